Background: an optimization exercise with open tools, aiming at small area and a short achievable clock period. Do not read the settings as production practice.
The RTL was checked by simulation tests, not by an equivalence proof against the original design.
The runs stand in the order in which they began. Some may have run side by side, so a run need not build on the results above it, and the first need not be the original design.
Not every run is shown, and edits may drop behaviour that the tests do not exercise.

**flow/design.v**
```verilog
module data_mem_ctrl #(
    parameter int DATA_W = 32,
    parameter int DEPTH  = 64
) (
    input  logic                clk,
    input  logic                rst_n,
    input  logic                req,
    input  logic                we,
    input  logic [31:0]         addr,
    input  logic [DATA_W-1:0]   wdata,
    input  logic [DATA_W/8-1:0] be,
    output logic                ready,
    output logic                rvalid,
    output logic [DATA_W-1:0]   rdata,
    output logic                err
);
    localparam int BW    = DATA_W / 8;
    localparam int OFF_W = $clog2(BW);
    localparam int AW    = $clog2(DEPTH);
    typedef enum logic {
        CLEAR,
        IDLE
    } state_e;
    state_e              state_q, state_d;
    logic [AW-1:0]       cnt_q, cnt_d;
    logic [DATA_W-1:0]   mem_q [DEPTH];
    logic [AW-1:0]       widx;
    logic                acc;
    logic                rd_acc;
    logic                wr_acc;
    logic                oor;
    logic [DATA_W-1:0]   wmerge;
    logic                rvalid_q, rvalid_d;
    logic [DATA_W-1:0]   rdata_q, rdata_d;
    logic                unused_addr;
    assign unused_addr = ^addr;
    assign widx   = addr[OFF_W +: AW];
    assign acc    = req & ready;
    assign rd_acc = acc & ~we;
    assign wr_acc = acc & we;
    assign oor = (addr >= 32'(DEPTH * BW));
    always_comb begin
        state_d = state_q;
        cnt_d   = cnt_q;
        ready   = 1'b0;
        case (state_q)
            CLEAR: begin
                cnt_d = cnt_q + 1'b1;
                if (cnt_q == AW'(DEPTH - 1)) begin
                    state_d = IDLE;
                    cnt_d   = '0;
                end
            end
            IDLE: begin
                ready = 1'b1;
            end
        endcase
    end
    always_ff @(posedge clk or negedge rst_n) begin
        if (!rst_n) begin
            state_q <= CLEAR;
            cnt_q   <= '0;
        end else begin
            state_q <= state_d;
            cnt_q   <= cnt_d;
        end
    end
    always_comb begin
        wmerge = mem_q[widx];
        for (int i = 0; i < BW; i++) begin
            if (be[i]) begin
                wmerge[8*i +: 8] = wdata[8*i +: 8];
            end
        end
    end
    always_ff @(posedge clk) begin
        if (state_q == CLEAR) begin
            mem_q[cnt_q] <= '0;
        end else if (wr_acc && !oor) begin
            mem_q[widx] <= wmerge;
        end
    end
    always_comb begin
        rvalid_d = rd_acc;
        rdata_d  = rdata_q;
        if (rd_acc) begin
            rdata_d = oor ? '0 : mem_q[widx];
        end
    end
    always_ff @(posedge clk or negedge rst_n) begin
        if (!rst_n) begin
            rvalid_q <= 1'b0;
            rdata_q  <= '0;
        end else begin
            rvalid_q <= rvalid_d;
            rdata_q  <= rdata_d;
        end
    end
    assign rvalid = rvalid_q;
    assign rdata  = rdata_q;
    logic err_q, err_d;
    assign err_d = acc & oor;
    always_ff @(posedge clk or negedge rst_n) begin
        if (!rst_n) begin
            err_q <= 1'b0;
        end else begin
            err_q <= err_d;
        end
    end
    assign err = err_q;
endmodule
```
**flow/run.sh**
```bash
#!/bin/bash
# synth_recipe.tcl (not shown) runs the flow's synth.tcl, then flattens the netlist and writes it again
# the make line also repeats each setting of config.mk as NAME=value (left out here)
make -C /OpenROAD-flow-scripts/flow DESIGN_CONFIG=/design/flow/config.mk WORK_HOME=/design/flow/orfs CLKGATE_MAP_FILE= SYNTH_SCRIPT=/design/flow/synth_recipe.tcl finish
```
**flow/config.mk**
```make
export PLATFORM = sky130hd
export DESIGN_NAME = data_mem_ctrl
export DESIGN_NICKNAME = data_mem_ctrl
export VERILOG_FILES = /design/flow/design.v
export SDC_FILE = /design/flow/constraint.sdc
export NUM_CORES = 4
export LEC_CHECK = 0
export CAP_MARGIN = 20
export CORE_MARGIN = 2
export CORE_UTILIZATION = 40
export SLEW_MARGIN = 20
```
**flow/constraint.sdc**
```tcl
create_clock -name core_clock -period 3.5 [get_ports {clk}]
set_input_delay 0.7000 -clock core_clock [delete_from_list [all_inputs] [get_ports {clk}]]
set_output_delay 0.7000 -clock core_clock [all_outputs]
set_load 0.01 [all_outputs]
```
==> impl_metrics.tcl, run 1 <==
set metrics [dict create \
    via_count 44571 \
    io_pins 107 \
    wl_per_cell_um 26.4 \
    synth-seq-cells 2089 \
    yosysMostFrequentCell "edfxtp_1" \
    grt-busiest-layer "met2" \
    grt_pass1_wl_mm 308 \
    cts_root_buf "clkbuf_16" \
    netlist.top_cell.by_area "edfxtp_1" \
    start_kind "primary input" \
    maxSlewViolCount 0 \
    synthDominantCellAreaShare 0.756 \
    grt_pass1_vias 44721 \
    routed_via_density 5.51 \
    cts_buffer_depth 3 \
    synth_warnings 1 \
    tns_ns 0 \
    rows 165 \
    worst_skew_pair.late_latency_ns 0.84 \
    period_needed_ns 3.20 \
    final_util 0.490 \
    final_hold_viol_count 0 \
    setup_viol 0 \
    slew-limit-headroom 0.176 \
    yosysUniqueCellTypes 55 \
    die_height_um 455 \
    start_util 0.402 \
    met2_usage 0.339 \
    drtIter0Drc 4368 \
    synth_area_leaders "edfxtp_1, mux2i_1, a22oi_1, dfrtp_1, o22ai_1" \
    drc_errors 0 \
    rsz0062_at_grt "no" \
    core-area_um2 202000 \
    n_fill_cell 16625 \
    worstMarginPinSlew_ns 1.24 \
    crit_path_frequent_cell "buf_12" \
    use_met1 0.272 \
    cp_max_fo 42 \
    maxCapViolCount 0 \
    crit_arrival_ns 3.75 \
    min_period_over_period 0.914 \
    fmax_mhz 313 \
    critical_path_buf_inv_count 5 \
    clkTransAtPathRegs_ns 0.06 \
    cts_tree "built" \
    io_buffers 104 \
    synth_flop_cell "edfxtp_1" \
    antenna_found_initial 3 \
    syn_to_final_growth_pct 21.7 \
    dr.pass1.iters 5 \
    yosysSeqAreaShare 0.769 \
    synth_edf_count 2048 \
    min_path_type "primary input to asynchronous set/reset pin" \
    place_hpwl_mm 136 \
    numCtsBuffers 201 \
    overflow 0 \
    finClkSkew_ns 0.0308 \
    syn_avg_cell_area_um2 17.6 \
    die_w_um 455 \
    cp_cell_sequence "clkdlybuf4s50_1 -> buf_12 -> nand4b_1 -> buf_12 -> o21ai_0 -> nor2_1 -> o221ai_1 -> o41ai_1 -> buf_4 -> o21ai_4 -> buf_12" \
    crit_family "buffers and inverters" \
    drive_gt1_frac 0.186 \
    dieArea_um2 207000 \
    grt_usage 0.205 \
    finalWirelength_mm 214 \
    syn-num-nets 4683 \
    ant_nets 0 \
    required_ns 4.05 \
    clkSinkCount 2089 \
    cpPeakStageDelay_ns 0.78 \
    critPathKind "primary input to flop" \
    ctsResizeCount 0 \
    grt_max_degree 65 \
    htreeDepth 4 \
    grt_use_met3 0.0367 \
    synthCells 4610 \
    syn-cell-area_um2 81300 \
    endpoint_kind "flop" \
    cpMaxStageDelayCell "o41ai_1" \
    gp_congestion 0.832 \
    ys_top_cells_by_count "edfxtp_1, mux2i_1, a22oi_1, nor2_1, o22ai_1" \
    synthArstFlopShare 0.0196 \
    nets 5321 \
    status "timing/DRC/antenna clean" \
]
[logic make-up after synthesis]
logic type,after synthesis,synth area share
xor gates and xnor gates,2,0.000215
adders and majority gates,1,0.000154
DFF,2089,0.769
AOI/OAI and AO/OA,655,0.0560
buffers and inverters,279,0.0163
muxes,1026,0.126
and+or+nand+nor,558,0.0321
[cell type report]
| type | instances | area, µm² | area share |
|---|---|---|---|
| inverters | 5 | 18.8 | 0.000190 |
| diodes | 3 | 7.51 | 0.0000758 |
| clock inverters | 115 | 948 | 0.00958 |
| well taps | 2672 | 3340 | 0.0338 |
| repair buffers | 709 | 8420 | 0.0851 |
| clock buffers | 248 | 5250 | 0.0530 |
| multi-input cells | 2242 | 18500 | 0.187 |
| flip-flops and latches | 2089 | 62500 | 0.632 |
[what timing repair did]
item,4_1_cts,5_1_grt
endpoints found under the hold margin,20,0
setup buffers,0,0
hold buffers,1,0
[through the flow]
step / hold WS [ns] / worst slack, ns / std cells / instance area, µm²
2_1_floorplan: 0.404 / -0.750 / 4610 / 81400
3_3_place_gp: 0.468 / -0.645 / 7716 / 92800
3_5_place_dp: 0.475 / -0.637 / 7716 / 92800
4_1_cts: 0.399 / 0.247 / 8080 / 99000
5_1_grt: 0.463 / 0.281 / 8082 / 99000
6_report: 0.428 / 0.303 / 8083 / 99000
[cell usage in the layout, fill, tap and decap left out, types with 74 or more instances in the layout]
cell type,netlist,final
edfxtp_1,2048,2048
mux2i_1,1025,1025
buf_4,21,378
a22oi_1,266,266
buf_12,0,226
clkbuf_16,0,203
o22ai_1,160,158
nand3_1,157,156
nor2_1,198,139
clkdlybuf4s50_1,0,101
nand2_1,75,74
[state kept, by name, indices dropped and copies added, names as in the netlist]
| register | cells |
|---|---|
| cnt_q | 6 |
| err_q | 1 |
| mem_q | 2048 |
| rdata_q | 32 |
| rvalid_q | 1 |
| state_q | 1 |
[worst paths after layout]
kind	start	slack (ns)	end	cells after the start
hold / removal	rst_n	0.43	rdata_q[25]$_DFFE_PN0P_	2
max in group asynchronous	rst_n	2.16	rdata_q[3]$_DFFE_PN0P_	3
setup reg to reg	state_q$_DFF_PN0_	0.57	mem_q[45][1]$_DFFE_PP_	7
setup / recovery	addr[4]	0.30	mem_q[45][31]$_DFFE_PP_	11
hold reg to reg	rdata_q[6]$_DFFE_PN0P_	0.48	rdata_q[6]$_DFFE_PN0P_	2
min in group core_clock	req	0.47	err_q$_DFF_PN0_	3
[routing by layer]
metal / part of all wire / wire length (µm) / vias up
met5: 0 / 0 / -
met4: 0.035 / 7410 / 0
met3: 0.063 / 13500 / 339
met2: 0.49 / 104000 / 1415
met1: 0.42 / 89100 / 23000
li1: - / - / 19817
Power of run 1 is not shown: the default activity estimate is doubtful for this run.
==> inputs of run 2 (changes only) <==
==> flow/design.v (replaced) <==
module data_mem_slice3 (
    input  logic [2:0] en_a,
    input  logic [2:0] en_b,
    input  logic       w,
    input  logic [2:0] s_n,
    input  logic [2:0] sel,
    output logic [2:0] y_n,
    output logic       r
);
    assign y_n = ~((en_a & {3{w}}) | (~en_b & ~s_n));
    assign r   = ~(|(sel & s_n));
endmodule
module data_mem_tail #(
    parameter int NG = 21
) (
    input  logic          en_a,
    input  logic          en_b,
    input  logic          w,
    input  logic          s_n,
    input  logic          sel,
    input  logic [NG-1:0] g,
    output logic          y_n,
    output logic          r
);
    assign y_n = ~((en_a & w) | (~en_b & ~s_n));
    assign r   = (&g) & ~(sel & s_n);
endmodule
module data_mem_ctrl #(
    parameter int DATA_W = 32,
    parameter int DEPTH  = 64
) (
    input  logic                clk,
    input  logic                rst_n,
    input  logic                req,
    input  logic                we,
    input  logic [31:0]         addr,
    input  logic [DATA_W-1:0]   wdata,
    input  logic [DATA_W/8-1:0] be,
    output logic                ready,
    output logic                rvalid,
    output logic [DATA_W-1:0]   rdata,
    output logic                err
);
    localparam int BW    = DATA_W / 8;
    localparam int AW    = $clog2(DEPTH);
    localparam int NG    = (DEPTH - 1) / 3;    
    logic [AW:0]         cnt_q;
    logic                clearing;
    always_ff @(posedge clk or negedge rst_n) begin
        if (!rst_n) begin
            cnt_q <= '0;
        end else if (!cnt_q[AW]) begin
            cnt_q <= cnt_q + 1'b1;
        end
    end
    assign ready    = cnt_q[AW];
    assign clearing = ~cnt_q[AW];
    logic [AW-1:0]       widx;
    logic                acc;
    logic                oor;
    logic [DEPTH-1:0]    dec;
    assign widx = addr[2 +: AW];
    assign acc  = req & ready;
    assign oor  = |addr[31:AW+2];
    always_comb begin
        dec = '0;
        dec[widx] = 1'b1;
    end
    logic [DEPTH-1:0]    row_en;
    logic [BW-1:0]       lane_en;
    logic [DATA_W-1:0]   wcol;
    logic [BW-1:0]       en [DEPTH];
    assign row_en  = dec | {DEPTH{clearing}};
    assign lane_en = ({BW{acc & we & ~oor}} & be) | {BW{clearing}};
    assign wcol    = wdata & {DATA_W{ready}};
    always_comb begin
        for (int r = 0; r < DEPTH; r++) begin
            en[r] = {BW{row_en[r]}} & lane_en;
        end
    end
    logic [DATA_W-1:0]   mem_n [DEPTH];
    logic [DATA_W-1:0]   nxt_n [DEPTH];
    logic [DATA_W-1:0]   rword;
    for (genvar b = 0; b < DATA_W; b++) begin : g_bit
        logic [NG-1:0] grp;
        for (genvar g = 0; g < NG; g++) begin : g_grp
            logic [2:0] en3;
            logic [2:0] s3;
            logic [2:0] y3;
            assign en3 = {en[3*g+2][b/8], en[3*g+1][b/8], en[3*g][b/8]};
            assign s3  = {mem_n[3*g+2][b], mem_n[3*g+1][b], mem_n[3*g][b]};
            data_mem_slice3 u_s (
                .en_a(en3),
                .en_b(en3),
                .w   (wcol[b]),
                .s_n (s3),
                .sel (dec[3*g +: 3]),
                .y_n (y3),
                .r   (grp[g])
            );
            assign nxt_n[3*g][b]   = y3[0];
            assign nxt_n[3*g+1][b] = y3[1];
            assign nxt_n[3*g+2][b] = y3[2];
        end
        data_mem_tail #(.NG(NG)) u_t (
            .en_a(en[DEPTH-1][b/8]),
            .en_b(en[DEPTH-1][b/8]),
            .w   (wcol[b]),
            .s_n (mem_n[DEPTH-1][b]),
            .sel (dec[DEPTH-1]),
            .g   (grp),
            .y_n (nxt_n[DEPTH-1][b]),
            .r   (rword[b])
        );
    end
    always_ff @(posedge clk) begin
        for (int r = 0; r < DEPTH; r++) begin
            mem_n[r] <= nxt_n[r];
        end
    end
    logic                rd_acc;
    logic                rvalid_q;
    logic [DATA_W-1:0]   rdata_q;
    logic                err_q;
    assign rd_acc = acc & ~we;
    always_ff @(posedge clk or negedge rst_n) begin
        if (!rst_n) begin
            rvalid_q <= 1'b0;
            rdata_q  <= '0;
            err_q    <= 1'b0;
        end else begin
            rvalid_q <= rd_acc;
            err_q    <= acc & oor;
            if (rd_acc) begin
                rdata_q <= rword & {DATA_W{~oor}};
            end
        end
    end
    assign rvalid = rvalid_q;
    assign rdata  = rdata_q;
    assign err    = err_q;
endmodule
--- a/flow/config.mk
+++ b/flow/config.mk
@@ -10,2 +10,4 @@
 export CORE_UTILIZATION = 40
 export SLEW_MARGIN = 20
+export SYNTH_HIERARCHICAL = 1
+export SYNTH_MINIMUM_KEEP_SIZE = 0
==> run 2 against run 1 <==
- synthesized cell count grew 26%
- sequential cell count unchanged
- critical path type unchanged
- via count rose by 40%
- now fails the layout checks on setup timing
- die area is 11% lower
- fmax fell by 15%
- final area down 4.9%
- first-iteration DRC count rose by 110%
- worst hold slack worse by 0.18 ns
- global-route usage increased by 8.2 points
==> impl_metrics.tcl, run 2 <==
set metrics [dict create \
    routed_via_density 6.45 \
    r2r_slack_ns 0.79 \
    setup_ws_ns -0.255 \
    drtIter0Drc 9035 \
    synthArstFlopShare 0.0196 \
    cts_buffer_depth 3 \
    required_ns 4.27 \
    maxCapViolCount 0 \
    drive_gt1_frac 0.226 \
    cp_max_fo 6 \
    overflow 0 \
    setup_viol 28 \
    top_regs "mem_n: 2048 flops, rdata_q: 32 flops, cnt_q: 7 flops" \
    crit_arrival_ns 4.53 \
    ant_nets 0 \
    io_buffers 104 \
    via_count 62260 \
    dr.pass1.iters 9 \
    start_util 0.401 \
    syn_avg_cell_area_um2 12.5 \
    wl_per_cell_um 28.7 \
    syn_to_final_growth_pct 30.3 \
    place_hpwl_mm 188 \
    status "failed layout checks" \
    yosysUniqueCellTypes 54 \
    n_fill_cell 15487 \
    reg2reg_to "mem_n[3][24]$_DFF_P_" \
    die_height_um 429 \
    rsz0062_at_grt "yes" \
    grt_pass1_vias 58775 \
    synth_area_leaders "dfxtp_1, a2bb2oi_1, a222oi_1, dfrtp_1, a21oi_1" \
    gp_congestion 0.985 \
    synth_edf_count 0 \
    syn-num-nets 5879 \
    syn-cell-area_um2 72300 \
    clkTransAtPathRegs_ns 0.06 \
    layout_commonest_cell "dfxtp_1" \
    maxSlewViolCount 0 \
    nets 7170 \
    finalWirelength_mm 277 \
    design_area_um2 94200 \
    dieArea_um2 184000 \
    die_w_um 429 \
    violations "setup timing" \
    synth_warnings 13 \
    grt_pass1_wl_mm 402 \
    start_kind "primary input" \
    crit_path_frequent_cell "buf_6" \
    ys_top_cells_by_count "dfxtp_1, a2bb2oi_1, a222oi_1, a21oi_1, nand4_1" \
    antenna_found_initial 12 \
    grt_max_degree 112 \
    cpPeakStageDelay_ns 0.70 \
    worstMarginPinSlew_ns 1.16 \
    htreeDepth 4 \
    yosysSeqAreaShare 0.581 \
    endpoint_kind "flop" \
    worst_skew_pair.late_latency_ns 0.88 \
    num_antenna_cells 0 \
    slew-limit-headroom 0.227 \
    synthCells 5802 \
    synth-seq-cells 2089 \
    numCtsBuffers 213 \
    grt_usage 0.287 \
    whs_ns 0.243 \
    min_path_type "primary input to asynchronous set/reset pin" \
    place_area_um2 85000 \
    fmax_mhz 266 \
    rows 156 \
    largest_reg_flops 2048 \
    synthDominantCellAreaShare 0.567 \
    netlist.top_cell.by_area "dfxtp_1" \
    critical_path_buf_inv_count 5 \
    crit_family "compound AO/OA/AOI/OAI gates" \
    r2r_cells 7 \
    min_period_over_period 1.07 \
    yosysMostFrequentCell "dfxtp_1" \
    rr_startpoint "cnt_q[6]$_DFF_PN0_" \
    synth_flop_cell "dfxtp_1" \
    top_register "mem_n" \
    cpMaxStageDelayCell "or4_4" \
    cp_cell_sequence "buf_6 -> or3_4 -> o31a_4 -> buf_6 -> o211ai_1 -> inv_2 -> buf_12 -> buf_6 -> a222oi_1 -> nand4_1 -> or4_4 -> a2111oi_4 -> nand2_1 -> o21ai_1" \
    core-area_um2 180000 \
    final_hold_viol_count 0 \
    layout_common_cells "dfxtp_1, a2bb2oi_1, buf_4, a222oi_1, clkbuf_16" \
    critPathKind "primary input to flop" \
    drc_errors 0 \
    io_pins 107 \
    cts_tree "built" \
    finClkSkew_ns 0.0444 \
    clkSinkCount 2089 \
    period_needed_ns 3.75 \
    cts_root_buf "clkbuf_16" \
]
[run 2: cell types whose count changed in the layout (fill, tap and decap cells not counted), moves of 58 or more]
cell / delta
o22ai_1: -156
o21ai_0: -61
mux2i_1: -1025
a22oi_1: -266
edfxtp_1: -2048
nand3_1: -123
nand4_1: +95
a21oi_1: +181
dfxtp_1: +2048
buf_4: +536
a222oi_1: +672
clkbuf_8: +58
buf_12: -129
a2bb2oi_1: +2016
[run 2: area by class of cell]
cell class              instances  area (µm²)  area share
repair buffers               1164       10500       0.112
clock buffers                 318        6300      0.0670
well taps                    2370        2970      0.0315
clock inverters                81        1290      0.0137
multi-input cells            3577       30900       0.328
inverters                      48         193     0.00205
flip-flops and latches       2089       42000       0.446
[run 2: layer usage]
layer / global-route usage / part of all wire
met1: 0.387 / 0.42
met2: 0.447 / 0.45
met5: 0 / 0.00025
met4: 0.124 / 0.046
met3: 0.0547 / 0.093
[run 2: through the flow]
| step | setup WS (ns) | std cells | setup TNS [ns] | util |
|---|---|---|---|---|
| floorplan | -0.376 | 5802 | -24.20 | - |
| global placement | -1.90 | 9183 | -644.24 | 0.471 |
| detailed placement | -1.90 | 9184 | -669.56 | 0.472 |
| CTS | -0.207 | 9611 | -1.14 | 0.518 |
| global route | -0.270 | 9647 | -4.49 | 0.523 |
| finish | -0.255 | 9647 | -3.54 | 0.523 |
[run 2: logic make-up (layout without fill, tap and decap cells)]
group | after synthesis | count (layout) | share of synthesized area
compound gates | 3064 | 3066 | 0.373
fa+ha+maj | 5 | 5 | 0.000866
simple gates | 497 | 497 | 0.0353
mux | 1 | 1 | 0.000156
buf+inv | 138 | 1611 | 0.00779
flops | 2089 | 2089 | 0.581
xor+xnor | 8 | 8 | 0.000970
[run 2: worst reg2reg max path, delay by kind of cell, from the launching register on]
family / cells / cell delay, ns
flip-flops: 1 / 0.56
AND/OR/NAND/NOR: 1 / 0.24
buffers and inverters: 3 / 1.01
AO/OA/AOI/OAI: 3 / 0.71
[run 2: timing repair]
item / CTS / global route
resized for setup: 120 / 89
setup buffers: 31 / 32
endpoints found under the setup margin: 33 / 32
hold buffers: 1 / 0
endpoints found under the hold margin: 8 / 0
pin swaps: 113 / 132
gates cloned: 5 / 7
[run 2: per-module statistics from Yosys, one instance, submodules excluded, a selection]
module	times used	flip-flops and latches
data_mem_slice3	672	0
data_mem_ctrl	1	2089
[run 2: worst max-delay path by stage]
stage | startpoint | to | slack, ns | cells past startpoint
final | addr[5] | rdata_q[24]$_DFFE_PN0P_ | -0.25 | 14
after global routing | addr[5] | rdata_q[24]$_DFFE_PN0P_ | -0.27 | 14
after CTS | addr[4] | rdata_q[10]$_DFFE_PN0P_ | -0.21 | 14
after detailed placement | addr[2] | rdata_q[24]$_DFFE_PN0P_ | -1.90 | 18
after global placement | addr[2] | rdata_q[24]$_DFFE_PN0P_ | -1.90 | 18
after floorplan | addr[5] | rdata_q[0]$_DFFE_PN0P_ | -0.38 | 12
Power of run 2 is not shown: the default activity estimate is doubtful for this run.
==> inputs of run 3 (changes only) <==
--- a/flow/config.mk
+++ b/flow/config.mk
@@ -8,5 +8,6 @@
 export CAP_MARGIN = 20
 export CORE_MARGIN = 2
-export CORE_UTILIZATION = 40
+export CORE_UTILIZATION = 60
+export CTS_BUF_LIST = sky130_fd_sc_hd__clkbuf_4 sky130_fd_sc_hd__clkbuf_8
 export SLEW_MARGIN = 20
 export SYNTH_HIERARCHICAL = 1
==> run 3 against run 2 <==
- the layout still fails its checks (setup timing)
- fmax up 1.0%
- register-to-register slack worse by 0.17 ns
- setup slack better by 0.038 ns
- final area down 1.7%
- critical path depth unchanged
- worst hold slack better by 0.010 ns
- routed wire length down 11%
- critical path type unchanged
- highest routed layer unchanged
==> impl_metrics.tcl, run 3 <==
set metrics [dict create \
    place_inst 8335 \
    layout_common_cells "dfxtp_1, a2bb2oi_1, buf_4, a222oi_1, clkbuf_8" \
    syn-cell-area_um2 72300 \
    clkSinkCount 2089 \
    synthArstFlopShare 0.0196 \
    core-area_um2 120000 \
    cp_max_fo 7 \
    top_layer "met5" \
    worst_skew_pair.late_latency_ns 1.02 \
    stdcell_count 8977 \
    die_w_um 351 \
    endpoint_kind "flop" \
    rsz0062_at_grt "yes" \
    period_needed_ns 3.72 \
    antenna_found_initial 9 \
    netlist.top_cell.by_area "dfxtp_1" \
    synthSimpleGateAreaFrac 0.0353 \
    grt_max_degree 123 \
    yosysMostFrequentCell "dfxtp_1" \
    synth_warnings 13 \
    reg2reg_to "mem_n[62][22]$_DFF_P_" \
    yosysSeqAreaShare 0.581 \
    synthDominantCellAreaShare 0.567 \
    start_kind "primary input" \
    syn_avg_cell_area_um2 12.5 \
    overflow 0 \
    synthCells 5802 \
    place_hpwl_mm 166 \
    setup_ws_ns -0.217 \
    dr.pass1.iters 12 \
    final_hold_viol_count 0 \
    cts_root_buf "clkbuf_8" \
    whs_ns 0.253 \
    synth_compound_area_frac 0.373 \
    via_count 61985 \
    drive_gt1_frac 0.240 \
    rr_startpoint "cnt_q[6]$_DFF_PN0_" \
    io_buffers 104 \
    crit_arrival_ns 4.64 \
    worstMarginPinSlew_ns 1.11 \
    ant_nets 0 \
    synth-seq-cells 2089 \
    wl_per_cell_um 27.5 \
    min_period_over_period 1.06 \
    syn-num-nets 5879 \
    r2r_cells 7 \
    start_util 0.604 \
    syn_to_final_growth_pct 28.0 \
    drc_errors 0 \
    nets 7197 \
    synth_edf_count 0 \
    maxCapViolCount 0 \
    wl_met1_mm 101 \
    min_path_type "primary input to asynchronous set/reset pin" \
    grt_usage 0.388 \
    violations "setup timing" \
    slew-limit-headroom 0.259 \
    top_regs "mem_n: 2048 flops, rdata_q: 32 flops, cnt_q: 7 flops" \
    top_register "mem_n" \
    crit_path_frequent_cell "buf_6" \
    synth_flop_cell "dfxtp_1" \
    drtIter0Drc 8736 \
    maxSlewViolCount 0 \
    wl_met3_mm 23.9 \
    io_pins 107 \
    yosysUniqueCellTypes 54 \
    required_ns 4.42 \
    htreeDepth 5 \
    cpMaxStageDelayCell "or4_4" \
    synthXorXnorAreaFrac 0.000969 \
    critPathKind "primary input to flop" \
    r2r_slack_ns 0.62 \
    cts_buffer_depth 4 \
    synthMuxAreaShare 0.000156 \
    cp_cell_sequence "buf_6 -> or3_4 -> o31a_1 -> buf_12 -> buf_6 -> o211ai_1 -> inv_2 -> buf_6 -> a222oi_1 -> nand4_1 -> or4_4 -> a2111oi_4 -> nand2_1 -> o21ai_1" \
    numCtsBuffers 338 \
    clkTransAtPathRegs_ns 0.06 \
    dieArea_um2 123000 \
    rows 127 \
    finClkSkew_ns 0.0453 \
    gp_congestion 0.995 \
    finalWirelength_mm 247 \
    cts_tree "built" \
    wl_met2_mm 109 \
    die_height_um 351 \
    synth_adder_area_share 0.000866 \
    grt_pass1_vias 58925 \
    critical_path_buf_inv_count 5 \
    crit_family "simple AND/OR/NAND/NOR gates" \
    grt_pass1_wl_mm 368 \
    ys_top_cells_by_count "dfxtp_1, a2bb2oi_1, a222oi_1, a21oi_1, nand4_1" \
    fmax_mhz 269 \
    status "failed layout checks" \
    cpPeakStageDelay_ns 0.71 \
    largest_reg_flops 2048 \
    synth_comb_area_leader "compound AO/OA/AOI/OAI gates" \
    layout_commonest_cell "dfxtp_1" \
    setup_viol 27 \
    synth_area_leaders "dfxtp_1, a2bb2oi_1, a222oi_1, dfrtp_1, a21oi_1" \
    routed_via_density 6.90 \
]
run 3: worst register-to-register path, delay by kind of cell, from the launching register on:
family | cells | cell delay [ns]
and+or+nand+nor | 2 | 0.44
DFF | 1 | 0.51
AOI/OAI and AO/OA | 3 | 1.10
buffers and inverters | 2 | 0.69
run 3: metal layers:
layer  vias up  GRT usage
met5         -          0
met4        12      0.193
met3       634     0.0829
met2      3256      0.596
met1     29986      0.519
li1      28097          -
run 3: metrics by stage:
step / cell area, µm² / utilization / setup slack, ns / TNS [ns]
after global placement: 84100 / 0.703 / -1.67 / -524.55
after CTS: 92000 / 0.769 / -0.0454 / -0.165
after global routing: 92500 / 0.773 / -0.297 / -4.06
final: 92500 / 0.773 / -0.217 / -2.08
after detailed placement: 84100 / 0.703 / -1.72 / -636.05
after floorplan: 72500 / - / -0.376 / -24.20
run 3: per-module statistics from Yosys (local to each module, per instance), a selection:
module | flip-flops and latches | times used | cells inside
data_mem_slice3 | 0 | 672 | 4
data_mem_ctrl | 2089 | 1 | 2794
run 3: kinds of logic (layout without fill, tap and decap cells):
| group | Yosys count | after routing |
|---|---|---|
| AOI/OAI and AO/OA | 3064 | 3064 |
| DFF | 2089 | 2089 |
| and+or+nand+nor | 497 | 497 |
| buffers and inverters | 138 | 1698 |
| xor gates and xnor gates | 8 | 8 |
| adders and majority gates | 5 | 5 |
| muxes | 1 | 1 |
| other | 0 | 3 |
run 3: worst max path at each step:
stage                              end  slack (ns)  cells past startpoint     from
3_5_place_dp   rdata_q[20]$_DFFE_PN0P_       -1.72                     17  addr[2]
6_report       rdata_q[20]$_DFFE_PN0P_       -0.22                     14  addr[5]
3_3_place_gp   rdata_q[20]$_DFFE_PN0P_       -1.67                     16  addr[2]
5_1_grt        rdata_q[20]$_DFFE_PN0P_       -0.30                     14  addr[5]
2_1_floorplan   rdata_q[0]$_DFFE_PN0P_       -0.38                     12  addr[5]
4_1_cts        rdata_q[17]$_DFFE_PN0P_       -0.05                     16  addr[4]
run 3: final cells by class:
class	count	area, µm²
Multi-Input combinational cell	3575	30600
Clock buffer	532	6690
Fill cell	7859	27100
Timing Repair Buffer	1067	10500
Tap cell	1612	2020
Timing Repair inverter	1	5.00
Clock inverter	50	487
Sequential cell	2089	42000
Antenna cell	3	7.51
Inverter	48	240
run 3: what timing repair did:
| item | CTS | global route |
|---|---|---|
| hold buffers | 1 | 0 |
| endpoints found under the setup margin | 32 | 32 |
| gates cloned | 2 | 2 |
| pin swaps | 59 | 64 |
| endpoints found under the hold margin | 19 | 0 |
| setup buffers | 30 | 25 |
| resized for setup | 98 | 54 |
Power of run 3 is not shown: the default activity estimate is doubtful for this run.
==> inputs of run 4 (changes only) <==
==> flow/design.v (replaced) <==
module data_mem_pdec3 (
    input  logic [2:0] a,
    input  logic       all,
    output logic [7:0] y_n
);
    always_comb begin
        for (int i = 0; i < 8; i++) begin
            y_n[i] = ~((a == 3'(i)) | all);
        end
    end
endmodule
module data_mem_nor2 (
    input  logic a,
    input  logic b,
    output logic y
);
    assign y = ~(a | b);
endmodule
module data_mem_nand2 (
    input  logic a,
    input  logic b,
    output logic y
);
    assign y = ~(a & b);
endmodule
module data_mem_nand3 (
    input  logic [2:0] a,
    output logic       y
);
    assign y = ~&a;
endmodule
module data_mem_nand4 (
    input  logic [3:0] a,
    output logic       y
);
    assign y = ~&a;
endmodule
module data_mem_slice3 (
    input  logic [2:0] en_na,
    input  logic [2:0] en_nb,
    input  logic       w_n,
    input  logic [2:0] q,
    input  logic [2:0] sel,
    output logic [2:0] y,
    output logic       r_n
);
    assign y   = (en_na & q) | (~en_nb & {3{~w_n}});
    assign r_n = ~(|(sel & q));
endmodule
module data_mem_slice4 (
    input  logic [3:0] en_na,
    input  logic [3:0] en_nb,
    input  logic       w_n,
    input  logic [3:0] q,
    input  logic [3:0] sel,
    output logic [3:0] y,
    output logic       r3_n,
    output logic       r1_n
);
    assign y    = (en_na & q) | (~en_nb & {4{~w_n}});
    assign r3_n = ~(|(sel[2:0] & q[2:0]));
    assign r1_n = ~(sel[3] & q[3]);
endmodule
module data_mem_ctrl #(
    parameter int DATA_W = 32,
    parameter int DEPTH  = 64
) (
    input  logic                clk,
    input  logic                rst_n,
    input  logic                req,
    input  logic                we,
    input  logic [31:0]         addr,
    input  logic [DATA_W-1:0]   wdata,
    input  logic [DATA_W/8-1:0] be,
    output logic                ready,
    output logic                rvalid,
    output logic [DATA_W-1:0]   rdata,
    output logic                err
);
    localparam int BW    = DATA_W / 8;
    localparam int AW    = $clog2(DEPTH);
    localparam int NG    = 20;               
    logic [AW:0]         cnt_q;
    logic                clearing;
    always_ff @(posedge clk or negedge rst_n) begin
        if (!rst_n) begin
            cnt_q <= '0;
        end else if (!cnt_q[AW]) begin
            cnt_q <= cnt_q + 1'b1;
        end
    end
    assign ready    = cnt_q[AW];
    assign clearing = ~cnt_q[AW];
    logic                acc;
    logic                oor;
    assign acc = req & ready;
    assign oor = |addr[31:AW+2];
    logic [7:0]          plo_n;
    logic [7:0]          phi_n;
    logic [DEPTH-1:0]    dec;
    data_mem_pdec3 u_plo (.a(addr[4:2]), .all(clearing), .y_n(plo_n));
    data_mem_pdec3 u_phi (.a(addr[7:5]), .all(clearing), .y_n(phi_n));
    for (genvar r = 0; r < DEPTH; r++) begin : g_dec
        data_mem_nor2 u_n (.a(plo_n[r%8]), .b(phi_n[r/8]), .y(dec[r]));
    end
    logic [BW-1:0]       lane_en;
    logic [DATA_W-1:0]   wcol_n;
    logic [BW-1:0]       en_n [DEPTH];
    assign lane_en = ({BW{acc & we & ~oor}} & be) | {BW{clearing}};
    assign wcol_n  = ~(wdata & {DATA_W{ready}});
    for (genvar r = 0; r < DEPTH; r++) begin : g_en
        for (genvar l = 0; l < BW; l++) begin : g_lane
            data_mem_nand2 u_n (.a(dec[r]), .b(lane_en[l]), .y(en_n[r][l]));
        end
    end
    logic [DATA_W-1:0]   mem_q [DEPTH];
    logic [DATA_W-1:0]   mem_d [DEPTH];
    logic [DATA_W-1:0]   rword;
    for (genvar b = 0; b < DATA_W; b++) begin : g_bit
        localparam int L = b / 8;
        logic [NG+1:0] g_n;
        logic [5:0]    x;
        logic [2:0]    z;
        for (genvar g = 0; g < NG; g++) begin : g_grp
            logic [2:0] en3_n;
            logic [2:0] q3;
            logic [2:0] y3;
            assign en3_n = {en_n[3*g+2][L], en_n[3*g+1][L], en_n[3*g][L]};
            assign q3    = {mem_q[3*g+2][b], mem_q[3*g+1][b], mem_q[3*g][b]};
            data_mem_slice3 u_s (
                .en_na(en3_n),
                .en_nb(en3_n),
                .w_n  (wcol_n[b]),
                .q    (q3),
                .sel  (dec[3*g +: 3]),
                .y    (y3),
                .r_n  (g_n[g])
            );
            assign mem_d[3*g][b]   = y3[0];
            assign mem_d[3*g+1][b] = y3[1];
            assign mem_d[3*g+2][b] = y3[2];
        end
        begin : g_last
            logic [3:0] en4_n;
            logic [3:0] q4;
            logic [3:0] y4;
            assign en4_n = {en_n[3*NG+3][L], en_n[3*NG+2][L], en_n[3*NG+1][L], en_n[3*NG][L]};
            assign q4    = {mem_q[3*NG+3][b], mem_q[3*NG+2][b], mem_q[3*NG+1][b], mem_q[3*NG][b]};
            data_mem_slice4 u_s (
                .en_na(en4_n),
                .en_nb(en4_n),
                .w_n  (wcol_n[b]),
                .q    (q4),
                .sel  (dec[3*NG +: 4]),
                .y    (y4),
                .r3_n (g_n[NG]),
                .r1_n (g_n[NG+1])
            );
            assign mem_d[3*NG][b]   = y4[0];
            assign mem_d[3*NG+1][b] = y4[1];
            assign mem_d[3*NG+2][b] = y4[2];
            assign mem_d[3*NG+3][b] = y4[3];
        end
        data_mem_nand4 u_x0 (.a(g_n[3:0]),   .y(x[0]));
        data_mem_nand4 u_x1 (.a(g_n[7:4]),   .y(x[1]));
        data_mem_nand4 u_x2 (.a(g_n[11:8]),  .y(x[2]));
        data_mem_nand4 u_x3 (.a(g_n[15:12]), .y(x[3]));
        data_mem_nand3 u_x4 (.a(g_n[18:16]), .y(x[4]));
        data_mem_nand3 u_x5 (.a(g_n[21:19]), .y(x[5]));
        data_mem_nor2  u_z0 (.a(x[0]), .b(x[1]), .y(z[0]));
        data_mem_nor2  u_z1 (.a(x[2]), .b(x[3]), .y(z[1]));
        data_mem_nor2  u_z2 (.a(x[4]), .b(x[5]), .y(z[2]));
        data_mem_nand3 u_r  (.a(z), .y(rword[b]));
    end
    always_ff @(posedge clk) begin
        for (int r = 0; r < DEPTH; r++) begin
            mem_q[r] <= mem_d[r];
        end
    end
    logic                rd_acc;
    logic                rvalid_q;
    logic [DATA_W-1:0]   rdata_q;
    logic                err_q;
    assign rd_acc = acc & ~we;
    always_ff @(posedge clk or negedge rst_n) begin
        if (!rst_n) begin
            rvalid_q <= 1'b0;
            rdata_q  <= '0;
            err_q    <= 1'b0;
        end else begin
            rvalid_q <= rd_acc;
            err_q    <= acc & oor;
            if (rd_acc) begin
                rdata_q <= rword & {DATA_W{~oor}};
            end
        end
    end
    assign rvalid = rvalid_q;
    assign rdata  = rdata_q;
    assign err    = err_q;
endmodule
--- a/flow/config.mk
+++ b/flow/config.mk
@@ -8,6 +8,5 @@
 export CAP_MARGIN = 20
 export CORE_MARGIN = 2
-export CORE_UTILIZATION = 60
-export CTS_BUF_LIST = sky130_fd_sc_hd__clkbuf_4 sky130_fd_sc_hd__clkbuf_8
+export CORE_UTILIZATION = 40
 export SLEW_MARGIN = 20
 export SYNTH_HIERARCHICAL = 1
==> run 4 against run 3 <==
- now clean on timing, DRC and antenna
- sequential cell count did not move
- routed wire length fell by 13%
- global-route usage fell by 16 points
- non-clock buffer count fell by 502
- fmax rose by 16%
- first-iteration DRC count fell by 24%
- register-to-register slack got worse by 0.20 ns
- sequential share of layout area rose by 2.5 points
==> impl_metrics.tcl, run 4 <==
set metrics [dict create \
    worst_skew_pair.late_latency_ns 0.82 \
    reg2reg_to "rdata_q[21]$_DFFE_PN0P_" \
    synth_flop_cell "dfxtp_1" \
    slew-limit-headroom 0.283 \
    place_hpwl_mm 140 \
    start_util 0.403 \
    n_fill_cell 15445 \
    ant_nets 0 \
    maxSlewViolCount 0 \
    via_count 55773 \
    critPathKind "flop to output port" \
    dr.pass1.iters 10 \
    nets 6516 \
    endpoint_kind "output port" \
    syn_avg_cell_area_um2 12.5 \
    grt_max_degree 65 \
    grt_usage 0.232 \
    yosysUniqueCellTypes 30 \
    r2r_slack_ns 0.42 \
    rows 154 \
    status "timing/DRC/antenna clean" \
    ys_top_cells_by_count "dfxtp_1, o2bb2ai_1, a222oi_1, nand2_1, nand4_1" \
    largest_reg_flops 2048 \
    finClkSkew_ns 0.0215 \
    min_period_over_period 0.915 \
    final_util 0.498 \
    drive_gt1_frac 0.144 \
    clkTransAtPathRegs_ns 0.06 \
    synth-seq-cells 2089 \
    core-area_um2 176000 \
    finalWirelength_mm 215 \
    period_needed_ns 3.20 \
    synth_area_leaders "dfxtp_1, o2bb2ai_1, a222oi_1, nand2_1, dfrtp_1" \
    maxCapViolCount 0 \
    netlist.top_cell.by_area "dfxtp_1" \
    r2r_cells 13 \
    syn-num-nets 5762 \
    place_inst 8571 \
    top_regs "mem_q: 2048 flops, rdata_q: 32 flops, cnt_q: 7 flops" \
    synthCells 5689 \
    worstMarginPinSlew_ns 1.08 \
    antenna_found_initial 1 \
    synth_warnings 13 \
    syn_to_final_growth_pct 23.6 \
    cp_max_fo 27 \
    crit_arrival_ns 2.50 \
    clkSinkCount 2089 \
    final_hold_viol_count 0 \
    htreeDepth 4 \
    required_ns 2.80 \
    top_register "mem_q" \
    yosysSeqAreaShare 0.593 \
    die_height_um 425 \
    grt_pass1_wl_mm 331 \
    cts_tree "built" \
    io_buffers 104 \
    cts_buffer_depth 3 \
    start_kind "flop" \
    synthArstFlopShare 0.0196 \
    cts_root_buf "clkbuf_16" \
    fmax_mhz 312 \
    numCtsBuffers 209 \
    min_path_type "primary input to asynchronous set/reset pin" \
    rr_startpoint "cnt_q[6]$_DFF_PN0_" \
    synthDominantCellAreaShare 0.578 \
    grt_pass1_vias 53766 \
    syn-cell-area_um2 70900 \
    wl_per_cell_um 24.0 \
    synth_edf_count 0 \
    layout_common_cells "o2bb2ai_1, dfxtp_1, a222oi_1, buf_4, nand2_1" \
    drtIter0Drc 6604 \
    drc_errors 0 \
    setup_viol 0 \
    routed_via_density 6.23 \
    stdcell_count 8955 \
    overflow 0 \
    io_pins 107 \
    dieArea_um2 181000 \
    die_w_um 425 \
    gp_congestion 0.852 \
    rsz0062_at_grt "no" \
]
run 4: changes by cell type after synthesis, moves of 44 or more:
| cell | previous run | this run |
|---|---|---|
| o21ai_0 | 55 | 1 |
| clkbuf_1 | 64 | 4 |
| nand2_1 | 113 | 355 |
| inv_1 | 47 | 3 |
| a21oi_1 | 191 | 0 |
| nand3_1 | 35 | 103 |
| o2bb2ai_1 | 0 | 2048 |
| a2bb2oi_1 | 2016 | 0 |
run 4: per-stage QoR:
step                setup TNS [ns]  setup slack, ns  hold WS [ns]  cell area (µm²)
floorplan                   -95.61          -0.0522         0.404            71000
global placement             -4.86           -0.154         0.441            80400
detailed placement           -6.69           -0.148         0.445            80400
CTS                              0            0.226         0.419            87600
global route                     0            0.243         0.467            87700
finish                           0            0.298         0.454            87700
run 4: kinds of logic after synthesis:
group	count (synthesis)	synth area share
flip-flops	2089	0.593
multiplexers	1	0.000159
AO/OA/AOI/OAI	2774	0.354
adder cells (fa/ha/maj)	1	0.000176
buffers and inverters	30	0.00213
XOR/XNOR	5	0.000617
AND/OR/NAND/NOR	789	0.0506
run 4: what timing repair did:
| item | in CTS | in global routing |
|---|---|---|
| hold buffers | 1 | 0 |
| endpoints found under the hold margin | 25 | 0 |
| setup buffers | 0 | 0 |
| resized for setup | 0 | 0 |
run 4: critical path, cell delays in order (launching register included):
cell and delay [ns]:
dfrtp_4 0.40, buf_4 0.60, clkdlybuf4s50_1 0.67
run 4: per-module statistics from Yosys (local to each module, per instance):
module	cells inside	flip-flops and latches	cell area, µm²	copies in the design
data_mem_slice4	6	0	48.8	32
data_mem_slice3	4	0	36.3	640
data_mem_nand4	1	0	6.26	128
data_mem_nand2	1	0	3.75	256
data_mem_nor2	1	0	3.75	160
data_mem_ctrl	2273	2089	43200	1
data_mem_pdec3	12	0	66.3	2
data_mem_nand3	1	0	5.00	96
run 4: cell type report:
class,count,area (µm²),area share
repair buffers,565,6030,0.0687
well taps,2340,2930,0.0334
diodes,1,2.50,0.0000285
clock inverters,69,948,0.0108
clock buffers,313,6280,0.0717
flip-flops and latches,2089,42000,0.480
inverters,8,30.0,0.000343
multi-input cells,3570,29400,0.335
run 4: how the worst max path moves through the flow:
| stage | from | endpoint | slack [ns] | cells past startpoint |
|---|---|---|---|---|
| 2_1_floorplan | addr[13] | mem_q[11][30]$_DFF_P_ | -0.05 | 5 |
| 3_3_place_gp | addr[4] | rdata_q[9]$_DFFE_PN0P_ | -0.15 | 13 |
| 3_5_place_dp | addr[3] | rdata_q[26]$_DFFE_PN0P_ | -0.15 | 14 |
| 4_1_cts | cnt_q[6]$_DFF_PN0_ | ready | 0.23 | 2 |
| 5_1_grt | cnt_q[6]$_DFF_PN0_ | ready | 0.24 | 2 |
| 6_report | cnt_q[6]$_DFF_PN0_ | ready | 0.30 | 2 |
run 4: routing by layer:
layer / up-vias / GRT usage / wire length, µm
met5: - / 0 / 0
met4: 0 / 0.0968 / 8500
met3: 318 / 0.0272 / 10300
met2: 1575 / 0.371 / 99200
met1: 26926 / 0.316 / 97100
li1: 26954 / - / -
Power of run 4 is not shown: the default activity estimate is doubtful for this run.
==> inputs of run 5 (changes only) <==
--- a/flow/config.mk
+++ b/flow/config.mk
@@ -8,5 +8,7 @@
 export CAP_MARGIN = 20
 export CORE_MARGIN = 2
-export CORE_UTILIZATION = 40
+export CORE_UTILIZATION = 60
+export CTS_CLUSTER_SIZE = 30
+export GPL_TIMING_DRIVEN = 0
 export SLEW_MARGIN = 20
 export SYNTH_HIERARCHICAL = 1
==> run 5 against run 4 <==
- highest routed layer unchanged
- clock skew about the same
- worst hold slack got worse by 0.13 ns
- area after synthesis unchanged
- the layout now fails its checks (setup timing)
- critical path type is now flop to flop
- final area decreased by 2.4%
- core utilization increased by 23 points
- fmax decreased by 13%
- via count increased by 0.57%
==> impl_metrics.tcl, run 5 <==
set metrics [dict create \
    crit_path_frequent_cell "buf_12" \
    netlist.top_cell.by_area "dfxtp_1" \
    place_inst 7445 \
    cp_cell_sequence "buf_12 -> clkinvlp_4 -> buf_12 -> a31oi_4 -> buf_12 -> nor2_4 -> a222oi_1 -> nand4_1 -> nor2_4 -> nand3_4 -> nand4_1 -> o21ai_2" \
    cpMaxStageDelayCell "a222oi_1" \
    yosysUniqueCellTypes 30 \
    grt_pass1_vias 52969 \
    setup_ws_ns -0.163 \
    drtIter0Drc 7613 \
    cts_root_buf "clkbuf_16" \
    fmax_mhz 273 \
    drive_gt1_frac 0.113 \
    drc_errors 0 \
    violations "setup timing" \
    synth-seq-cells 2089 \
    via_count 56089 \
    start_util 0.603 \
    synth_warnings 13 \
    place_hpwl_mm 134 \
    finClkSkew_ns 0.0214 \
    core-area_um2 118000 \
    top_register "mem_q" \
    cpPeakStageDelay_ns 0.63 \
    synth_edf_count 0 \
    routed_via_density 7.12 \
    gp_congestion 0.859 \
    syn_avg_cell_area_um2 12.5 \
    required_ns 4.17 \
    grt_max_degree 63 \
    top_regs "mem_q: 2048 flops, rdata_q: 32 flops, cnt_q: 7 flops" \
    num_antenna_cells 0 \
    numCtsBuffers 199 \
    nets 6250 \
    rows 126 \
    finalWirelength_mm 211 \
    io_buffers 104 \
    die_height_um 348 \
    synthDominantCellAreaShare 0.578 \
    period_needed_ns 3.66 \
    cts_buffer_depth 3 \
    crit_arrival_ns 4.33 \
    dp_slack_ns -1.77 \
    stdcell_count 7873 \
    status "failed layout checks" \
    maxSlewViolCount 0 \
    cp_max_fo 19 \
    worstMarginPinSlew_ns 1.15 \
    rsz0062_at_grt "yes" \
    yosysSeqAreaShare 0.593 \
    place_area_um2 77700 \
    critPathKind "flop to flop" \
    ant_nets 0 \
    clkTransAtPathRegs_ns 0.07 \
    synth_flop_cell "dfxtp_1" \
    synthCells 5689 \
    synth_area_leaders "dfxtp_1, o2bb2ai_1, a222oi_1, nand2_1, dfrtp_1" \
    syn-num-nets 5762 \
    design_area_um2 85500 \
    final_hold_viol_count 0 \
    dr.pass1.iters 12 \
    die_w_um 348 \
    whs_ns 0.321 \
    start_kind "flop" \
    worst_skew_pair.late_latency_ns 0.81 \
    syn-cell-area_um2 70900 \
    antenna_found_initial 0 \
    overflow 0 \
    wl_per_cell_um 26.9 \
    layout_common_cells "o2bb2ai_1, dfxtp_1, a222oi_1, nand2_1, clkbuf_16" \
    ys_top_cells_by_count "dfxtp_1, o2bb2ai_1, a222oi_1, nand2_1, nand4_1" \
    clkSinkCount 2089 \
    htreeDepth 4 \
    syn_to_final_growth_pct 20.6 \
    synthArstFlopShare 0.0196 \
    largest_reg_flops 2048 \
    io_pins 107 \
    grt_usage 0.341 \
    grt_pass1_wl_mm 325 \
    maxCapViolCount 0 \
    min_period_over_period 1.05 \
    setup_viol 11 \
    slew-limit-headroom 0.236 \
    min_path_type "primary input to asynchronous set/reset pin" \
    endpoint_kind "flop" \
    dieArea_um2 121000 \
    cts_tree "built" \
]
==> run 5: Yosys stat by module, one instance, submodules excluded <==
module	cell area, µm²	copies in the design
data_mem_ctrl	43200	1
data_mem_pdec3	66.3	2
data_mem_slice4	48.8	32
data_mem_slice3	36.3	640
data_mem_nand4	6.26	128
data_mem_nand3	5.00	96
data_mem_nand2	3.75	256
data_mem_nor2	3.75	160
==> run 5: per-stage QoR <==
step | TNS [ns] | utilization
finish | -0.406 | 0.727
global route | -0.249 | 0.727
CTS | -0.119 | 0.725
detailed placement | -1346.77 | 0.661
global placement | -6432.42 | 0.629
floorplan | -95.61 | -
==> run 5: area by class of cell <==
class                   count  area [µm²]
inverters                   8        33.8
clock buffers             302        6050
plain buffers              22         161
flip-flops and latches   2089       42000
multi-input cells        3570       30000
repair buffers            287        4640
fillers                  8088       32100
clock inverters            59         687
well taps                1536        1920
==> run 5: worst paths after layout <==
kind / endpoint / slack [ns] / depth (start not counted) / startpoint
hold reg to reg: mem_q[48][28]$_DFF_P_ / 0.46 / 1 / mem_q[48][28]$_DFF_P_
min in group core_clock: mem_q[48][28]$_DFF_P_ / 0.46 / 1 / mem_q[48][28]$_DFF_P_
setup reg to reg: rdata_q[0]$_DFFE_PN0P_ / -0.16 / 12 / cnt_q[6]$_DFF_PN0_
hold / removal: rdata_q[29]$_DFFE_PN0P_ / 0.32 / 2 / rst_n
max in group asynchronous: cnt_q[6]$_DFF_PN0_ / 2.66 / 3 / rst_n
setup / recovery: rdata_q[0]$_DFFE_PN0P_ / -0.16 / 12 / cnt_q[6]$_DFF_PN0_
==> run 5: cells by family (layout without fill, tap and decap cells) <==
| kind of cell | after synthesis | in the layout | synth area share |
|---|---|---|---|
| adders and majority gates | 1 | 1 | 0.000176 |
| buffers and inverters | 30 | 678 | 0.00213 |
| AOI/OAI and AO/OA | 2774 | 2774 | 0.354 |
| DFF | 2089 | 2089 | 0.593 |
| xor gates and xnor gates | 5 | 5 | 0.000617 |
| and+or+nand+nor | 789 | 789 | 0.0506 |
| muxes | 1 | 1 | 0.000159 |
==> run 5: repair_timing <==
item	in CTS	in global routing
gates resized for setup	58	29
endpoints found under the setup margin	921	157
hold buffers	1	0
endpoints found under the hold margin	12	0
pin swaps	27	24
setup buffers	52	14
==> run 5: worst max-delay path: cells and delay by family, from the launching register on <==
family,cells,cell delay (ns)
compound gates,3,0.98
simple gates,5,1.26
buf+inv,4,0.77
flops,1,0.47
==> run 5: per-layer routing <==
| metal | track usage | part of all wire | vias up | wire [µm] |
|---|---|---|---|---|
| met1 | 0.487 | 0.44 | 26974 | 92900 |
| li1 | - | - | 26402 | - |
| met5 | 0 | 0 | - | 0 |
| met3 | 0.0585 | 0.078 | 368 | 16600 |
| met2 | 0.522 | 0.45 | 2345 | 95100 |
| met4 | 0.121 | 0.033 | 0 | 6950 |
Power of run 5 is not shown: the default activity estimate is doubtful for this run.
==> inputs of run 6 (changes only) <==
--- a/flow/design.v
+++ b/flow/design.v
@@ -1,12 +1,7 @@
-module data_mem_pdec3 (
-    input  logic [2:0] a,
-    input  logic       all,
-    output logic [7:0] y_n
-);
-    always_comb begin
-        for (int i = 0; i < 8; i++) begin
-            y_n[i] = ~((a == 3'(i)) | all);
-        end
-    end
+module data_mem_inv (
+    input  logic a,
+    output logic y
+);
+    assign y = ~a;
 endmodule
 module data_mem_nor2 (
@@ -17,10 +12,11 @@
     assign y = ~(a | b);
 endmodule
-module data_mem_nand2 (
-    input  logic a,
-    input  logic b,
-    output logic y
-);
-    assign y = ~(a & b);
+module data_mem_wen (
+    input  logic sel,
+    input  logic all,
+    input  logic lane,
+    output logic en_n
+);
+    assign en_n = ~((sel | all) & lane);
 endmodule
 module data_mem_nand3 (
@@ -83,22 +79,39 @@
     logic [AW:0]         cnt_q;
     logic                clearing;
+    logic                ready_q;
     always_ff @(posedge clk or negedge rst_n) begin
         if (!rst_n) begin
-            cnt_q <= '0;
-        end else if (!cnt_q[AW]) begin
-            cnt_q <= cnt_q + 1'b1;
-        end
-    end
-    assign ready    = cnt_q[AW];
+            cnt_q   <= '0;
+            ready_q <= 1'b0;
+        end else begin
+            if (!cnt_q[AW]) begin
+                cnt_q <= cnt_q + 1'b1;
+            end
+            ready_q <= ready_q | (&cnt_q[AW-1:0]);
+        end
+    end
+    assign ready    = ready_q;
     assign clearing = ~cnt_q[AW];
     logic                acc;
     logic                oor;
-    assign acc = req & ready;
+    assign acc = req & cnt_q[AW];
     assign oor = |addr[31:AW+2];
     logic [7:0]          plo_n;
     logic [7:0]          phi_n;
     logic [DEPTH-1:0]    dec;
-    data_mem_pdec3 u_plo (.a(addr[4:2]), .all(clearing), .y_n(plo_n));
-    data_mem_pdec3 u_phi (.a(addr[7:5]), .all(clearing), .y_n(phi_n));
+    logic [5:0]          a_n;
+    for (genvar i = 0; i < 6; i++) begin : g_ainv
+        data_mem_inv u_i (.a(addr[2+i]), .y(a_n[i]));
+    end
+    for (genvar v = 0; v < 8; v++) begin : g_pdec
+        data_mem_nand3 u_lo (
+            .a({v[2] ? addr[4] : a_n[2], v[1] ? addr[3] : a_n[1], v[0] ? addr[2] : a_n[0]}),
+            .y(plo_n[v])
+        );
+        data_mem_nand3 u_hi (
+            .a({v[2] ? addr[7] : a_n[5], v[1] ? addr[6] : a_n[4], v[0] ? addr[5] : a_n[3]}),
+            .y(phi_n[v])
+        );
+    end
     for (genvar r = 0; r < DEPTH; r++) begin : g_dec
         data_mem_nor2 u_n (.a(plo_n[r%8]), .b(phi_n[r/8]), .y(dec[r]));
@@ -108,8 +121,8 @@
     logic [BW-1:0]       en_n [DEPTH];
     assign lane_en = ({BW{acc & we & ~oor}} & be) | {BW{clearing}};
-    assign wcol_n  = ~(wdata & {DATA_W{ready}});
+    assign wcol_n  = ~(wdata & {DATA_W{cnt_q[AW]}});
     for (genvar r = 0; r < DEPTH; r++) begin : g_en
         for (genvar l = 0; l < BW; l++) begin : g_lane
-            data_mem_nand2 u_n (.a(dec[r]), .b(lane_en[l]), .y(en_n[r][l]));
+            data_mem_wen u_n (.sel(dec[r]), .all(clearing), .lane(lane_en[l]), .en_n(en_n[r][l]));
         end
     end
==> flow/flow/run.sh (new file) <==
#!/bin/bash
# The standard layout, with the port buffers made of plain buffers (instead of the delay
# cells buffer_ports picks by default) and timing repair free to resize across footprints.
set -euo pipefail
bash standard.sh \
  BUFFER_PORTS_ARGS="-buffer_cell sky130_fd_sc_hd__buf_4" \
  MATCH_CELL_FOOTPRINT=0 \
  finish > standard_flow.log 2>&1
==> flow/standard.sh (new file) <==
#!/bin/bash
# synth_recipe.tcl (not shown) runs the flow's synth.tcl, then flattens the netlist and writes it again
# the make line also repeats each setting of config.mk as NAME=value (left out here)
make -C /OpenROAD-flow-scripts/flow DESIGN_CONFIG=/design/flow/config.mk WORK_HOME=/design/flow/orfs CLKGATE_MAP_FILE= SYNTH_SCRIPT=/design/flow/synth_recipe.tcl "${@:-finish}"
--- a/flow/config.mk
+++ b/flow/config.mk
@@ -8,8 +8,10 @@
 export CAP_MARGIN = 20
 export CORE_MARGIN = 2
-export CORE_UTILIZATION = 60
-export CTS_CLUSTER_SIZE = 30
-export GPL_TIMING_DRIVEN = 0
+export CORE_UTILIZATION = 55
+export CTS_CLUSTER_DIAMETER = 80
+export CTS_CLUSTER_SIZE = 24
+export SETUP_SLACK_MARGIN = 1.2
 export SLEW_MARGIN = 20
 export SYNTH_HIERARCHICAL = 1
 export SYNTH_MINIMUM_KEEP_SIZE = 0
+export TNS_END_PERCENT = 10
removed: flow/run.sh
==> run 6 against run 5 <==
- synthesized cell count unchanged
- first-iteration DRC count rose by 16%
- routed wire length up 21%
- now clean on timing, DRC and antenna
==> impl_metrics.tcl, run 6 <==
set metrics [dict create \
    gp_congestion 0.830 \
    maxCapViolCount 0 \
    setup_viol 0 \
    dr.pass1.iters 10 \
    core-area_um2 129000 \
    io_pins 107 \
    finClkSkew_ns 0.0302 \
    fmax_mhz 372 \
    htreeDepth 3 \
    endpoint_kind "flop" \
    r2r_slack_ns 0.91 \
    drive_gt1_frac 0.179 \
    critPathKind "primary input to flop" \
    yosysSeqAreaShare 0.590 \
    period_needed_ns 2.69 \
    numCtsBuffers 101 \
    min_period_over_period 0.769 \
    synth-seq-cells 2090 \
    grt_pass1_wl_mm 366 \
    die_height_um 364 \
    drc_errors 0 \
    ys_top_cells_by_count "dfxtp_1, o2bb2ai_1, a222oi_1, o21ai_1, nand4_1" \
    synthCells 5689 \
    tns_ns 0 \
    cts_buffer_depth 3 \
    maxSlewViolCount 0 \
    dieArea_um2 132000 \
    dp_slack_ns -0.228 \
    top_regs "mem_q: 2048 flops, rdata_q: 32 flops, cnt_q: 7 flops" \
    top_register "mem_q" \
    rows 132 \
    grt_max_degree 129 \
    start_kind "primary input" \
    rr_startpoint "cnt_q[6]$_DFF_PN0_" \
    syn_to_final_growth_pct 19.5 \
    hold_depth 2 \
    syn-num-nets 5762 \
    status "timing/DRC/antenna clean" \
    drtIter0Drc 8853 \
    syn-cell-area_um2 71200 \
    synth_edf_count 0 \
    crit_arrival_ns 3.34 \
    setup_ws_ns 0.809 \
    wl_per_cell_um 31.5 \
    netlist.top_cell.by_area "dfxtp_1" \
    synth_area_leaders "dfxtp_1, o2bb2ai_1, a222oi_1, o21ai_1, dfrtp_1" \
    clkSinkCount 2090 \
    rsz0062_at_grt "yes" \
    nets 6438 \
    yosysUniqueCellTypes 28 \
    place_hpwl_mm 137 \
    grt_usage 0.367 \
    grt_pass1_vias 54002 \
    cts_tree "built" \
    final_hold_viol_count 0 \
    largest_reg_flops 2048 \
    finalWirelength_mm 257 \
    min_path_type "primary input to flop" \
    syn_avg_cell_area_um2 12.5 \
    overflow 0 \
    worst_skew_pair.late_latency_ns 0.76 \
    die_w_um 364 \
    worstMarginPinSlew_ns 1.21 \
    cp_max_fo 5 \
    whs_ns 0.210 \
    synthDominantCellAreaShare 0.576 \
    synth_flop_cell "dfxtp_1" \
    min_from "req" \
    start_util 0.552 \
    slew-limit-headroom 0.193 \
    clkTransAtPathRegs_ns 0.09 \
    hold_end "err_q$_DFF_PN0_" \
    routed_via_density 7.22 \
    via_count 58822 \
    layout_common_cells "o2bb2ai_1, dfxtp_1, a222oi_1, buf_4, o21ai_2" \
    synth_warnings 12 \
    required_ns 4.15 \
    ant_nets 0 \
    io_buffers 104 \
    cts_root_buf "clkbuf_16" \
    place_area_um2 76300 \
    antenna_found_initial 4 \
    synthArstFlopShare 0.0201 \
    design_area_um2 85200 \
    r2r_cells 4 \
    reg2reg_to "mem_q[38][31]$_DFF_P_" \
]
[run 6: cell count changes after synthesis, sizes merged]
| cell | before | now |
|---|---|---|
| nand2b | 0 | 1 |
| buf | 16 | 15 |
| nand2 | 355 | 99 |
| dfrtp | 41 | 42 |
| nand3 | 103 | 119 |
| a31oi | 16 | 0 |
| and3 | 0 | 1 |
| clkbuf | 6 | 5 |
| o21ai | 33 | 288 |
[run 6: cell families (layout without fill, tap and decap cells)]
logic type / count (synthesis) / in the layout / share of synthesized area
buf+inv: 28 / 679 / 0.00200
other cells: 0 / 3 / 0
flops: 2090 / 2090 / 0.590
xor+xnor: 5 / 5 / 0.000615
mux: 1 / 1 / 0.000158
fa+ha+maj: 1 / 1 / 0.000176
compound gates: 3013 / 3013 / 0.369
simple gates: 551 / 616 / 0.0382
[run 6: layout make-up]
class	instances	area, µm²
sequential	2090	42100
multi-input combinational	3636	32200
clock buffer	122	2720
tap	1742	2180
clock inverter	21	214
inverter	8	56.3
fill	9822	43800
antenna	3	7.51
timing repair buffer	528	5780
[run 6: what timing repair did]
action,4_1_cts,5_1_grt
pin swaps,63,60
cloned,62,10
hold endpoints to repair,25,0
setup endpoints to repair,2072,2082
hold buffers,1,0
setup buffers,123,113
gates resized for setup,163,234
[run 6: critical path, stage by stage]
cell,delay [ns]
buf_4,0.10
inv_1,0.12
nand3_4,0.22
buf_4,0.20
nor2_4,0.09
buf_4,0.16
a222oi_1,0.54
nand4_1,0.39
nor2_2,0.36
buf_4,0.19
nand3_1,0.09
nand4_1,0.12
o21ai_2,0.06
[run 6: worst max-delay path by stage]
stage	from	endpoint	slack, ns	cells past startpoint
floorplan	cnt_q[6]$_DFF_PN0_	mem_q[11][30]$_DFF_P_	-0.78	4
global placement	addr[5]	rdata_q[21]$_DFFE_PN0P_	-0.23	13
detailed placement	addr[5]	rdata_q[21]$_DFFE_PN0P_	-0.23	13
CTS	cnt_q[6]$_DFF_PN0_	mem_q[42][12]$_DFF_P_	0.82	4
global route	addr[4]	rdata_q[16]$_DFFE_PN0P_	0.85	12
finish	addr[4]	rdata_q[14]$_DFFE_PN0P_	0.81	13
[run 6: metal layers]
| metal | share of wire | up-vias | global-route usage |
|---|---|---|---|
| met1 | 0.42 | 28388 | 0.521 |
| met5 | 0 | - | 0 |
| met2 | 0.43 | 2929 | 0.540 |
| met4 | 0.049 | 0 | 0.168 |
| met3 | 0.10 | 512 | 0.0723 |
| li1 | - | 26993 | - |
[run 6: modules after synthesis (local to each module, per instance)]
module	cells inside	area [µm²]
data_mem_ctrl	2275	43200
data_mem_inv	1	3.75
data_mem_nand3	1	5.00
data_mem_nand4	1	6.26
data_mem_nor2	1	3.75
data_mem_slice3	4	36.3
data_mem_slice4	6	48.8
data_mem_wen	1	5.00
[run 6: metrics by stage]
stage                util  instances
floorplan               -       5689
global placement    0.591       7676
detailed placement  0.592       7679
CTS                 0.635       8008
global route        0.660       8147
finish              0.660       8150
Power of run 6 is not shown: the default activity estimate is doubtful for this run.
==> inputs of run 7 (changes only) <==
==> flow/run.sh (new file) <==
#!/bin/bash
# synth_recipe.tcl (not shown) runs the flow's synth.tcl, then flattens the netlist and writes it again
# the make line also repeats each setting of config.mk as NAME=value (left out here)
make -C /OpenROAD-flow-scripts/flow DESIGN_CONFIG=/design/flow/config.mk WORK_HOME=/design/flow/orfs CLKGATE_MAP_FILE= SYNTH_SCRIPT=/design/flow/synth_recipe.tcl finish
removed: flow/flow/run.sh
removed: flow/standard.sh
==> run 7 against run 6 <==
- still clean
- worst hold slack lost 0.15 ns
- critical path depth fell by 4
- non-clock buffer count increased by 349
- count of clock-buffer cells in the layout is 3 lower
- register-to-register slack gained 0.29 ns
- highest routed layer is now met5
==> impl_metrics.tcl, run 7 <==
set metrics [dict create \
    status "timing/DRC/antenna clean" \
    multi_input_area_um2 30400 \
    ant_nets 0 \
    nets 6722 \
    dieArea_um2 132000 \
    ys_top_cells_by_count "dfxtp_1, o2bb2ai_1, a222oi_1, o21ai_1, nand4_1" \
    fmax_mhz 400 \
    rows 132 \
    via_count 57733 \
    start_util 0.552 \
    synthCells 5689 \
    antenna_found_initial 6 \
    io_buffers 104 \
    period_needed_ns 2.50 \
    seqCellArea_um2 42100 \
    grt_usage 0.326 \
    place_area_um2 81900 \
    clkTransAtPathRegs_ns 0.10 \
    finClkSkew_ns 0.0249 \
    cpPeakStageDelay_ns 0.46 \
    io_pins 107 \
    synth_flop_cell "dfxtp_1" \
    worst_skew_pair.late_latency_ns 0.75 \
    min_period_over_period 0.714 \
    grt_pass1_wl_mm 336 \
    htreeDepth 3 \
    stdcell_count 8432 \
    finalWirelength_mm 226 \
    maxSlewViolCount 0 \
    slew-limit-headroom 0.266 \
    netlist.top_cell.by_area "dfxtp_1" \
    core-area_um2 129000 \
    cts_tree "built" \
    die_height_um 364 \
    cpMaxStageDelayCell "clkdlybuf4s50_1" \
    grt_max_degree 65 \
    cp_cell_sequence "clkdlybuf4s50_1 -> nor4_4 -> nand2_4 -> o31ai_4 -> buf_12 -> buf_6 -> o21ai_1 -> buf_4 -> o2bb2ai_1" \
    syn-num-nets 5762 \
    largest_reg_flops 2048 \
    top_register "mem_q" \
    crit_family "buffers and inverters" \
    top_regs "mem_q: 2048 flops, rdata_q: 32 flops, cnt_q: 7 flops" \
    endpoint_kind "flop" \
    syn-cell-area_um2 71200 \
    required_ns 4.09 \
    place_hpwl_mm 145 \
    crit_arrival_ns 3.09 \
    drive_gt1_frac 0.175 \
    start_kind "primary input" \
    maxCapViolCount 0 \
    cts_root_buf "clkbuf_16" \
    place_inst 8226 \
    clkSinkCount 2090 \
    synth_area_leaders "dfxtp_1, o2bb2ai_1, a222oi_1, o21ai_1, dfrtp_1" \
    overflow 0 \
    wl_per_cell_um 26.8 \
    yosysSeqAreaShare 0.590 \
    synth-seq-cells 2090 \
    synth_edf_count 0 \
    numCtsBuffers 101 \
    synthDominantCellAreaShare 0.576 \
    setup_viol 0 \
    gp_congestion 0.873 \
    worstMarginPinSlew_ns 1.10 \
    synth_warnings 12 \
    cts_hold_buf 0 \
    cp_max_fo 28 \
    syn_avg_cell_area_um2 12.5 \
    cts_buffer_depth 3 \
    critPathKind "primary input to flop" \
    yosysUniqueCellTypes 28 \
    rsz0062_at_grt "yes" \
    tns_ns 0 \
    drc_errors 0 \
    routed_via_density 6.85 \
    drtIter0Drc 7627 \
    die_w_um 364 \
    synthArstFlopShare 0.0201 \
    design_area_um2 86500 \
    dr.pass1.iters 10 \
    final_hold_viol_count 0 \
    grt_pass1_vias 53715 \
    layout_common_cells "o2bb2ai_1, dfxtp_1, a222oi_1, buf_4, o21ai_1" \
    n_fill_cell 9959 \
    critical_path_buf_inv_count 4 \
    syn_to_final_growth_pct 21.4 \
    r2r_slack_ns 1.20 \
    min_path_type "primary input to asynchronous set/reset pin" \
]
[run 7: timing repair]
action / 4_1_cts / 5_1_grt
gates resized for setup: 183 / 50
setup buffers: 26 / 12
pin swaps: 21 / 8
gates cloned: 6 / 17
endpoints found under the hold margin: 0 / 0
setup endpoints to repair: 2115 / 2036
[run 7: area by class of cell]
class                           instances  area share
Clock inverter                         21     0.00272
Timing Repair Buffer                  877       0.102
Multi-Input combinational cell       3571       0.352
Inverter                                8    0.000391
Sequential cell                      2090       0.486
Clock buffer                          119      0.0311
Tap cell                             1742      0.0252
Antenna cell                            4    0.000116
[run 7: logic make-up after synthesis]
family / share of synthesized area
mux: 0.000158
flops: 0.590
xor+xnor: 0.000615
simple gates: 0.0382
compound gates: 0.369
fa+ha+maj: 0.000176
buf+inv: 0.00200
[run 7: per-layer routing]
layer  global-route usage  wire length, µm  vias to the layer above
li1                     -                -                    27459
met3               0.0410            17400                      309
met5                    0               13                        -
met2                0.496            99000                     2112
met4               0.0922             6270                        2
met1                0.484           103000                    27851
[run 7: path summary, 6_finish.rpt]
check                                          start                      end  cells past startpoint
worst max register to register    cnt_q[6]$_DFF_PN0_     mem_q[19][0]$_DFF_P_                      4
worst max-delay path                        addr[12]     mem_q[1][26]$_DFF_P_                      9
worst min-delay path                           rst_n  rdata_q[31]$_DFFE_PN0P_                      1
worst min register to register  mem_q[55][6]$_DFF_P_     mem_q[55][6]$_DFF_P_                      1
max in group asynchronous                      rst_n       cnt_q[6]$_DFF_PN0_                      2
min in group core_clock         mem_q[55][6]$_DFF_P_     mem_q[55][6]$_DFF_P_                      1
[run 7: Yosys stat by module, one instance, submodules excluded]
module           flip-flops and latches  cell area, µm²
data_mem_nand4                        0            6.26
data_mem_slice3                       0            36.3
data_mem_nor2                         0            3.75
data_mem_inv                          0            3.75
data_mem_wen                          0            5.00
data_mem_nand3                        0            5.00
data_mem_slice4                       0            48.8
data_mem_ctrl                      2090           43200
[run 7: through the flow]
stage | util | setup WS, ns | hold slack (ns)
2_1_floorplan | - | -0.783 | 0.404
6_report | 0.670 | 1.00 | 0.0567
3_3_place_gp | 0.635 | -0.178 | 0.441
5_1_grt | 0.670 | 0.969 | 0.0618
4_1_cts | 0.666 | 0.966 | 0.0283
3_5_place_dp | 0.635 | -0.194 | 0.445
Power of run 7 is not shown: the default activity estimate is doubtful for this run.
==> inputs of run 8 (changes only) <==
--- a/flow/design.v
+++ b/flow/design.v
@@ -80,8 +80,11 @@
     logic                clearing;
     logic                ready_q;
+    localparam int NCLR = 2 * BW;
+    logic [NCLR-1:0]     clr_q;
     always_ff @(posedge clk or negedge rst_n) begin
         if (!rst_n) begin
             cnt_q   <= '0;
             ready_q <= 1'b0;
+            clr_q   <= '1;
         end else begin
             if (!cnt_q[AW]) begin
@@ -89,4 +92,7 @@
             end
             ready_q <= ready_q | (&cnt_q[AW-1:0]);
+            for (int k = 0; k < NCLR; k++) begin
+                clr_q[k] <= clr_q[k] & ~(&cnt_q[AW-1:0]);
+            end
         end
     end
@@ -124,5 +130,10 @@
     for (genvar r = 0; r < DEPTH; r++) begin : g_en
         for (genvar l = 0; l < BW; l++) begin : g_lane
-            data_mem_wen u_n (.sel(dec[r]), .all(clearing), .lane(lane_en[l]), .en_n(en_n[r][l]));
+            data_mem_wen u_n (
+                .sel (dec[r]),
+                .all (clr_q[2*l + r/(DEPTH/2)]),
+                .lane(lane_en[l]),
+                .en_n(en_n[r][l])
+            );
         end
     end
==> flow/flow/run.sh (new file) <==
#!/bin/bash
# The standard layout, with the port buffers made of plain buffers (instead of the delay
# cells buffer_ports picks by default) and timing repair free to resize across footprints.
set -euo pipefail
bash standard.sh \
  BUFFER_PORTS_ARGS="-buffer_cell sky130_fd_sc_hd__buf_4" \
  MATCH_CELL_FOOTPRINT=0 \
  finish > standard_flow.log 2>&1
==> flow/standard.sh (new file) <==
#!/bin/bash
# synth_recipe.tcl (not shown) runs the flow's synth.tcl, then flattens the netlist and writes it again
# the make line also repeats each setting of config.mk as NAME=value (left out here)
make -C /OpenROAD-flow-scripts/flow DESIGN_CONFIG=/design/flow/config.mk WORK_HOME=/design/flow/orfs CLKGATE_MAP_FILE= SYNTH_SCRIPT=/design/flow/synth_recipe.tcl "${@:-finish}"
removed: flow/run.sh
==> run 8 against run 7 <==
- sequential share of layout area is 2.0 points higher
- global-route usage is 0.30 points higher
- count of clock-buffer cells in the layout is 5 higher
- clock skew is 0.0057 ns higher
- area after synthesis is 0.33% higher
- non-clock buffer count is 392 lower
- worst hold slack worse by 0.019 ns
- still clean
- cell count is 3.9% lower
==> impl_metrics.tcl, run 8 <==
set metrics [dict create \
    syn_to_final_growth_pct 16.9 \
    syn-cell-area_um2 71500 \
    synth_warnings 12 \
    dr.pass1.iters 10 \
    yosysUniqueCellTypes 30 \
    cts_hold_buf 0 \
    cp_max_fo 64 \
    wl_per_cell_um 28.1 \
    wl_met2_mm 104 \
    synth_flop_cell "dfxtp_1" \
    required_ns 4.09 \
    antenna_found_initial 3 \
    place_hpwl_mm 133 \
    cts_root_buf "clkbuf_16" \
    period_needed_ns 2.49 \
    setup_viol 0 \
    overflow 0 \
    ant_nets 0 \
    drive_gt1_frac 0.155 \
    slew-limit-headroom 0.244 \
    top_regs "mem_q: 2048 flops, rdata_q: 32 flops, clr_q: 8 flops" \
    layout_common_cells "o2bb2ai_1, dfxtp_1, a222oi_1, buf_4, o21ai_2" \
    routed_via_density 7.02 \
    synth-seq-cells 2098 \
    syn_avg_cell_area_um2 12.5 \
    synthDominantCellAreaShare 0.574 \
    gp_congestion 0.823 \
    min_path_type "primary input to asynchronous set/reset pin" \
    start_kind "flop" \
    stdcell_count 8100 \
    cts_buffer_depth 3 \
    min_period_over_period 0.712 \
    finClkSkew_ns 0.0306 \
    finalWirelength_mm 227 \
    drtIter0Drc 7397 \
    endpoint_kind "flop" \
    grt_pass1_wl_mm 338 \
    synth_edf_count 0 \
    top_register "mem_q" \
    status "timing/DRC/antenna clean" \
    crit_arrival_ns 3.08 \
    syn-num-nets 5777 \
    die_w_um 364 \
    cts_tree "built" \
    numCtsBuffers 101 \
    rr_startpoint "cnt_q[6]$_DFF_PN0_" \
    final_hold_viol_count 0 \
    place_area_um2 76600 \
    netlist.top_cell.by_area "dfxtp_1" \
    io_pins 107 \
    synthCells 5704 \
    grt_usage 0.329 \
    nets 6388 \
    critPathKind "flop to flop" \
    final_util 0.646 \
    grt_max_degree 65 \
    synthArstFlopShare 0.0238 \
    ys_top_cells_by_count "dfxtp_1, o2bb2ai_1, a222oi_1, o21ai_1, nand4_1" \
    fmax_mhz 401 \
    io_buffers 104 \
    synth_area_leaders "dfxtp_1, o2bb2ai_1, a222oi_1, o21ai_1, dfrtp_1" \
    wl_met3_mm 16.9 \
    yosysSeqAreaShare 0.591 \
    maxCapViolCount 0 \
    start_util 0.553 \
    wl_met1_mm 99.5 \
    via_count 56879 \
    place_inst 7690 \
    rows 132 \
    rsz0062_at_grt "yes" \
    worst_skew_pair.late_latency_ns 0.76 \
    clkSinkCount 2098 \
    htreeDepth 3 \
    drc_errors 0 \
    top_layer "met4" \
    dieArea_um2 133000 \
    worstMarginPinSlew_ns 1.13 \
    clkTransAtPathRegs_ns 0.10 \
    grt_pass1_vias 52366 \
    maxSlewViolCount 0 \
    die_height_um 364 \
    design_area_um2 83500 \
    r2r_slack_ns 1.01 \
    startpoint "cnt_q[6]$_DFF_PN0_" \
    core-area_um2 129000 \
    largest_reg_flops 2048 \
]
[run 8: cell types whose count changed after synthesis]
cell,before,now
o21ai_2,30,24
buf_2,12,11
nand2_1,99,97
clkbuf_1,5,6
dfstp_2,0,8
and2_1,1,9
inv_1,7,6
o21ai_1,258,262
o21ai_0,0,2
nand2b_1,1,3
[run 8: worst paths after layout]
check,cells past startpoint,endpoint
setup / recovery,4,mem_q[17][6]$_DFF_P_
hold reg to reg,1,mem_q[55][31]$_DFF_P_
min in group core_clock,2,err_q$_DFF_PN0_
hold / removal,1,rvalid_q$_DFF_PN0_
max in group asynchronous,1,cnt_q[6]$_DFF_PN0_
setup reg to reg,4,mem_q[17][6]$_DFF_P_
[run 8: kinds of logic after synthesis]
group,Yosys count,share of synthesized area
compound gates,3013,0.367
xor+xnor,5,0.000613
fa+ha+maj,1,0.000175
buf+inv,27,0.00193
flops,2098,0.591
mux,1,0.000158
simple gates,559,0.0388
[run 8: layout make-up]
type                    instances  area (µm²)
fillers                     10192       45800
flip-flops and latches       2098       42300
multi-input cells            3622       30900
repair buffers                485        5210
clock buffers                 124        2680
well taps                    1742        2180
clock inverters                18         221
inverters                       7        32.5
diodes                          4        10.0
[run 8: critical path: stages (launching register included)]
cell,delay (ns)
dfrtp_4,0.80
o31ai_4,0.17
buf_12,0.21
o21ai_1,0.75
o2bb2ai_1,0.19
[run 8: repair_timing]
item                       4_1_cts  5_1_grt
setup endpoints to repair     1938      750
setup buffers                   70      139
pin swaps                       73       99
gates cloned                    37        9
resized for setup               48       76
[run 8: modules after synthesis, one instance, submodules excluded, excerpt]
module | cells | cell area, µm² | flops+latches | times used
data_mem_ctrl | 2290 | 43400 | 2098 | 1
data_mem_nor2 | 1 | 3.75 | 0 | 160
data_mem_slice4 | 6 | 48.8 | 0 | 32
data_mem_nand3 | 1 | 5.00 | 0 | 112
data_mem_wen | 1 | 5.00 | 0 | 256
data_mem_nand4 | 1 | 6.26 | 0 | 128
data_mem_slice3 | 4 | 36.3 | 0 | 640
[run 8: per-layer routing]
metal | track usage | vias up
met5 | 0 | -
met4 | 0.104 | 0
met3 | 0.0447 | 305
met2 | 0.519 | 2170
met1 | 0.468 | 27500
li1 | - | 26904
[run 8: metrics by stage]
stage | hold WS, ns | setup WS, ns | TNS, ns
after floorplan | 0.404 | 0.0865 | 0
after global placement | 0.441 | -0.0167 | -0.0167
after detailed placement | 0.445 | -0.0469 | -0.0469
after CTS | 0.0370 | 1.12 | 0
after global routing | 0.0744 | 1.00 | 0
final | 0.0377 | 1.01 | 0
Power of run 8 is not shown: the default activity estimate is doubtful for this run.
==> inputs of run 9 (changes only) <==
--- a/flow/config.mk
+++ b/flow/config.mk
@@ -6,11 +6,12 @@
 export NUM_CORES = 4
 export LEC_CHECK = 0
-export CAP_MARGIN = 20
+export CAP_MARGIN = 0
 export CORE_MARGIN = 2
 export CORE_UTILIZATION = 55
 export CTS_CLUSTER_DIAMETER = 80
 export CTS_CLUSTER_SIZE = 24
+export GPL_TIMING_DRIVEN = 0
 export SETUP_SLACK_MARGIN = 1.2
-export SLEW_MARGIN = 20
+export SLEW_MARGIN = 0
 export SYNTH_HIERARCHICAL = 1
 export SYNTH_MINIMUM_KEEP_SIZE = 0
==> run 9 against run 8 <==
- global-route usage shrank 1.6 points
- sequential cell count is the same
- final area grew 1.0%
- clock skew shrank 0.0065 ns
- still clean
- worst hold slack lost 0.026 ns
- setup slack lost 0.15 ns
- first-iteration DRC count grew 8.1%
- core utilization grew 0.67 points
- critical path depth grew 8
- synthesized cell count is the same
==> impl_metrics.tcl, run 9 <==
set metrics [dict create \
    status "timing/DRC/antenna clean" \
    r2r_slack_ns 1.05 \
    crit_family "simple AND/OR/NAND/NOR gates" \
    slew-limit-headroom 0.221 \
    stdcell_count 7997 \
    min_period_over_period 0.754 \
    synth_edf_count 0 \
    grt_pass1_wl_mm 324 \
    die_w_um 364 \
    design_area_um2 84400 \
    reg2reg_to "mem_q[8][11]$_DFF_P_" \
    crit_arrival_ns 3.28 \
    rsz0062_at_grt "yes" \
    cts_root_buf "clkbuf_16" \
    syn-cell-area_um2 71500 \
    worst_skew_pair.late_latency_ns 0.75 \
    grt_pass1_vias 50949 \
    period_needed_ns 2.64 \
    required_ns 4.14 \
    yosysUniqueCellTypes 30 \
    final_hold_viol_count 0 \
    setup_viol 0 \
    place_inst 7631 \
    final_util 0.653 \
    synth_area_leaders "dfxtp_1, o2bb2ai_1, a222oi_1, o21ai_1, dfrtp_1" \
    r2r_cells 7 \
    io_buffers 104 \
    finalWirelength_mm 230 \
    cts_buffer_depth 3 \
    overflow 0 \
    cp_max_fo 7 \
    die_height_um 364 \
    synthArstFlopShare 0.0238 \
    ant_nets 0 \
    cts_hold_buf 0 \
    grt_max_degree 65 \
    synth_warnings 12 \
    min_path_type "primary input to asynchronous set/reset pin" \
    critical_path_buf_inv_count 4 \
    top_regs "mem_q: 2048 flops, rdata_q: 32 flops, clr_q: 8 flops" \
    top_register "mem_q" \
    start_util 0.553 \
    numCtsBuffers 101 \
    io_pins 107 \
    synth_flop_cell "dfxtp_1" \
    clkTransAtPathRegs_ns 0.10 \
    netlist.top_cell.by_area "dfxtp_1" \
    wl_per_cell_um 28.8 \
    antenna_found_initial 3 \
    drc_errors 0 \
    cp_cell_sequence "buf_12 -> clkinvlp_4 -> nand3_4 -> buf_6 -> nor2_4 -> buf_12 -> a222oi_1 -> nand4_1 -> nor2_4 -> nand3_2 -> nand4_1 -> o21ai_2" \
    layout_common_cells "o2bb2ai_1, dfxtp_1, a222oi_1, buf_4, nand4_1" \
    htreeDepth 3 \
    dieArea_um2 133000 \
    endpoint_kind "flop" \
    fmax_mhz 379 \
    rows 132 \
    gp_congestion 0.822 \
    place_hpwl_mm 133 \
    worstMarginPinSlew_ns 1.16 \
    finClkSkew_ns 0.0241 \
    via_count 56731 \
    maxCapViolCount 0 \
    dr.pass1.iters 10 \
    ys_top_cells_by_count "dfxtp_1, o2bb2ai_1, a222oi_1, o21ai_1, nand4_1" \
    syn_avg_cell_area_um2 12.5 \
    cpPeakStageDelay_ns 0.46 \
    synth-seq-cells 2098 \
    cts_tree "built" \
    whs_ns 0.0117 \
    nets 6286 \
    clkSinkCount 2098 \
    rr_startpoint "cnt_q[6]$_DFF_PN0_" \
    syn-num-nets 5777 \
    synthDominantCellAreaShare 0.574 \
    start_kind "primary input" \
    maxSlewViolCount 0 \
    synthCells 5704 \
    core-area_um2 129000 \
    drive_gt1_frac 0.151 \
    yosysSeqAreaShare 0.591 \
    grt_usage 0.313 \
    syn_to_final_growth_pct 18.1 \
    cpMaxStageDelayCell "a222oi_1" \
    startpoint "addr[4]" \
    place_area_um2 76800 \
    largest_reg_flops 2048 \
    drtIter0Drc 7998 \
    critPathKind "primary input to flop" \
    routed_via_density 7.09 \
]
run 9: cell families after synthesis:
group,after synthesis,synth area share
compound gates,3013,0.367
buf+inv,27,0.00193
simple gates,559,0.0388
flops,2098,0.591
xor+xnor,5,0.000613
fa+ha+maj,1,0.000175
mux,1,0.000158
run 9: cell type report:
class / instances / area (µm²)
Fill cell: 9907 / 44900
Sequential cell: 2098 / 42300
Multi-Input combinational cell: 3585 / 31600
Timing Repair Buffer: 400 / 5280
Clock buffer: 124 / 2700
Tap cell: 1742 / 2180
Clock inverter: 20 / 175
Buffer: 20 / 133
Inverter: 7 / 48.8
Antenna cell: 1 / 2.50
run 9: through the flow:
stage          setup slack (ns)  setup TNS (ns)
2_1_floorplan            0.0865               0
6_report                  0.861               0
4_1_cts                   0.965               0
3_3_place_gp              -2.55        -4517.45
3_5_place_dp             -0.930         -348.84
5_1_grt                   0.953               0
run 9: per-module statistics from Yosys (local to each module, per instance):
| module | cell area, µm² | cells | copies in the design | flip-flops and latches |
|---|---|---|---|---|
| data_mem_wen | 5.00 | 1 | 256 | 0 |
| data_mem_ctrl | 43400 | 2290 | 1 | 2098 |
| data_mem_nor2 | 3.75 | 1 | 160 | 0 |
| data_mem_inv | 3.75 | 1 | 6 | 0 |
| data_mem_nand4 | 6.26 | 1 | 128 | 0 |
| data_mem_slice4 | 48.8 | 6 | 32 | 0 |
| data_mem_slice3 | 36.3 | 4 | 640 | 0 |
| data_mem_nand3 | 5.00 | 1 | 112 | 0 |
run 9: what timing repair did:
| action | CTS | global route |
|---|---|---|
| resized for setup | 267 | 190 |
| hold endpoints to repair | 0 | 0 |
| endpoints found under the setup margin | 2080 | 2023 |
| setup buffers | 38 | 135 |
| gates cloned | 2 | 46 |
| pin swaps | 51 | 195 |
run 9: worst max-delay path by stage:
stage	endpoint	slack, ns	cells past startpoint
global placement	rdata_q[0]$_DFFE_PN0P_	-2.55	10
detailed placement	rdata_q[13]$_DFFE_PN0P_	-0.93	11
CTS	rdata_q[11]$_DFFE_PN0P_	0.97	11
floorplan	mem_q[62][20]$_DFF_P_	0.09	5
finish	rdata_q[19]$_DFFE_PN0P_	0.86	12
global route	mem_q[22][23]$_DFF_P_	0.95	7
run 9: layer usage:
layer | wire length, µm | up-vias | GRT usage
met5 | 12 | - | 0
met4 | 7800 | 2 | 0.0719
met3 | 15900 | 346 | 0.0434
met2 | 106000 | 2261 | 0.478
met1 | 101000 | 27421 | 0.469
li1 | - | 26701 | -
Power of run 9 is not shown: the default activity estimate is doubtful for this run.
==> inputs of run 10 (changes only) <==
--- a/flow/config.mk
+++ b/flow/config.mk
@@ -6,12 +6,11 @@
 export NUM_CORES = 4
 export LEC_CHECK = 0
-export CAP_MARGIN = 0
+export CAP_MARGIN = 20
 export CORE_MARGIN = 2
-export CORE_UTILIZATION = 55
+export CORE_UTILIZATION = 65
 export CTS_CLUSTER_DIAMETER = 80
 export CTS_CLUSTER_SIZE = 24
-export GPL_TIMING_DRIVEN = 0
 export SETUP_SLACK_MARGIN = 1.2
-export SLEW_MARGIN = 0
+export SLEW_MARGIN = 20
 export SYNTH_HIERARCHICAL = 1
 export SYNTH_MINIMUM_KEEP_SIZE = 0
==> run 10 against run 9 <==
- die area fell by 15%
- via count rose by 0.31%
- non-clock buffer count rose by 27
- cell count fell by 4.1%
- critical path depth did not move
- clock skew barely moved
- routed wire length fell by 6.8%
- setup slack improved by 0.14 ns
- area after synthesis did not move
- count of clock-buffer cells in the layout fell by 8
- final area fell by 3.8%
- critical path type unchanged
==> impl_metrics.tcl, run 10 <==
set metrics [dict create \
    fmax_mhz 400 \
    required_ns 4.11 \
    io_pins 107 \
    cpPeakStageDelay_ns 0.54 \
    synth-seq-cells 2098 \
    antenna_found_initial 2 \
    numCtsBuffers 97 \
    clkSinkCount 2098 \
    maxSlewViolCount 0 \
    finalWirelength_mm 214 \
    crit_arrival_ns 3.11 \
    drtIter0Drc 8501 \
    min_period_over_period 0.714 \
    core-area_um2 109000 \
    top_register "mem_q" \
    clkTransAtPathRegs_ns 0.10 \
    syn_avg_cell_area_um2 12.5 \
    cts_hold_buf 0 \
    cp_cell_sequence "buf_4 -> inv_1 -> nand3_1 -> buf_12 -> nor2_4 -> buf_4 -> a222oi_1 -> nand4_1 -> nor2_1 -> nand3_1 -> nand4_1 -> o21ai_2" \
    cts_root_buf "clkbuf_16" \
    final_hold_viol_count 0 \
    place_hpwl_mm 136 \
    overflow 0 \
    min_path_type "primary input to asynchronous set/reset pin" \
    slew-limit-headroom 0.189 \
    cts_tree "built" \
    ys_top_cells_by_count "dfxtp_1, o2bb2ai_1, a222oi_1, o21ai_1, nand4_1" \
    die_w_um 336 \
    cp_max_fo 18 \
    synth_adder_area_share 0.000175 \
    synth_comb_area_leader "compound AO/OA/AOI/OAI gates" \
    synth_flop_cell "dfxtp_1" \
    via_count 56909 \
    dr.pass1.iters 7 \
    start_kind "primary input" \
    crit_family "simple AND/OR/NAND/NOR gates" \
    dieArea_um2 113000 \
    cts_buffer_depth 3 \
    syn_to_final_growth_pct 13.6 \
    synthSimpleGateAreaFrac 0.0388 \
    die_height_um 336 \
    nets 6306 \
    layout_common_cells "o2bb2ai_1, dfxtp_1, a222oi_1, buf_4, nand4_1" \
    yosysSeqAreaShare 0.591 \
    wl_per_cell_um 28.0 \
    grt_max_degree 65 \
    synthCells 5704 \
    gp_congestion 0.916 \
    rsz0062_at_grt "yes" \
    drc_errors 0 \
    grt_usage 0.370 \
    synthDominantCellAreaShare 0.574 \
    netlist.top_cell.by_area "dfxtp_1" \
    routed_via_density 7.42 \
    top_regs "mem_q: 2048 flops, rdata_q: 32 flops, clr_q: 8 flops" \
    syn-num-nets 5777 \
    synthXorXnorAreaFrac 0.000613 \
    period_needed_ns 2.50 \
    tns_ns 0 \
    maxCapViolCount 0 \
    cpMaxStageDelayCell "a222oi_1" \
    synthMuxAreaShare 0.000158 \
    synth_compound_area_frac 0.367 \
    grt_pass1_vias 52550 \
    critical_path_buf_inv_count 4 \
    synth_area_leaders "dfxtp_1, o2bb2ai_1, a222oi_1, o21ai_1, dfrtp_1" \
    critPathKind "primary input to flop" \
    syn-cell-area_um2 71500 \
    largest_reg_flops 2048 \
    synth_warnings 12 \
    rows 121 \
    endpoint_kind "flop" \
    synth_edf_count 0 \
    yosysUniqueCellTypes 30 \
    grt_pass1_wl_mm 326 \
    drive_gt1_frac 0.133 \
    num_antenna_cells 0 \
    start_util 0.656 \
    worst_skew_pair.late_latency_ns 0.74 \
    r2r_slack_ns 1.15 \
    htreeDepth 3 \
    ant_nets 0 \
    worstMarginPinSlew_ns 1.22 \
    status "timing/DRC/antenna clean" \
    finClkSkew_ns 0.0245 \
    io_buffers 104 \
    setup_viol 0 \
    synthArstFlopShare 0.0238 \
]
==> run 10: cell counts after synthesis <==
No cell type changed its count.
==> run 10: what timing repair did <==
| item | in CTS | in global routing |
|---|---|---|
| resized for setup | 29 | 43 |
| gates cloned | 3 | 1 |
| endpoints found under the setup margin | 625 | 844 |
| pin swaps | 20 | 16 |
| setup buffers | 0 | 18 |
==> run 10: routing by layer <==
layer  track usage  up-vias  wire [µm]
met2         0.539     2702      92100
li1              -    26666          -
met5             0        -         22
met3        0.0554      405      20300
met1         0.545    27132      91500
met4         0.161        4      10500
==> run 10: area by class of cell <==
type                    instances  area (µm²)
clock buffers                 116        2630
clock inverters                 3        27.5
fillers                      7544       27800
inverters                       7        26.3
multi-input cells            3582       30300
flip-flops and latches       2098       42300
well taps                    1414        1770
repair buffers                447        4260
==> run 10: stage by stage <==
stage	instances	worst slack, ns	util	instance area [µm²]	hold WS (ns)
finish	7667	1.00	0.745	81200	0.0504
global route	7667	0.974	0.745	81200	0.0881
CTS	7628	1.11	0.738	80400	0.0451
detailed placement	7506	0.282	0.712	77700	0.445
global placement	7506	0.304	0.712	77600	0.441
floorplan	5704	0.0865	-	71600	0.404
==> run 10: worst paths after layout <==
check                           cells after the start                       to                   from
worst max-delay path                               12   rdata_q[5]$_DFFE_PN0P_                addr[7]
worst min-delay path                                1  rdata_q[13]$_DFFE_PN0P_                  rst_n
worst max register to register                      2    mem_q[51][13]$_DFF_P_     clr_q[3]$_DFF_PN1_
worst min register to register                      1    mem_q[13][29]$_DFF_P_  mem_q[13][29]$_DFF_P_
max in group asynchronous                           1       cnt_q[6]$_DFF_PN0_                  rst_n
min in group core_clock                             2          err_q$_DFF_PN0_                    req
==> run 10: kinds of logic after synthesis <==
| logic type | count (synthesis) |
|---|---|
| compound gates | 3013 |
| xor+xnor | 5 |
| fa+ha+maj | 1 |
| flops | 2098 |
| buf+inv | 27 |
| simple gates | 559 |
| mux | 1 |
==> run 10: Yosys stat by module, one instance, submodules excluded <==
module | copies in the design | cell area [µm²]
data_mem_slice4 | 32 | 48.8
data_mem_nand4 | 128 | 6.26
data_mem_slice3 | 640 | 36.3
data_mem_nor2 | 160 | 3.75
data_mem_ctrl | 1 | 43400
data_mem_inv | 6 | 3.75
data_mem_nand3 | 112 | 5.00
data_mem_wen | 256 | 5.00
Power of run 10 is not shown: the default activity estimate is doubtful for this run.
==> inputs of run 11 (changes only) <==
--- a/flow/config.mk
+++ b/flow/config.mk
@@ -8,5 +8,5 @@
 export CAP_MARGIN = 20
 export CORE_MARGIN = 2
-export CORE_UTILIZATION = 65
+export CORE_UTILIZATION = 75
 export CTS_CLUSTER_DIAMETER = 80
 export CTS_CLUSTER_SIZE = 24
==> run 11 against run 10 <==
- register-to-register slack got worse by 0.08 ns
- cell count about the same
- still clean
- critical path depth grew 3
- core utilization increased by 14 points
- clock skew increased by 0.0019 ns
- routed wire length grew 21%
- setup slack worse by 0.39 ns
- non-clock buffer count increased by 86
- first-iteration DRC count is 47% higher
==> impl_metrics.tcl, run 11 <==
set metrics [dict create \
    status "timing/DRC/antenna clean" \
    synth_edf_count 0 \
    cpMaxStageDelayCell "a222oi_1" \
    cts_tree "built" \
    nets 6450 \
    synth_warnings 12 \
    rr_startpoint "clr_q[1]$_DFF_PN1_" \
    required_ns 4.11 \
    dr.pass1.iters 14 \
    ant_nets 0 \
    grt_pass1_vias 56531 \
    start_util 0.755 \
    ys_top_cells_by_count "dfxtp_1, o2bb2ai_1, a222oi_1, o21ai_1, nand4_1" \
    drc_errors 0 \
    place_hpwl_mm 127 \
    cp_cell_sequence "buf_12 -> clkinvlp_4 -> buf_4 -> nand3_2 -> buf_12 -> buf_12 -> buf_12 -> nor2_4 -> buf_4 -> a222oi_1 -> nand3_1 -> nor2_2 -> nand3_2 -> nand4_1 -> o21ai_2" \
    critical_path_buf_inv_count 7 \
    dp_slack_ns -0.0243 \
    synthCells 5704 \
    setup_viol 0 \
    routed_via_density 8.26 \
    endpoint_kind "flop" \
    crit_arrival_ns 3.51 \
    min_path_type "primary input to asynchronous set/reset pin" \
    fmax_mhz 346 \
    finalWirelength_mm 259 \
    overflow 0 \
    finClkSkew_ns 0.0264 \
    crit_path_frequent_cell "buf_12" \
    worstMarginPinSlew_ns 1.22 \
    io_buffers 104 \
    wl_per_cell_um 33.8 \
    via_count 63323 \
    synth_flop_cell "dfxtp_1" \
    rows 113 \
    crit_family "buffers and inverters" \
    netlist.top_cell.by_area "dfxtp_1" \
    clkSinkCount 2098 \
    syn-cell-area_um2 71500 \
    drtIter0Drc 12458 \
    gp_congestion 0.902 \
    cpPeakStageDelay_ns 0.70 \
    io_pins 107 \
    synth-seq-cells 2098 \
    drive_gt1_frac 0.165 \
    worst_skew_pair.late_latency_ns 0.75 \
    antenna_found_initial 6 \
    cts_buffer_depth 3 \
    die_w_um 313 \
    grt_max_degree 65 \
    grt_usage 0.448 \
    die_height_um 313 \
    syn-num-nets 5777 \
    grt_pass1_wl_mm 344 \
    core-area_um2 94700 \
    syn_to_final_growth_pct 17.5 \
    final_hold_viol_count 0 \
    setup_ws_ns 0.608 \
    syn_avg_cell_area_um2 12.5 \
    start_kind "primary input" \
    min_period_over_period 0.826 \
    top_regs "mem_q: 2048 flops, rdata_q: 32 flops, clr_q: 8 flops" \
    synthDominantCellAreaShare 0.574 \
    cts_root_buf "clkbuf_16" \
    startpoint "addr[3]" \
    synth_area_leaders "dfxtp_1, o2bb2ai_1, a222oi_1, o21ai_1, dfrtp_1" \
    htreeDepth 3 \
    maxSlewViolCount 0 \
    maxCapViolCount 0 \
    rsz0062_at_grt "yes" \
    clkTransAtPathRegs_ns 0.10 \
    top_register "mem_q" \
    period_needed_ns 2.89 \
    layout_common_cells "o2bb2ai_1, dfxtp_1, a222oi_1, buf_4, nand4_1" \
    synthArstFlopShare 0.0238 \
    critPathKind "primary input to flop" \
    cp_max_fo 11 \
    numCtsBuffers 97 \
    dieArea_um2 97800 \
    slew-limit-headroom 0.179 \
    yosysUniqueCellTypes 30 \
    yosysSeqAreaShare 0.591 \
    largest_reg_flops 2048 \
]
-- run 11: timing repair --
item                                    4_1_cts  5_1_grt
hold buffers                                  0        0
setup buffers                                68      231
pin swaps                                    43      221
gates cloned                                 52       21
endpoints found under the setup margin     1207     1084
gates resized for setup                      99      193
-- run 11: cell families (layout without fill, tap and decap cells) --
logic type	count (synthesis)	in the layout	share of synthesized area
AOI/OAI and AO/OA	3013	3013	0.367
other	0	1	0
and+or+nand+nor	559	620	0.0388
muxes	1	1	0.000158
xor gates and xnor gates	5	5	0.000613
adders and majority gates	1	1	0.000175
DFF	2098	2098	0.591
buffers and inverters	27	666	0.00193
-- run 11: area by class of cell --
| type | instances | area, µm² |
|---|---|---|
| antenna | 1 | 2.50 |
| clock buffer | 123 | 2610 |
| clock inverter | 3 | 33.8 |
| fill | 4072 | 10700 |
| inverter | 7 | 38.8 |
| multi-input combinational | 3640 | 31400 |
| sequential | 2098 | 42300 |
| tap | 1265 | 1580 |
| timing repair buffer | 533 | 6080 |
-- run 11: layer usage --
metal / up-vias / share of wire / track usage
met5: - / 0.00018 / 0
li1: 26996 / - / -
met2: 5421 / 0.43 / 0.688
met4: 8 / 0.10 / 0.293
met3: 1667 / 0.13 / 0.0918
met1: 29231 / 0.33 / 0.578
-- run 11: final timing paths --
path | to | slack, ns | depth (start not counted)
hold reg to reg | mem_q[58][3]$_DFF_P_ | 0.47 | 1
hold / removal | rvalid_q$_DFF_PN0_ | 0.03 | 1
setup / recovery | rdata_q[17]$_DFFE_PN0P_ | 0.61 | 15
min in group core_clock | err_q$_DFF_PN0_ | 0.21 | 2
max in group asynchronous | rdata_q[18]$_DFFE_PN0P_ | 2.81 | 2
setup reg to reg | mem_q[42][1]$_DFF_P_ | 1.07 | 2
-- run 11: through the flow --
step / setup TNS [ns] / util / instance area [µm²] / hold WS (ns) / instances
6_report: 0 / 0.887 / 84000 / 0.0326 / 7670
5_1_grt: 0 / 0.887 / 84000 / 0.0534 / 7669
4_1_cts: 0 / 0.842 / 79800 / 0.0320 / 7396
3_5_place_dp: -0.0479 / 0.796 / 75400 / 0.445 / 7150
3_3_place_gp: 0 / 0.796 / 75400 / 0.441 / 7150
2_1_floorplan: 0 / - / 71600 / 0.404 / 5704
-- run 11: modules after synthesis (local to each module, per instance) --
module	cells	area, µm²	times used
data_mem_wen	1	5.00	256
data_mem_slice3	4	36.3	640
data_mem_inv	1	3.75	6
data_mem_slice4	6	48.8	32
data_mem_nand4	1	6.26	128
data_mem_ctrl	2290	43400	1
data_mem_nor2	1	3.75	160
data_mem_nand3	1	5.00	112
Power of run 11 is not shown: the default activity estimate is doubtful for this run.
==> inputs of run 12 (changes only) <==
--- a/flow/design.v
+++ b/flow/design.v
@@ -19,4 +19,20 @@
 );
     assign en_n = ~((sel | all) & lane);
+endmodule
+module data_mem_nor3 (
+    input  logic [2:0] a,
+    output logic       y
+);
+    assign y = ~|a;
+endmodule
+module data_mem_rfin (
+    input  logic z0,
+    input  logic z1,
+    input  logic ld_n,
+    input  logic hq_na,
+    input  logic hq_nb,
+    output logic y
+);
+    assign y = ~((z0 & z1 & hq_na) | (ld_n & hq_nb));
 endmodule
 module data_mem_nand3 (
@@ -140,10 +156,19 @@
     logic [DATA_W-1:0]   mem_q [DEPTH];
     logic [DATA_W-1:0]   mem_d [DEPTH];
-    logic [DATA_W-1:0]   rword;
+    logic                rd_acc;
+    logic                ld_n;
+    logic [DATA_W-1:0]   hq_n;
+    logic                rvalid_q;
+    logic [DATA_W-1:0]   rdata_q;
+    logic [DATA_W-1:0]   rdata_d;
+    logic                err_q;
+    assign rd_acc = acc & ~we;
+    assign ld_n   = ~(rd_acc & ~oor);
+    assign hq_n   = ~(rdata_q & {DATA_W{~rd_acc}});
     for (genvar b = 0; b < DATA_W; b++) begin : g_bit
         localparam int L = b / 8;
         logic [NG+1:0] g_n;
         logic [5:0]    x;
-        logic [2:0]    z;
+        logic [1:0]    z;
         for (genvar g = 0; g < NG; g++) begin : g_grp
             logic [2:0] en3_n;
@@ -192,8 +217,14 @@
         data_mem_nand3 u_x4 (.a(g_n[18:16]), .y(x[4]));
         data_mem_nand3 u_x5 (.a(g_n[21:19]), .y(x[5]));
-        data_mem_nor2  u_z0 (.a(x[0]), .b(x[1]), .y(z[0]));
-        data_mem_nor2  u_z1 (.a(x[2]), .b(x[3]), .y(z[1]));
-        data_mem_nor2  u_z2 (.a(x[4]), .b(x[5]), .y(z[2]));
-        data_mem_nand3 u_r  (.a(z), .y(rword[b]));
+        data_mem_nor3  u_z0 (.a(x[2:0]), .y(z[0]));
+        data_mem_nor3  u_z1 (.a(x[5:3]), .y(z[1]));
+        data_mem_rfin  u_f (
+            .z0   (z[0]),
+            .z1   (z[1]),
+            .ld_n (ld_n),
+            .hq_na(hq_n[b]),
+            .hq_nb(hq_n[b]),
+            .y    (rdata_d[b])
+        );
     end
     always_ff @(posedge clk) begin
@@ -202,9 +233,4 @@
         end
     end
-    logic                rd_acc;
-    logic                rvalid_q;
-    logic [DATA_W-1:0]   rdata_q;
-    logic                err_q;
-    assign rd_acc = acc & ~we;
     always_ff @(posedge clk or negedge rst_n) begin
         if (!rst_n) begin
@@ -215,7 +241,5 @@
             rvalid_q <= rd_acc;
             err_q    <= acc & oor;
-            if (rd_acc) begin
-                rdata_q <= rword & {DATA_W{~oor}};
-            end
+            rdata_q  <= rdata_d;
         end
     end
--- a/flow/config.mk
+++ b/flow/config.mk
@@ -8,5 +8,5 @@
 export CAP_MARGIN = 20
 export CORE_MARGIN = 2
-export CORE_UTILIZATION = 75
+export CORE_UTILIZATION = 65
 export CTS_CLUSTER_DIAMETER = 80
 export CTS_CLUSTER_SIZE = 24
==> run 12 against run 11 <==
- cell count shrank 2.2%
- routed wire length down 12%
- count of clock-buffer cells in the layout grew 4
- synthesized cell count down 1.8%
- area after synthesis decreased by 0.17%
- critical endpoint is now mem_q[45][9]$_DFF_P_
- setup slack better by 0.35 ns
- sequential share of layout area grew 1.8 points
- highest routed layer unchanged
==> impl_metrics.tcl, run 12 <==
set metrics [dict create \
    status "timing/DRC/antenna clean" \
    synthSimpleGateAreaFrac 0.0376 \
    endpoint_kind "flop" \
    fmax_mhz 393 \
    cp_max_fo 16 \
    ant_nets 0 \
    crit_family "simple AND/OR/NAND/NOR gates" \
    min_period_over_period 0.727 \
    rr_startpoint "cnt_q[6]$_DFF_PN0_" \
    critPathKind "primary input to flop" \
    grt_pass1_vias 52922 \
    required_ns 4.07 \
    crit_path_frequent_cell "buf_4" \
    slew-limit-headroom 0.205 \
    cts_tree "built" \
    maxSlewViolCount 0 \
    cpPeakStageDelay_ns 0.68 \
    place_area_um2 76100 \
    antenna_found_initial 3 \
    core-area_um2 109000 \
    synth_flop_cell "dfxtp_1" \
    critical_path_buf_inv_count 4 \
    numCtsBuffers 97 \
    crit_arrival_ns 3.12 \
    synthDominantCellAreaShare 0.575 \
    met2_usage 0.576 \
    worst_skew_pair.late_latency_ns 0.73 \
    final_hold_viol_count 0 \
    cpMaxStageDelayCell "nor2_4" \
    syn-cell-area_um2 71400 \
    syn-num-nets 5673 \
    worstMarginPinSlew_ns 1.19 \
    die_height_um 335 \
    routed_via_density 7.63 \
    synthArstFlopShare 0.0238 \
    dp_slack_ns -0.0128 \
    setup_ws_ns 0.955 \
    syn_avg_cell_area_um2 12.7 \
    wl_per_cell_um 30.3 \
    synth_adder_area_share 0.000175 \
    start_kind "primary input" \
    largest_reg_flops 2048 \
    synthMuxAreaShare 0.000158 \
    finClkSkew_ns 0.0299 \
    top_register "mem_q" \
    cp-endpoint "mem_q[45][9]$_DFF_P_" \
    r2r_cells 4 \
    syn_to_final_growth_pct 13.6 \
    cp_cell_sequence "buf_4 -> inv_1 -> nand3_1 -> buf_12 -> nor2_4 -> buf_4 -> o21ai_1 -> o2bb2ai_1" \
    r2r_slack_ns 0.99 \
    use_met1 0.562 \
    gp_congestion 0.849 \
    synth-seq-cells 2098 \
    clkSinkCount 2098 \
    setup_viol 0 \
    grt_use_met3 0.0737 \
    synth_area_leaders "dfxtp_1, o2bb2ai_1, a222oi_1, o21ai_1, dfrtp_1" \
    grt_max_degree 65 \
    grt_pass1_wl_mm 337 \
    yosysUniqueCellTypes 30 \
    dieArea_um2 112000 \
    stdcell_count 7504 \
    min_path_type "primary input to asynchronous set/reset pin" \
    dr.pass1.iters 14 \
    rows 121 \
    final_util 0.744 \
    ys_top_cells_by_count "dfxtp_1, o2bb2ai_1, a222oi_1, o21ai_1, nand4_1" \
    place_hpwl_mm 132 \
    drtIter0Drc 9103 \
    start_util 0.656 \
    overflow 0 \
    grt-busiest-layer "met2" \
    clkTransAtPathRegs_ns 0.10 \
    io_pins 107 \
    reg2reg_to "mem_q[15][23]$_DFF_P_" \
    design_area_um2 81000 \
    startpoint "addr[3]" \
    cp.depth 8 \
    synth_warnings 12 \
    synth_compound_area_frac 0.368 \
    netlist.top_cell.by_area "dfxtp_1" \
    grt_usage 0.389 \
    layout_common_cells "o2bb2ai_1, dfxtp_1, a222oi_1, buf_4, o21ai_2" \
    period_needed_ns 2.55 \
    yosysSeqAreaShare 0.592 \
    die_w_um 335 \
    finalWirelength_mm 228 \
    cts_hold_buf 0 \
    top_regs "mem_q: 2048 flops, rdata_q: 32 flops, clr_q: 8 flops" \
    place_inst 7264 \
    synthCells 5600 \
    nets 6132 \
    cts_buffer_depth 3 \
    maxCapViolCount 0 \
    cts_root_buf "clkbuf_16" \
    io_buffers 104 \
    via_count 57259 \
    rsz0062_at_grt "yes" \
    htreeDepth 3 \
    synthXorXnorAreaFrac 0.000614 \
    drc_errors 0 \
    synth_comb_area_leader "compound AO/OA/AOI/OAI gates" \
    synth_edf_count 0 \
    drive_gt1_frac 0.140 \
]
## run 12: changes by cell type in the layout (fill, tap and decap cells not counted), moves of 17 or more
cell     delta
buf_12     -80
buf_4      -85
nor2_1     -42
buf_6      -19
nand4_1    -31
nor2_4     -58
a32oi_1    +32
nand3_1    -17
nor3_2     +54
nor2_2     -23
o21ai_2    +34
o21ai_1    -65
## run 12: per-module statistics from Yosys, one instance, submodules excluded
| module | times used | cell area, µm² |
|---|---|---|
| data_mem_nor2 | 64 | 3.75 |
| data_mem_slice3 | 640 | 36.3 |
| data_mem_ctrl | 1 | 42900 |
| data_mem_nand3 | 80 | 5.00 |
| data_mem_nor3 | 64 | 10.0 |
| data_mem_nand4 | 128 | 6.26 |
| data_mem_rfin | 32 | 8.76 |
| data_mem_wen | 256 | 5.00 |
| data_mem_slice4 | 32 | 48.8 |
| data_mem_inv | 6 | 3.75 |
## run 12: layout make-up
cell class,count,area (µm²)
sequential,2098,42300
multi-input combinational,3521,30900
fill,7435,27800
timing repair buffer,334,3370
clock buffer,127,2680
tap,1414,1770
inverter,7,26.3
clock inverter,2,20.0
antenna,1,2.50
## run 12: worst min-delay path by stage
stage | end | slack (ns) | cells past startpoint
floorplan | cnt_q[0]$_DFFE_PN0N_ | 0.40 | 0
CTS | rdata_q[22]$_DFF_PN0_ | 0.08 | 1
detailed placement | mem_q[30][1]$_DFF_P_ | 0.44 | 1
global placement | mem_q[3][25]$_DFF_P_ | 0.44 | 1
finish | rdata_q[20]$_DFF_PN0_ | 0.09 | 1
global route | rdata_q[16]$_DFF_PN0_ | 0.12 | 1
## run 12: worst reg2reg max path: stages (launching register included)
cell and delay, ns:
dfrtp_2 0.48, buf_4 0.50, nand2_2 0.70, buf_4 0.51, o2bb2ai_1 0.25
## run 12: layer usage
metal  vias up  share of wire
met1     27422           0.41
li1      26329              -
met2      3083           0.43
met4         4          0.040
met5         -        0.00011
met3       421           0.12
## run 12: cell families (layout without fill, tap and decap cells)
kind of cell / count (synthesis) / count (layout)
xor+xnor: 5 / 5
flops: 2098 / 2098
fa+ha+maj: 1 / 1
buf+inv: 15 / 470
compound gates: 3013 / 3013
other cells: 0 / 1
mux: 1 / 1
simple gates: 467 / 501
## run 12: stage by stage
step / hold slack, ns / TNS [ns]
3_3_place_gp: 0.441 / 0
6_report: 0.0898 / 0
2_1_floorplan: 0.404 / -23.30
5_1_grt: 0.121 / 0
3_5_place_dp: 0.445 / -0.0128
4_1_cts: 0.0757 / 0
## run 12: repair_timing
action / CTS / global route
pin swaps: 64 / 5
setup endpoints to repair: 1857 / 1970
cloned: 35 / 3
setup buffers: 39 / 8
resized for setup: 88 / 83
Power of run 12 is not shown: the default activity estimate is doubtful for this run.
==> inputs of run 13 (changes only) <==
--- a/flow/design.v
+++ b/flow/design.v
@@ -19,4 +19,11 @@
 );
     assign en_n = ~((sel | all) & lane);
+endmodule
+module data_mem_wgate (
+    input  logic d,
+    input  logic clr,
+    output logic w_n
+);
+    assign w_n = ~(d & ~clr);
 endmodule
 module data_mem_nor3 (
@@ -121,5 +128,5 @@
     logic [7:0]          plo_n;
     logic [7:0]          phi_n;
-    logic [DEPTH-1:0]    dec;
+    logic [DEPTH-1:0]    dec [2];
     logic [5:0]          a_n;
     for (genvar i = 0; i < 6; i++) begin : g_ainv
@@ -137,15 +144,20 @@
     end
     for (genvar r = 0; r < DEPTH; r++) begin : g_dec
-        data_mem_nor2 u_n (.a(plo_n[r%8]), .b(phi_n[r/8]), .y(dec[r]));
+        data_mem_nor2 u_n0 (.a(plo_n[r%8]), .b(phi_n[r/8]), .y(dec[0][r]));
+        data_mem_nor2 u_n1 (.a(plo_n[r%8]), .b(phi_n[r/8]), .y(dec[1][r]));
     end
     logic [BW-1:0]       lane_en;
-    logic [DATA_W-1:0]   wcol_n;
     logic [BW-1:0]       en_n [DEPTH];
     assign lane_en = ({BW{acc & we & ~oor}} & be) | {BW{clearing}};
-    assign wcol_n  = ~(wdata & {DATA_W{cnt_q[AW]}});
+    logic [DATA_W-1:0]   wcol_n [2];
+    for (genvar b = 0; b < DATA_W; b++) begin : g_wcol
+        for (genvar h = 0; h < 2; h++) begin : g_half
+            data_mem_wgate u_g (.d(wdata[b]), .clr(clr_q[2*(b/8) + h]), .w_n(wcol_n[h][b]));
+        end
+    end
     for (genvar r = 0; r < DEPTH; r++) begin : g_en
         for (genvar l = 0; l < BW; l++) begin : g_lane
             data_mem_wen u_n (
-                .sel (dec[r]),
+                .sel (dec[l/2][r]),
                 .all (clr_q[2*l + r/(DEPTH/2)]),
                 .lane(lane_en[l]),
@@ -180,7 +192,7 @@
                 .en_na(en3_n),
                 .en_nb(en3_n),
-                .w_n  (wcol_n[b]),
+                .w_n  (wcol_n[g >= NG/2][b]),
                 .q    (q3),
-                .sel  (dec[3*g +: 3]),
+                .sel  (dec[b/16][3*g +: 3]),
                 .y    (y3),
                 .r_n  (g_n[g])
@@ -199,7 +211,7 @@
                 .en_na(en4_n),
                 .en_nb(en4_n),
-                .w_n  (wcol_n[b]),
+                .w_n  (wcol_n[1][b]),
                 .q    (q4),
-                .sel  (dec[3*NG +: 4]),
+                .sel  (dec[b/16][3*NG +: 4]),
                 .y    (y4),
                 .r3_n (g_n[NG]),
==> run 13 against run 12 <==
- via count down 2.6%
- routed wire length down 11%
- area after synthesis up 0.70%
- fmax up 0.90%
- final area down 1.4%
- first-iteration DRC count down 17%
- cell count up 2.0%
- core utilization down 1.3 points
- count of clock-buffer cells in the layout down 5
- setup slack better by 0.023 ns
- die area up 0.69%
- register-to-register slack better by 0.18 ns
- largest cell class unchanged
- highest routed layer unchanged
==> impl_metrics.tcl, run 13 <==
set metrics [dict create \
    rows 121 \
    synth_area_leaders "dfxtp_1, o2bb2ai_1, a222oi_1, o21ai_1, dfrtp_1" \
    crit_arrival_ns 3.09 \
    synthArstFlopShare 0.0238 \
    top_regs "mem_q: 2048 flops, rdata_q: 32 flops, clr_q: 8 flops" \
    wl_per_cell_um 26.5 \
    yosysSeqAreaShare 0.588 \
    top_register "mem_q" \
    rsz0062_at_grt "yes" \
    htreeDepth 3 \
    dieArea_um2 113000 \
    dp_slack_ns 0.265 \
    status "timing/DRC/antenna clean" \
    drtIter0Drc 7557 \
    largest_reg_flops 2048 \
    num_antenna_cells 0 \
    place_hpwl_mm 127 \
    cts_tree "built" \
    synth_flop_cell "dfxtp_1" \
    setup_ws_ns 0.977 \
    drive_gt1_frac 0.116 \
    start_util 0.657 \
    place_area_um2 76400 \
    worst_skew_pair.late_latency_ns 0.73 \
    slew-limit-headroom 0.258 \
    maxCapViolCount 0 \
    design_area_um2 79900 \
    cts_buffer_depth 3 \
    period_needed_ns 2.52 \
    clkSinkCount 2098 \
    min_path_type "primary input to asynchronous set/reset pin" \
    required_ns 4.07 \
    layout_common_cells "o2bb2ai_1, dfxtp_1, a222oi_1, buf_4, o21ai_2" \
    syn_to_final_growth_pct 11.2 \
    die_height_um 336 \
    crit_path_frequent_cell "buf_4" \
    via_count 55784 \
    setup_viol 0 \
    cpPeakStageDelay_ns 0.45 \
    nets 6222 \
    n_fill_cell 7752 \
    whs_ns 0.0218 \
    final_hold_viol_count 0 \
    antenna_found_initial 2 \
    synth_warnings 14 \
    yosysUniqueCellTypes 29 \
    grt_max_degree 65 \
    critPathKind "primary input to flop" \
    synth-seq-cells 2098 \
    finalWirelength_mm 202 \
    synth_edf_count 0 \
    synthCells 5693 \
    netlist.top_cell.by_area "dfxtp_1" \
    grt_usage 0.346 \
    gp_congestion 0.841 \
    io_buffers 104 \
    cp_max_fo 16 \
    ys_top_cells_by_count "dfxtp_1, o2bb2ai_1, a222oi_1, o21ai_1, nand4_1" \
    finClkSkew_ns 0.0280 \
    fmax_mhz 396 \
    syn-num-nets 5766 \
    core-area_um2 109000 \
    grt_pass1_wl_mm 311 \
    cpMaxStageDelayCell "a222oi_1" \
    numCtsBuffers 97 \
    clkTransAtPathRegs_ns 0.09 \
    ant_nets 0 \
    drc_errors 0 \
    cts_root_buf "clkbuf_16" \
    overflow 0 \
    min_period_over_period 0.721 \
    syn_avg_cell_area_um2 12.6 \
    synthDominantCellAreaShare 0.571 \
    maxSlewViolCount 0 \
    routed_via_density 7.29 \
    endpoint_kind "flop" \
    die_w_um 336 \
    dr.pass1.iters 10 \
    start_kind "primary input" \
    worstMarginPinSlew_ns 1.11 \
    cp_cell_sequence "buf_4 -> inv_1 -> nand3_1 -> buf_4 -> nor2_1 -> buf_4 -> a222oi_1 -> nand4_1 -> nor3_2 -> a32oi_1" \
    io_pins 107 \
    tns_ns 0 \
    cts_hold_buf 0 \
    grt_pass1_vias 51767 \
    syn-cell-area_um2 71900 \
]
==> run 13: cell types whose count changed after synthesis, moves of 3 or more <==
cell and delta:
nor2_1 +64, nand2_1 -32, buf_2 -3, nand2b_1 +64
==> run 13: logic make-up after synthesis <==
group,Yosys count,synth area share
buf+inv,12,0.00101
flops,2098,0.588
fa+ha+maj,1,0.000174
simple gates,563,0.0445
mux,1,0.000157
compound gates,3013,0.365
xor+xnor,5,0.000609
==> run 13: worst max-delay path: cells and delay by family <==
| family | cells | cell delay, ns |
|---|---|---|
| AO/OA/AOI/OAI | 2 | 0.60 |
| buffers and inverters | 4 | 0.65 |
| AND/OR/NAND/NOR | 4 | 1.13 |
==> run 13: layout make-up <==
cell class,count,area (µm²),area share
timing repair buffer,362,2890,0.0362
sequential,2098,42300,0.529
clock buffer,122,2610,0.0326
multi-input combinational,3583,30200,0.378
clock inverter,3,33.8,0.000423
inverter,7,26.3,0.000329
tap,1476,1850,0.0231
==> run 13: metrics by stage <==
step | cells | util
final | 7651 | 0.731
after global placement | 7497 | 0.699
after global routing | 7651 | 0.731
after detailed placement | 7499 | 0.699
after CTS | 7624 | 0.724
after floorplan | 5693 | -
==> run 13: timing repair <==
action	CTS	global route
endpoints found under the setup margin	2058	2066
gates cloned	0	1
gates resized for setup	22	56
pin swaps	3	3
setup buffers	0	2
==> run 13: final timing paths <==
| check | startpoint | to | slack [ns] | cells after the start |
|---|---|---|---|---|
| max | addr[5] | rdata_q[7]$_DFF_PN0_ | 0.98 | 10 |
| min | rst_n | rdata_q[7]$_DFF_PN0_ | 0.02 | 1 |
| max reg2reg | clr_q[0]$_DFF_PN1_ | mem_q[21][4]$_DFF_P_ | 1.17 | 2 |
| min reg2reg | mem_q[37][6]$_DFF_P_ | mem_q[37][6]$_DFF_P_ | 0.46 | 1 |
| max in group asynchronous | rst_n | rdata_q[26]$_DFF_PN0_ | 2.95 | 1 |
| min in group core_clock | req | err_q$_DFF_PN0_ | 0.31 | 3 |
==> run 13: Yosys stat by module, one instance, submodules excluded, a selection <==
module	cell area, µm²	times used	flip-flops and latches
data_mem_ctrl	42800	1	2098
data_mem_inv	3.75	6	0
data_mem_nand4	6.26	128	0
data_mem_nor2	3.75	128	0
data_mem_nor3	10.0	64	0
data_mem_rfin	8.76	32	0
data_mem_slice3	36.3	640	0
data_mem_slice4	48.8	32	0
data_mem_wen	5.00	256	0
data_mem_wgate	6.26	64	0
==> run 13: metal layers <==
metal,vias to the layer above,share of wire,GRT usage
met5,-,0.000064,0
met3,297,0.088,0.0636
met4,2,0.023,0.0815
met1,26729,0.45,0.517
met2,2288,0.44,0.521
li1,26468,-,-
Power of run 13 is not shown: the default activity estimate is doubtful for this run.
==> inputs of run 14 (changes only) <==
--- a/flow/config.mk
+++ b/flow/config.mk
@@ -11,7 +11,7 @@
 export CTS_CLUSTER_DIAMETER = 80
 export CTS_CLUSTER_SIZE = 24
-export SETUP_SLACK_MARGIN = 1.2
+export SETUP_SLACK_MARGIN = 1.3
 export SLEW_MARGIN = 20
 export SYNTH_HIERARCHICAL = 1
 export SYNTH_MINIMUM_KEEP_SIZE = 0
-export TNS_END_PERCENT = 10
+export TNS_END_PERCENT = 30
==> run 14 against run 13 <==
- sequential cell count stayed put
- setup slack better by 0.077 ns
- sequential share of layout area is 0.85 points lower
- final area is 1.7% higher
- fmax is 3.2% higher
- register-to-register slack better by 0.16 ns
- global-route usage is 0.13 points higher
- area after synthesis stayed put
- clock skew is 0.0021 ns higher
- synthesized cell count stayed put
- count of clock-buffer cells in the layout stayed put
- routed wire length is 2.0% higher
- largest cell class unchanged
==> impl_metrics.tcl, run 14 <==
set metrics [dict create \
    dr.pass1.iters 10 \
    period_needed_ns 2.45 \
    finClkSkew_ns 0.0301 \
    worstMarginPinSlew_ns 0.881 \
    antenna_found_initial 2 \
    synth_flop_cell "dfxtp_1" \
    crit_family "simple AND/OR/NAND/NOR gates" \
    cts_hold_buf 0 \
    grt_pass1_wl_mm 312 \
    clkSinkCount 2098 \
    ys_top_cells_by_count "dfxtp_1, o2bb2ai_1, a222oi_1, o21ai_1, nand4_1" \
    wl_per_cell_um 26.9 \
    start_kind "primary input" \
    ant_nets 0 \
    setup_viol 0 \
    grt_usage 0.348 \
    required_ns 4.09 \
    grt_max_degree 65 \
    dieArea_um2 113000 \
    yosysUniqueCellTypes 29 \
    fmax_mhz 409 \
    nets 6254 \
    numCtsBuffers 97 \
    crit_arrival_ns 3.04 \
    core-area_um2 109000 \
    layout_common_cells "o2bb2ai_1, dfxtp_1, a222oi_1, buf_4, o21ai_2" \
    reg2reg_to "mem_q[50][8]$_DFF_P_" \
    top_register "mem_q" \
    critPathKind "primary input to flop" \
    drtIter0Drc 7724 \
    worst_skew_pair.late_latency_ns 0.74 \
    crit_path_frequent_cell "buf_4" \
    maxSlewViolCount 0 \
    status "timing/DRC/antenna clean" \
    htreeDepth 3 \
    synth_warnings 14 \
    largest_reg_flops 2048 \
    routed_via_density 7.31 \
    r2r_cells 3 \
    io_buffers 104 \
    rows 121 \
    finalWirelength_mm 207 \
    syn-cell-area_um2 71900 \
    endpoint_kind "flop" \
    grt_pass1_vias 51859 \
    syn_to_final_growth_pct 13.1 \
    synthDominantCellAreaShare 0.571 \
    place_hpwl_mm 127 \
    netlist.top_cell.by_area "dfxtp_1" \
    yosysSeqAreaShare 0.588 \
    cpMaxStageDelayCell "a222oi_1" \
    slew-limit-headroom 0.412 \
    top_regs "mem_q: 2048 flops, rdata_q: 32 flops, clr_q: 8 flops" \
    cp_cell_sequence "buf_4 -> inv_1 -> nand3_1 -> buf_6 -> buf_4 -> nor2_1 -> buf_4 -> a222oi_1 -> nand3_1 -> nor3_2 -> a32oi_1" \
    clkTransAtPathRegs_ns 0.09 \
    num_antenna_cells 0 \
    via_count 56129 \
    syn-num-nets 5766 \
    drive_gt1_frac 0.139 \
    r2r_slack_ns 1.33 \
    die_height_um 336 \
    drc_errors 0 \
    min_path_type "primary input to asynchronous set/reset pin" \
    cts_root_buf "clkbuf_16" \
    final_util 0.743 \
    syn_avg_cell_area_um2 12.6 \
    io_pins 107 \
    start_util 0.657 \
    min_period_over_period 0.699 \
    synthCells 5693 \
    synthArstFlopShare 0.0238 \
    rsz0062_at_grt "yes" \
    cpPeakStageDelay_ns 0.45 \
    synth-seq-cells 2098 \
    synth_area_leaders "dfxtp_1, o2bb2ai_1, a222oi_1, o21ai_1, dfrtp_1" \
    n_fill_cell 7546 \
    rr_startpoint "clr_q[3]$_DFF_PN1_" \
    maxCapViolCount 0 \
    synth_edf_count 0 \
    gp_congestion 0.841 \
    cp.depth 11 \
    final_hold_viol_count 0 \
    cp_max_fo 18 \
    critical_path_buf_inv_count 5 \
    cts_tree "built" \
    overflow 0 \
    cts_buffer_depth 3 \
    die_w_um 336 \
]
[run 14: per-layer routing]
layer,GRT usage,wire (µm),part of all wire,vias to the layer above
met4,0.0803,4680,0.023,2
met1,0.519,91100,0.44,26931
met3,0.0636,19500,0.094,293
li1,-,-,-,26606
met5,0,13,0.000063,-
met2,0.524,91200,0.44,2297
[run 14: how the worst max path moves through the flow]
stage             start                     to
2_1_floorplan  addr[20]   mem_q[62][0]$_DFF_P_
3_3_place_gp    addr[4]  mem_q[59][15]$_DFF_P_
3_5_place_dp    addr[3]   mem_q[29][5]$_DFF_P_
4_1_cts        addr[13]  mem_q[13][26]$_DFF_P_
5_1_grt         addr[4]  rdata_q[30]$_DFF_PN0_
6_report        addr[4]  rdata_q[26]$_DFF_PN0_
[run 14: worst register-to-register path, cell delays in order (launching register included)]
cell and delay [ns]:
dfstp_4 1.16, o21ai_1 0.49, buf_4 0.28, o2bb2ai_1 0.12
[run 14: layout make-up]
cell class	instances	area, µm²	area share
Clock buffer	122	2610	0.0321
Multi-Input combinational cell	3583	31000	0.382
Timing Repair Buffer	394	3400	0.0418
Clock inverter	3	33.8	0.000416
Sequential cell	2098	42300	0.521
Tap cell	1476	1850	0.0227
Inverter	7	26.3	0.000323
[run 14: through the flow]
stage / worst slack (ns) / hold slack, ns / setup TNS [ns] / instance area (µm²) / cells
6_report: 1.05 / 0.0178 / 0 / 81200 / 7683
4_1_cts: 1.11 / 0.0223 / 0 / 79500 / 7631
2_1_floorplan: -0.0152 / 0.404 / -18.26 / 71900 / 5693
5_1_grt: 1.06 / 0.0508 / 0 / 81200 / 7683
3_3_place_gp: 0.257 / 0.441 / 0 / 76400 / 7497
3_5_place_dp: 0.265 / 0.445 / 0 / 76400 / 7499
[run 14: kinds of logic (layout without fill, tap and decap cells)]
logic type / after synthesis / count (layout) / synth area share
mux: 1 / 1 / 0.000157
flops: 2098 / 2098 / 0.588
fa+ha+maj: 1 / 1 / 0.000174
compound gates: 3013 / 3013 / 0.365
xor+xnor: 5 / 5 / 0.000609
buf+inv: 12 / 526 / 0.00101
simple gates: 563 / 563 / 0.0445
[run 14: what timing repair did]
item | CTS | global route
setup buffers | 7 | 29
pin swaps | 27 | 42
setup endpoints to repair | 2082 | 2047
gates resized for setup | 124 | 200
gates cloned | 0 | 7
[run 14: Yosys stat by module, one instance, submodules excluded, excerpt]
module           cells inside  flip-flops and latches  cell area (µm²)
data_mem_wgate              1                       0             6.26
data_mem_slice3             4                       0             36.3
data_mem_nand4              1                       0             6.26
data_mem_wen                1                       0             5.00
data_mem_nor2               1                       0             3.75
data_mem_nor3               1                       0             10.0
Power of run 14 is not shown: the default activity estimate is doubtful for this run.
==> inputs of run 15 (changes only) <==
--- a/flow/design.v
+++ b/flow/design.v
@@ -26,4 +26,12 @@
 );
     assign w_n = ~(d & ~clr);
+endmodule
+module data_mem_lane (
+    input  logic wr,
+    input  logic be,
+    input  logic clr,
+    output logic en
+);
+    assign en = (wr & be) | clr;
 endmodule
 module data_mem_nor3 (
@@ -101,5 +109,4 @@
     localparam int NG    = 20;               
     logic [AW:0]         cnt_q;
-    logic                clearing;
     logic                ready_q;
     localparam int NCLR = 2 * BW;
@@ -121,5 +128,4 @@
     end
     assign ready    = ready_q;
-    assign clearing = ~cnt_q[AW];
     logic                acc;
     logic                oor;
@@ -147,7 +153,13 @@
         data_mem_nor2 u_n1 (.a(plo_n[r%8]), .b(phi_n[r/8]), .y(dec[1][r]));
     end
-    logic [BW-1:0]       lane_en;
+    logic [BW-1:0]       lane_en [2];
+    logic                wr_ok;
     logic [BW-1:0]       en_n [DEPTH];
-    assign lane_en = ({BW{acc & we & ~oor}} & be) | {BW{clearing}};
+    assign wr_ok = acc & we & ~oor;
+    for (genvar h = 0; h < 2; h++) begin : g_lhalf
+        for (genvar l = 0; l < BW; l++) begin : g_lane
+            data_mem_lane u_l (.wr(wr_ok), .be(be[l]), .clr(clr_q[2*l + h]), .en(lane_en[h][l]));
+        end
+    end
     logic [DATA_W-1:0]   wcol_n [2];
     for (genvar b = 0; b < DATA_W; b++) begin : g_wcol
@@ -161,5 +173,5 @@
                 .sel (dec[l/2][r]),
                 .all (clr_q[2*l + r/(DEPTH/2)]),
-                .lane(lane_en[l]),
+                .lane(lane_en[r/(DEPTH/2)][l]),
                 .en_n(en_n[r][l])
             );
--- a/flow/config.mk
+++ b/flow/config.mk
@@ -11,7 +11,7 @@
 export CTS_CLUSTER_DIAMETER = 80
 export CTS_CLUSTER_SIZE = 24
-export SETUP_SLACK_MARGIN = 1.3
+export SETUP_SLACK_MARGIN = 1.2
 export SLEW_MARGIN = 20
 export SYNTH_HIERARCHICAL = 1
 export SYNTH_MINIMUM_KEEP_SIZE = 0
-export TNS_END_PERCENT = 30
+export TNS_END_PERCENT = 10
==> run 15 against run 14 <==
- first-iteration DRC count grew 10%
- setup slack got worse by 0.039 ns
- fmax shrank 1.6%
- critical endpoint is now rdata_q[20]$_DFF_PN0_
- die area about the same
- sequential share of layout area shrank 0.69 points
- final area is 1.3% higher
- cell count rose by 3.5%
- critical path depth is 1 lower
- routed wire length up 2.1%
- global-route usage grew 1.0 points
- sequential cell count did not move
- core utilization grew 0.95 points
==> impl_metrics.tcl, run 15 <==
set metrics [dict create \
    critical_path_buf_inv_count 4 \
    rows 121 \
    dr.pass1.iters 13 \
    grt_usage 0.358 \
    cp.depth 10 \
    endpoint_kind "flop" \
    yosysUniqueCellTypes 31 \
    nets 6522 \
    setup_viol 0 \
    synth_warnings 15 \
    die_height_um 336 \
    period_needed_ns 2.48 \
    cp_max_fo 16 \
    overflow 0 \
    cpMaxStageDelayCell "a222oi_1" \
    finalWirelength_mm 211 \
    drtIter0Drc 8535 \
    start_kind "primary input" \
    synthArstFlopShare 0.0238 \
    dieArea_um2 113000 \
    grt_pass1_wl_mm 320 \
    num_antenna_cells 0 \
    gp_congestion 0.868 \
    synth_flop_cell "dfxtp_1" \
    clkTransAtPathRegs_ns 0.10 \
    slew-limit-headroom 0.353 \
    layout_commonest_cell "dfxtp_1" \
    htreeDepth 3 \
    multi_input_area_um2 30300 \
    drc_errors 0 \
    drive_gt1_frac 0.144 \
    status "timing/DRC/antenna clean" \
    crit_arrival_ns 3.09 \
    min_path_type "primary input to flop" \
    top_register "mem_q" \
    ys_top_cells_by_count "dfxtp_1, o2bb2ai_1, a222oi_1, o21ai_1, nor2_1" \
    min_period_over_period 0.710 \
    grt_pass1_vias 53134 \
    largest_reg_flops 2048 \
    io_buffers 104 \
    required_ns 4.10 \
    grt_max_degree 51 \
    r2r_cells 3 \
    final_hold_viol_count 0 \
    core-area_um2 109000 \
    start_util 0.657 \
    cpPeakStageDelay_ns 0.56 \
    maxSlewViolCount 0 \
    critPathKind "primary input to flop" \
    syn-num-nets 5765 \
    syn-cell-area_um2 71900 \
    worst_skew_pair.late_latency_ns 0.73 \
    io_pins 107 \
    worstMarginPinSlew_ns 0.970 \
    ant_nets 0 \
    numCtsBuffers 97 \
    rsz0062_at_grt "yes" \
    netlist.top_cell.by_area "dfxtp_1" \
    crit_path_frequent_cell "buf_4" \
    finClkSkew_ns 0.0333 \
    antenna_found_initial 1 \
    hold_depth 3 \
    n_fill_cell 7601 \
    wl_per_cell_um 26.5 \
    synth-seq-cells 2098 \
    synthCells 5692 \
    crit_family "simple AND/OR/NAND/NOR gates" \
    via_count 57619 \
    top_regs "mem_q: 2048 flops, rdata_q: 32 flops, clr_q: 8 flops" \
    place_hpwl_mm 132 \
    synth_edf_count 0 \
    die_w_um 336 \
    clkSinkCount 2098 \
    cts_tree "built" \
    layout_common_cells "dfxtp_1, o2bb2ai_1, a222oi_1, buf_4, o21ai_1" \
    synth_area_leaders "dfxtp_1, o2bb2ai_1, a222oi_1, o21ai_1, dfrtp_1" \
    routed_via_density 7.25 \
    cts_buffer_depth 3 \
    syn_avg_cell_area_um2 12.6 \
    seqCellArea_um2 42300 \
    fmax_mhz 402 \
    yosysSeqAreaShare 0.588 \
    syn_to_final_growth_pct 14.5 \
    tns_ns 0 \
    synthDominantCellAreaShare 0.571 \
    design_area_um2 82300 \
    maxCapViolCount 0 \
    cp_cell_sequence "buf_4 -> inv_1 -> nand3_1 -> buf_6 -> nor2_1 -> buf_4 -> a222oi_1 -> nand4_1 -> nor3_2 -> a32oi_1" \
    cts_root_buf "clkbuf_16" \
    place_area_um2 78700 \
]
run 15: repair_timing:
action / CTS / global route
endpoints found under the setup margin: 1791 / 1900
resized for setup: 14 / 65
gates cloned: 5 / 11
hold endpoints to repair: 4 / 0
setup buffers: 14 / 17
pin swaps: 15 / 10
hold buffers: 1 / 0
run 15: modules after synthesis, one instance, submodules excluded, excerpt:
module,flip-flops and latches,copies in the design
data_mem_ctrl,2098,1
data_mem_slice4,0,32
data_mem_slice3,0,640
data_mem_nor3,0,64
data_mem_rfin,0,32
data_mem_lane,0,8
data_mem_wgate,0,64
data_mem_nand4,0,128
data_mem_wen,0,256
data_mem_nand3,0,80
data_mem_nor2,0,128
run 15: per-stage QoR:
stage	hold WS [ns]	util	setup WS (ns)	std cells
floorplan	0.404	-	0.886	5692
global placement	0.441	0.720	0.222	7778
detailed placement	0.445	0.720	0.158	7778
CTS	0.236	0.747	1.08	7923
global route	0.285	0.753	1.02	7951
finish	0.269	0.753	1.02	7951
run 15: area by class of cell:
class                      count  area share
sequential                  2098       0.514
inverter                       7    0.000319
tap                         1476      0.0224
clock buffer                 122      0.0318
clock inverter                 3    0.000411
timing repair buffer         650      0.0629
multi-input combinational   3595       0.368
run 15: cells by family (layout without fill, tap and decap cells):
| group | after synthesis | after routing | share of synthesized area |
|---|---|---|---|
| AOI/OAI and AO/OA | 3017 | 3030 | 0.366 |
| xor gates and xnor gates | 5 | 5 | 0.000609 |
| adders and majority gates | 1 | 1 | 0.000174 |
| buffers and inverters | 12 | 782 | 0.000975 |
| DFF | 2098 | 2098 | 0.588 |
| muxes | 1 | 1 | 0.000157 |
| and+or+nand+nor | 558 | 558 | 0.0440 |
run 15: worst paths after layout:
check | slack, ns | from | end
max reg2reg | 1.09 | clr_q[1]$_DFF_PN1_ | mem_q[49][6]$_DFF_P_
min | 0.27 | req | err_q$_DFF_PN0_
max in group asynchronous | 2.41 | rst_n | cnt_q[5]$_DFFE_PN0N_
min in group asynchronous | 0.54 | rst_n | rdata_q[30]$_DFF_PN0_
min reg2reg | 0.46 | mem_q[4][5]$_DFF_P_ | mem_q[4][5]$_DFF_P_
max | 1.02 | addr[6] | rdata_q[20]$_DFF_PN0_
run 15: layer usage:
metal  part of all wire  vias to the layer above  track usage
met4              0.021                        0       0.0836
met3              0.094                      294       0.0653
met2               0.44                     2494        0.542
met5                  0                        -            0
li1                   -                    27091            -
met1               0.44                    27740        0.532
run 15: tightest hold or removal path, cell delays in order:
cell and delay, ns:
buf_4 0.14, nand2_1 0.07, a21oi_1 0.05
Power of run 15 is not shown: the default activity estimate is doubtful for this run.
==> inputs of run 16 (changes only) <==
--- a/flow/flow/run.sh
+++ b/flow/flow/run.sh
@@ -4,5 +4,5 @@
 set -euo pipefail
 bash standard.sh \
-  BUFFER_PORTS_ARGS="-buffer_cell sky130_fd_sc_hd__buf_4" \
+  BUFFER_PORTS_ARGS="-buffer_cell sky130_fd_sc_hd__buf_2" \
   MATCH_CELL_FOOTPRINT=0 \
   finish > standard_flow.log 2>&1
--- a/flow/config.mk
+++ b/flow/config.mk
@@ -9,6 +9,6 @@
 export CORE_MARGIN = 2
 export CORE_UTILIZATION = 65
-export CTS_CLUSTER_DIAMETER = 80
-export CTS_CLUSTER_SIZE = 24
+export CTS_CLUSTER_DIAMETER = 90
+export CTS_CLUSTER_SIZE = 30
 export SETUP_SLACK_MARGIN = 1.2
 export SLEW_MARGIN = 20
==> run 16 against run 15 <==
- worst hold slack lost 0.13 ns
- synthesized cell count is the same
- critical path type unchanged
- setup slack gained 0.062 ns
- fmax grew 2.6%
- clock skew shrank 0.0090 ns
- sequential cell count is the same
- via count shrank 0.70%
- critical endpoint is now rdata_q[17]$_DFF_PN0_
- area after synthesis is the same
- count of clock-buffer cells in the layout shrank 22
- critical path depth grew 1
- final area shrank 0.34%
- register-to-register slack gained 0.17 ns
==> impl_metrics.tcl, run 16 <==
set metrics [dict create \
    wl_met2_mm 92.3 \
    syn_avg_cell_area_um2 12.6 \
    slew-limit-headroom 0.312 \
    wl_per_cell_um 26.4 \
    synth_area_leaders "dfxtp_1, o2bb2ai_1, a222oi_1, o21ai_1, dfrtp_1" \
    start_kind "primary input" \
    cts_buffer_depth 3 \
    grt_pass1_wl_mm 317 \
    cts_tree "built" \
    required_ns 4.07 \
    layout_commonest_cell "dfxtp_1" \
    worstMarginPinSlew_ns 1.03 \
    dr.pass1.iters 13 \
    htreeDepth 3 \
    start_util 0.657 \
    nets 6501 \
    cts_hold_buf 0 \
    period_needed_ns 2.42 \
    core-area_um2 109000 \
    syn-num-nets 5765 \
    synth_warnings 15 \
    top_regs "mem_q: 2048 flops, rdata_q: 32 flops, clr_q: 8 flops" \
    largest_reg_flops 2048 \
    clkTransAtPathRegs_ns 0.11 \
    numCtsBuffers 79 \
    clkSinkCount 2098 \
    endpoint_kind "flop" \
    setup_viol 0 \
    finClkSkew_ns 0.0243 \
    synthCells 5692 \
    yosysUniqueCellTypes 31 \
    netlist.top_cell.by_area "dfxtp_1" \
    cts_root_buf "clkbuf_16" \
    tns_ns 0 \
    maxCapViolCount 0 \
    synth_flop_cell "dfxtp_1" \
    yosysSeqAreaShare 0.588 \
    synth-seq-cells 2098 \
    top_layer "met5" \
    die_w_um 336 \
    fmax_mhz 413 \
    crit_family "simple AND/OR/NAND/NOR gates" \
    io_pins 107 \
    synthDominantCellAreaShare 0.571 \
    crit_arrival_ns 3.00 \
    syn_to_final_growth_pct 14.1 \
    die_height_um 336 \
    crit_path_frequent_cell "buf_4" \
    drc_errors 0 \
    maxSlewViolCount 0 \
    whs_ns 0.140 \
    overflow 0 \
    synth_edf_count 0 \
    grt_pass1_vias 52784 \
    status "timing/DRC/antenna clean" \
    synthArstFlopShare 0.0238 \
    drtIter0Drc 8859 \
    drive_gt1_frac 0.147 \
    via_count 57216 \
    n_fill_cell 7528 \
    critPathKind "primary input to flop" \
    grt_usage 0.354 \
    critical_path_buf_inv_count 5 \
    rows 121 \
    place_hpwl_mm 132 \
    top_register "mem_q" \
    wl_met3_mm 20.5 \
    gp_congestion 0.865 \
    syn-cell-area_um2 71900 \
    io_buffers 104 \
    cp_cell_sequence "clkbuf_4 -> inv_2 -> nand3_2 -> buf_6 -> buf_4 -> nor2_1 -> buf_4 -> a222oi_1 -> nand4_1 -> nor3_2 -> a32oi_1" \
    finalWirelength_mm 209 \
    final_hold_viol_count 0 \
    wl_met1_mm 91.8 \
    cp_max_fo 18 \
    layout_common_cells "dfxtp_1, o2bb2ai_1, a222oi_1, buf_4, o21ai_1" \
    worst_skew_pair.late_latency_ns 0.72 \
    grt_max_degree 40 \
    routed_via_density 7.22 \
    antenna_found_initial 3 \
    min_period_over_period 0.692 \
    final_util 0.750 \
    cpMaxStageDelayCell "a222oi_1" \
    cpPeakStageDelay_ns 0.47 \
    ys_top_cells_by_count "dfxtp_1, o2bb2ai_1, a222oi_1, o21ai_1, nor2_1" \
    dieArea_um2 113000 \
    min_path_type "primary input to asynchronous set/reset pin" \
    ant_nets 0 \
    rsz0062_at_grt "yes" \
]
-- run 16: worst paths after layout --
path / from / endpoint / slack (ns) / cells past startpoint
hold reg to reg: mem_q[1][29]$_DFF_P_ / mem_q[1][29]$_DFF_P_ / 0.47 / 1
setup reg to reg: clr_q[7]$_DFF_PN1_ / mem_q[51][28]$_DFF_P_ / 1.26 / 4
hold / removal: rst_n / rdata_q[29]$_DFF_PN0_ / 0.14 / 1
setup / recovery: addr[6] / rdata_q[17]$_DFF_PN0_ / 1.08 / 11
max in group asynchronous: rst_n / clr_q[1]$_DFF_PN1_ / 2.49 / 2
min in group core_clock: req / err_q$_DFF_PN0_ / 0.31 / 3
-- run 16: what timing repair did --
| item | 4_1_cts | 5_1_grt |
|---|---|---|
| setup buffers | 6 | 50 |
| gates resized for setup | 31 | 133 |
| gates cloned | 5 | 14 |
| pin swaps | 9 | 66 |
| setup endpoints to repair | 1717 | 1779 |
-- run 16: layout make-up --
class,instances,area [µm²],share of cell area
diodes,1,2.50,0.0000305
clock buffers,100,2150,0.0262
clock inverters,3,26.3,0.000320
inverters,7,36.3,0.000443
multi-input cells,3590,30400,0.371
flip-flops and latches,2098,42300,0.515
well taps,1476,1850,0.0225
repair buffers,652,5280,0.0644
-- run 16: per-stage QoR --
step,std cells,area (µm²),setup WS (ns)
5_1_grt,7926,82000,1.10
2_1_floorplan,5692,72100,0.886
4_1_cts,7862,80700,1.04
3_5_place_dp,7748,78300,0.0703
3_3_place_gp,7748,78300,0.127
6_report,7927,82000,1.08
-- run 16: cells by family (layout without fill, tap and decap cells) --
kind of cell    Yosys count  count (layout)  share of synthesized area
flops                  2098            2098                      0.588
buf+inv                  12             762                   0.000975
fa+ha+maj                 1               1                   0.000174
compound gates         3017            3025                      0.366
xor+xnor                  5               5                   0.000609
simple gates            558             558                     0.0440
other cells               0               1                          0
mux                       1               1                   0.000157
-- run 16: Yosys stat by module (local to each module, per instance), a selection --
module	cells inside	flip-flops and latches	area, µm²
data_mem_nand3	1	0	5.00
data_mem_ctrl	2174	2098	42700
data_mem_rfin	1	0	8.76
data_mem_slice4	6	0	48.8
data_mem_nand4	1	0	6.26
data_mem_nor3	1	0	10.0
-- run 16: metal layers --
layer / vias up / GRT usage
met5: - / 0
met2: 2634 / 0.536
met3: 280 / 0.0627
met4: 2 / 0.0850
li1: 26996 / -
met1: 27304 / 0.528
Power of run 16 is not shown: the default activity estimate is doubtful for this run.
==> inputs of run 17 (changes only) <==
--- a/flow/design.v
+++ b/flow/design.v
@@ -26,12 +26,4 @@
 );
     assign w_n = ~(d & ~clr);
-endmodule
-module data_mem_lane (
-    input  logic wr,
-    input  logic be,
-    input  logic clr,
-    output logic en
-);
-    assign en = (wr & be) | clr;
 endmodule
 module data_mem_nor3 (
@@ -109,4 +101,5 @@
     localparam int NG    = 20;               
     logic [AW:0]         cnt_q;
+    logic                clearing;
     logic                ready_q;
     localparam int NCLR = 2 * BW;
@@ -128,4 +121,5 @@
     end
     assign ready    = ready_q;
+    assign clearing = ~cnt_q[AW];
     logic                acc;
     logic                oor;
@@ -153,13 +147,7 @@
         data_mem_nor2 u_n1 (.a(plo_n[r%8]), .b(phi_n[r/8]), .y(dec[1][r]));
     end
-    logic [BW-1:0]       lane_en [2];
-    logic                wr_ok;
+    logic [BW-1:0]       lane_en;
     logic [BW-1:0]       en_n [DEPTH];
-    assign wr_ok = acc & we & ~oor;
-    for (genvar h = 0; h < 2; h++) begin : g_lhalf
-        for (genvar l = 0; l < BW; l++) begin : g_lane
-            data_mem_lane u_l (.wr(wr_ok), .be(be[l]), .clr(clr_q[2*l + h]), .en(lane_en[h][l]));
-        end
-    end
+    assign lane_en = ({BW{acc & we & ~oor}} & be) | {BW{clearing}};
     logic [DATA_W-1:0]   wcol_n [2];
     for (genvar b = 0; b < DATA_W; b++) begin : g_wcol
@@ -173,5 +161,5 @@
                 .sel (dec[l/2][r]),
                 .all (clr_q[2*l + r/(DEPTH/2)]),
-                .lane(lane_en[r/(DEPTH/2)][l]),
+                .lane(lane_en[l]),
                 .en_n(en_n[r][l])
             );
==> run 17 against run 16 <==
- final area decreased by 2.4%
- cell count decreased by 3.2%
- first-iteration DRC count decreased by 4.1%
- still clean
- largest cell class unchanged
==> impl_metrics.tcl, run 17 <==
set metrics [dict create \
    rsz0062_at_grt "yes" \
    maxCapViolCount 0 \
    syn-cell-area_um2 71900 \
    grt_pass1_vias 51522 \
    tns_ns 0 \
    drtIter0Drc 8498 \
    netlist.top_cell.by_area "dfxtp_1" \
    crit_family "simple AND/OR/NAND/NOR gates" \
    setup_viol 0 \
    synth_edf_count 0 \
    drive_gt1_frac 0.121 \
    io_pins 107 \
    final_hold_viol_count 0 \
    finClkSkew_ns 0.0161 \
    critPathKind "primary input to flop" \
    top_register "mem_q" \
    cts_buffer_depth 3 \
    top_regs "mem_q: 2048 flops, rdata_q: 32 flops, clr_q: 8 flops" \
    grt_pass1_wl_mm 310 \
    numCtsBuffers 79 \
    critical_path_buf_inv_count 5 \
    overflow 0 \
    syn-num-nets 5766 \
    n_fill_cell 7769 \
    rows 121 \
    setup_ws_ns 1.03 \
    crit_arrival_ns 3.04 \
    cpPeakStageDelay_ns 0.55 \
    cts_root_buf "clkbuf_16" \
    cpMaxStageDelayCell "a222oi_1" \
    dr.pass1.iters 13 \
    clkSinkCount 2098 \
    num_antenna_cells 0 \
    fmax_mhz 404 \
    crit_path_frequent_cell "buf_6" \
    start_kind "primary input" \
    synthArstFlopShare 0.0238 \
    htreeDepth 3 \
    nets 6252 \
    routed_via_density 7.33 \
    clkTransAtPathRegs_ns 0.12 \
    cp_cell_sequence "buf_6 -> inv_4 -> nand3_4 -> buf_12 -> clkbuf_16 -> nor2_2 -> buf_6 -> a222oi_1 -> nand4_1 -> nor3_4 -> a32oi_1" \
    worst_skew_pair.late_latency_ns 0.70 \
    synth_warnings 14 \
    grt_max_degree 65 \
    cts_tree "built" \
    worstMarginPinSlew_ns 1.12 \
    syn_to_final_growth_pct 11.4 \
    start_util 0.657 \
    antenna_found_initial 2 \
    syn_avg_cell_area_um2 12.6 \
    synthCells 5693 \
    required_ns 4.07 \
    ys_top_cells_by_count "dfxtp_1, o2bb2ai_1, a222oi_1, o21ai_1, nand4_1" \
    synth_flop_cell "dfxtp_1" \
    maxSlewViolCount 0 \
    die_w_um 336 \
    dp_slack_ns 0.0175 \
    layout_common_cells "o2bb2ai_1, dfxtp_1, a222oi_1, buf_4" \
    slew-limit-headroom 0.248 \
    wl_per_cell_um 26.7 \
    via_count 56199 \
    synth_area_leaders "dfxtp_1, o2bb2ai_1, a222oi_1, o21ai_1, dfrtp_1" \
    grt_usage 0.345 \
    synthDominantCellAreaShare 0.571 \
    status "timing/DRC/antenna clean" \
    ant_nets 0 \
    synth-seq-cells 2098 \
    place_hpwl_mm 127 \
    core-area_um2 109000 \
    finalWirelength_mm 205 \
    gp_congestion 0.871 \
    drc_errors 0 \
    die_height_um 336 \
    yosysUniqueCellTypes 29 \
    min_period_over_period 0.707 \
    cp_max_fo 9 \
    io_buffers 104 \
    endpoint_kind "flop" \
    period_needed_ns 2.47 \
    min_path_type "primary input to flop" \
    largest_reg_flops 2048 \
    dieArea_um2 113000 \
    yosysSeqAreaShare 0.588 \
]
run 17: cells by family after synthesis:
family	count (synthesis)	share of synthesized area
AND/OR/NAND/NOR	563	0.0445
AO/OA/AOI/OAI	3013	0.365
multiplexers	1	0.000157
flip-flops	2098	0.588
XOR/XNOR	5	0.000609
buffers and inverters	12	0.00101
adder cells (fa/ha/maj)	1	0.000174
run 17: worst register-to-register path: stages, from the launching register on:
cell and delay (ns):
dfstp_2 1.23, o21ai_1 0.65, o2bb2ai_1 0.30
run 17: modules after synthesis, one instance, submodules excluded:
module | copies in the design | cells
data_mem_ctrl | 1 | 2183
data_mem_slice4 | 32 | 6
data_mem_slice3 | 640 | 4
data_mem_nor3 | 64 | 1
data_mem_rfin | 32 | 1
data_mem_nand4 | 128 | 1
data_mem_wgate | 64 | 1
data_mem_nand3 | 80 | 1
data_mem_wen | 256 | 1
data_mem_inv | 6 | 1
data_mem_nor2 | 128 | 1
run 17: layout make-up:
class,count,area [µm²],share of cell area
multi-input combinational,3583,30400,0.380
sequential,2098,42300,0.528
timing repair buffer,410,3350,0.0419
clock buffer,96,2090,0.0262
inverter,7,41.3,0.000516
tap,1476,1850,0.0231
run 17: final timing paths:
path,from,to,slack [ns],cells past startpoint
worst max-delay path,addr[4],rdata_q[18]$_DFF_PN0_,1.03,11
worst min-delay path,req,err_q$_DFF_PN0_,0.32,3
worst max register to register,clr_q[4]$_DFF_PN1_,mem_q[23][23]$_DFF_P_,1.16,2
worst min register to register,mem_q[52][29]$_DFF_P_,mem_q[52][29]$_DFF_P_,0.47,1
max in group asynchronous,rst_n,clr_q[7]$_DFF_PN1_,2.21,3
min in group asynchronous,rst_n,rdata_q[3]$_DFF_PN0_,0.45,2
run 17: repair_timing:
action                                 in CTS  in global routing
pin swaps                                  12                 73
gates cloned                                0                 10
hold buffers                                1                  0
setup buffers                               6                 31
endpoints found under the hold margin      14                  0
gates resized for setup                    22                169
setup endpoints to repair                 493               1496
run 17: routing by layer:
| metal | vias up | track usage | share of wire | routed length, µm |
|---|---|---|---|---|
| met5 | - | 0 | 0 | 0 |
| met4 | 0 | 0.0706 | 0.020 | 4050 |
| met3 | 245 | 0.0581 | 0.097 | 19800 |
| met2 | 2413 | 0.519 | 0.44 | 89600 |
| met1 | 26960 | 0.522 | 0.45 | 91400 |
| li1 | 26581 | - | - | - |
run 17: through the flow:
stage / utilization / std cells / hold WS [ns] / cell area, µm²
final: 0.732 / 7670 / 0.323 / 80000
after global routing: 0.732 / 7670 / 0.314 / 80000
after CTS: 0.717 / 7604 / 0.283 / 78400
after detailed placement: 0.697 / 7501 / 0.445 / 76200
after global placement: 0.697 / 7500 / 0.441 / 76100
after floorplan: - / 5693 / 0.404 / 71900
Power of run 17 is not shown: the default activity estimate is doubtful for this run.
==> inputs of run 18 (changes only) <==
--- a/flow/design.v
+++ b/flow/design.v
@@ -26,4 +26,12 @@
 );
     assign w_n = ~(d & ~clr);
+endmodule
+module data_mem_lane (
+    input  logic wr,
+    input  logic be,
+    input  logic clr,
+    output logic en
+);
+    assign en = (wr & be) | clr;
 endmodule
 module data_mem_nor3 (
@@ -101,5 +109,4 @@
     localparam int NG    = 20;               
     logic [AW:0]         cnt_q;
-    logic                clearing;
     logic                ready_q;
     localparam int NCLR = 2 * BW;
@@ -121,5 +128,4 @@
     end
     assign ready    = ready_q;
-    assign clearing = ~cnt_q[AW];
     logic                acc;
     logic                oor;
@@ -147,7 +153,13 @@
         data_mem_nor2 u_n1 (.a(plo_n[r%8]), .b(phi_n[r/8]), .y(dec[1][r]));
     end
-    logic [BW-1:0]       lane_en;
+    logic [BW-1:0]       lane_en [2];
+    logic                wr_ok;
     logic [BW-1:0]       en_n [DEPTH];
-    assign lane_en = ({BW{acc & we & ~oor}} & be) | {BW{clearing}};
+    assign wr_ok = acc & we & ~oor;
+    for (genvar h = 0; h < 2; h++) begin : g_lhalf
+        for (genvar l = 0; l < BW; l++) begin : g_lane
+            data_mem_lane u_l (.wr(wr_ok), .be(be[l]), .clr(clr_q[2*l + h]), .en(lane_en[h][l]));
+        end
+    end
     logic [DATA_W-1:0]   wcol_n [2];
     for (genvar b = 0; b < DATA_W; b++) begin : g_wcol
@@ -161,5 +173,5 @@
                 .sel (dec[l/2][r]),
                 .all (clr_q[2*l + r/(DEPTH/2)]),
-                .lane(lane_en[l]),
+                .lane(lane_en[r/(DEPTH/2)][l]),
                 .en_n(en_n[r][l])
             );
--- a/flow/config.mk
+++ b/flow/config.mk
@@ -11,7 +11,7 @@
 export CTS_CLUSTER_DIAMETER = 90
 export CTS_CLUSTER_SIZE = 30
-export SETUP_SLACK_MARGIN = 1.2
+export SETUP_SLACK_MARGIN = 1.3
 export SLEW_MARGIN = 20
 export SYNTH_HIERARCHICAL = 1
 export SYNTH_MINIMUM_KEEP_SIZE = 0
-export TNS_END_PERCENT = 10
+export TNS_END_PERCENT = 30
==> run 18 against run 17 <==
- routed wire length rose by 3.8%
- sequential cell count stayed put
- non-clock buffer count increased by 298
- worst hold slack worse by 0.29 ns
- sequential share of layout area is 1.8 points lower
- die area barely moved
- still clean
- global-route usage grew 1.4 points
- fmax increased by 3.6%
- synthesized cell count about the same
- final area grew 3.6%
- count of clock-buffer cells in the layout unchanged
- highest routed layer is now met5
==> impl_metrics.tcl, run 18 <==
set metrics [dict create \
    num_antenna_cells 0 \
    place_hpwl_mm 131 \
    start_kind "primary input" \
    drive_gt1_frac 0.158 \
    fmax_mhz 419 \
    critPathKind "primary input to flop" \
    cts_root_buf "clkbuf_16" \
    rows 121 \
    grt_pass1_wl_mm 321 \
    synthMuxAreaShare 0.000157 \
    top_regs "mem_q: 2048 flops, rdata_q: 32 flops, clr_q: 8 flops" \
    nets 6558 \
    period_needed_ns 2.39 \
    layout_commonest_cell "dfxtp_1" \
    endpoint_kind "flop" \
    synth_edf_count 0 \
    cpPeakStageDelay_ns 0.41 \
    cts_tree "built" \
    min_period_over_period 0.682 \
    wl_met3_mm 20.8 \
    via_count 57813 \
    yosysUniqueCellTypes 31 \
    cts_buffer_depth 3 \
    start_util 0.657 \
    io_pins 107 \
    maxCapViolCount 0 \
    yosysSeqAreaShare 0.588 \
    dr.pass1.iters 14 \
    synth_compound_area_frac 0.366 \
    min_path_type "primary input to asynchronous set/reset pin" \
    final_hold_viol_count 0 \
    r2r_cells 7 \
    startpoint "addr[7]" \
    syn-cell-area_um2 71900 \
    cp_cell_sequence "buf_12 -> inv_6 -> nand3_4 -> clkbuf_16 -> nor2_4 -> clkbuf_16 -> buf_4 -> buf_4 -> a222oi_1 -> nand4_1 -> nor3_2 -> a32oi_1" \
    grt_pass1_vias 52769 \
    layout_common_cells "dfxtp_1, o2bb2ai_1, a222oi_1, buf_4, o21ai_1" \
    critical_path_buf_inv_count 6 \
    r2r_slack_ns 1.30 \
    whs_ns 0.0306 \
    tns_ns 0 \
    grt_usage 0.359 \
    die_height_um 336 \
    final_util 0.758 \
    slew-limit-headroom 0.498 \
    netlist.top_cell.by_area "dfxtp_1" \
    gp_congestion 0.864 \
    setup_viol 0 \
    clkSinkCount 2098 \
    syn-num-nets 5765 \
    finalWirelength_mm 213 \
    synth_adder_area_share 0.000174 \
    grt_max_degree 37 \
    crit_family "simple AND/OR/NAND/NOR gates" \
    crit_arrival_ns 2.96 \
    cp.depth 12 \
    largest_reg_flops 2048 \
    core-area_um2 109000 \
    syn_to_final_growth_pct 15.4 \
    wl_per_cell_um 26.7 \
    antenna_found_initial 2 \
    io_buffers 104 \
    synth_area_leaders "dfxtp_1, o2bb2ai_1, a222oi_1, o21ai_1, dfrtp_1" \
    overflow 0 \
    drtIter0Drc 9045 \
    wl_met2_mm 94.0 \
    routed_via_density 7.25 \
    synthDominantCellAreaShare 0.571 \
    setup_ws_ns 1.11 \
    drc_errors 0 \
    ant_nets 0 \
    syn_avg_cell_area_um2 12.6 \
    maxSlewViolCount 0 \
    status "timing/DRC/antenna clean" \
    cts_hold_buf 0 \
    ys_top_cells_by_count "dfxtp_1, o2bb2ai_1, a222oi_1, o21ai_1, nor2_1" \
    synthArstFlopShare 0.0238 \
    finClkSkew_ns 0.0218 \
    required_ns 4.08 \
    cpMaxStageDelayCell "nor3_2" \
    htreeDepth 3 \
    synthSimpleGateAreaFrac 0.0440 \
    synth_flop_cell "dfxtp_1" \
    synthCells 5692 \
    wl_met1_mm 92.4 \
    dieArea_um2 113000 \
    synth_comb_area_leader "compound AO/OA/AOI/OAI gates" \
    rsz0062_at_grt "yes" \
    die_w_um 336 \
    synth-seq-cells 2098 \
    numCtsBuffers 79 \
    synthXorXnorAreaFrac 0.000609 \
    worst_skew_pair.late_latency_ns 0.71 \
    clkTransAtPathRegs_ns 0.11 \
    synth_warnings 15 \
    cp_max_fo 8 \
    dp_slack_ns 0.177 \
    worstMarginPinSlew_ns 0.753 \
    rr_startpoint "cnt_q[6]$_DFF_PN0_" \
    top_layer "met5" \
    top_register "mem_q" \
]
[run 18: cell count changes in the layout (fill, tap and decap cells not counted), moves of 12 or more]
cell and change:
buf_4 +255, o21ai_2 -49, o21ai_1 +27, buf_12 +25
nor2_1 +22, o21ai_4 +22, nor2_2 -16, a21o_4 +12
nor3_2 -12, nor3_4 +12
[run 18: path summary, 6_finish.rpt]
kind                                         end
max                        rdata_q[22]$_DFF_PN0_
min                        rdata_q[25]$_DFF_PN0_
max reg2reg                mem_q[33][10]$_DFF_P_
min reg2reg                mem_q[43][27]$_DFF_P_
max in group asynchronous     clr_q[0]$_DFF_PN1_
min in group core_clock          err_q$_DFF_PN0_
[run 18: cell families (layout without fill, tap and decap cells)]
logic type	after synthesis	in the layout
fa+ha+maj	1	1
mux	1	1
compound gates	3017	3026
buf+inv	12	811
xor+xnor	5	5
simple gates	558	558
flops	2098	2098
[run 18: area by class of cell]
class | count | area (µm²)
tap | 1476 | 1850
fill | 7475 | 26400
multi-input combinational | 3591 | 30700
timing repair buffer | 708 | 5950
sequential | 2098 | 42300
inverter | 7 | 58.8
clock buffer | 96 | 2090
[run 18: routing by layer]
| layer | track usage | vias to the layer above |
|---|---|---|
| met2 | 0.542 | 2706 |
| met1 | 0.540 | 27616 |
| met5 | 0 | - |
| met3 | 0.0607 | 348 |
| li1 | - | 27139 |
| met4 | 0.0807 | 4 |
[run 18: repair_timing]
| action | CTS | global route |
|---|---|---|
| endpoints found under the setup margin | 1950 | 1506 |
| cloned | 11 | 23 |
| pin swaps | 73 | 68 |
| hold endpoints to repair | 0 | 0 |
| setup buffers | 44 | 50 |
| resized for setup | 111 | 123 |
[run 18: Yosys stat by module, one instance, submodules excluded]
| module | times used | cells inside |
|---|---|---|
| data_mem_wgate | 64 | 1 |
| data_mem_rfin | 32 | 1 |
| data_mem_inv | 6 | 1 |
| data_mem_wen | 256 | 1 |
| data_mem_nand3 | 80 | 1 |
| data_mem_nand4 | 128 | 1 |
| data_mem_ctrl | 1 | 2174 |
| data_mem_nor3 | 64 | 1 |
| data_mem_nor2 | 128 | 1 |
| data_mem_slice3 | 640 | 4 |
| data_mem_lane | 8 | 1 |
| data_mem_slice4 | 32 | 6 |
[run 18: worst reg2reg max path, cell delays in order (launching register included)]
cell	delay [ns]
dfrtp_1	0.51
and3_1	0.20
and3_4	0.22
buf_12	0.16
a21o_2	0.46
o21ai_1	0.15
buf_4	0.22
o2bb2ai_1	0.15
[run 18: metrics by stage]
step	cell area [µm²]	cells
final	82900	7976
after global routing	82900	7976
after CTS	81600	7903
after detailed placement	78400	7752
after global placement	78400	7752
after floorplan	72200	5692
Power of run 18 is not shown: the default activity estimate is doubtful for this run.
==> inputs of run 19 (changes only) <==
--- a/flow/design.v
+++ b/flow/design.v
@@ -26,12 +26,4 @@
 );
     assign w_n = ~(d & ~clr);
-endmodule
-module data_mem_lane (
-    input  logic wr,
-    input  logic be,
-    input  logic clr,
-    output logic en
-);
-    assign en = (wr & be) | clr;
 endmodule
 module data_mem_nor3 (
@@ -109,4 +101,5 @@
     localparam int NG    = 20;               
     logic [AW:0]         cnt_q;
+    logic                clearing;
     logic                ready_q;
     localparam int NCLR = 2 * BW;
@@ -128,4 +121,5 @@
     end
     assign ready    = ready_q;
+    assign clearing = ~cnt_q[AW];
     logic                acc;
     logic                oor;
@@ -153,13 +147,7 @@
         data_mem_nor2 u_n1 (.a(plo_n[r%8]), .b(phi_n[r/8]), .y(dec[1][r]));
     end
-    logic [BW-1:0]       lane_en [2];
-    logic                wr_ok;
+    logic [BW-1:0]       lane_en;
     logic [BW-1:0]       en_n [DEPTH];
-    assign wr_ok = acc & we & ~oor;
-    for (genvar h = 0; h < 2; h++) begin : g_lhalf
-        for (genvar l = 0; l < BW; l++) begin : g_lane
-            data_mem_lane u_l (.wr(wr_ok), .be(be[l]), .clr(clr_q[2*l + h]), .en(lane_en[h][l]));
-        end
-    end
+    assign lane_en = ({BW{acc & we & ~oor}} & be) | {BW{clearing}};
     logic [DATA_W-1:0]   wcol_n [2];
     for (genvar b = 0; b < DATA_W; b++) begin : g_wcol
@@ -173,5 +161,5 @@
                 .sel (dec[l/2][r]),
                 .all (clr_q[2*l + r/(DEPTH/2)]),
-                .lane(lane_en[r/(DEPTH/2)][l]),
+                .lane(lane_en[l]),
                 .en_n(en_n[r][l])
             );
--- a/flow/config.mk
+++ b/flow/config.mk
@@ -8,10 +8,10 @@
 export CAP_MARGIN = 20
 export CORE_MARGIN = 2
-export CORE_UTILIZATION = 65
+export CORE_UTILIZATION = 70
 export CTS_CLUSTER_DIAMETER = 90
 export CTS_CLUSTER_SIZE = 30
-export SETUP_SLACK_MARGIN = 1.3
+export SETUP_SLACK_MARGIN = 1.2
 export SLEW_MARGIN = 20
 export SYNTH_HIERARCHICAL = 1
 export SYNTH_MINIMUM_KEEP_SIZE = 0
-export TNS_END_PERCENT = 30
+export TNS_END_PERCENT = 10
==> run 19 against run 18 <==
- still clean
- fmax fell by 7.6%
- via count decreased by 1.7%
- sequential cell count did not move
- count of clock-buffer cells in the layout rose by 4
- critical path depth is 1 lower
- non-clock buffer count decreased by 331
- area after synthesis is essentially flat
- final area is 4.4% lower
- clock skew rose by 0.0037 ns
- global-route usage rose by 0.93 points
- highest routed layer is now met4
==> impl_metrics.tcl, run 19 <==
set metrics [dict create \
    die_w_um 324 \
    wl_per_cell_um 26.9 \
    grt_pass1_wl_mm 313 \
    start_kind "primary input" \
    grt_pass1_vias 53078 \
    cts_tree "built" \
    setup_viol 0 \
    synth_flop_cell "dfxtp_1" \
    antenna_found_initial 0 \
    design_area_um2 79200 \
    top_regs "mem_q: 2048 flops, rdata_q: 32 flops, clr_q: 8 flops" \
    ant_nets 0 \
    nets 6219 \
    top_register "mem_q" \
    cp_max_fo 18 \
    htreeDepth 3 \
    rows 117 \
    status "timing/DRC/antenna clean" \
    syn_avg_cell_area_um2 12.6 \
    routed_via_density 7.54 \
    drc_errors 0 \
    clkTransAtPathRegs_ns 0.11 \
    required_ns 4.08 \
    critPathKind "primary input to flop" \
    reg2reg_to "mem_q[24][8]$_DFF_P_" \
    dieArea_um2 105000 \
    synthDominantCellAreaShare 0.571 \
    r2r_slack_ns 1.15 \
    synth_warnings 14 \
    whs_ns 0.0444 \
    yosysSeqAreaShare 0.588 \
    yosysUniqueCellTypes 29 \
    min_path_type "primary input to asynchronous set/reset pin" \
    largest_reg_flops 2048 \
    worstMarginPinSlew_ns 1.12 \
    rr_startpoint "clr_q[2]$_DFF_PN1_" \
    cts_root_buf "clkbuf_16" \
    final_hold_viol_count 0 \
    via_count 56846 \
    drive_gt1_frac 0.118 \
    worst_skew_pair.late_latency_ns 0.71 \
    core-area_um2 102000 \
    cp-endpoint "rdata_q[11]$_DFF_PN0_" \
    layout_common_cells "o2bb2ai_1, dfxtp_1, a222oi_1, buf_4, o21ai_2" \
    cts_buffer_depth 3 \
    netlist.top_cell.by_area "dfxtp_1" \
    n_fill_cell 6541 \
    clkSinkCount 2098 \
    synth_edf_count 0 \
    numCtsBuffers 79 \
    drtIter0Drc 8070 \
    syn-cell-area_um2 71900 \
    dr.pass1.iters 11 \
    die_height_um 324 \
    gp_congestion 0.870 \
    place_hpwl_mm 128 \
    syn-num-nets 5766 \
    finClkSkew_ns 0.0255 \
    io_pins 107 \
    synthCells 5693 \
    crit_arrival_ns 3.16 \
    period_needed_ns 2.58 \
    synthArstFlopShare 0.0238 \
    place_area_um2 76000 \
    ys_top_cells_by_count "dfxtp_1, o2bb2ai_1, a222oi_1, o21ai_1, nand4_1" \
    rsz0062_at_grt "yes" \
    start_util 0.706 \
    fmax_mhz 387 \
    num_antenna_cells 0 \
    endpoint_kind "flop" \
    synth-seq-cells 2098 \
    io_buffers 104 \
    grt_usage 0.369 \
    grt_max_degree 65 \
    final_util 0.779 \
    synth_area_leaders "dfxtp_1, o2bb2ai_1, a222oi_1, o21ai_1, dfrtp_1" \
    finalWirelength_mm 203 \
    slew-limit-headroom 0.248 \
    startpoint "addr[2]" \
    min_period_over_period 0.739 \
    syn_to_final_growth_pct 10.3 \
    maxCapViolCount 0 \
    maxSlewViolCount 0 \
    overflow 0 \
    r2r_cells 3 \
]
[run 19: changes by cell type after synthesis, moves of 4 or more]
| cell | delta |
|---|---|
| a21o_1 | -8 |
| nand3_1 | +6 |
| nor4_2 | +4 |
| o31ai_1 | +4 |
[run 19: how the worst min path moves through the flow]
| stage | startpoint | to | slack, ns | depth (start not counted) |
|---|---|---|---|---|
| global route | rst_n | rdata_q[7]$_DFF_PN0_ | 0.05 | 1 |
| finish | rst_n | rdata_q[4]$_DFF_PN0_ | 0.04 | 1 |
| detailed placement | mem_q[54][13]$_DFF_P_ | mem_q[54][13]$_DFF_P_ | 0.44 | 1 |
| CTS | rst_n | rdata_q[4]$_DFF_PN0_ | 0.04 | 1 |
| global placement | mem_q[3][13]$_DFF_P_ | mem_q[3][13]$_DFF_P_ | 0.44 | 1 |
| floorplan | rst_n | cnt_q[0]$_DFFE_PN0N_ | 0.40 | 0 |
[run 19: final cells by class]
type | instances | area (µm²) | area share
inverter | 7 | 26.3 | 0.000332
clock inverter | 3 | 26.3 | 0.000332
clock buffer | 100 | 2150 | 0.0271
sequential | 2098 | 42300 | 0.533
multi-input combinational | 3583 | 30300 | 0.382
tap | 1368 | 1710 | 0.0216
timing repair buffer | 377 | 2800 | 0.0354
[run 19: cells by family after synthesis]
logic type	after synthesis	synth area share
AO/OA/AOI/OAI	3013	0.365
AND/OR/NAND/NOR	563	0.0445
flip-flops	2098	0.588
adder cells (fa/ha/maj)	1	0.000174
multiplexers	1	0.000157
buffers and inverters	12	0.00101
XOR/XNOR	5	0.000609
[run 19: through the flow]
| stage | TNS, ns | std cells | worst slack (ns) |
|---|---|---|---|
| 2_1_floorplan | -18.26 | 5693 | -0.0152 |
| 3_3_place_gp | 0 | 7397 | 0.259 |
| 3_5_place_dp | 0 | 7397 | 0.240 |
| 4_1_cts | 0 | 7508 | 1.10 |
| 5_1_grt | 0 | 7536 | 0.927 |
| 6_report | 0 | 7536 | 0.915 |
[run 19: routing by layer]
metal | part of all wire | vias to the layer above | GRT usage
met1 | 0.43 | 27242 | 0.551
met3 | 0.10 | 351 | 0.0594
met2 | 0.44 | 2798 | 0.554
met5 | 0 | - | 0
li1 | - | 26455 | -
met4 | 0.027 | 0 | 0.102
[run 19: per-module statistics from Yosys (local to each module, per instance)]
module | cells inside | times used | area [µm²]
data_mem_inv | 1 | 6 | 3.75
data_mem_nor2 | 1 | 128 | 3.75
data_mem_nor3 | 1 | 64 | 10.0
data_mem_wen | 1 | 256 | 5.00
data_mem_nand4 | 1 | 128 | 6.26
data_mem_slice4 | 6 | 32 | 48.8
data_mem_ctrl | 2183 | 1 | 42800
data_mem_nand3 | 1 | 80 | 5.00
data_mem_slice3 | 4 | 640 | 36.3
data_mem_wgate | 1 | 64 | 6.26
data_mem_rfin | 1 | 32 | 8.76
[run 19: worst max-delay path, cell delays in order]
cell	delay, ns
buf_2	0.13
inv_1	0.11
nand3_1	0.15
buf_12	0.21
buf_6	0.19
nor2_1	0.05
buf_4	0.21
a222oi_1	0.48
nand4_1	0.35
nor3_2	0.40
a32oi_1	0.15
[run 19: timing repair]
item,4_1_cts,5_1_grt
hold buffers,0,0
endpoints found under the setup margin,2080,1625
cloned,0,2
setup buffers,8,2
pin swaps,28,5
gates resized for setup,43,79
Power of run 19 is not shown: the default activity estimate is doubtful for this run.
==> inputs of run 20 (changes only) <==
--- a/flow/config.mk
+++ b/flow/config.mk
@@ -8,8 +8,8 @@
 export CAP_MARGIN = 20
 export CORE_MARGIN = 2
-export CORE_UTILIZATION = 70
+export CORE_UTILIZATION = 65
 export CTS_CLUSTER_DIAMETER = 90
 export CTS_CLUSTER_SIZE = 30
-export SETUP_SLACK_MARGIN = 1.2
+export SETUP_SLACK_MARGIN = 1.1
 export SLEW_MARGIN = 20
 export SYNTH_HIERARCHICAL = 1
==> run 20 against run 19 <==
- register-to-register slack worse by 0.07 ns
- routed wire length fell by 0.72%
- via count shrank 1.9%
- core utilization shrank 5.3 points
- count of clock-buffer cells in the layout is 4 lower
- still clean on timing, DRC and antenna
==> impl_metrics.tcl, run 20 <==
set metrics [dict create \
    status "timing/DRC/antenna clean" \
    synth_edf_count 0 \
    r2r_slack_ns 1.08 \
    yosysSeqAreaShare 0.588 \
    endpoint_kind "flop" \
    wl_per_cell_um 26.3 \
    synthArstFlopShare 0.0238 \
    grt_usage 0.344 \
    synth_warnings 14 \
    min_path_type "primary input to flop" \
    gp_congestion 0.871 \
    largest_reg_flops 2048 \
    drc_errors 0 \
    ys_top_cells_by_count "dfxtp_1, o2bb2ai_1, a222oi_1, o21ai_1, nand4_1" \
    io_pins 107 \
    die_w_um 336 \
    synthXorXnorAreaFrac 0.000609 \
    netlist.top_cell.by_area "dfxtp_1" \
    syn-cell-area_um2 71900 \
    nets 6228 \
    reg2reg_to "mem_q[44][1]$_DFF_P_" \
    whs_ns 0.337 \
    required_ns 4.06 \
    syn_avg_cell_area_um2 12.6 \
    worstMarginPinSlew_ns 1.14 \
    synthCells 5693 \
    syn_to_final_growth_pct 10.4 \
    yosysUniqueCellTypes 29 \
    drtIter0Drc 8200 \
    critPathKind "primary input to flop" \
    antenna_found_initial 2 \
    min_period_over_period 0.703 \
    grt_pass1_vias 51465 \
    cp_max_fo 18 \
    htreeDepth 3 \
    tns_ns 0 \
    synth_comb_area_leader "compound AO/OA/AOI/OAI gates" \
    overflow 0 \
    core-area_um2 109000 \
    clkSinkCount 2098 \
    finClkSkew_ns 0.0211 \
    synthSimpleGateAreaFrac 0.0445 \
    die_height_um 336 \
    num_antenna_cells 0 \
    start_util 0.657 \
    rsz0062_at_grt "yes" \
    synth_compound_area_frac 0.365 \
    synth-seq-cells 2098 \
    grt_pass1_wl_mm 310 \
    grt_max_degree 65 \
    syn-num-nets 5766 \
    synthDominantCellAreaShare 0.571 \
    ant_nets 0 \
    synthMuxAreaShare 0.000157 \
    setup_viol 0 \
    cts_root_buf "clkbuf_16" \
    maxSlewViolCount 0 \
    rows 121 \
    cts_tree "built" \
    final_hold_viol_count 0 \
    synth_area_leaders "dfxtp_1, o2bb2ai_1, a222oi_1, o21ai_1, dfrtp_1" \
    rr_startpoint "clr_q[1]$_DFF_PN1_" \
    start_kind "primary input" \
    fmax_mhz 406 \
    startpoint "addr[5]" \
    synth_flop_cell "dfxtp_1" \
    dieArea_um2 113000 \
    finalWirelength_mm 201 \
    cts_buffer_depth 3 \
    via_count 55785 \
    top_regs "mem_q: 2048 flops, rdata_q: 32 flops, clr_q: 8 flops" \
    layout_common_cells "o2bb2ai_1, dfxtp_1, a222oi_1, buf_4, o21ai_1" \
    slew-limit-headroom 0.238 \
    r2r_cells 2 \
    synth_adder_area_share 0.000174 \
    top_register "mem_q" \
    dr.pass1.iters 10 \
    place_hpwl_mm 127 \
    io_buffers 104 \
    maxCapViolCount 0 \
    clkTransAtPathRegs_ns 0.11 \
    crit_arrival_ns 3.02 \
    drive_gt1_frac 0.111 \
    routed_via_density 7.30 \
    worst_skew_pair.late_latency_ns 0.70 \
    n_fill_cell 7844 \
    cp-endpoint "rdata_q[12]$_DFF_PN0_" \
    final_util 0.726 \
    period_needed_ns 2.46 \
    numCtsBuffers 79 \
]
[run 20: critical path, cell delays in order]
cell and delay, ns:
buf_2 0.16, inv_2 0.10, nand3_2 0.13, buf_6 0.16, nor2_1 0.05, buf_4 0.20, a222oi_1 0.58, nand4_1 0.38
nor3_2 0.39, a32oi_1 0.15
[run 20: metal layers]
layer	vias up	share of wire	global-route usage
met5	-	0	0
met4	0	0.019	0.0702
met3	235	0.091	0.0572
met2	2296	0.44	0.518
met1	26744	0.45	0.523
li1	26510	-	-
[run 20: area by class of cell]
type	count	area, µm²	share of cell area
multi-input combinational	3583	30200	0.380
sequential	2098	42300	0.533
tap	1476	1850	0.0233
timing repair buffer	386	2940	0.0371
inverter	7	26.3	0.000331
clock buffer	96	2090	0.0264
[run 20: worst min path at each step]
| stage | cells after the start | endpoint | start |
|---|---|---|---|
| 2_1_floorplan | 0 | cnt_q[0]$_DFFE_PN0N_ | rst_n |
| 3_3_place_gp | 1 | mem_q[0][7]$_DFF_P_ | mem_q[0][7]$_DFF_P_ |
| 3_5_place_dp | 1 | mem_q[21][12]$_DFF_P_ | mem_q[21][12]$_DFF_P_ |
| 4_1_cts | 3 | err_q$_DFF_PN0_ | req |
| 5_1_grt | 3 | err_q$_DFF_PN0_ | req |
| 6_report | 3 | err_q$_DFF_PN0_ | req |
[run 20: modules after synthesis, one instance, submodules excluded, a selection]
module,area [µm²],times used,cells
data_mem_nand3,5.00,80,1
data_mem_slice3,36.3,640,4
data_mem_nand4,6.26,128,1
data_mem_nor3,10.0,64,1
data_mem_ctrl,42800,1,2183
data_mem_inv,3.75,6,1
[run 20: repair_timing]
action                                 in CTS  in global routing
endpoints found under the hold margin      14                  0
gates resized for setup                     6                 81
gates cloned                                0                  2
setup buffers                               0                 20
pin swaps                                   2                 60
setup endpoints to repair                 213               1234
hold buffers                                1                  0
[run 20: kinds of logic (layout without fill, tap and decap cells)]
group | after synthesis | count (layout)
flip-flops | 2098 | 2098
XOR/XNOR | 5 | 5
buffers and inverters | 12 | 489
AND/OR/NAND/NOR | 563 | 563
adder cells (fa/ha/maj) | 1 | 1
AO/OA/AOI/OAI | 3013 | 3013
multiplexers | 1 | 1
[run 20: metrics by stage]
step                      std cells  cell area [µm²]  setup slack (ns)
after floorplan                5693            71900           -0.0152
after global placement         7500            76100             0.103
after detailed placement       7501            76200            0.0175
after CTS                      7598            78300             0.925
after global routing           7646            79300             0.912
final                          7646            79300              1.04
Power of run 20 is not shown: the default activity estimate is doubtful for this run.
==> inputs of run 21 (changes only) <==
--- a/flow/config.mk
+++ b/flow/config.mk
@@ -8,8 +8,8 @@
 export CAP_MARGIN = 20
 export CORE_MARGIN = 2
-export CORE_UTILIZATION = 65
+export CORE_UTILIZATION = 60
 export CTS_CLUSTER_DIAMETER = 90
 export CTS_CLUSTER_SIZE = 30
-export SETUP_SLACK_MARGIN = 1.1
+export SETUP_SLACK_MARGIN = 1.2
 export SLEW_MARGIN = 20
 export SYNTH_HIERARCHICAL = 1
==> run 21 against run 20 <==
- clock skew increased by 0.0099 ns
- area after synthesis unchanged
- worst hold slack got worse by 0.082 ns
- critical path type unchanged
- via count decreased by 0.13%
- largest cell class unchanged
- highest routed layer is now met5
- routed wire length increased by 2.9%
- cell count increased by 1.5%
- first-iteration DRC count decreased by 6.7%
- still clean on timing, DRC and antenna
==> impl_metrics.tcl, run 21 <==
set metrics [dict create \
    syn-num-nets 5766 \
    layout_common_cells "o2bb2ai_1, dfxtp_1, a222oi_1, buf_4, o21ai_2" \
    synth-seq-cells 2098 \
    drc_errors 0 \
    rows 126 \
    overflow 0 \
    start_util 0.607 \
    io_buffers 104 \
    grt_usage 0.325 \
    cpMaxStageDelayCell "a222oi_1" \
    worstMarginPinSlew_ns 1.13 \
    finClkSkew_ns 0.0310 \
    grt_max_degree 65 \
    synth_edf_count 0 \
    wl_per_cell_um 26.7 \
    numCtsBuffers 79 \
    stdcell_count 7761 \
    top_regs "mem_q: 2048 flops, rdata_q: 32 flops, clr_q: 8 flops" \
    ant_nets 0 \
    clkSinkCount 2098 \
    crit_path_frequent_cell "buf_4" \
    dr.pass1.iters 8 \
    setup_viol 0 \
    worst_skew_pair.late_latency_ns 0.73 \
    status "timing/DRC/antenna clean" \
    final_hold_viol_count 0 \
    top_register "mem_q" \
    grt_pass1_wl_mm 315 \
    startpoint "addr[4]" \
    synthCells 5693 \
    via_count 55714 \
    gp_congestion 0.836 \
    antenna_found_initial 1 \
    syn_to_final_growth_pct 11.0 \
    place_hpwl_mm 131 \
    dieArea_um2 123000 \
    slew-limit-headroom 0.244 \
    ys_top_cells_by_count "dfxtp_1, o2bb2ai_1, a222oi_1, o21ai_1, nand4_1" \
    fmax_mhz 400 \
    required_ns 4.06 \
    cts_buffer_depth 3 \
    die_w_um 350 \
    drtIter0Drc 7647 \
    finalWirelength_mm 207 \
    syn-cell-area_um2 71900 \
    nets 6212 \
    maxCapViolCount 0 \
    tns_ns 0 \
    period_needed_ns 2.50 \
    cp_max_fo 13 \
    yosysSeqAreaShare 0.588 \
    cpPeakStageDelay_ns 0.43 \
    largest_reg_flops 2048 \
    num_antenna_cells 0 \
    place_inst 7627 \
    clkTransAtPathRegs_ns 0.11 \
    core-area_um2 118000 \
    cp_cell_sequence "buf_2 -> inv_1 -> nand3_1 -> buf_4 -> nor2_1 -> buf_4 -> a222oi_1 -> nand4_1 -> nor3_2 -> a32oi_1" \
    synth_area_leaders "dfxtp_1, o2bb2ai_1, a222oi_1, o21ai_1, dfrtp_1" \
    rsz0062_at_grt "yes" \
    die_height_um 350 \
    syn_avg_cell_area_um2 12.6 \
    maxSlewViolCount 0 \
    start_kind "primary input" \
    crit_arrival_ns 3.06 \
    synth_warnings 14 \
    htreeDepth 3 \
    io_pins 107 \
    cts_root_buf "clkbuf_16" \
    netlist.top_cell.by_area "dfxtp_1" \
    synth_flop_cell "dfxtp_1" \
    critPathKind "primary input to flop" \
    cts_tree "built" \
    grt_pass1_vias 51797 \
    final_util 0.674 \
    synthDominantCellAreaShare 0.571 \
    min_period_over_period 0.715 \
    rr_startpoint "cnt_q[6]$_DFF_PN0_" \
    min_path_type "primary input to flop" \
    drive_gt1_frac 0.124 \
    min_from "req" \
    routed_via_density 7.18 \
    synthArstFlopShare 0.0238 \
    n_fill_cell 9022 \
    yosysUniqueCellTypes 29 \
    endpoint_kind "flop" \
]
[run 21: cell counts after synthesis]
Identical to the previous run, type by type.
[run 21: what timing repair did]
item                                     CTS  global route
hold buffers                               1             0
gates resized for setup                   54            78
setup buffers                              6             3
cloned                                     0             2
endpoints found under the setup margin  2034          2064
endpoints found under the hold margin     16             0
pin swaps                                 35             3
[run 21: path summary, 6_finish.rpt]
path / endpoint / slack [ns] / depth (start not counted)
worst max-delay path: rdata_q[31]$_DFF_PN0_ / 1.0 / 10
max in group asynchronous: clr_q[5]$_DFF_PN1_ / 2.14 / 3
worst min register to register: mem_q[37][29]$_DFF_P_ / 0.47 / 1
worst min-delay path: err_q$_DFF_PN0_ / 0.26 / 3
min in group asynchronous: rdata_q[1]$_DFF_PN0_ / 0.51 / 2
worst max register to register: rdata_q[31]$_DFF_PN0_ / 1.25 / 6
[run 21: logic make-up (layout without fill, tap and decap cells)]
| family | after synthesis | count (layout) | share of synthesized area |
|---|---|---|---|
| AOI/OAI and AO/OA | 3013 | 3013 | 0.365 |
| xor gates and xnor gates | 5 | 5 | 0.000609 |
| adders and majority gates | 1 | 1 | 0.000174 |
| buffers and inverters | 12 | 480 | 0.00101 |
| DFF | 2098 | 2098 | 0.588 |
| muxes | 1 | 1 | 0.000157 |
| and+or+nand+nor | 563 | 563 | 0.0445 |
[run 21: routing by layer]
layer / global-route usage / part of all wire
met4: 0.0630 / 0.020
met2: 0.492 / 0.44
met3: 0.0573 / 0.082
met5: 0 / 0.000072
met1: 0.489 / 0.46
[run 21: layout make-up]
| type | count | area (µm²) | area share |
|---|---|---|---|
| sequential | 2098 | 42300 | 0.530 |
| multi-input combinational | 3583 | 30400 | 0.382 |
| timing repair buffer | 370 | 2840 | 0.0357 |
| clock inverter | 3 | 26.3 | 0.000329 |
| tap | 1600 | 2000 | 0.0251 |
| inverter | 7 | 26.3 | 0.000329 |
| clock buffer | 100 | 2150 | 0.0270 |
[run 21: stage by stage]
stage / instance area, µm² / worst slack [ns] / hold WS [ns]
floorplan: 71900 / -0.0152 / 0.404
global placement: 76400 / 0.236 / 0.441
finish: 79800 / 0.999 / 0.255
CTS: 78800 / 1.07 / 0.234
detailed placement: 76400 / 0.177 / 0.445
global route: 79800 / 0.942 / 0.234
[run 21: Yosys stat by module, one instance, submodules excluded, a selection]
module / cells / cell area [µm²] / times used / flops+latches
data_mem_ctrl: 2183 / 42800 / 1 / 2098
data_mem_rfin: 1 / 8.76 / 32 / 0
data_mem_slice4: 6 / 48.8 / 32 / 0
data_mem_slice3: 4 / 36.3 / 640 / 0
data_mem_wen: 1 / 5.00 / 256 / 0
data_mem_inv: 1 / 3.75 / 6 / 0
data_mem_wgate: 1 / 6.26 / 64 / 0
[run 21: critical path: cells and delay by family]
family	cells	cell delay [ns]
AOI/OAI and AO/OA	2	0.62
and+or+nand+nor	4	1.01
buffers and inverters	4	0.71
Power of run 21 is not shown: the default activity estimate is doubtful for this run.
==> inputs of run 22 (changes only) <==
--- a/flow/design.v
+++ b/flow/design.v
@@ -128,5 +128,5 @@
     logic [7:0]          plo_n;
     logic [7:0]          phi_n;
-    logic [DEPTH-1:0]    dec [2];
+    logic [DEPTH-1:0]    dec [BW];
     logic [5:0]          a_n;
     for (genvar i = 0; i < 6; i++) begin : g_ainv
@@ -144,6 +144,7 @@
     end
     for (genvar r = 0; r < DEPTH; r++) begin : g_dec
-        data_mem_nor2 u_n0 (.a(plo_n[r%8]), .b(phi_n[r/8]), .y(dec[0][r]));
-        data_mem_nor2 u_n1 (.a(plo_n[r%8]), .b(phi_n[r/8]), .y(dec[1][r]));
+        for (genvar l = 0; l < BW; l++) begin : g_lane
+            data_mem_nor2 u_n (.a(plo_n[r%8]), .b(phi_n[r/8]), .y(dec[l][r]));
+        end
     end
     logic [BW-1:0]       lane_en;
@@ -159,5 +160,5 @@
         for (genvar l = 0; l < BW; l++) begin : g_lane
             data_mem_wen u_n (
-                .sel (dec[l/2][r]),
+                .sel (dec[l][r]),
                 .all (clr_q[2*l + r/(DEPTH/2)]),
                 .lane(lane_en[l]),
@@ -194,5 +195,5 @@
                 .w_n  (wcol_n[g >= NG/2][b]),
                 .q    (q3),
-                .sel  (dec[b/16][3*g +: 3]),
+                .sel  (dec[L][3*g +: 3]),
                 .y    (y3),
                 .r_n  (g_n[g])
@@ -213,5 +214,5 @@
                 .w_n  (wcol_n[1][b]),
                 .q    (q4),
-                .sel  (dec[b/16][3*NG +: 4]),
+                .sel  (dec[L][3*NG +: 4]),
                 .y    (y4),
                 .r3_n (g_n[NG]),
--- a/flow/config.mk
+++ b/flow/config.mk
@@ -8,5 +8,5 @@
 export CAP_MARGIN = 20
 export CORE_MARGIN = 2
-export CORE_UTILIZATION = 60
+export CORE_UTILIZATION = 65
 export CTS_CLUSTER_DIAMETER = 90
 export CTS_CLUSTER_SIZE = 30
==> run 22 against run 21 <==
- still clean on timing, DRC and antenna
- global-route usage rose by 2.1 points
- count of clock-buffer cells in the layout rose by 4
- setup slack improved by 0.078 ns
- worst hold slack got worse by 0.12 ns
- die area fell by 7.0%
- sequential cell count did not move
- synthesized cell count rose by 2.2%
- fmax rose by 3.2%
- clock skew rose by 0.0032 ns
==> impl_metrics.tcl, run 22 <==
set metrics [dict create \
    status "timing/DRC/antenna clean" \
    fmax_mhz 413 \
    cts_buffer_depth 3 \
    synthDominantCellAreaShare 0.567 \
    clkTransAtPathRegs_ns 0.11 \
    die_w_um 338 \
    antenna_found_initial 0 \
    synth_comb_area_leader "compound AO/OA/AOI/OAI gates" \
    grt_pass1_vias 51672 \
    syn-num-nets 5894 \
    overflow 0 \
    htreeDepth 3 \
    cts_tree "built" \
    required_ns 4.05 \
    cts_root_buf "clkbuf_16" \
    largest_reg_flops 2048 \
    r2r_cells 4 \
    multi_input_area_um2 30800 \
    yosysSeqAreaShare 0.584 \
    synthMuxAreaShare 0.000156 \
    top_regs "mem_q: 2048 flops, rdata_q: 32 flops, clr_q: 8 flops" \
    synthSimpleGateAreaFrac 0.0508 \
    syn_avg_cell_area_um2 12.4 \
    start_util 0.655 \
    nets 6269 \
    grt_usage 0.346 \
    cp_max_fo 9 \
    worstMarginPinSlew_ns 1.15 \
    seqCellArea_um2 42300 \
    dieArea_um2 114000 \
    clkSinkCount 2098 \
    crit_path_frequent_cell "buf_4" \
    synthArstFlopShare 0.0238 \
    worst_skew_pair.late_latency_ns 0.73 \
    wl_per_cell_um 26.6 \
    slew-limit-headroom 0.229 \
    rsz0062_at_grt "yes" \
    synth-seq-cells 2098 \
    n_fill_cell 7966 \
    synth_adder_area_share 0.000173 \
    grt_pass1_wl_mm 313 \
    rows 122 \
    syn_to_final_growth_pct 10.3 \
    min_period_over_period 0.692 \
    synth_compound_area_frac 0.363 \
    dp_slack_ns 0.0669 \
    synthXorXnorAreaFrac 0.000605 \
    place_hpwl_mm 126 \
    syn-cell-area_um2 72300 \
    synthCells 5821 \
    rr_startpoint "clr_q[7]$_DFF_PN1_" \
    synth_flop_cell "dfxtp_1" \
    setup_ws_ns 1.08 \
    layout_common_cells "o2bb2ai_1, dfxtp_1, a222oi_1, nor2_1, buf_4" \
    io_pins 107 \
    synth_edf_count 0 \
    routed_via_density 7.34 \
    critPathKind "primary input to flop" \
    stdcell_count 7710 \
    reg2reg_to "mem_q[36][24]$_DFF_P_" \
    crit_arrival_ns 2.98 \
    cpPeakStageDelay_ns 0.55 \
    r2r_slack_ns 1.20 \
    numCtsBuffers 79 \
    grt_max_degree 65 \
    netlist.top_cell.by_area "dfxtp_1" \
    endpoint_kind "flop" \
    yosysUniqueCellTypes 29 \
    min_path_type "primary input to asynchronous set/reset pin" \
    setup_viol 0 \
    num_antenna_cells 0 \
    maxSlewViolCount 0 \
    drc_errors 0 \
    core-area_um2 111000 \
    via_count 56618 \
    cpMaxStageDelayCell "a222oi_1" \
    place_inst 7537 \
    die_height_um 338 \
    ant_nets 0 \
    synth_warnings 14 \
    top_register "mem_q" \
    finalWirelength_mm 205 \
    io_buffers 104 \
    synth_area_leaders "dfxtp_1, o2bb2ai_1, a222oi_1, o21ai_1, dfrtp_1" \
    finClkSkew_ns 0.0343 \
    ys_top_cells_by_count "dfxtp_1, o2bb2ai_1, a222oi_1, nor2_1, o21ai_1" \
    gp_congestion 0.877 \
    cts_hold_buf 0 \
    cp_cell_sequence "buf_4 -> clkinvlp_4 -> buf_4 -> nand3_4 -> buf_12 -> nor2_1 -> a222oi_1 -> nand4_1 -> nor3_2 -> a32oi_1" \
    final_hold_viol_count 0 \
    maxCapViolCount 0 \
    start_kind "primary input" \
    drive_gt1_frac 0.106 \
    whs_ns 0.135 \
    period_needed_ns 2.42 \
    drtIter0Drc 8020 \
    dr.pass1.iters 10 \
]
## run 22: cell types whose count changed after synthesis, sizes merged
cell,before,now
nor2,128,256
## run 22: modules after synthesis (local to each module, per instance)
| module | cells | flops+latches |
|---|---|---|
| data_mem_ctrl | 2183 | 2098 |
| data_mem_wen | 1 | 0 |
| data_mem_nor2 | 1 | 0 |
| data_mem_slice4 | 6 | 0 |
| data_mem_wgate | 1 | 0 |
| data_mem_rfin | 1 | 0 |
| data_mem_nor3 | 1 | 0 |
| data_mem_slice3 | 4 | 0 |
| data_mem_nand3 | 1 | 0 |
| data_mem_inv | 1 | 0 |
| data_mem_nand4 | 1 | 0 |
## run 22: final cells by class
cell class                 instances  share of cell area
clock inverter                     3            0.000329
tap                             1488              0.0233
sequential                      2098               0.530
multi-input combinational       3711               0.386
clock buffer                     104              0.0272
timing repair buffer             299              0.0323
inverter                           7            0.000518
## run 22: timing repair
item,in CTS,in global routing
setup endpoints to repair,2080,1462
setup buffers,34,3
cloned,3,1
gates resized for setup,86,53
pin swaps,94,15
## run 22: logic make-up after synthesis
kind of cell,after synthesis
buffers and inverters,12
AOI/OAI and AO/OA,3013
DFF,2098
adders and majority gates,1
muxes,1
and+or+nand+nor,691
xor gates and xnor gates,5
## run 22: how the worst max path moves through the flow
| stage | slack [ns] | endpoint | start |
|---|---|---|---|
| finish | 1.08 | rdata_q[7]$_DFF_PN0_ | addr[6] |
| global route | 1.0 | mem_q[48][29]$_DFF_P_ | addr[5] |
| CTS | 1.13 | rdata_q[6]$_DFF_PN0_ | addr[2] |
| detailed placement | 0.07 | mem_q[46][4]$_DFF_P_ | addr[2] |
| global placement | 0.10 | mem_q[46][7]$_DFF_P_ | addr[2] |
| floorplan | -0.02 | mem_q[62][0]$_DFF_P_ | addr[20] |
## run 22: routing by layer
layer,track usage,routed length (µm),vias up
li1,-,-,26729
met4,0.0983,6180,0
met2,0.528,91500,2422
met1,0.510,89600,27121
met5,0,0,-
met3,0.0535,17600,346
## run 22: stage by stage
stage	TNS, ns	utilization	instance area, µm²
after floorplan	-18.26	-	72400
after global placement	0	0.689	76200
after detailed placement	0	0.689	76200
after CTS	0	0.716	79100
after global routing	0	0.722	79800
final	0	0.722	79800
## run 22: critical path: cells and delay by family
family	cells	cell delay [ns]
AO/OA/AOI/OAI	2	0.70
AND/OR/NAND/NOR	4	0.91
buffers and inverters	4	0.67
Power of run 22 is not shown: the default activity estimate is doubtful for this run.
==> inputs of run 23 (changes only) <==
--- a/flow/design.v
+++ b/flow/design.v
@@ -126,6 +126,6 @@
     assign acc = req & cnt_q[AW];
     assign oor = |addr[31:AW+2];
-    logic [7:0]          plo_n;
-    logic [7:0]          phi_n;
+    logic [7:0]          plo_n [2];
+    logic [7:0]          phi_n [2];
     logic [DEPTH-1:0]    dec [BW];
     logic [5:0]          a_n;
@@ -133,17 +133,19 @@
         data_mem_inv u_i (.a(addr[2+i]), .y(a_n[i]));
     end
-    for (genvar v = 0; v < 8; v++) begin : g_pdec
-        data_mem_nand3 u_lo (
-            .a({v[2] ? addr[4] : a_n[2], v[1] ? addr[3] : a_n[1], v[0] ? addr[2] : a_n[0]}),
-            .y(plo_n[v])
-        );
-        data_mem_nand3 u_hi (
-            .a({v[2] ? addr[7] : a_n[5], v[1] ? addr[6] : a_n[4], v[0] ? addr[5] : a_n[3]}),
-            .y(phi_n[v])
-        );
+    for (genvar c = 0; c < 2; c++) begin : g_pcopy
+        for (genvar v = 0; v < 8; v++) begin : g_pdec
+            data_mem_nand3 u_lo (
+                .a({v[2] ? addr[4] : a_n[2], v[1] ? addr[3] : a_n[1], v[0] ? addr[2] : a_n[0]}),
+                .y(plo_n[c][v])
+            );
+            data_mem_nand3 u_hi (
+                .a({v[2] ? addr[7] : a_n[5], v[1] ? addr[6] : a_n[4], v[0] ? addr[5] : a_n[3]}),
+                .y(phi_n[c][v])
+            );
+        end
     end
     for (genvar r = 0; r < DEPTH; r++) begin : g_dec
         for (genvar l = 0; l < BW; l++) begin : g_lane
-            data_mem_nor2 u_n (.a(plo_n[r%8]), .b(phi_n[r/8]), .y(dec[l][r]));
+            data_mem_nor2 u_n (.a(plo_n[l/2][r%8]), .b(phi_n[l/2][r/8]), .y(dec[l][r]));
         end
     end
==> run 23 against run 22 <==
- sequential cell count stayed put
- first-iteration DRC count down 4.3%
- non-clock buffer count fell by 31
- die area is 0.11% higher
- final area decreased by 0.48%
- worst hold slack improved by 0.010 ns
- area after synthesis grew 0.11%
- fmax down 4.0%
- core utilization is 0.35 points lower
- via count about the same
- critical path type unchanged
- critical endpoint is now rdata_q[19]$_DFF_PN0_
==> impl_metrics.tcl, run 23 <==
set metrics [dict create \
    status "timing/DRC/antenna clean" \
    finalWirelength_mm 204 \
    core-area_um2 111000 \
    dp_slack_ns 0.182 \
    drc_errors 0 \
    largest_reg_flops 2048 \
    io_buffers 104 \
    htreeDepth 3 \
    r2r_cells 3 \
    cp.depth 9 \
    crit_arrival_ns 3.09 \
    drive_gt1_frac 0.103 \
    layout_common_cells "o2bb2ai_1, dfxtp_1, a222oi_1, nor2_1, nand4_1" \
    dr.pass1.iters 10 \
    synth_warnings 16 \
    rsz0062_at_grt "yes" \
    syn_avg_cell_area_um2 12.4 \
    syn-num-nets 5910 \
    period_needed_ns 2.52 \
    dieArea_um2 114000 \
    synth_area_leaders "dfxtp_1, o2bb2ai_1, a222oi_1, o21ai_1, dfrtp_1" \
    netlist.top_cell.by_area "dfxtp_1" \
    via_count 56624 \
    cpMaxStageDelayCell "a222oi_1" \
    final_hold_viol_count 0 \
    critPathKind "primary input to flop" \
    die_height_um 338 \
    required_ns 4.07 \
    min_period_over_period 0.721 \
    ys_top_cells_by_count "dfxtp_1, o2bb2ai_1, a222oi_1, nor2_1, o21ai_1" \
    io_pins 107 \
    synth_flop_cell "dfxtp_1" \
    place_hpwl_mm 126 \
    endpoint_kind "flop" \
    cp_cell_sequence "buf_4 -> clkinvlp_4 -> nand3_1 -> buf_12 -> nor2_1 -> a222oi_1 -> nand4_1 -> nor3_2 -> a32oi_1" \
    maxSlewViolCount 0 \
    gp_congestion 0.864 \
    start_kind "primary input" \
    cts_hold_buf 0 \
    rows 122 \
    synth_edf_count 0 \
    cpPeakStageDelay_ns 0.58 \
    cts_root_buf "clkbuf_16" \
    reg2reg_to "mem_q[25][31]$_DFF_P_" \
    yosysSeqAreaShare 0.584 \
    r2r_slack_ns 1.23 \
    setup_ws_ns 0.976 \
    maxCapViolCount 0 \
    routed_via_density 7.36 \
    overflow 0 \
    stdcell_count 7692 \
    clkTransAtPathRegs_ns 0.12 \
    synthArstFlopShare 0.0238 \
    top_register "mem_q" \
    setup_viol 0 \
    clkSinkCount 2098 \
    synth-seq-cells 2098 \
    cp-endpoint "rdata_q[19]$_DFF_PN0_" \
    n_fill_cell 8087 \
    whs_ns 0.146 \
    grt_usage 0.341 \
    nets 6254 \
    numCtsBuffers 79 \
    critical_path_buf_inv_count 3 \
    fmax_mhz 396 \
    synthCells 5837 \
    top_regs "mem_q: 2048 flops, rdata_q: 32 flops, clr_q: 8 flops" \
    worst_skew_pair.late_latency_ns 0.71 \
    crit_family "simple AND/OR/NAND/NOR gates" \
    cts_tree "built" \
    worstMarginPinSlew_ns 1.11 \
    start_util 0.655 \
    cts_buffer_depth 3 \
    ant_nets 0 \
    grt_max_degree 65 \
    drtIter0Drc 7674 \
    cp_max_fo 16 \
    min_path_type "primary input to asynchronous set/reset pin" \
    syn-cell-area_um2 72400 \
    antenna_found_initial 3 \
    synthDominantCellAreaShare 0.566 \
    grt_pass1_vias 51456 \
    grt_pass1_wl_mm 309 \
    syn_to_final_growth_pct 9.62 \
    rr_startpoint "clr_q[6]$_DFF_PN1_" \
    yosysUniqueCellTypes 29 \
    finClkSkew_ns 0.0246 \
    startpoint "addr[7]" \
    die_w_um 338 \
    slew-limit-headroom 0.257 \
    wl_per_cell_um 26.6 \
    place_inst 7536 \
]
==> run 23: cell types whose count changed after synthesis, sizes merged <==
cell   previous run  this run
nand3            88       104
==> run 23: worst min path at each step <==
| stage | start | to | slack [ns] | cells past startpoint |
|---|---|---|---|---|
| after floorplan | rst_n | cnt_q[0]$_DFFE_PN0N_ | 0.40 | 0 |
| after global placement | mem_q[36][4]$_DFF_P_ | mem_q[36][4]$_DFF_P_ | 0.44 | 1 |
| after detailed placement | mem_q[0][29]$_DFF_P_ | mem_q[0][29]$_DFF_P_ | 0.44 | 1 |
| after CTS | rst_n | rdata_q[20]$_DFF_PN0_ | 0.15 | 1 |
| after global routing | rst_n | rdata_q[22]$_DFF_PN0_ | 0.17 | 1 |
| final | rst_n | rdata_q[18]$_DFF_PN0_ | 0.15 | 1 |
==> run 23: per-layer routing <==
metal  part of all wire  track usage
met3              0.087       0.0495
met5           0.000098            0
met1               0.44        0.509
met2               0.45        0.519
met4              0.025       0.0901
==> run 23: kinds of logic after synthesis <==
kind of cell,share of synthesized area
AOI/OAI and AO/OA,0.363
DFF,0.584
and+or+nand+nor,0.0519
buffers and inverters,0.00100
xor gates and xnor gates,0.000605
muxes,0.000155
adders and majority gates,0.000173
==> run 23: stage by stage <==
step | setup TNS [ns] | utilization | instance area [µm²]
5_1_grt | 0 | 0.718 | 79400
6_report | 0 | 0.718 | 79400
3_5_place_dp | 0 | 0.687 | 75900
4_1_cts | 0 | 0.707 | 78100
3_3_place_gp | 0 | 0.687 | 75900
2_1_floorplan | -18.27 | - | 72500
==> run 23: layout make-up <==
type / count / area, µm² / area share
Sequential cell: 2098 / 42300 / 0.532
Multi-Input combinational cell: 3727 / 30900 / 0.389
Timing Repair Buffer: 268 / 2200 / 0.0278
Clock buffer: 103 / 2120 / 0.0267
Tap cell: 1488 / 1860 / 0.0235
Inverter: 7 / 41.3 / 0.000520
Antenna cell: 1 / 2.50 / 0.0000315
==> run 23: what timing repair did <==
action	CTS	global route
setup buffers	0	27
setup endpoints to repair	502	1500
gates cloned	0	2
pin swaps	2	40
resized for setup	13	153
==> run 23: modules after synthesis (local to each module, per instance), excerpt <==
module / flops+latches / area [µm²] / cells inside / copies in the design
data_mem_ctrl: 2098 / 42800 / 2183 / 1
data_mem_slice4: 0 / 48.8 / 6 / 32
data_mem_nor3: 0 / 10.0 / 1 / 64
data_mem_rfin: 0 / 8.76 / 1 / 32
data_mem_wgate: 0 / 6.26 / 1 / 64
data_mem_nand4: 0 / 6.26 / 1 / 128
data_mem_wen: 0 / 5.00 / 1 / 256
data_mem_nand3: 0 / 5.00 / 1 / 96
data_mem_inv: 0 / 3.75 / 1 / 6
data_mem_nor2: 0 / 3.75 / 1 / 256
Power of run 23 is not shown: the default activity estimate is doubtful for this run.
==> inputs of run 24 (changes only) <==
--- a/flow/design.v
+++ b/flow/design.v
@@ -126,6 +126,6 @@
     assign acc = req & cnt_q[AW];
     assign oor = |addr[31:AW+2];
-    logic [7:0]          plo_n [2];
-    logic [7:0]          phi_n [2];
+    logic [7:0]          plo_n;
+    logic [7:0]          phi_n;
     logic [DEPTH-1:0]    dec [BW];
     logic [5:0]          a_n;
@@ -133,19 +133,17 @@
         data_mem_inv u_i (.a(addr[2+i]), .y(a_n[i]));
     end
-    for (genvar c = 0; c < 2; c++) begin : g_pcopy
-        for (genvar v = 0; v < 8; v++) begin : g_pdec
-            data_mem_nand3 u_lo (
-                .a({v[2] ? addr[4] : a_n[2], v[1] ? addr[3] : a_n[1], v[0] ? addr[2] : a_n[0]}),
-                .y(plo_n[c][v])
-            );
-            data_mem_nand3 u_hi (
-                .a({v[2] ? addr[7] : a_n[5], v[1] ? addr[6] : a_n[4], v[0] ? addr[5] : a_n[3]}),
-                .y(phi_n[c][v])
-            );
-        end
+    for (genvar v = 0; v < 8; v++) begin : g_pdec
+        data_mem_nand3 u_lo (
+            .a({v[2] ? addr[4] : a_n[2], v[1] ? addr[3] : a_n[1], v[0] ? addr[2] : a_n[0]}),
+            .y(plo_n[v])
+        );
+        data_mem_nand3 u_hi (
+            .a({v[2] ? addr[7] : a_n[5], v[1] ? addr[6] : a_n[4], v[0] ? addr[5] : a_n[3]}),
+            .y(phi_n[v])
+        );
     end
     for (genvar r = 0; r < DEPTH; r++) begin : g_dec
         for (genvar l = 0; l < BW; l++) begin : g_lane
-            data_mem_nor2 u_n (.a(plo_n[l/2][r%8]), .b(phi_n[l/2][r/8]), .y(dec[l][r]));
+            data_mem_nor2 u_n (.a(plo_n[r%8]), .b(phi_n[r/8]), .y(dec[l][r]));
         end
     end
--- a/flow/config.mk
+++ b/flow/config.mk
@@ -11,7 +11,7 @@
 export CTS_CLUSTER_DIAMETER = 90
 export CTS_CLUSTER_SIZE = 30
-export SETUP_SLACK_MARGIN = 1.2
+export SETUP_SLACK_MARGIN = 1.3
 export SLEW_MARGIN = 20
 export SYNTH_HIERARCHICAL = 1
 export SYNTH_MINIMUM_KEEP_SIZE = 0
-export TNS_END_PERCENT = 10
+export TNS_END_PERCENT = 30
==> run 24 against run 23 <==
- routed wire length rose by 4.2%
- core utilization rose by 1.9 points
- count of clock-buffer cells in the layout rose by 1
- via count rose by 1.6%
- clock skew rose by 0.0089 ns
- area after synthesis fell by 0.11%
- critical path depth rose by 1
- die area fell by 0.11%
- sequential share of layout area fell by 1.4 points
- first-iteration DRC count rose by 3.9%
- final area rose by 2.7%
==> impl_metrics.tcl, run 24 <==
set metrics [dict create \
    status "timing/DRC/antenna clean" \
    cts_hold_buf 0 \
    syn_avg_cell_area_um2 12.4 \
    cpMaxStageDelayCell "a222oi_1" \
    maxSlewViolCount 0 \
    synth_flop_cell "dfxtp_1" \
    min_path_type "primary input to asynchronous set/reset pin" \
    die_w_um 338 \
    rsz0062_at_grt "yes" \
    synth_comb_area_leader "compound AO/OA/AOI/OAI gates" \
    synthSimpleGateAreaFrac 0.0508 \
    routed_via_density 7.41 \
    finalWirelength_mm 213 \
    crit_path_frequent_cell "buf_12" \
    layout_common_cells "o2bb2ai_1, dfxtp_1, a222oi_1, o21ai_2, buf_4" \
    start_kind "primary input" \
    cts_tree "built" \
    num_antenna_cells 0 \
    n_fill_cell 7660 \
    dieArea_um2 114000 \
    synth_adder_area_share 0.000173 \
    overflow 0 \
    synthDominantCellAreaShare 0.567 \
    yosysUniqueCellTypes 29 \
    period_needed_ns 2.39 \
    netlist.top_cell.by_area "dfxtp_1" \
    clkSinkCount 2098 \
    drc_errors 0 \
    syn-num-nets 5894 \
    worstMarginPinSlew_ns 1.07 \
    gp_congestion 0.877 \
    final_hold_viol_count 0 \
    ys_top_cells_by_count "dfxtp_1, o2bb2ai_1, a222oi_1, nor2_1, o21ai_1" \
    rows 122 \
    crit_arrival_ns 2.97 \
    synth-seq-cells 2098 \
    min_period_over_period 0.682 \
    maxCapViolCount 0 \
    place_inst 7537 \
    synth_warnings 14 \
    synthArstFlopShare 0.0238 \
    cp_cell_sequence "buf_12 -> clkinvlp_4 -> buf_6 -> nand3_4 -> buf_12 -> nor2_1 -> a222oi_1 -> nand4_1 -> nor3_2 -> a32oi_1" \
    wl_per_cell_um 27.4 \
    drive_gt1_frac 0.140 \
    cp_max_fo 18 \
    grt_pass1_wl_mm 318 \
    synthXorXnorAreaFrac 0.000605 \
    required_ns 4.08 \
    htreeDepth 3 \
    io_pins 107 \
    grt_use_met3 0.0589 \
    core-area_um2 111000 \
    syn_to_final_growth_pct 12.7 \
    dp_slack_ns 0.0669 \
    numCtsBuffers 79 \
    largest_reg_flops 2048 \
    top_regs "mem_q: 2048 flops, rdata_q: 32 flops, clr_q: 8 flops" \
    start_util 0.655 \
    setup_ws_ns 1.11 \
    setup_viol 0 \
    yosysSeqAreaShare 0.584 \
    critPathKind "primary input to flop" \
    synth_area_leaders "dfxtp_1, o2bb2ai_1, a222oi_1, o21ai_1, dfrtp_1" \
    io_buffers 104 \
    cts_root_buf "clkbuf_16" \
    use_met1 0.516 \
    met2_usage 0.540 \
    drtIter0Drc 7973 \
    grt_pass1_vias 52081 \
    endpoint_kind "flop" \
    place_hpwl_mm 126 \
    antenna_found_initial 1 \
    slew-limit-headroom 0.284 \
    dr.pass1.iters 10 \
    finClkSkew_ns 0.0335 \
    ant_nets 0 \
    synth_compound_area_frac 0.363 \
    nets 6322 \
    syn-cell-area_um2 72300 \
    cpPeakStageDelay_ns 0.55 \
    stdcell_count 7763 \
    die_height_um 338 \
    top_register "mem_q" \
    via_count 57504 \
    synthCells 5821 \
    grt_max_degree 65 \
    synthMuxAreaShare 0.000156 \
    worst_skew_pair.late_latency_ns 0.72 \
    fmax_mhz 419 \
    cts_buffer_depth 3 \
    synth_edf_count 0 \
    grt_usage 0.353 \
    clkTransAtPathRegs_ns 0.12 \
    grt-busiest-layer "met2" \
]
## run 24: layout make-up
cell class,instances,area (µm²),share of cell area
repair buffers,351,3370,0.0413
multi-input cells,3712,31800,0.390
flip-flops and latches,2098,42300,0.519
clock inverters,3,26.3,0.000322
well taps,1488,1860,0.0228
inverters,7,45.0,0.000552
clock buffers,104,2170,0.0266
## run 24: kinds of logic after synthesis
logic type                 count (synthesis)
xor gates and xnor gates                   5
adders and majority gates                  1
AOI/OAI and AO/OA                       3013
muxes                                      1
DFF                                     2098
buffers and inverters                     12
and+or+nand+nor                          691
## run 24: worst paths after layout
path                                     startpoint               endpoint  slack (ns)  cells past startpoint
worst max-delay path                        addr[3]  rdata_q[25]$_DFF_PN0_        1.11                     10
worst max register to register   clr_q[7]$_DFF_PN1_  mem_q[39][24]$_DFF_P_        1.25                      4
min in group core_clock                         req        err_q$_DFF_PN0_        0.25                      3
worst min register to register  mem_q[3][4]$_DFF_P_    mem_q[3][4]$_DFF_P_        0.47                      1
max in group asynchronous                     rst_n     cnt_q[6]$_DFF_PN0_        2.61                      1
worst min-delay path                          rst_n  rdata_q[16]$_DFF_PN0_        0.15                      1
## run 24: layer usage
metal / wire length [µm] / vias up
li1: - / 26923
met1: 92100 / 27690
met2: 95500 / 2508
met3: 18800 / 383
met4: 6340 / 0
met5: 0 / -
## run 24: timing repair
item,CTS,global route
pin swaps,141,31
gates resized for setup,225,199
cloned,8,6
setup endpoints to repair,2080,2043
setup buffers,70,13
## run 24: worst max-delay path, delay by kind of cell
family          cells  cell delay [ns]
buf+inv             4             0.66
compound gates      2             0.69
simple gates        4             0.89
## run 24: per-module statistics from Yosys, one instance, submodules excluded, a selection
module	flip-flops and latches	cell area (µm²)	cells
data_mem_ctrl	2098	42800	2183
data_mem_slice3	0	36.3	4
data_mem_rfin	0	8.76	1
data_mem_nand4	0	6.26	1
data_mem_nand3	0	5.00	1
data_mem_inv	0	3.75	1
## run 24: through the flow
step	hold WS, ns	setup TNS, ns	utilization	area, µm²
floorplan	0.404	-18.26	-	72400
global placement	0.441	0	0.689	76200
detailed placement	0.445	0	0.689	76200
CTS	0.127	0	0.724	80000
global route	0.153	0	0.738	81500
finish	0.147	0	0.738	81500
Power of run 24 is not shown: the default activity estimate is doubtful for this run.
==> inputs of run 25 (changes only) <==
--- a/flow/config.mk
+++ b/flow/config.mk
@@ -11,7 +11,8 @@
 export CTS_CLUSTER_DIAMETER = 90
 export CTS_CLUSTER_SIZE = 30
-export SETUP_SLACK_MARGIN = 1.3
+export GPL_ROUTABILITY_DRIVEN = 0
+export SETUP_SLACK_MARGIN = 1.2
 export SLEW_MARGIN = 20
 export SYNTH_HIERARCHICAL = 1
 export SYNTH_MINIMUM_KEEP_SIZE = 0
-export TNS_END_PERCENT = 30
+export TNS_END_PERCENT = 10
==> run 25 against run 24 <==
- count of clock-buffer cells in the layout is the same
- first-iteration DRC count increased by 0.59%
- sequential cell count unchanged
- critical path type unchanged
- die area is the same
- critical path depth is the same
- still clean
- critical endpoint is now rdata_q[7]$_DFF_PN0_
- via count down 1.5%
- core utilization decreased by 1.6 points
- fmax fell by 1.5%
- area after synthesis stayed put
- non-clock buffer count shrank 52
- final area decreased by 2.2%
- routed wire length decreased by 3.7%
==> impl_metrics.tcl, run 25 <==
set metrics [dict create \
    layout_common_cells "o2bb2ai_1, dfxtp_1, a222oi_1, nor2_1, buf_4" \
    critPathKind "primary input to flop" \
    rsz0062_at_grt "yes" \
    period_needed_ns 2.42 \
    maxCapViolCount 0 \
    cp_cell_sequence "buf_4 -> clkinvlp_4 -> buf_4 -> nand3_4 -> buf_12 -> nor2_1 -> a222oi_1 -> nand4_1 -> nor3_2 -> a32oi_1" \
    fmax_mhz 413 \
    endpoint_kind "flop" \
    cpMaxStageDelayCell "a222oi_1" \
    critical_path_buf_inv_count 4 \
    grt_usage 0.346 \
    maxSlewViolCount 0 \
    slew-limit-headroom 0.229 \
    cp_max_fo 9 \
    grt_max_degree 65 \
    design_area_um2 79800 \
    min_period_over_period 0.692 \
    synthCells 5821 \
    worst_skew_pair.late_latency_ns 0.73 \
    ys_top_cells_by_count "dfxtp_1, o2bb2ai_1, a222oi_1, nor2_1, o21ai_1" \
    core-area_um2 111000 \
    drc_errors 0 \
    wl_per_cell_um 26.6 \
    num_antenna_cells 0 \
    yosysSeqAreaShare 0.584 \
    die_height_um 338 \
    synth_area_leaders "dfxtp_1, o2bb2ai_1, a222oi_1, o21ai_1, dfrtp_1" \
    reg2reg_to "mem_q[36][24]$_DFF_P_" \
    io_buffers 104 \
    top_register "mem_q" \
    finClkSkew_ns 0.0343 \
    synth_warnings 14 \
    die_w_um 338 \
    crit_path_frequent_cell "buf_4" \
    start_kind "primary input" \
    multi_input_area_um2 30800 \
    synthArstFlopShare 0.0238 \
    setup_viol 0 \
    io_pins 107 \
    syn-num-nets 5894 \
    cts_buffer_depth 3 \
    start_util 0.655 \
    stdcell_count 7710 \
    synth_edf_count 0 \
    grt_pass1_vias 51672 \
    syn_to_final_growth_pct 10.3 \
    cts_root_buf "clkbuf_16" \
    place_inst 7537 \
    place_area_um2 76200 \
    n_fill_cell 7966 \
    drtIter0Drc 8020 \
    numCtsBuffers 79 \
    syn-cell-area_um2 72300 \
    r2r_slack_ns 1.20 \
    routed_via_density 7.34 \
    rows 122 \
    synthDominantCellAreaShare 0.567 \
    via_count 56618 \
    drive_gt1_frac 0.106 \
    synth-seq-cells 2098 \
    r2r_cells 4 \
    yosysUniqueCellTypes 29 \
    nets 6269 \
    htreeDepth 3 \
    final_hold_viol_count 0 \
    min_path_type "primary input to asynchronous set/reset pin" \
    tns_ns 0 \
    grt_pass1_wl_mm 313 \
    syn_avg_cell_area_um2 12.4 \
    worstMarginPinSlew_ns 1.15 \
    whs_ns 0.135 \
    rr_startpoint "clr_q[7]$_DFF_PN1_" \
    cpPeakStageDelay_ns 0.55 \
    netlist.top_cell.by_area "dfxtp_1" \
    cts_hold_buf 0 \
    antenna_found_initial 0 \
    status "timing/DRC/antenna clean" \
    cts_tree "built" \
    dieArea_um2 114000 \
    crit_family "simple AND/OR/NAND/NOR gates" \
    ant_nets 0 \
    largest_reg_flops 2048 \
    finalWirelength_mm 205 \
    clkSinkCount 2098 \
    seqCellArea_um2 42300 \
    place_hpwl_mm 126 \
    synth_flop_cell "dfxtp_1" \
    crit_arrival_ns 2.98 \
    required_ns 4.05 \
    top_regs "mem_q: 2048 flops, rdata_q: 32 flops, clr_q: 8 flops" \
    clkTransAtPathRegs_ns 0.11 \
    overflow 0 \
    dr.pass1.iters 10 \
]
==> run 25: worst register-to-register path, cell delays in order (launching register included) <==
cell and delay [ns]:
dfstp_4 0.83, buf_4 0.33, nand2b_1 0.46, buf_4 0.41, o2bb2ai_1 0.15
==> run 25: modules after synthesis, one instance, submodules excluded, excerpt <==
module           area [µm²]  flip-flops and latches
data_mem_ctrl         42800                    2098
data_mem_slice4        48.8                       0
data_mem_slice3        36.3                       0
data_mem_nand4         6.26                       0
data_mem_wen           5.00                       0
data_mem_inv           3.75                       0
data_mem_nor2          3.75                       0
==> run 25: worst max-delay path by stage <==
stage               startpoint                     to  slack [ns]  cells after the start
CTS                    addr[2]   rdata_q[6]$_DFF_PN0_        1.13                     12
floorplan             addr[20]   mem_q[62][0]$_DFF_P_       -0.02                      5
finish                 addr[6]   rdata_q[7]$_DFF_PN0_        1.08                     10
global route           addr[5]  mem_q[48][29]$_DFF_P_         1.0                      7
detailed placement     addr[2]   mem_q[46][4]$_DFF_P_        0.07                      8
global placement       addr[2]   mem_q[46][7]$_DFF_P_        0.10                      8
==> run 25: kinds of logic (layout without fill, tap and decap cells) <==
group	Yosys count	after routing	synth area share
AO/OA/AOI/OAI	3013	3013	0.363
XOR/XNOR	5	5	0.000605
adder cells (fa/ha/maj)	1	1	0.000173
buffers and inverters	12	413	0.00100
flip-flops	2098	2098	0.584
multiplexers	1	1	0.000156
AND/OR/NAND/NOR	691	691	0.0508
==> run 25: layout make-up <==
cell class / count / share of cell area
Timing Repair Buffer: 299 / 0.0323
Clock buffer: 104 / 0.0272
Inverter: 7 / 0.000518
Tap cell: 1488 / 0.0233
Sequential cell: 2098 / 0.530
Multi-Input combinational cell: 3711 / 0.386
Clock inverter: 3 / 0.000329
==> run 25: repair_timing <==
| action | in CTS | in global routing |
|---|---|---|
| hold endpoints to repair | 0 | 0 |
| setup endpoints to repair | 2080 | 1462 |
| setup buffers | 34 | 3 |
| gates cloned | 3 | 1 |
| resized for setup | 86 | 53 |
| pin swaps | 94 | 15 |
==> run 25: stage by stage <==
stage                     setup WS, ns   util
final                             1.08  0.722
after global routing             0.996  0.722
after CTS                         1.13  0.716
after detailed placement        0.0669  0.689
after global placement           0.104  0.689
after floorplan                -0.0152      -
==> run 25: routing by layer <==
layer,part of all wire,up-vias,track usage
met5,0,-,0
met4,0.030,0,0.0983
met3,0.086,346,0.0535
met2,0.45,2422,0.528
met1,0.44,27121,0.510
li1,-,26729,-
Power of run 25 is not shown: the default activity estimate is doubtful for this run.
==> inputs of run 26 (changes only) <==
--- a/flow/config.mk
+++ b/flow/config.mk
@@ -11,8 +11,7 @@
 export CTS_CLUSTER_DIAMETER = 90
 export CTS_CLUSTER_SIZE = 30
-export GPL_ROUTABILITY_DRIVEN = 0
-export SETUP_SLACK_MARGIN = 1.2
+export SETUP_SLACK_MARGIN = 1.25
 export SLEW_MARGIN = 20
 export SYNTH_HIERARCHICAL = 1
 export SYNTH_MINIMUM_KEEP_SIZE = 0
-export TNS_END_PERCENT = 10
+export TNS_END_PERCENT = 20
==> run 26 against run 25 <==
- still clean
- first-iteration DRC count up 0.84%
- sequential cell count unchanged
- register-to-register slack worse by 0.05 ns
- area after synthesis unchanged
- count of clock-buffer cells in the layout unchanged
- routed wire length up 1.8%
- fmax down 1.6%
- critical path type unchanged
==> impl_metrics.tcl, run 26 <==
set metrics [dict create \
    status "timing/DRC/antenna clean" \
    finClkSkew_ns 0.0356 \
    worstMarginPinSlew_ns 1.11 \
    synth_edf_count 0 \
    r2r_slack_ns 1.15 \
    rr_startpoint "clr_q[7]$_DFF_PN1_" \
    cp_max_fo 13 \
    grt-busiest-layer "met2" \
    synth-seq-cells 2098 \
    synthSimpleGateAreaFrac 0.0508 \
    synth_adder_area_share 0.000173 \
    required_ns 4.08 \
    design_area_um2 80600 \
    synthCells 5821 \
    cts_tree "built" \
    cp-endpoint "rdata_q[31]$_DFF_PN0_" \
    wl_per_cell_um 27.0 \
    synthDominantCellAreaShare 0.567 \
    clkTransAtPathRegs_ns 0.12 \
    largest_reg_flops 2048 \
    grt_use_met3 0.0547 \
    ant_nets 0 \
    layout_common_cells "o2bb2ai_1, dfxtp_1, a222oi_1, nor2_1, o21ai_2" \
    reg2reg_to "mem_q[36][24]$_DFF_P_" \
    dr.pass1.iters 10 \
    place_area_um2 76200 \
    synth_flop_cell "dfxtp_1" \
    place_hpwl_mm 126 \
    cts_buffer_depth 3 \
    start_util 0.655 \
    via_count 56947 \
    yosysUniqueCellTypes 29 \
    ys_top_cells_by_count "dfxtp_1, o2bb2ai_1, a222oi_1, nor2_1, o21ai_1" \
    htreeDepth 3 \
    synth_warnings 14 \
    syn_avg_cell_area_um2 12.4 \
    endpoint_kind "flop" \
    min_period_over_period 0.704 \
    crit_arrival_ns 3.05 \
    top_regs "mem_q: 2048 flops, rdata_q: 32 flops, clr_q: 8 flops" \
    synth_compound_area_frac 0.363 \
    synth_area_leaders "dfxtp_1, o2bb2ai_1, a222oi_1, o21ai_1, dfrtp_1" \
    core-area_um2 111000 \
    syn-num-nets 5894 \
    place_inst 7537 \
    grt_pass1_vias 51850 \
    min_path_type "primary input to asynchronous set/reset pin" \
    worst_skew_pair.late_latency_ns 0.73 \
    die_height_um 338 \
    r2r_cells 4 \
    cts_root_buf "clkbuf_16" \
    met2_usage 0.534 \
    synth_comb_area_leader "compound AO/OA/AOI/OAI gates" \
    routed_via_density 7.37 \
    finalWirelength_mm 209 \
    grt_pass1_wl_mm 315 \
    top_register "mem_q" \
    gp_congestion 0.877 \
    use_met1 0.512 \
    critPathKind "primary input to flop" \
    nets 6285 \
    synthArstFlopShare 0.0238 \
    overflow 0 \
    antenna_found_initial 3 \
    drtIter0Drc 8087 \
    die_w_um 338 \
    numCtsBuffers 79 \
    rsz0062_at_grt "yes" \
    io_pins 107 \
    num_antenna_cells 0 \
    setup_viol 0 \
    slew-limit-headroom 0.255 \
    stdcell_count 7726 \
    grt_max_degree 65 \
    grt_usage 0.349 \
    dieArea_um2 114000 \
    fmax_mhz 406 \
    syn-cell-area_um2 72300 \
    yosysSeqAreaShare 0.584 \
    rows 122 \
    io_buffers 104 \
    maxSlewViolCount 0 \
    clkSinkCount 2098 \
    final_hold_viol_count 0 \
    period_needed_ns 2.46 \
    start_kind "primary input" \
    drive_gt1_frac 0.126 \
    synthXorXnorAreaFrac 0.000605 \
    synthMuxAreaShare 0.000156 \
    startpoint "addr[3]" \
    netlist.top_cell.by_area "dfxtp_1" \
    maxCapViolCount 0 \
    drc_errors 0 \
    syn_to_final_growth_pct 11.5 \
]
[run 26: cell counts after synthesis]
No cell type changed its count.
[run 26: layout make-up]
type	instances	area (µm²)
Sequential cell	2098	42300
Multi-Input combinational cell	3711	31400
Fill cell	7790	29900
Timing Repair Buffer	315	2910
Clock buffer	104	2170
Tap cell	1488	1860
Inverter	7	41.3
Clock inverter	3	26.3
[run 26: what timing repair did]
action | CTS | global route
gates cloned | 5 | 5
setup buffers | 46 | 6
hold buffers | 0 | 0
pin swaps | 117 | 3
resized for setup | 134 | 155
endpoints found under the hold margin | 0 | 0
setup endpoints to repair | 2080 | 1687
[run 26: per-layer routing]
layer / routed length, µm / vias to the layer above
met3: 18300 / 386
met5: 0 / -
met4: 6750 / 0
met1: 90500 / 27286
met2: 93000 / 2435
li1: - / 26840
[run 26: metrics by stage]
step	util	worst slack [ns]	hold WS, ns	setup TNS, ns
final	0.730	1.04	0.145	0
after global placement	0.689	0.104	0.441	0
after floorplan	-	-0.0152	0.404	-18.26
after CTS	0.719	1.18	0.127	0
after detailed placement	0.689	0.0669	0.445	0
after global routing	0.730	0.994	0.151	0
[run 26: worst min path at each step]
stage / end / startpoint / slack (ns) / depth (start not counted)
floorplan: cnt_q[0]$_DFFE_PN0N_ / rst_n / 0.40 / 0
global placement: mem_q[18][6]$_DFF_P_ / mem_q[18][6]$_DFF_P_ / 0.44 / 1
detailed placement: mem_q[0][19]$_DFF_P_ / mem_q[0][19]$_DFF_P_ / 0.44 / 1
CTS: rdata_q[18]$_DFF_PN0_ / rst_n / 0.13 / 1
global route: rdata_q[16]$_DFF_PN0_ / rst_n / 0.15 / 1
finish: rdata_q[16]$_DFF_PN0_ / rst_n / 0.14 / 1
[run 26: critical path: stages]
cell and delay (ns):
buf_6 0.14, clkinvlp_4 0.17, buf_4 0.18, nand3_4 0.08, buf_12 0.19, buf_4 0.15
nor2_1 0.15, a222oi_1 0.48, nand4_1 0.29, nor3_2 0.33, a32oi_1 0.15
[run 26: cell families after synthesis]
kind of cell / count (synthesis)
buf+inv: 12
mux: 1
fa+ha+maj: 1
simple gates: 691
xor+xnor: 5
compound gates: 3013
flops: 2098
[run 26: Yosys stat by module, one instance, submodules excluded, excerpt]
module | times used | cells | cell area [µm²] | flip-flops and latches
data_mem_nand4 | 128 | 1 | 6.26 | 0
data_mem_ctrl | 1 | 2183 | 42800 | 2098
data_mem_wen | 256 | 1 | 5.00 | 0
data_mem_nor3 | 64 | 1 | 10.0 | 0
data_mem_slice3 | 640 | 4 | 36.3 | 0
data_mem_inv | 6 | 1 | 3.75 | 0
data_mem_wgate | 64 | 1 | 6.26 | 0
data_mem_nor2 | 256 | 1 | 3.75 | 0
Power of run 26 is not shown: the default activity estimate is doubtful for this run.
==> inputs of run 27 (changes only) <==
--- a/flow/config.mk
+++ b/flow/config.mk
@@ -11,7 +11,7 @@
 export CTS_CLUSTER_DIAMETER = 90
 export CTS_CLUSTER_SIZE = 30
-export SETUP_SLACK_MARGIN = 1.25
+export SETUP_SLACK_MARGIN = 1.15
 export SLEW_MARGIN = 20
 export SYNTH_HIERARCHICAL = 1
 export SYNTH_MINIMUM_KEEP_SIZE = 0
-export TNS_END_PERCENT = 20
+export TNS_END_PERCENT = 5
==> run 27 against run 26 <==
- still clean on timing, DRC and antenna
- area after synthesis unchanged
- clock skew down 0.0069 ns
- core utilization down 0.22 points
- synthesized cell count unchanged
- global-route usage up 0.36 points
- setup slack worse by 0.14 ns
- critical path type unchanged
- highest routed layer is now met5
==> impl_metrics.tcl, run 27 <==
set metrics [dict create \
    maxSlewViolCount 0 \
    drc_errors 0 \
    drtIter0Drc 8808 \
    netlist.top_cell.by_area "dfxtp_1" \
    synthDominantCellAreaShare 0.567 \
    synth-seq-cells 2098 \
    status "timing/DRC/antenna clean" \
    clkTransAtPathRegs_ns 0.12 \
    layout_common_cells "dfxtp_1, o2bb2ai_1, a222oi_1, buf_4, nor2_1" \
    worstMarginPinSlew_ns 1.11 \
    maxCapViolCount 0 \
    overflow 0 \
    place_hpwl_mm 132 \
    io_pins 107 \
    gp_congestion 0.887 \
    layout_commonest_cell "dfxtp_1" \
    cts_buffer_depth 3 \
    nets 6408 \
    syn-num-nets 5894 \
    start_util 0.655 \
    dr.pass1.iters 12 \
    routed_via_density 7.29 \
    crit_arrival_ns 3.18 \
    grt_pass1_wl_mm 318 \
    syn_to_final_growth_pct 11.1 \
    setup_viol 0 \
    synth_edf_count 0 \
    synthCells 5821 \
    synth_flop_cell "dfxtp_1" \
    drive_gt1_frac 0.114 \
    r2r_slack_ns 1.04 \
    ys_top_cells_by_count "dfxtp_1, o2bb2ai_1, a222oi_1, nor2_1, o21ai_1" \
    grt_max_degree 65 \
    via_count 57295 \
    period_needed_ns 2.61 \
    die_w_um 338 \
    wl_per_cell_um 26.5 \
    min_period_over_period 0.744 \
    cp_max_fo 9 \
    cts_tree "built" \
    slew-limit-headroom 0.252 \
    largest_reg_flops 2048 \
    top_register "mem_q" \
    yosysSeqAreaShare 0.584 \
    top_regs "mem_q: 2048 flops, rdata_q: 32 flops, clr_q: 8 flops" \
    syn-cell-area_um2 72300 \
    synthArstFlopShare 0.0238 \
    worst_skew_pair.late_latency_ns 0.72 \
    required_ns 4.08 \
    fmax_mhz 384 \
    synth_area_leaders "dfxtp_1, o2bb2ai_1, a222oi_1, o21ai_1, dfrtp_1" \
    ant_nets 0 \
    antenna_found_initial 10 \
    dieArea_um2 114000 \
    cts_root_buf "clkbuf_16" \
    critPathKind "primary input to flop" \
    min_path_type "primary input to asynchronous set/reset pin" \
    htreeDepth 3 \
    clkSinkCount 2098 \
    finClkSkew_ns 0.0287 \
    start_kind "primary input" \
    core-area_um2 111000 \
    dp_slack_ns -0.0247 \
    finalWirelength_mm 208 \
    grt_usage 0.353 \
    rows 122 \
    yosysUniqueCellTypes 29 \
    endpoint_kind "flop" \
    die_height_um 338 \
    io_buffers 104 \
    cts_hold_buf 0 \
    grt_pass1_vias 52212 \
    final_hold_viol_count 0 \
    rsz0062_at_grt "yes" \
    syn_avg_cell_area_um2 12.4 \
    setup_ws_ns 0.895 \
    synth_warnings 14 \
    numCtsBuffers 79 \
]
run 27: final timing paths:
path                                            from               endpoint  cells past startpoint
worst max-delay path                         addr[4]  rdata_q[23]$_DFF_PN0_                      9
worst min-delay path                           rst_n  rdata_q[24]$_DFF_PN0_                      1
worst max register to register    clr_q[3]$_DFF_PN1_  mem_q[55][11]$_DFF_P_                      3
worst min register to register  mem_q[49][7]$_DFF_P_   mem_q[49][7]$_DFF_P_                      1
max in group asynchronous                      rst_n   rdata_q[5]$_DFF_PN0_                      1
min in group core_clock                          req        err_q$_DFF_PN0_                      3
run 27: worst max-delay path: stages:
cell,delay (ns)
clkbuf_4,0.21
clkinvlp_4,0.22
nand3_4,0.18
buf_4,0.29
nor2_1,0.22
a222oi_1,0.62
nand4_1,0.26
nor3_2,0.33
a32oi_1,0.15
run 27: layout make-up:
cell class / instances / area, µm²
inverters: 7 / 33.8
multi-input cells: 3711 / 30600
flip-flops and latches: 2098 / 42300
diodes: 5 / 12.5
clock buffers: 105 / 2170
repair buffers: 438 / 3390
clock inverters: 3 / 26.3
fillers: 7946 / 30100
well taps: 1488 / 1860
run 27: cell families (layout without fill, tap and decap cells):
group,Yosys count,after routing,share of synthesized area
compound gates,3013,3013,0.363
flops,2098,2098,0.584
simple gates,691,691,0.0508
buf+inv,12,553,0.00100
xor+xnor,5,5,0.000605
fa+ha+maj,1,1,0.000173
mux,1,1,0.000156
other cells,0,5,0
run 27: Yosys stat by module, one instance, submodules excluded, excerpt:
module | flops+latches | times used | area, µm² | cells
data_mem_nor3 | 0 | 64 | 10.0 | 1
data_mem_rfin | 0 | 32 | 8.76 | 1
data_mem_wen | 0 | 256 | 5.00 | 1
data_mem_nand3 | 0 | 80 | 5.00 | 1
data_mem_inv | 0 | 6 | 3.75 | 1
data_mem_nand4 | 0 | 128 | 6.26 | 1
data_mem_slice4 | 0 | 32 | 48.8 | 6
data_mem_slice3 | 0 | 640 | 36.3 | 4
run 27: metal layers:
layer / wire length [µm] / track usage
met1: 91400 / 0.529
met4: 7110 / 0.112
met5: 41 / 0
met2: 89200 / 0.512
met3: 20400 / 0.0657
run 27: through the flow:
| step | cells | setup TNS, ns | hold WS (ns) | cell area, µm² | util |
|---|---|---|---|---|---|
| after CTS | 7828 | 0 | 0.104 | 79800 | 0.722 |
| final | 7855 | 0 | 0.110 | 80400 | 0.728 |
| after floorplan | 5821 | -18.26 | 0.404 | 72400 | - |
| after detailed placement | 7712 | -0.202 | 0.445 | 77400 | 0.700 |
| after global placement | 7712 | 0 | 0.441 | 77400 | 0.700 |
| after global routing | 7850 | 0 | 0.128 | 80400 | 0.727 |
run 27: repair_timing:
item	in CTS	in global routing
setup buffers	8	4
endpoints found under the setup margin	544	1247
gates resized for setup	21	52
pin swaps	19	1
cloned	0	2
Power of run 27 is not shown: the default activity estimate is doubtful for this run.
==> inputs of run 28 (changes only) <==
--- a/flow/config.mk
+++ b/flow/config.mk
@@ -9,9 +9,9 @@
 export CORE_MARGIN = 2
 export CORE_UTILIZATION = 65
-export CTS_CLUSTER_DIAMETER = 90
+export CTS_CLUSTER_DIAMETER = 100
 export CTS_CLUSTER_SIZE = 30
-export SETUP_SLACK_MARGIN = 1.15
+export SETUP_SLACK_MARGIN = 1.2
 export SLEW_MARGIN = 20
 export SYNTH_HIERARCHICAL = 1
 export SYNTH_MINIMUM_KEEP_SIZE = 0
-export TNS_END_PERCENT = 5
+export TNS_END_PERCENT = 10
==> run 28 against run 27 <==
- synthesized cell count stayed put
- final area is 0.92% lower
- non-clock buffer count is 144 lower
- routed wire length is 1.1% lower
- clock skew is 0.0057 ns lower
- area after synthesis stayed put
- critical endpoint is now rdata_q[8]$_DFF_PN0_
==> impl_metrics.tcl, run 28 <==
set metrics [dict create \
    grt_usage 0.347 \
    drtIter0Drc 8127 \
    synthArstFlopShare 0.0238 \
    io_pins 107 \
    cts_root_buf "clkbuf_16" \
    finClkSkew_ns 0.0230 \
    cp_max_fo 9 \
    synth_area_leaders "dfxtp_1, o2bb2ai_1, a222oi_1, o21ai_1, dfrtp_1" \
    synth-seq-cells 2098 \
    yosysUniqueCellTypes 29 \
    synth_warnings 14 \
    synth_edf_count 0 \
    min_period_over_period 0.721 \
    ant_nets 0 \
    start_kind "primary input" \
    period_needed_ns 2.52 \
    layout_common_cells "o2bb2ai_1, dfxtp_1, a222oi_1, nor2_1, buf_4" \
    wl_per_cell_um 26.7 \
    min_path_type "primary input to asynchronous set/reset pin" \
    start_util 0.655 \
    io_buffers 104 \
    maxCapViolCount 0 \
    grt_max_degree 65 \
    netlist.top_cell.by_area "dfxtp_1" \
    core-area_um2 111000 \
    final_hold_viol_count 0 \
    syn_to_final_growth_pct 10.1 \
    syn-cell-area_um2 72300 \
    routed_via_density 7.37 \
    whs_ns 0.166 \
    drive_gt1_frac 0.107 \
    fmax_mhz 396 \
    setup_viol 0 \
    status "timing/DRC/antenna clean" \
    synthCells 5821 \
    largest_reg_flops 2048 \
    syn_avg_cell_area_um2 12.4 \
    cts_buffer_depth 3 \
    worstMarginPinSlew_ns 1.11 \
    clkSinkCount 2098 \
    crit_arrival_ns 3.08 \
    rr_startpoint "clr_q[1]$_DFF_PN1_" \
    overflow 0 \
    maxSlewViolCount 0 \
    gp_congestion 0.877 \
    place_hpwl_mm 126 \
    r2r_cells 2 \
    critPathKind "primary input to flop" \
    synthDominantCellAreaShare 0.567 \
    crit_path_frequent_cell "buf_12" \
    top_regs "mem_q: 2048 flops, rdata_q: 32 flops, clr_q: 8 flops" \
    place_area_um2 76200 \
    cp_cell_sequence "buf_6 -> clkinvlp_4 -> buf_4 -> nand3_4 -> buf_12 -> buf_12 -> nor2_1 -> a222oi_1 -> nand4_1 -> nor3_2 -> a32oi_1" \
    die_w_um 338 \
    die_height_um 338 \
    cpMaxStageDelayCell "a222oi_1" \
    dr.pass1.iters 14 \
    required_ns 4.06 \
    endpoint_kind "flop" \
    syn-num-nets 5894 \
    worst_skew_pair.late_latency_ns 0.70 \
    htreeDepth 3 \
    yosysSeqAreaShare 0.584 \
    slew-limit-headroom 0.256 \
    antenna_found_initial 0 \
    design_area_um2 79700 \
    cpPeakStageDelay_ns 0.57 \
    rsz0062_at_grt "yes" \
    reg2reg_to "mem_q[38][1]$_DFF_P_" \
    nets 6264 \
    cts_tree "built" \
    finalWirelength_mm 206 \
    drc_errors 0 \
    numCtsBuffers 79 \
    via_count 56728 \
    grt_pass1_vias 51711 \
    n_fill_cell 7924 \
    dieArea_um2 114000 \
    num_antenna_cells 0 \
    ys_top_cells_by_count "dfxtp_1, o2bb2ai_1, a222oi_1, nor2_1, o21ai_1" \
    clkTransAtPathRegs_ns 0.11 \
    r2r_slack_ns 1.13 \
    grt_pass1_wl_mm 313 \
    synth_flop_cell "dfxtp_1" \
    rows 122 \
    top_register "mem_q" \
]
-- run 28: cell counts after synthesis --
Identical to the previous run, type by type.
-- run 28: final cells by class --
type	instances	area [µm²]	share of cell area
multi-input cells	3711	30900	0.387
flip-flops and latches	2098	42300	0.531
repair buffers	294	2520	0.0317
clock buffers	101	2110	0.0265
inverters	7	37.5	0.000471
well taps	1488	1860	0.0234
-- run 28: how the worst max path moves through the flow --
| stage | end | slack, ns | startpoint |
|---|---|---|---|
| 2_1_floorplan | mem_q[62][0]$_DFF_P_ | -0.02 | addr[20] |
| 3_3_place_gp | mem_q[46][7]$_DFF_P_ | 0.10 | addr[2] |
| 3_5_place_dp | mem_q[46][4]$_DFF_P_ | 0.07 | addr[2] |
| 4_1_cts | rdata_q[20]$_DFF_PN0_ | 1.15 | addr[2] |
| 5_1_grt | rdata_q[16]$_DFF_PN0_ | 0.93 | addr[2] |
| 6_report | rdata_q[8]$_DFF_PN0_ | 0.98 | addr[4] |
-- run 28: per-layer routing --
metal / part of all wire / routed length (µm) / track usage
met1: 0.43 / 89500 / 0.511
met2: 0.44 / 91600 / 0.529
met3: 0.087 / 17900 / 0.0517
met4: 0.033 / 6890 / 0.102
met5: 0 / 0 / 0
-- run 28: modules after synthesis (local to each module, per instance), excerpt --
| module | cells | flip-flops and latches |
|---|---|---|
| data_mem_nor3 | 1 | 0 |
| data_mem_slice4 | 6 | 0 |
| data_mem_wgate | 1 | 0 |
| data_mem_nand3 | 1 | 0 |
| data_mem_wen | 1 | 0 |
| data_mem_rfin | 1 | 0 |
| data_mem_inv | 1 | 0 |
-- run 28: stage by stage --
step | utilization | setup TNS (ns) | cells | worst slack (ns)
after floorplan | - | -18.26 | 5821 | -0.0152
after global placement | 0.689 | 0 | 7537 | 0.104
after detailed placement | 0.689 | 0 | 7537 | 0.0669
after CTS | 0.715 | 0 | 7672 | 1.15
after global routing | 0.721 | 0 | 7699 | 0.932
final | 0.721 | 0 | 7699 | 0.975
-- run 28: logic make-up (layout without fill, tap and decap cells) --
group,Yosys count,count (layout),share of synthesized area
xor gates and xnor gates,5,5,0.000605
AOI/OAI and AO/OA,3013,3013,0.363
DFF,2098,2098,0.584
adders and majority gates,1,1,0.000173
and+or+nand+nor,691,691,0.0508
buffers and inverters,12,402,0.00100
muxes,1,1,0.000156
-- run 28: what timing repair did --
item                        CTS  global route
gates cloned                  3             1
setup endpoints to repair  2080          1517
pin swaps                   112             1
setup buffers                31             2
hold buffers                  0             0
resized for setup            98            47
-- run 28: worst max-delay path, delay by kind of cell --
family                 cells  cell delay (ns)
AO/OA/AOI/OAI              2             0.70
buffers and inverters      5             0.81
AND/OR/NAND/NOR            4             0.85
Power of run 28 is not shown: the default activity estimate is doubtful for this run.

-- separate check: timing with driven ports --
How much do the figures lean on ideal ports? The routed layouts below were timed once more, with nothing changed but the port constraints.
Step 1: set_driving_cell puts a clkbuf_16 on clk and a buf_2 on each other input, an assumption about the parent block.
Step 2 moves the port delays by t, midway between the first and last clock arrival at a register: inputs arrive t later, outputs are due t later. That takes back most of the time a late clock gives input paths.
Slacks: no drivers / after step 1 / after step 2; pairs: no drivers / after step 1.
run | shift t [ns] | setup slack, ns | hold slack, ns | worst register clock-pin slew, ns | worst slew at a driven data input, ns
run 1 | 0.906 | 0.303 / 0.354 / -0.552 | 0.428 / 0.370 / 0.484 | 0.07 / 0.07 | 0.09
run 2 | 0.938 | -0.255 / -0.204 / -1.141 | 0.243 / 0.180 / 0.473 | 0.07 / 0.07 | 0.05
run 3 | 1.079 | -0.217 / -0.197 / -1.275 | 0.253 / 0.200 / 0.473 | 0.07 / 0.07 | 0.11
run 4 | 0.886 | 0.298 / 0.222 / -0.264 | 0.454 / 0.411 / 0.456 | 0.07 / 0.07 | 0.05
run 5 | 0.881 | -0.163 / -0.163 / -0.924 | 0.321 / 0.256 / 0.459 | 0.07 / 0.07 | 0.05
run 6 | 0.832 | 0.809 / 0.764 / -0.068 | 0.210 / 0.147 / 0.467 | 0.10 / 0.10 | 0.17
run 7 | 0.820 | 1.000 / 0.940 / 0.215 | 0.057 / -0.001 / 0.462 | 0.10 / 0.10 | 0.14
run 8 | 0.826 | 1.007 / 0.991 / 0.166 | 0.038 / -0.021 / 0.468 | 0.10 / 0.10 | 0.18
run 9 | 0.815 | 0.861 / 0.779 / -0.036 | 0.012 / -0.043 / 0.465 | 0.10 / 0.10 | 0.19
run 10 | 0.805 | 1.001 / 0.936 / 0.130 | 0.050 / -0.007 / 0.467 | 0.10 / 0.10 | 0.14
run 11 | 0.816 | 0.608 / 0.614 / -0.202 | 0.033 / -0.019 / 0.467 | 0.11 / 0.11 | 0.19
run 12 | 0.798 | 0.955 / 0.949 / 0.151 | 0.090 / 0.076 / 0.465 | 0.10 / 0.10 | 0.17
run 13 | 0.792 | 0.977 / 0.951 / 0.158 | 0.022 / -0.019 / 0.464 | 0.10 / 0.10 | 0.10
run 14 | 0.800 | 1.055 / 1.066 / 0.266 | 0.018 / -0.023 / 0.464 | 0.10 / 0.10 | 0.10
run 15 | 0.796 | 1.015 / 1.001 / 0.205 | 0.269 / 0.215 / 0.464 | 0.10 / 0.10 | 0.09
run 16 | 0.784 | 1.078 / 1.067 / 0.282 | 0.140 / 0.090 / 0.469 | 0.12 / 0.12 | 0.08
run 17 | 0.770 | 1.027 / 1.046 / 0.277 | 0.323 / 0.266 / 0.469 | 0.12 / 0.12 | 0.09
run 18 | 0.783 | 1.113 / 1.054 / 0.271 | 0.031 / -0.026 / 0.468 | 0.12 / 0.12 | 0.16
run 19 | 0.784 | 0.915 / 0.934 / 0.149 | 0.044 / -0.017 / 0.469 | 0.12 / 0.12 | 0.08
run 20 | 0.766 | 1.038 / 1.036 / 0.269 | 0.337 / 0.284 / 0.469 | 0.12 / 0.12 | 0.08
run 21 | 0.791 | 0.999 / 1.001 / 0.210 | 0.255 / 0.193 / 0.470 | 0.12 / 0.12 | 0.09
run 22 | 0.787 | 1.076 / 1.117 / 0.330 | 0.135 / 0.081 / 0.470 | 0.12 / 0.12 | 0.09
run 23 | 0.778 | 0.976 / 0.894 / 0.116 | 0.146 / 0.103 / 0.469 | 0.12 / 0.12 | 0.18
run 24 | 0.788 | 1.112 / 1.122 / 0.335 | 0.147 / 0.093 / 0.470 | 0.12 / 0.12 | 0.08
run 25 | 0.787 | 1.076 / 1.117 / 0.330 | 0.135 / 0.081 / 0.470 | 0.12 / 0.12 | 0.09
run 26 | 0.786 | 1.037 / 1.077 / 0.291 | 0.145 / 0.091 / 0.471 | 0.12 / 0.12 | 0.08
run 27 | 0.786 | 0.895 / 0.945 / 0.159 | 0.110 / 0.055 / 0.468 | 0.12 / 0.12 | 0.32
run 28 | 0.774 | 0.975 / 1.015 / 0.241 | 0.166 / 0.112 / 0.471 | 0.12 / 0.12 | 0.08
With both steps, setup timing fails in 5 of these runs, where it was met with ideal ports. For run 3, which loses most, drivers alone change the setup slack by +0.020 ns; drivers and shift together by -1.058 ns.
